This design comes from an exercise in tuning for small area, a short achievable clock period and few clock cycles per item on the open sky130 flow, not from production work. Where RTL was checked, it was by simulation tests only, not by an equivalence proof against the original. Order is by start time. A run may have started before the one above it ended, and the first run may already hold edits. Not every run is shown, and edits may drop behaviour that the tests do not exercise. Only the layout flow was run in runs 5 to 8 and 18; the RTL was not checked for function there. Power is estimated from default activity; no workload was simulated.

### flow/config.mk
export PLATFORM = sky130hd
export DESIGN_NAME = linked_piece_set_table
export DESIGN_NICKNAME = linked_piece_set_table
export VERILOG_FILES = /design/flow/design.v
export SDC_FILE = /design/flow/constraint.sdc
export NUM_CORES = 4
export LEC_CHECK = 0
export CAP_MARGIN = 20
export CORE_MARGIN = 2
export CORE_UTILIZATION = 40
export SLEW_MARGIN = 20
### flow/constraint.sdc
create_clock -name core_clock -period 6.5 [get_ports {clk}]
set_input_delay 1.3000 -clock core_clock [delete_from_list [all_inputs] [get_ports {clk}]]
set_output_delay 1.3000 -clock core_clock [all_outputs]
set_load 0.01 [all_outputs]
### flow/design.v
package lpst_pkg;
    localparam int KEY_W   = 14;
    localparam int SLOT_W  = 5;
    localparam int IN_W    = 16;
    localparam int OUT_W   = 8;
    typedef enum logic [1:0] {
        CMD_FIND   = 2'd0,
        CMD_ADD    = 2'd1,
        CMD_REMOVE = 2'd2,
        CMD_CLEAR  = 2'd3
    } cmd_t;
    typedef enum logic [1:0] {
        ST_DONE      = 2'd0,
        ST_NOT_FOUND = 2'd1,
        ST_DUPLICATE = 2'd2,
        ST_POOL_FULL = 2'd3
    } status_t;
    typedef enum logic [1:0] {
        S_IDLE  = 2'd0,
        S_WALK  = 2'd1,
        S_APPLY = 2'd2
    } state_t;
    typedef struct packed {
        logic start;
        logic mark_used;
        logic mark_free;
        logic clear_all;
    } free_ctl_t;
    typedef struct packed {
        logic done;
        logic found;
    } free_sts_t;
endpackage
module lpst_ram #(
    parameter int DEPTH = 32,
    parameter int WIDTH = 14,
    localparam int AW = (DEPTH > 1) ? $clog2(DEPTH) : 1
) (
    input  logic             clk,
    input  logic             wr_en,
    input  logic [AW-1:0]    wr_addr,
    input  logic [WIDTH-1:0] wr_data,
    input  logic             rd_en,
    input  logic [AW-1:0]    rd_addr,
    output logic [WIDTH-1:0] rd_data
);
    logic [WIDTH-1:0] mem [DEPTH];
    always_ff @(posedge clk)
    begin
        if (wr_en)
        begin
            mem[wr_addr] <= wr_data;
        end
    end
    always_ff @(posedge clk)
    begin
        if (rd_en)
        begin
            rd_data <= mem[rd_addr];
        end
    end
endmodule
import lpst_pkg::*;
module lpst_free_map
#(
    parameter int POOL_SLOTS = 32,
    localparam int IW = $clog2(POOL_SLOTS)
) (
    input  logic            clk,
    input  logic            rst_n,
    input  lpst_pkg::free_ctl_t       ctl,
    input  logic [IW-1:0]   mark_idx,
    output lpst_pkg::free_sts_t       sts,
    output logic [IW-1:0]   free_idx
);
    logic [POOL_SLOTS-1:0] used_reg, used_next;
    logic [IW:0]           idx_reg, idx_next;
    logic                  busy_reg, busy_next;
    logic                  done_reg, done_next;
    logic                  found_reg, found_next;
    always_comb
    begin
        used_next  = used_reg;
        idx_next   = idx_reg;
        busy_next  = busy_reg;
        done_next  = done_reg;
        found_next = found_reg;
        if (ctl.start)
        begin
            idx_next   = '0;
            busy_next  = 1'b1;
            done_next  = 1'b0;
            found_next = 1'b0;
        end
        else if (busy_reg)
        begin
            if (idx_reg == (IW+1)'(POOL_SLOTS))
            begin
                busy_next = 1'b0;
                done_next = 1'b1;
            end
            else if (!used_reg[idx_reg[IW-1:0]])
            begin
                busy_next  = 1'b0;
                done_next  = 1'b1;
                found_next = 1'b1;
            end
            else
            begin
                idx_next = idx_reg + 1'b1;
            end
        end
        if (ctl.mark_used)
        begin
            used_next[mark_idx] = 1'b1;
            done_next           = 1'b0;
        end
        if (ctl.mark_free)
        begin
            used_next[mark_idx] = 1'b0;
            done_next           = 1'b0;
        end
        if (ctl.clear_all)
        begin
            used_next = '0;
            done_next = 1'b0;
        end
    end
    always_ff @(posedge clk or negedge rst_n)
    begin
        if (!rst_n)
        begin
            used_reg  <= '0;
            idx_reg   <= '0;
            busy_reg  <= 1'b0;
            done_reg  <= 1'b0;
            found_reg <= 1'b0;
        end
        else
        begin
            used_reg  <= used_next;
            idx_reg   <= idx_next;
            busy_reg  <= busy_next;
            done_reg  <= done_next;
            found_reg <= found_next;
        end
    end
    assign sts.done  = done_reg;
    assign sts.found = found_reg;
    assign free_idx  = idx_reg[IW-1:0];
endmodule
import lpst_pkg::*;
module lpst_ctrl
#(
    parameter int POOL_SLOTS = 32,
    localparam int IW = $clog2(POOL_SLOTS)
) (
    input  logic               clk,
    input  logic               rst_n,
    input  logic               s_tvalid,
    output logic               s_tready,
    input  logic [IN_W-1:0]    s_tdata,
    output logic               m_tvalid,
    input  logic               m_tready,
    output logic [OUT_W-1:0]   m_tdata,
    output logic               entry_we,
    output logic [IW-1:0]      entry_waddr,
    output logic [KEY_W-1:0]   entry_wdata,
    input  logic [KEY_W-1:0]   entry_q,
    output logic               link_we,
    output logic [IW-1:0]      link_waddr,
    output logic [IW-1:0]      link_wdata,
    input  logic [IW-1:0]      link_q,
    output logic               rd_en,
    output logic [IW-1:0]      rd_addr,
    output lpst_pkg::free_ctl_t          free_ctl,
    output logic [IW-1:0]      mark_idx,
    input  lpst_pkg::free_sts_t          free_sts,
    input  logic [IW-1:0]      free_idx
);
    lpst_pkg::state_t   state_reg;
    lpst_pkg::state_t   state_next;
    lpst_pkg::cmd_t     cmd_reg;
    lpst_pkg::cmd_t     cmd_next;
    logic [KEY_W-1:0]   key_reg, key_next;
    logic [IW-1:0]      cur_reg, cur_next;
    logic [IW-1:0]      prev_reg, prev_next;
    logic               prev_valid_reg, prev_valid_next;
    logic               found_reg, found_next;
    logic [IW-1:0]      hit_reg, hit_next;
    logic               hit_tail_reg, hit_tail_next;
    logic [IW-1:0]      nxt_reg, nxt_next;
    logic [IW-1:0]      head_reg, head_next;
    logic [IW-1:0]      tail_reg, tail_next;
    logic               empty_reg, empty_next;
    lpst_pkg::status_t  status_reg;
    lpst_pkg::status_t  status_next;
    logic [SLOT_W-1:0]  slot_reg, slot_next;
    logic               m_valid_reg, m_valid_next;
    logic               accept;
    logic               match;
    logic               walk_end;
    logic               out_free;
    logic               apply_go;
    logic [IW-1:0]      res_idx;
    logic [IW+SLOT_W-1:0] res_wide;
    assign s_tready = (state_reg == S_IDLE);
    assign accept   = s_tvalid && s_tready;
    assign match    = (entry_q == key_reg);
    assign walk_end = match || (cur_reg == tail_reg);
    assign out_free = !m_valid_reg || m_tready;
    assign apply_go = out_free &&
                      !((cmd_reg == CMD_ADD) && !found_reg && !free_sts.done);
    always_comb
    begin
        state_next = state_reg;
        case (state_reg)
            S_IDLE:
            begin
                if (accept)
                begin
                    if ((lpst_pkg::cmd_t'(s_tdata[1:0]) == CMD_CLEAR) || empty_reg)
                    begin
                        state_next = S_APPLY;
                    end
                    else
                    begin
                        state_next = S_WALK;
                    end
                end
            end
            S_WALK:
            begin
                if (walk_end)
                begin
                    state_next = S_APPLY;
                end
            end
            S_APPLY:
            begin
                if (apply_go)
                begin
                    state_next = S_IDLE;
                end
            end
            default:
            begin
                state_next = S_IDLE;
            end
        endcase
    end
    always_comb
    begin
        cmd_next        = cmd_reg;
        key_next        = key_reg;
        cur_next        = cur_reg;
        prev_next       = prev_reg;
        prev_valid_next = prev_valid_reg;
        found_next      = found_reg;
        hit_next        = hit_reg;
        hit_tail_next   = hit_tail_reg;
        nxt_next        = nxt_reg;
        head_next       = head_reg;
        tail_next       = tail_reg;
        empty_next      = empty_reg;
        status_next     = status_reg;
        slot_next       = slot_reg;
        m_valid_next    = m_valid_reg && !m_tready;
        entry_we    = 1'b0;
        entry_waddr = free_idx;
        entry_wdata = key_reg;
        link_we     = 1'b0;
        link_waddr  = tail_reg;
        link_wdata  = free_idx;
        rd_en       = 1'b0;
        rd_addr     = head_reg;
        free_ctl    = '0;
        mark_idx    = free_idx;
        res_idx     = '0;
        res_wide    = '0;
        case (state_reg)
            S_IDLE:
            begin
                if (accept)
                begin
                    cmd_next        = lpst_pkg::cmd_t'(s_tdata[1:0]);
                    key_next        = s_tdata[IN_W-1:2];
                    cur_next        = head_reg;
                    prev_valid_next = 1'b0;
                    found_next      = 1'b0;
                    rd_en           = !empty_reg;
                    rd_addr         = head_reg;
                    free_ctl.start  = 1'b1;
                end
            end
            S_WALK:
            begin
                if (match)
                begin
                    found_next    = 1'b1;
                    hit_next      = cur_reg;
                    hit_tail_next = (cur_reg == tail_reg);
                    nxt_next      = link_q;
                end
                else if (cur_reg != tail_reg)
                begin
                    rd_en           = 1'b1;
                    rd_addr         = link_q;
                    prev_next       = cur_reg;
                    prev_valid_next = 1'b1;
                    cur_next        = link_q;
                end
            end
            S_APPLY:
            begin
                if (apply_go)
                begin
                    status_next = ST_DONE;
                    case (cmd_reg)
                        CMD_FIND:
                        begin
                            if (found_reg)
                            begin
                                res_idx = hit_reg;
                            end
                            else
                            begin
                                status_next = ST_NOT_FOUND;
                            end
                        end
                        CMD_ADD:
                        begin
                            if (found_reg)
                            begin
                                status_next = ST_DUPLICATE;
                            end
                            else if (!free_sts.found)
                            begin
                                status_next = ST_POOL_FULL;
                            end
                            else
                            begin
                                link_we            = !empty_reg;
                                link_waddr         = tail_reg;
                                link_wdata         = free_idx;
                                entry_we           = 1'b1;
                                head_next          = empty_reg ? free_idx : head_reg;
                                tail_next          = free_idx;
                                empty_next         = 1'b0;
                                free_ctl.mark_used = 1'b1;
                                mark_idx           = free_idx;
                                res_idx            = free_idx;
                            end
                        end
                        CMD_REMOVE:
                        begin
                            if (!found_reg)
                            begin
                                status_next = ST_NOT_FOUND;
                            end
                            else
                            begin
                                if (prev_valid_reg)
                                begin
                                    if (hit_tail_reg)
                                    begin
                                        tail_next = prev_reg;
                                    end
                                    else
                                    begin
                                        link_we    = 1'b1;
                                        link_waddr = prev_reg;
                                        link_wdata = nxt_reg;
                                    end
                                end
                                else if (hit_tail_reg)
                                begin
                                    empty_next = 1'b1;
                                end
                                else
                                begin
                                    head_next = nxt_reg;
                                end
                                free_ctl.mark_free = 1'b1;
                                mark_idx           = hit_reg;
                                res_idx            = hit_reg;
                            end
                        end
                        CMD_CLEAR:
                        begin
                            free_ctl.clear_all = 1'b1;
                            empty_next         = 1'b1;
                        end
                        default:
                        begin
                            status_next = ST_DONE;
                        end
                    endcase
                    res_wide     = (IW+SLOT_W)'(res_idx);
                    slot_next    = res_wide[SLOT_W-1:0];
                    m_valid_next = 1'b1;
                end
            end
            default:
            begin
                m_valid_next = m_valid_reg && !m_tready;
            end
        endcase
    end
    always_ff @(posedge clk or negedge rst_n)
    begin
        if (!rst_n)
        begin
            state_reg      <= S_IDLE;
            empty_reg      <= 1'b1;
            m_valid_reg    <= 1'b0;
            found_reg      <= 1'b0;
            prev_valid_reg <= 1'b0;
        end
        else
        begin
            state_reg      <= state_next;
            empty_reg      <= empty_next;
            m_valid_reg    <= m_valid_next;
            found_reg      <= found_next;
            prev_valid_reg <= prev_valid_next;
        end
    end
    always_ff @(posedge clk)
    begin
        cmd_reg      <= cmd_next;
        key_reg      <= key_next;
        cur_reg      <= cur_next;
        prev_reg     <= prev_next;
        hit_reg      <= hit_next;
        hit_tail_reg <= hit_tail_next;
        nxt_reg      <= nxt_next;
        head_reg     <= head_next;
        tail_reg     <= tail_next;
        status_reg   <= status_next;
        slot_reg     <= slot_next;
    end
    assign m_tvalid = m_valid_reg;
    assign m_tdata  = {1'b0, slot_reg, status_reg};
endmodule
import lpst_pkg::*;
module linked_piece_set_table
#(
    parameter int POOL_SLOTS = 32
) (
    input  logic             clk,
    input  logic             rst_n,
    input  logic             s_tvalid,
    output logic             s_tready,
    input  logic [IN_W-1:0]  s_tdata,    
    output logic             m_tvalid,
    input  logic             m_tready,
    output logic [OUT_W-1:0] m_tdata     
);
    localparam int IW = $clog2(POOL_SLOTS);
    logic               entry_we;
    logic [IW-1:0]      entry_waddr;
    logic [KEY_W-1:0]   entry_wdata;
    logic [KEY_W-1:0]   entry_q;
    logic               link_we;
    logic [IW-1:0]      link_waddr;
    logic [IW-1:0]      link_wdata;
    logic [IW-1:0]      link_q;
    logic               rd_en;
    logic [IW-1:0]      rd_addr;
    lpst_pkg::free_ctl_t          free_ctl;
    lpst_pkg::free_sts_t          free_sts;
    logic [IW-1:0]      mark_idx;
    logic [IW-1:0]      free_idx;
    lpst_ctrl #(
        .POOL_SLOTS (POOL_SLOTS)
    ) u_ctrl (
        .clk         (clk),
        .rst_n       (rst_n),
        .s_tvalid    (s_tvalid),
        .s_tready    (s_tready),
        .s_tdata     (s_tdata),
        .m_tvalid    (m_tvalid),
        .m_tready    (m_tready),
        .m_tdata     (m_tdata),
        .entry_we    (entry_we),
        .entry_waddr (entry_waddr),
        .entry_wdata (entry_wdata),
        .entry_q     (entry_q),
        .link_we     (link_we),
        .link_waddr  (link_waddr),
        .link_wdata  (link_wdata),
        .link_q      (link_q),
        .rd_en       (rd_en),
        .rd_addr     (rd_addr),
        .free_ctl    (free_ctl),
        .mark_idx    (mark_idx),
        .free_sts    (free_sts),
        .free_idx    (free_idx)
    );
    lpst_ram #(
        .DEPTH (POOL_SLOTS),
        .WIDTH (KEY_W)
    ) u_entry_ram (
        .clk     (clk),
        .wr_en   (entry_we),
        .wr_addr (entry_waddr),
        .wr_data (entry_wdata),
        .rd_en   (rd_en),
        .rd_addr (rd_addr),
        .rd_data (entry_q)
    );
    lpst_ram #(
        .DEPTH (POOL_SLOTS),
        .WIDTH (IW)
    ) u_link_ram (
        .clk     (clk),
        .wr_en   (link_we),
        .wr_addr (link_waddr),
        .wr_data (link_wdata),
        .rd_en   (rd_en),
        .rd_addr (rd_addr),
        .rd_data (link_q)
    );
    lpst_free_map #(
        .POOL_SLOTS (POOL_SLOTS)
    ) u_free_map (
        .clk      (clk),
        .rst_n    (rst_n),
        .ctl      (free_ctl),
        .mark_idx (mark_idx),
        .sts      (free_sts),
        .free_idx (free_idx)
    );
endmodule
### flow/run.sh
#!/bin/bash
# synth_recipe.tcl (not shown) runs the flow's synth.tcl, then flattens the netlist and writes it again
# the make line also repeats each setting of config.mk as NAME=value (left out here)
make -C /OpenROAD-flow-scripts/flow DESIGN_CONFIG=/design/flow/config.mk WORK_HOME=/design/flow/orfs CLKGATE_MAP_FILE= SYNTH_SCRIPT=/design/flow/synth_recipe.tcl finish
==> results_dict.tcl, run 1 <==
set metrics [dict create \
    max_slew_margin 0.277 \
    clk_latency_ps 640 \
    grt_usage 0.217 \
    gr-total-overflow 0 \
    antenna_found_initial 0 \
    crit_chain "buf_4 > xor2_1 > nor4_4 > nand4_4 > nand2_2 > inv_2 > o31ai_4 > buf_4 > nand3_1 > a41oi_1 > nor4_2" \
    r2r_cells 11 \
    yosys.area_share.simple 0.111 \
    synth_fp_nets 2350 \
    arrival_ps 4880 \
    core_mm2 0.0771 \
    synthCells 2317 \
    crit_top_cell "buf_4" \
    grt_start_max_net_pins 155 \
    worstHoldStart "u_free_map.idx_reg[5]" \
    wl_mm 86.5 \
    hold_class "reg -> reg" \
    whs_path_depth 2 \
    fin_nets 2326 \
    setup_violations 0 \
    crit_family "simple AND/OR/NAND/NOR gates" \
    ff2ff_setup_slack_ps 1980 \
    drive_gt1_frac 0.109 \
    crit_slowest_cell "a41oi_1" \
    r2r-start "u_ctrl.key_reg[13]" \
    tritoncts "built" \
    cts-root-buf "clkbuf_16" \
    dr.first_iter.drc_count 2468 \
    maxCapViolCount 0 \
    total_power_mw 13.2 \
    cp_max_fo 33 \
    gp_congestion 0.879 \
    rsz0062_at_grt "no" \
    synth_comb_area_leader "compound AO/OA/AOI/OAI gates" \
    synthArstFlopShare 0.0646 \
    largest_register_ffs 448 \
    die_area_mm2 0.0797 \
    synthToLayoutAreaGrowth_pct 12.4 \
    dpl.hpwl_mm 49.2 \
    cp-startpoint "u_ctrl.key_reg[13]" \
    tns_ps 0 \
    postCtsHoldBufs 0 \
    synthDistinctLibCells 65 \
    io_pins 30 \
    final_common_cell "edfxtp_1" \
    start_util 0.402 \
    outcome "finished clean" \
    cts-resized-gates 0 \
    critPathKind "reg -> reg" \
    syn_avg_cell_area_um2 13.4 \
    drv_slew 0 \
    yosys_warnings 4 \
    required_ps 6860 \
    fmax_mhz 221 \
    cts.clk_slew.worst_paths_ps 60 \
    min_period_ps 4520 \
    synthFlopType "edfxtp_1" \
    critPathCaptureType "register" \
    synth_fa_ha_area_frac 0.00525 \
    num_rows 102 \
    power_density_mw_per_mm2 378 \
    post_drt_wl_per_cell_um 25.5 \
    cts_made_buffers 75 \
    synthMuxAreaShare 0.0110 \
    numClockSinks 728 \
    slowest_delay_ps 690 \
    via_per_inst 6.16 \
    grt_pass1_vias 20200 \
    fp.dieW_um 282 \
    ir_worst_vdd_v 0.000235 \
    grt_pass1_wl_mm 128 \
    worstReg2RegEnd "u_entry_ram.rd_data[7]" \
    ys_seq_elements 728 \
    startpoint_type "register" \
    final_cell_mix "edfxtp_1 (681), nand3_1 (387), o21ai_0 (320)" \
    min_period_over_period 0.695 \
    hold_end "u_free_map.idx_reg[5]" \
    total_leakage_power_nw 10.8 \
    worstMarginPinSlew_ps 1080 \
    clockBufferDepth 3 \
    final.setup_skew_ps 21.6 \
    port_buffers 28 \
    cts_setup_buffers 0 \
    syn_area_mm2 0.0310 \
    antenna_cells 0 \
    synth_seq_area_share 0.698 \
    synth_compound_area_frac 0.135 \
    dr.pass1.iters 6 \
    htree_levels 3 \
    synthXorXnorAreaFrac 0.00845 \
    finalHoldViolCount 0 \
    antenna_left 0 \
    synth-edff-count 681 \
    drc_errors 0 \
    vias 20900 \
    die_y_um 282 \
    worstPathBufferInverterCount 3 \
]
==> per-stage QoR <==
step / setup WS [ps] / cells / util / cell area [µm²] / hold WS (ps)
4_1_cts: 1990 / 3393 / 0.452 / 34800 / 549
3_3_place_gp: 1870 / 3256 / 0.420 / 32400 / 530
5_1_grt: 1770 / 3393 / 0.452 / 34800 / 570
2_1_floorplan: 2560 / 2317 / - / 31000 / 449
3_5_place_dp: 1830 / 3256 / 0.421 / 32400 / 527
6_report: 1980 / 3393 / 0.452 / 34800 / 547
==> power by group <==
part           leakage [nW]  total, mW  internal (mW)  switching [mW]
combinational          2.86       3.30          0.921            2.38
sequential             6.82       5.67           5.51           0.163
clock                  1.16       4.19           2.35            1.84
total                  10.8       13.2           8.77            4.39
==> how the worst max path moves through the flow <==
stage	end	depth (start not counted)
after CTS	u_entry_ram.rd_data[7]	11
after detailed placement	u_link_ram.mem[10][1]	7
after global placement	u_link_ram.mem[30][0]	7
after global routing	u_entry_ram.rd_data[7]	11
final	u_entry_ram.rd_data[7]	11
after floorplan	u_link_ram.mem[0][0]	6
==> metal layers <==
metal  vias up  track usage  share of wire
met5         -            0              0
met4         0       0.0777          0.028
met3       166       0.0404          0.089
met2      1072        0.346           0.47
met1     10500        0.297           0.41
li1       9130            -              -
==> area by class of cell <==
cell class / instances / area, µm²
inverter: 17 / 63.8
timing repair buffer: 102 / 896
clock inverter: 52 / 473
multi-input combinational: 1369 / 8530
tap: 1040 / 1300
fill: 6798 / 42300
sequential: 728 / 21600
clock buffer: 85 / 1910
==> worst register-to-register path, cell delays in order, from the launching register on <==
cell,delay [ps]
edfxtp_1,330
buf_4,390
xor2_1,210
nor4_4,370
nand4_4,330
nand2_2,390
inv_2,200
o31ai_4,580
buf_4,510
nand3_1,150
a41oi_1,690
nor4_2,110
==> cell usage after synthesis (all sizes together) (3+ instances only) <==
cell type	count	area, µm²
nand2	76	290
o22ai	39	244
o21ai	327	1640
ha	13	163
nand2b	13	81.3
and2	6	37.5
mux2	6	67.6
o31ai	5	37.5
nor2b	8	50.1
and4	3	26.3
and3	5	31.3
mux4	8	180
nand3	390	1960
xor2	20	175
dfrtp	46	1150
a41oi	39	342
nand4	5	61.3
clkbuf	118	448
a211oi	31	233
a32oi	153	1340
nor4	23	295
xnor2	9	86.3
a22o	3	26.3
edfxtp	681	20400
nand3b	6	45.0
buf	85	442
nor2	96	363
a21oi	42	233
inv	17	63.8
nor3	12	109
a31oi	4	31.3
mux2i	9	93.8
==> cell families (layout without fill, tap and decap cells) <==
logic type / after synthesis / in the layout
mux: 23 / 23
buf+inv: 220 / 256
other cells: 1 / 1
xor+xnor: 29 / 29
simple gates: 654 / 654
compound gates: 649 / 649
fa+ha+maj: 13 / 13
flops: 728 / 728
Testbench counts, summed over its fixed seeds: cycles 432,671, items 24,000.
==> inputs of run 2 (changes only) <==
==> flow/design.v (replaced) <==
package lpst_pkg;
    localparam int KEY_W   = 14;
    localparam int SLOT_W  = 5;
    localparam int IN_W    = 16;
    localparam int OUT_W   = 8;
    localparam logic [1:0] CMD_FIND   = 2'd0;
    localparam logic [1:0] CMD_ADD    = 2'd1;
    localparam logic [1:0] CMD_REMOVE = 2'd2;
    localparam logic [1:0] CMD_CLEAR  = 2'd3;
    localparam logic [1:0] ST_DONE      = 2'd0;
    localparam logic [1:0] ST_NOT_FOUND = 2'd1;
    localparam logic [1:0] ST_DUPLICATE = 2'd2;
    localparam logic [1:0] ST_POOL_FULL = 2'd3;
endpackage
module linked_piece_set_table (
    input  logic        clk,
    input  logic        rst_n,
    input  logic        s_tvalid,
    output logic        s_tready,
    input  logic [15:0] s_tdata,
    output logic        m_tvalid,
    input  logic        m_tready,
    output logic [7:0]  m_tdata
);
    localparam int N = 32;
    logic        i_valid;
    logic [1:0]  i_cmd;
    logic [13:0] i_key;
    logic [13:0] key_q [N];
    logic [N-1:0] valid_q;
    logic        q0v, q1v;
    logic [6:0]  q0d, q1d;
    logic        exec;
    logic        pop;
    assign exec     = i_valid && !(q0v && q1v);
    assign s_tready = !i_valid || !(q0v && q1v);
    assign pop      = q0v && m_tready;
    always_ff @(posedge clk or negedge rst_n)
    begin
        if (!rst_n)
            i_valid <= 1'b0;
        else if (s_tready)
            i_valid <= s_tvalid;
    end
    always_ff @(posedge clk)
    begin
        if (s_tready)
        begin
            i_cmd <= s_tdata[1:0];
            i_key <= s_tdata[15:2];
        end
    end
    logic [N-1:0] hit;
    logic [N-1:0] lowfree;
    logic         any_hit;
    logic         full;
    logic [4:0]   hit_idx;
    logic [4:0]   free_idx;
    always_comb
    begin
        for (int i = 0; i < N; i++)
            hit[i] = valid_q[i] && (key_q[i] == i_key);
    end
    assign lowfree[0] = !valid_q[0];
    for (genvar g = 1; g < N; g++)
    begin : g_lowfree
        assign lowfree[g] = !valid_q[g] && (&valid_q[g-1:0]);
    end
    assign any_hit = |hit;
    assign full    = &valid_q;
    always_comb
    begin
        hit_idx  = '0;
        free_idx = '0;
        for (int i = 0; i < N; i++)
        begin
            hit_idx  = hit_idx  | ({5{hit[i]}} & 5'(i));
            free_idx = free_idx | ({5{lowfree[i]}} & 5'(i));
        end
    end
    logic is_find, is_add, is_rem, is_clr;
    assign is_find = (i_cmd == 2'd0);
    assign is_add  = (i_cmd == 2'd1);
    assign is_rem  = (i_cmd == 2'd2);
    assign is_clr  = (i_cmd == 2'd3);
    logic [1:0] r_status;
    logic [4:0] r_slot;
    logic [6:0] r_data;
    always_comb
    begin
        r_status[1] = is_add && (any_hit || full);
        r_status[0] = ((is_find || is_rem) && !any_hit) || (is_add && !any_hit && full);
        if (is_add)
            r_slot = (any_hit || full) ? 5'd0 : free_idx;
        else if (is_clr)
            r_slot = 5'd0;
        else
            r_slot = hit_idx;
        r_data = {r_slot, r_status};
    end
    always_ff @(posedge clk or negedge rst_n)
    begin
        if (!rst_n)
            valid_q <= '0;
        else if (exec)
        begin
            if (is_clr)
                valid_q <= '0;
            else if (is_rem)
                valid_q <= valid_q & ~hit;
            else if (is_add && !any_hit)
                valid_q <= valid_q | lowfree;
        end
    end
    always_ff @(posedge clk)
    begin
        for (int i = 0; i < N; i++)
            if (!valid_q[i])
                key_q[i] <= i_key;
    end
    always_ff @(posedge clk or negedge rst_n)
    begin
        if (!rst_n)
        begin
            q0v <= 1'b0;
            q1v <= 1'b0;
        end
        else
        begin
            if (pop)
            begin
                q0v <= q1v || exec;
                q1v <= q1v && exec;
            end
            else
            begin
                q0v <= q0v || exec;
                q1v <= q1v || (q0v && exec);
            end
        end
    end
    always_ff @(posedge clk)
    begin
        if (pop ? !q1v : !q0v)
            q0d <= r_data;
        else if (pop)
            q0d <= q1d;
        if (pop ? q1v : (q0v && !q1v))
            q1d <= r_data;
    end
    assign m_tvalid = q0v;
    assign m_tdata  = {1'b0, q0d};
endmodule
==> run 2 against run 1 <==
Effect of this change:
- first-iteration DRC count decreased by 54%
- final area decreased by 26%
- die area decreased by 25%
- core utilization decreased by 0.33 points
- synthesized area decreased by 25%
- combinational power decreased by 57%
- via count decreased by 36%
- power decreased by 33%
- clock skew increased by 0.60 ps
- non-clock buffer count decreased by 37
- largest cell class unchanged
- highest routed layer unchanged
==> results_dict.tcl, run 2 <==
set metrics [dict create \
    largest_register_ffs 448 \
    worstMarginPinSlew_ps 1150 \
    min_period_over_period 0.643 \
    antenna_cells 0 \
    final.setup_skew_ps 22.2 \
    finalHoldViolCount 0 \
    fp.dieW_um 244 \
    cts_made_buffers 54 \
    critPathKind "reg -> reg" \
    ys_top_cells_by_area "edfxtp_1 (62%), xnor2_1 (9.9%), xor2_1 (5.0%)" \
    hold_class "reg -> reg" \
    r2r_cells 9 \
    fillers 5144 \
    synthFlopType "edfxtp_1" \
    grt_usage 0.191 \
    dr.first_iter.drc_count 1146 \
    multiInputGateArea_mm2 0.00705 \
    io_pins 30 \
    required_ps 6960 \
    start_util 0.402 \
    setup_violations 0 \
    synth_common_cells "edfxtp_1 (478), xnor2_1 (261), xor2_1 (133)" \
    gr-total-overflow 0 \
    numClockSinks 513 \
    power_density_mw_per_mm2 341 \
    drive_gt1_frac 0.0788 \
    yosys.area_share.simple 0.0944 \
    grt_pass1_wl_mm 85.9 \
    synth_top_area_share 0.620 \
    ir_worst_vdd_v 0.000208 \
    synthMuxAreaShare 0.000974 \
    post_drt_wl_per_cell_um 23.1 \
    grt_pass1_vias 13300 \
    critical_path.endpoint "valid_q[11]" \
    wl_mm 56.8 \
    ff2ff_setup_slack_ps 2320 \
    synth_fa_ha_area_frac 0 \
    worstReg2RegEnd "valid_q[11]" \
    synth_comb_area_leader "XOR/XNOR gates" \
    setup_slack_ps 2320 \
    syn_area_mm2 0.0231 \
    arrival_ps 4630 \
    maxCapViolCount 0 \
    max_slew_margin 0.228 \
    fin_nets 1681 \
    synth.most_common_cell "edfxtp_1" \
    vias 13400 \
    die_area_mm2 0.0598 \
    tritoncts "built" \
    synthXorXnorAreaFrac 0.150 \
    via_per_inst 5.43 \
    antenna_found_initial 0 \
    synthToLayoutAreaGrowth_pct 11.4 \
    critPathCaptureType "register" \
    syn_avg_cell_area_um2 14.4 \
    antenna_left 0 \
    synth_compound_area_frac 0.0592 \
    grt_start_max_net_pins 66 \
    dpl_worst_slack_ps 2360 \
    htree_levels 2 \
    core_mm2 0.0575 \
    dr.pass1.iters 6 \
    synthDistinctLibCells 87 \
    total_leakage_power_nw 8.78 \
    regMostFlops "key_q" \
    cp_max_fo 33 \
    rsz0062_at_grt "no" \
    tns_ps 0 \
    fmax_mhz 239 \
    cts-resized-gates 0 \
    ys_seq_elements 513 \
    synthCells 1612 \
    startpoint_type "register" \
    port_buffers 28 \
    drv_slew 0 \
    cts_setup_buffers 0 \
    final_common_cell "edfxtp_1" \
    synth_top_cell_by_area "edfxtp_1" \
    postCtsHoldBufs 0 \
    outcome "finished clean" \
    min_period_ps 4180 \
    cts-root-buf "clkbuf_16" \
    synthArstFlopShare 0.0682 \
    regArea_mm2 0.0152 \
    synth_seq_area_share 0.658 \
    dpl.hpwl_mm 36.6 \
    die_y_um 244 \
    num_rows 88 \
    r2r-start "i_key[11]" \
    final_cell_mix "edfxtp_1 (478), xnor2_1 (261), xor2_1 (133)" \
    clockBufferDepth 3 \
    cp-startpoint "i_key[11]" \
    drc_errors 0 \
    gp_congestion 0.936 \
    yosys_warnings 2 \
    clk_latency_ps 610 \
    cts.clk_slew.worst_paths_ps 60 \
    synth-edff-count 478 \
    synth_fp_nets 1632 \
]
-- run 2: area by class of cell --
| class | instances | share of cell area |
|---|---|---|
| clock buffer | 73 | 0.0572 |
| inverter | 57 | 0.00830 |
| multi-input combinational | 970 | 0.274 |
| sequential | 513 | 0.591 |
| tap | 765 | 0.0371 |
| clock inverter | 23 | 0.00719 |
| timing repair buffer | 65 | 0.0253 |
-- run 2: kinds of logic after synthesis --
kind of cell,after synthesis
AO/OA/AOI/OAI,190
XOR/XNOR,395
buffers and inverters,129
flip-flops,513
multiplexers,2
other,1
AND/OR/NAND/NOR,382
-- run 2: how the worst min path moves through the flow --
| stage | start | to | slack (ps) | cells past startpoint |
|---|---|---|---|---|
| after CTS | q1d[1] | q0d[1] | 530 | 2 |
| after floorplan | valid_q[14] | valid_q[14] | 490 | 2 |
| after global placement | q1d[1] | q0d[1] | 510 | 2 |
| final | q1d[1] | q0d[1] | 540 | 2 |
| after detailed placement | q1d[1] | q0d[1] | 520 | 2 |
| after global routing | q1d[1] | q0d[1] | 570 | 2 |
-- run 2: per-layer routing --
layer | track usage | wire [µm] | share of wire | vias up
met5 | 0 | 0 | 0 | -
met4 | 0.0621 | 1490 | 0.026 | 0
met3 | 0.0283 | 2470 | 0.043 | 101
met2 | 0.309 | 26800 | 0.47 | 360
met1 | 0.264 | 26100 | 0.46 | 6806
li1 | - | - | - | 6115
-- run 2: worst max-delay path, cell delays in order (launching register included) --
cell and delay [ps]:
edfxtp_1 550, buf_4 500, inv_1 190, a2111oi_0 900, nand4_1 270, o32ai_1 570, nor4_1 220, nand4_2 270
nand2b_4 390, a221oi_1 140
-- run 2: report_power, final --
| group | internal, mW | switching (mW) |
|---|---|---|
| Combinational | 0.572 | 0.843 |
| Clock | 1.66 | 1.28 |
| Sequential | 4.19 | 0.245 |
-- run 2: through the flow --
| stage | instance area (µm²) | power [mW] | hold slack, ps | util | instances |
|---|---|---|---|---|---|
| finish | 25800 | 8.79 | 536 | 0.448 | 2466 |
| CTS | 25800 | 8.86 | 531 | 0.448 | 2466 |
| detailed placement | 24100 | 5.93 | 518 | 0.419 | 2370 |
| floorplan | 23100 | 5.50 | 491 | - | 1612 |
| global placement | 24100 | 5.90 | 505 | 0.419 | 2370 |
| global route | 25800 | 9.14 | 567 | 0.448 | 2466 |
Testbench counts for the RTL of run 2, summed over its fixed seeds: cycles 24,016, items 24,000.
==> inputs of run 3 (changes only) <==
--- a/flow/config.mk
+++ b/flow/config.mk
@@ -7,2 +7,3 @@
 export LEC_CHECK = 0
+export ABC_CLOCK_PERIOD_IN_PS = 3000
 export CAP_MARGIN = 20
@@ -10,2 +11,3 @@
 export CORE_UTILIZATION = 40
+export SETUP_SLACK_MARGIN = 3.5
 export SLEW_MARGIN = 20
==> run 3 against run 2 <==
Effect of this change:
- critical endpoint is now q0d[4]
- still clean on timing, DRC and antenna
- worst setup slack improved by 1100 ps
- fmax rose by 37%
- synthesized area did not move
==> results_dict.tcl, run 3 <==
set metrics [dict create \
    gr-total-overflow 0 \
    synthCells 1612 \
    synthDistinctLibCells 87 \
    synth_common_cells "edfxtp_1 (478), xnor2_1 (261), xor2_1 (133)" \
    power_density_mw_per_mm2 333 \
    finalHoldViolCount 0 \
    min_period_over_period 0.469 \
    critPathCaptureType "register" \
    dr.first_iter.drc_count 1265 \
    synthToLayoutAreaGrowth_pct 17.4 \
    tritoncts "built" \
    final_common_cell "edfxtp_1" \
    antenna_cells 0 \
    ys_seq_elements 513 \
    drc_errors 0 \
    use_met1 0.294 \
    dpl.hpwl_mm 35.2 \
    grt_pass1_vias 13700 \
    syn_area_mm2 0.0231 \
    synth_fp_nets 1632 \
    setup_slack_ps 3450 \
    antenna_found_initial 0 \
    fin_nets 1747 \
    dr.pass1.iters 5 \
    synthArstFlopShare 0.0682 \
    vias 14100 \
    maxCapViolCount 0 \
    wl_mm 65.1 \
    gp_congestion 0.902 \
    via_per_inst 5.58 \
    required_ps 6850 \
    tns_ps 0 \
    synth.most_common_cell "edfxtp_1" \
    final.setup_skew_ps 28.4 \
    post_drt_wl_per_cell_um 25.7 \
    crit_slowest_cell "or4_1" \
    max_slew_margin 0.354 \
    final_util 0.473 \
    arrival_ps 3400 \
    finalInstanceArea_mm2 0.0272 \
    fmax_mhz 328 \
    crit_chain "buf_4 > buf_12 > xnor2_1 > nand4_1 > or4_1 > o2bb2a_1 > and4bb_2 > nand4_4 > o31ai_1 > mux2_2" \
    num_rows 88 \
    clockBufferDepth 3 \
    slowest_delay_ps 540 \
    postCtsHoldBufs 0 \
    grt_pass1_wl_mm 92.5 \
    antenna_left 0 \
    start_util 0.402 \
    grt_use_met3 0.0304 \
    regMostFlops "key_q" \
    core_mm2 0.0575 \
    critPathKind "reg -> reg" \
    cp_max_fo 16 \
    synthFlopType "edfxtp_1" \
    fillers 4958 \
    hold_class "reg -> reg" \
    io_pins 30 \
    place_area_mm2 0.0240 \
    rsz0062_at_grt "yes" \
    numClockSinks 513 \
    grt_start_max_net_pins 48 \
    cts_made_buffers 54 \
    gr-max-usage-layer "met2" \
    final_cell_mix "edfxtp_1 (478), xnor2_1 (261), xor2_1 (133)" \
    drv_slew 0 \
    synth-edff-count 478 \
    die_area_mm2 0.0598 \
    met2_usage 0.330 \
    die_y_um 244 \
    htree_levels 2 \
    startpoint_type "register" \
    total_leakage_power_nw 9.34 \
    syn_avg_cell_area_um2 14.4 \
    setup_violations 0 \
    ir_worst_vdd_v 0.000219 \
    ys_top_cells_by_area "edfxtp_1 (62%), xnor2_1 (9.9%), xor2_1 (5.0%)" \
    largest_register_ffs 448 \
    fp.dieW_um 244 \
    worstMarginPinSlew_ps 969 \
    min_period_ps 3050 \
    dpl_worst_slack_ps 2590 \
    grt_usage 0.210 \
    synth_seq_area_share 0.658 \
    drive_gt1_frac 0.150 \
    clk_latency_ps 620 \
    yosys_warnings 2 \
    synth_top_cell_by_area "edfxtp_1" \
    cts-root-buf "clkbuf_16" \
    outcome "finished clean" \
    port_buffers 28 \
    synth_top_area_share 0.620 \
    cts.clk_slew.worst_paths_ps 60 \
]
run 3: cell counts after synthesis:
No cell type changed its count.
run 3: critical path: cells and delay by family, from the launching register on:
kind	cells	cell delay [ps]
multiplexers	1	270
buffers and inverters	2	330
XOR/XNOR	1	200
AND/OR/NAND/NOR	4	1120
AO/OA/AOI/OAI	2	440
flip-flops	1	390
run 3: power by group:
part	leakage, nW	total (mW)	internal (mW)	switching [mW]
logic	3.04	1.69	0.684	1.01
registers	5.49	4.43	4.19	0.236
clock network	0.815	2.94	1.67	1.27
run 3: cell type report:
class | instances | area [µm²] | share of cell area
well taps | 765 | 957 | 0.0352
repair inverters | 1 | 5.00 | 0.000184
flip-flops and latches | 513 | 15200 | 0.561
repair buffers | 127 | 1490 | 0.0548
clock inverters | 29 | 198 | 0.00728
inverters | 57 | 245 | 0.00903
clock buffers | 70 | 1470 | 0.0542
multi-input cells | 973 | 7560 | 0.278
run 3: metrics by stage:
stage	hold WS [ps]	power [mW]	std cells
6_report	532	9.05	2535
4_1_cts	531	9.03	2510
3_5_place_dp	517	5.91	2364
3_3_place_gp	511	5.87	2364
2_1_floorplan	491	5.51	1612
5_1_grt	552	9.39	2535
run 3: cells by family after synthesis:
group                  synth area share
flip-flops                        0.658
AND/OR/NAND/NOR                  0.0944
other                          0.000162
XOR/XNOR                          0.150
AO/OA/AOI/OAI                    0.0592
buffers and inverters            0.0370
multiplexers                   0.000973
run 3: routing by layer:
layer | vias up | wire (µm)
met1 | 7221 | 28700
met3 | 125 | 4070
li1 | 6259 | -
met4 | 0 | 2470
met5 | - | 0
met2 | 542 | 29900
run 3: worst paths after layout:
check | slack [ps] | from | to | cells after the start
worst max-delay path | 3450 | i_key[13] | q0d[4] | 10
worst min-delay path | 530 | q1d[1] | q0d[1] | 2
worst max register to register | 3450 | i_key[13] | q0d[4] | 10
worst min register to register | 530 | q1d[1] | q0d[1] | 2
max in group asynchronous | 5010 | rst_n | q0v | 1
min in group asynchronous | 840 | rst_n | i_valid | 1
run 3: timing repair:
action,CTS,global route
pin swaps,12,11
endpoints found under the setup margin,47,45
resized for setup,101,44
setup buffers,38,19
gates cloned,9,6
hold endpoints to repair,0,0
==> inputs of run 4 (changes only) <==
--- a/flow/config.mk
+++ b/flow/config.mk
@@ -7,3 +7,3 @@
 export LEC_CHECK = 0
-export ABC_CLOCK_PERIOD_IN_PS = 3000
+export ABC_CLOCK_PERIOD_IN_PS = 2500
 export CAP_MARGIN = 20
@@ -11,3 +11,3 @@
 export CORE_UTILIZATION = 40
-export SETUP_SLACK_MARGIN = 3.5
+export SETUP_SLACK_MARGIN = 4.0
 export SLEW_MARGIN = 20
==> run 4 against run 3 <==
Effect of this change:
- still clean
- flip-flop and latch count unchanged
- worst setup slack worse by 28 ps
- clock skew down 1.1 ps
- clock power up 7.5%
- critical path depth up 1
- count of clock-buffer cells in the layout down 8
- hold slack better by 5.0 ps
==> results_dict.tcl, run 4 <==
set metrics [dict create \
    critPathKind "reg -> reg" \
    gp_congestion 0.985 \
    post_drt_wl_per_cell_um 28.1 \
    synthMuxAreaShare 0.000974 \
    clk_latency_ps 610 \
    outcome "finished clean" \
    yosys.area_share.simple 0.0944 \
    worstMarginPinSlew_ps 945 \
    regMostFlops "key_q" \
    ys_seq_elements 513 \
    synth_common_cells "edfxtp_1 (478), xnor2_1 (261), xor2_1 (133)" \
    postCtsHoldBufs 0 \
    yosys_warnings 2 \
    vias 15200 \
    synth_seq_area_share 0.658 \
    maxCapViolCount 0 \
    dr.first_iter.drc_count 1548 \
    die_y_um 244 \
    min_period_ps 3070 \
    drive_gt1_frac 0.260 \
    fillers 4779 \
    synthCells 1612 \
    tritoncts "built" \
    p_switching_mw 2.75 \
    core_mm2 0.0575 \
    via_per_inst 5.71 \
    syn_area_mm2 0.0231 \
    synth_fp_nets 1632 \
    htree_levels 2 \
    ir_worst_vdd_v 0.000212 \
    num_rows 88 \
    die_area_mm2 0.0598 \
    grt_pass1_wl_mm 105 \
    port_buffers 28 \
    synth_top_cell_by_area "edfxtp_1" \
    antenna_found_initial 2 \
    critPathCaptureType "register" \
    synthArstFlopShare 0.0682 \
    cp_max_fo 6 \
    total_power_mw 9.72 \
    setup_slack_ps 3430 \
    required_ps 6850 \
    tns_ps 0 \
    hold_class "reg -> reg" \
    grt_pass1_vias 14700 \
    start_util 0.402 \
    wl_mm 74.7 \
    grt_start_max_net_pins 40 \
    final_util 0.514 \
    setup_violations 0 \
    fmax_mhz 325 \
    pwr-share-clk 0.325 \
    cts_made_buffers 55 \
    final_common_cell "edfxtp_1" \
    synth.most_common_cell "edfxtp_1" \
    power_density_mw_per_mm2 329 \
    arrival_ps 3430 \
    synthXorXnorAreaFrac 0.150 \
    dpl.hpwl_mm 35.9 \
    max_slew_margin 0.370 \
    synthDistinctLibCells 87 \
    swShare 0.282 \
    gr-total-overflow 0 \
    final.setup_skew_ps 27.3 \
    clockBufferDepth 3 \
    dr.pass1.iters 5 \
    synth_compound_area_frac 0.0592 \
    combPwrFrac 0.219 \
    synthToLayoutAreaGrowth_pct 27.7 \
    grt_usage 0.244 \
    largest_register_ffs 448 \
    final_cell_mix "edfxtp_1 (478), xnor2_1 (249), buf_4 (145)" \
    synth-edff-count 478 \
    ys_top_cells_by_area "edfxtp_1 (62%), xnor2_1 (9.9%), xor2_1 (5.0%)" \
    rsz0062_at_grt "yes" \
    syn_avg_cell_area_um2 14.4 \
    finalHoldViolCount 0 \
    cts-root-buf "clkbuf_16" \
    total_leakage_power_nw 10.6 \
    min_period_over_period 0.473 \
    synthFlopType "edfxtp_1" \
    cts.clk_slew.worst_paths_ps 70 \
    synth_comb_area_leader "XOR/XNOR gates" \
    drv_slew 0 \
    synth_fa_ha_area_frac 0 \
    antenna_left 0 \
    startpoint_type "register" \
    fp.dieW_um 244 \
    fin_nets 1875 \
    io_pins 30 \
    synth_top_area_share 0.620 \
    antenna_cells 0 \
    numClockSinks 513 \
    dpl_worst_slack_ps 2360 \
    internal-power_mw 6.98 \
    p_seq_frac 0.456 \
    drc_errors 0 \
]
## run 4: cells by family after synthesis
group,count (synthesis)
AND/OR/NAND/NOR,382
AO/OA/AOI/OAI,190
other,1
flip-flops,513
buffers and inverters,129
multiplexers,2
XOR/XNOR,395
## run 4: final timing paths
| path | startpoint | to | slack (ps) | cells past startpoint |
|---|---|---|---|---|
| min in group asynchronous | rst_n | q1v | 830 | 1 |
| max in group asynchronous | rst_n | valid_q[2] | 5020 | 1 |
| worst max register to register | i_key[11] | q0d[4] | 3430 | 11 |
| worst max-delay path | i_key[11] | q0d[4] | 3430 | 11 |
| worst min-delay path | valid_q[14] | valid_q[14] | 540 | 2 |
| worst min register to register | valid_q[14] | valid_q[14] | 540 | 2 |
## run 4: power groups by stage
stage          combinational [mW]  sequential, mW  clock (mW)
2_1_floorplan                1.05            4.48           0
3_3_place_gp                 1.39            4.50           0
3_5_place_dp                 1.42            4.52           0
4_1_cts                      1.96            4.42        3.19
5_1_grt                      2.24            4.48        3.32
6_report                     2.13            4.44        3.16
## run 4: metal layers
layer | vias to the layer above | GRT usage | routed length (µm)
met5 | - | 0 | 11
met4 | 2 | 0.0933 | 2860
met3 | 177 | 0.0425 | 5840
met1 | 7805 | 0.331 | 30600
met2 | 699 | 0.392 | 35300
li1 | 6518 | - | -
## run 4: final cells by class
cell class | instances | area (µm²) | area share
inverters | 57 | 251 | 0.00851
clock inverters | 37 | 348 | 0.0118
repair inverters | 1 | 7.51 | 0.000254
multi-input cells | 973 | 8250 | 0.279
repair buffers | 254 | 3060 | 0.104
well taps | 765 | 957 | 0.0324
flip-flops and latches | 513 | 15200 | 0.515
clock buffers | 62 | 1450 | 0.0489
## run 4: critical path, cell delays in order (launching register included)
cell and delay (ps):
edfxtp_1 450, buf_12 190, buf_12 130, xnor2_2 120
nand4_1 130, or4_4 600, o32ai_4 430, nor4_4 120
nand4_4 180, buf_12 130, o31ai_4 50, mux2_4 270
## run 4: through the flow
stage | instance area (µm²) | cells | hold slack, ps
final | 29600 | 2662 | 537
after global routing | 29600 | 2662 | 560
after detailed placement | 24200 | 2364 | 494
after global placement | 24200 | 2364 | 497
after floorplan | 23400 | 1612 | 491
after CTS | 28400 | 2600 | 543
## run 4: repair_timing
| action | in CTS | in global routing |
|---|---|---|
| endpoints found under the setup margin | 55 | 49 |
| cloned | 24 | 2 |
| setup buffers | 113 | 60 |
| gates resized for setup | 204 | 94 |
| pin swaps | 34 | 39 |
==> inputs of run 5 (changes only) <==
--- a/flow/design.v
+++ b/flow/design.v
@@ -25,14 +25,18 @@
     localparam int N = 32;
-    logic        i_valid;
-    logic [1:0]  i_cmd;
-    logic [13:0] i_key;
-    logic [13:0] key_q [N];
+    logic [13:0]  key_q [N];
     logic [N-1:0] valid_q;
-    logic        q0v, q1v;
-    logic [6:0]  q0d, q1d;
-    logic        exec;
-    logic        pop;
-    assign exec     = i_valid && !(q0v && q1v);
-    assign s_tready = !i_valid || !(q0v && q1v);
+    logic [N-1:0] valid_d;
+    logic         i_valid;
+    logic [1:0]   i_cmd;
+    logic [N-1:0] i_match;
+    logic         q0v, q1v;
+    logic         q1_free;
+    logic [6:0]   q0d, q1d;
+    logic         take;
+    logic         exec;
+    logic         pop;
+    assign take     = q1_free;
+    assign exec     = i_valid && q1_free;
     assign pop      = q0v && m_tready;
+    assign s_tready = q1_free;
     always_ff @(posedge clk or negedge rst_n)
@@ -41,3 +45,3 @@
             i_valid <= 1'b0;
-        else if (s_tready)
+        else if (take)
             i_valid <= s_tvalid;
@@ -46,6 +50,7 @@
     begin
-        if (s_tready)
+        if (take)
         begin
             i_cmd <= s_tdata[1:0];
-            i_key <= s_tdata[15:2];
+            for (int i = 0; i < N; i++)
+                i_match[i] <= (key_q[i] == s_tdata[15:2]);
         end
@@ -58,7 +63,5 @@
     logic [4:0]   free_idx;
-    always_comb
-    begin
-        for (int i = 0; i < N; i++)
-            hit[i] = valid_q[i] && (key_q[i] == i_key);
-    end
+    assign hit     = valid_q & i_match;
+    assign any_hit = |hit;
+    assign full    = &valid_q;
     assign lowfree[0] = !valid_q[0];
@@ -68,4 +71,2 @@
     end
-    assign any_hit = |hit;
-    assign full    = &valid_q;
     always_comb
@@ -100,2 +101,15 @@
     end
+    always_comb
+    begin
+        valid_d = valid_q;
+        if (exec)
+        begin
+            if (is_clr)
+                valid_d = '0;
+            else if (is_rem)
+                valid_d = valid_q & ~hit;
+            else if (is_add && !any_hit)
+                valid_d = valid_q | lowfree;
+        end
+    end
     always_ff @(posedge clk or negedge rst_n)
@@ -104,11 +118,4 @@
             valid_q <= '0;
-        else if (exec)
-        begin
-            if (is_clr)
-                valid_q <= '0;
-            else if (is_rem)
-                valid_q <= valid_q & ~hit;
-            else if (is_add && !any_hit)
-                valid_q <= valid_q | lowfree;
-        end
+        else
+            valid_q <= valid_d;
     end
@@ -117,4 +124,4 @@
         for (int i = 0; i < N; i++)
-            if (!valid_q[i])
-                key_q[i] <= i_key;
+            if (take && !valid_d[i])
+                key_q[i] <= s_tdata[15:2];
     end
@@ -124,4 +131,5 @@
         begin
-            q0v <= 1'b0;
-            q1v <= 1'b0;
+            q0v     <= 1'b0;
+            q1v     <= 1'b0;
+            q1_free <= 1'b1;
         end
@@ -131,4 +139,5 @@
             begin
-                q0v <= q1v || exec;
-                q1v <= q1v && exec;
+                q0v     <= q1v || exec;
+                q1v     <= q1v && exec;
+                q1_free <= !(q1v && exec);
             end
@@ -136,4 +145,5 @@
             begin
-                q0v <= q0v || exec;
-                q1v <= q1v || (q0v && exec);
+                q0v     <= q0v || exec;
+                q1v     <= q1v || (q0v && exec);
+                q1_free <= !(q1v || (q0v && exec));
             end
==> run 5 against run 4 <==
Effect of this change:
- sequential share of layout area up 5.3 points
- synthesized area down 0.18%
- die area down 0.18%
- flip-flop and latch count up 19
- combinational power up about 40%
- final area down 5.8%
- synthesized cell count down 1.1%
- clock power down 4%
- first-iteration DRC count down 27%
- largest cell class unchanged
- critical endpoint is now s_tready
==> results_dict.tcl, run 5 <==
set metrics [dict create \
    outcome "finished clean" \
    min_period_over_period 0.410 \
    postCtsHoldBufs 0 \
    synthArstFlopShare 0.0677 \
    synthDistinctLibCells 64 \
    via_per_inst 5.34 \
    ir_worst_vdd_v 0.000210 \
    cts.clk_slew.worst_paths_ps 60 \
    fin_nets 1717 \
    htree_levels 2 \
    setup_violations 0 \
    yosys_warnings 2 \
    ys_seq_elements 532 \
    synth_top_area_share 0.645 \
    total_leakage_power_nw 9.26 \
    regMostFlops "key_q" \
    port_buffers 28 \
    swShare 0.297 \
    worstMarginPinSlew_ps 963 \
    synth_common_cells "edfxtp_1 (496), xnor2_1 (321), xor2_1 (128)" \
    pwr-share-clk 0.260 \
    vias 13400 \
    synthFlopType "edfxtp_1" \
    syn_area_mm2 0.0231 \
    die_y_um 244 \
    clk_latency_ps 610 \
    place_area_mm2 0.0243 \
    largest_register_ffs 448 \
    io_pins 30 \
    fillers 4875 \
    slowest_delay_ps 650 \
    crit_chain "buf_6" \
    required_ps 5200 \
    tritoncts "built" \
    cts-root-buf "clkbuf_16" \
    tns_ps 0 \
    crit_family "flip-flops" \
    critPathKind "reg -> out" \
    gp_congestion 0.928 \
    cts_made_buffers 55 \
    internal-power_mw 8.17 \
    arrival_ps 1370 \
    combPwrFrac 0.258 \
    cp_max_fo 4 \
    syn_avg_cell_area_um2 14.5 \
    fp.dieW_um 244 \
    grt_pass1_vias 13100 \
    synth_top_cell_by_area "edfxtp_1" \
    power_density_mw_per_mm2 417 \
    clockBufferDepth 3 \
    synthCells 1594 \
    antenna_cells 0 \
    wl_mm 57.7 \
    finalInstanceArea_mm2 0.0278 \
    drive_gt1_frac 0.190 \
    num_rows 88 \
    start_util 0.403 \
    rsz0062_at_grt "yes" \
    grt_start_max_net_pins 54 \
    p_seq_frac 0.482 \
    core_mm2 0.0574 \
    final_cell_mix "edfxtp_1 (496), xnor2_1 (321), xor2_1 (128)" \
    critPathCaptureType "output pin" \
    synth_seq_area_share 0.684 \
    min_period_ps 2670 \
    synthToLayoutAreaGrowth_pct 20.6 \
    synth_fp_nets 1614 \
    antenna_found_initial 1 \
    grt_pass1_wl_mm 84.8 \
    synth.most_common_cell "edfxtp_1" \
    dpl.hpwl_mm 32.7 \
    final_common_cell "edfxtp_1" \
    dr.first_iter.drc_count 1131 \
    final.setup_skew_ps 23.4 \
    finalHoldViolCount 0 \
    worstPathBufferInverterCount 1 \
    dr.pass1.iters 7 \
    post_drt_wl_per_cell_um 23.0 \
    numClockSinks 532 \
    maxCapViolCount 0 \
    hold_class "reg -> reg" \
    gr-total-overflow 0 \
    startpoint_type "register" \
    ys_top_cells_by_area "edfxtp_1 (65%), xnor2_1 (12%), xor2_1 (4.9%)" \
    antenna_left 0 \
    grt_usage 0.189 \
    drv_slew 0 \
    p_switching_mw 3.44 \
    die_area_mm2 0.0597 \
    fmax_mhz 375 \
    crit_slowest_cell "dfstp_4" \
    drc_errors 0 \
    max_slew_margin 0.358 \
    synth-edff-count 496 \
]
[run 5: layout make-up]
| cell class | instances | area [µm²] | share of cell area |
|---|---|---|---|
| Sequential cell | 532 | 15800 | 0.568 |
| Tap cell | 765 | 957 | 0.0344 |
| Timing Repair Buffer | 129 | 1590 | 0.0572 |
| Multi-Input combinational cell | 967 | 7720 | 0.277 |
| Inverter | 12 | 50.0 | 0.00180 |
| Clock buffer | 74 | 1460 | 0.0524 |
| Clock inverter | 30 | 249 | 0.00894 |
[run 5: metal layers]
layer  vias to the layer above  global-route usage  share of wire
met2                       408               0.300           0.47
met3                        84              0.0316          0.054
met4                         0              0.0463          0.019
met1                      6833               0.272           0.46
li1                       6072                   -              -
met5                         -                   0              0
[run 5: what timing repair did]
action / in CTS / in global routing
pin swaps: 28 / 25
setup buffers: 45 / 19
gates resized for setup: 214 / 67
cloned: 9 / 4
setup endpoints to repair: 533 / 487
[run 5: final timing paths]
kind,end,from,depth (start not counted),slack [ps]
hold reg to reg,q0d[4],q1d[4],1,560
max in group asynchronous,valid_q[12],rst_n,1,4970
setup reg to reg,key_q[11][7],i_match[14],7,3840
min in group asynchronous,i_valid,rst_n,1,840
hold / removal,q0d[4],q1d[4],1,560
setup / recovery,s_tready,q1_free,1,3830
[run 5: power groups by stage]
stage | Combinational [mW] | Sequential [mW] | Clock, mW
after floorplan | 1.62 | 5.61 | 0
after global placement | 2.24 | 5.66 | 0
after detailed placement | 2.28 | 5.70 | 0
after CTS | 2.87 | 5.61 | 3.09
after global routing | 3.23 | 5.71 | 3.21
final | 2.99 | 5.60 | 3.02
[run 5: through the flow]
step | util | total power, mW | hold WS, ps | cells | setup slack (ps)
5_1_grt | 0.485 | 12.1 | 581 | 2509 | 3770
3_3_place_gp | 0.424 | 7.89 | 535 | 2328 | 2790
2_1_floorplan | - | 7.23 | 500 | 1594 | 3950
3_5_place_dp | 0.424 | 7.98 | 538 | 2328 | 2840
4_1_cts | 0.476 | 11.6 | 554 | 2486 | 3790
6_report | 0.485 | 11.6 | 560 | 2509 | 3830
[run 5: worst register-to-register path: stages, from the launching register on]
cell,delay (ps)
edfxtp_1,450
a222oi_1,430
and4bb_1,270
and4b_4,310
nand3_4,180
buf_6,180
or3_4,360
and3_4,230
[run 5: kinds of logic (layout without fill, tap and decap cells)]
logic type | after synthesis | in the layout | synth area share
other cells | 1 | 1 | 0.000162
mux | 8 | 8 | 0.00385
xor+xnor | 449 | 449 | 0.170
flops | 532 | 532 | 0.684
buf+inv | 99 | 245 | 0.0172
simple gates | 373 | 376 | 0.0855
compound gates | 132 | 133 | 0.0390
==> inputs of run 6 (changes only) <==
--- a/flow/config.mk
+++ b/flow/config.mk
@@ -7,3 +7,3 @@
 export LEC_CHECK = 0
-export ABC_CLOCK_PERIOD_IN_PS = 2500
+export ABC_CLOCK_PERIOD_IN_PS = 3000
 export CAP_MARGIN = 20
@@ -11,3 +11,3 @@
 export CORE_UTILIZATION = 40
-export SETUP_SLACK_MARGIN = 4.0
+export SETUP_SLACK_MARGIN = 3.5
 export SLEW_MARGIN = 20
==> run 6 against run 5 <==
Effect of this change:
- power fell by 3.4%
- first-iteration DRC count down 10%
- sequential power rose by 0.9%
- core utilization fell by 2.7 points
- register-to-register slack worse by 300 ps
- via count decreased by 3.8%
- non-clock buffer count down 58
- critical path depth up 2
- combinational power fell by about 20%
- worst setup slack worse by 300 ps
- critical endpoint is now key_q[24][3]
- largest power group unchanged
- highest routed layer unchanged
==> results_dict.tcl, run 6 <==
set metrics [dict create \
    cts_made_buffers 55 \
    largest_register_ffs 448 \
    pwr-share-clk 0.283 \
    tritoncts "built" \
    synthCells 1594 \
    htree_levels 2 \
    critPathCaptureType "register" \
    fmax_mhz 338 \
    finalHoldViolCount 0 \
    rsz0062_at_grt "yes" \
    maxCapViolCount 0 \
    hold_slack_ps 527 \
    cp_max_fo 17 \
    synth-edff-count 496 \
    num_rows 88 \
    synth_fp_nets 1614 \
    final_common_cell "edfxtp_1" \
    die_y_um 244 \
    synth_seq_area_share 0.684 \
    final_cell_mix "edfxtp_1 (496), xnor2_1 (321), xor2_1 (128)" \
    r2r_cells 3 \
    yosys_warnings 2 \
    core_mm2 0.0574 \
    ff2ff_setup_slack_ps 3540 \
    numClockSinks 532 \
    dr.pass1.iters 6 \
    syn_area_mm2 0.0231 \
    synth_top_area_share 0.645 \
    wl_mm 54.1 \
    cts.clk_slew.worst_paths_ps 60 \
    ir_worst_vdd_v 0.000210 \
    worstPathBufferInverterCount 2 \
    worstHoldStart "q1d[1]" \
    antenna_left 0 \
    grt_start_max_net_pins 65 \
    regMostFlops "key_q" \
    fp.dieW_um 244 \
    swShare 0.291 \
    p_switching_mw 3.27 \
    grt_usage 0.184 \
    outcome "finished clean" \
    post_drt_wl_per_cell_um 22.1 \
    combPwrFrac 0.213 \
    place_area_mm2 0.0243 \
    synthFlopType "edfxtp_1" \
    clockBufferDepth 3 \
    tns_ps 0 \
    cts-root-buf "clkbuf_16" \
    clk_latency_ps 620 \
    cp_num_cells 3 \
    synthArstFlopShare 0.0677 \
    slowest_delay_ps 930 \
    min_period_ps 2960 \
    finalInstanceArea_mm2 0.0263 \
    synthToLayoutAreaGrowth_pct 13.9 \
    hold_class "reg -> reg" \
    synthDistinctLibCells 64 \
    setup_violations 0 \
    r2r-start "q1_free" \
    whs_path_depth 1 \
    synth.most_common_cell "edfxtp_1" \
    hold_end "q0d[1]" \
    antenna_found_initial 1 \
    dpl.hpwl_mm 32.1 \
    total_leakage_power_nw 8.65 \
    arrival_ps 3190 \
    max_slew_margin 0.304 \
    final.setup_skew_ps 35.2 \
    die_area_mm2 0.0597 \
    io_pins 30 \
    synth_top_cell_by_area "edfxtp_1" \
    crit_family "buffers and inverters" \
    min_period_over_period 0.456 \
    crit_chain "buf_4 > clkinv_1 > nor2_2" \
    internal-power_mw 7.95 \
    start_util 0.403 \
    gr-total-overflow 0 \
    synth_common_cells "edfxtp_1 (496), xnor2_1 (321), xor2_1 (128)" \
    gp_congestion 0.929 \
    power_density_mw_per_mm2 426 \
    postCtsHoldBufs 0 \
    crit_slowest_cell "nor2_2" \
    via_per_inst 5.27 \
    startpoint_type "register" \
    ys_top_cells_by_area "edfxtp_1 (65%), xnor2_1 (12%), xor2_1 (4.9%)" \
    vias 12900 \
    grt_pass1_wl_mm 83.0 \
    drive_gt1_frac 0.113 \
    ys_seq_elements 532 \
    dr.first_iter.drc_count 1018 \
    required_ps 6720 \
    worstReg2RegEnd "key_q[24][3]" \
    worstMarginPinSlew_ps 1040 \
    critPathKind "reg -> reg" \
    grt_pass1_vias 13100 \
    drc_errors 0 \
    drv_slew 0 \
    p_seq_frac 0.504 \
    port_buffers 28 \
    syn_avg_cell_area_um2 14.5 \
    fin_nets 1655 \
]
run 6: how the worst max path moves through the flow:
stage	startpoint	to	slack, ps
final	q1_free	key_q[24][3]	3540
after global routing	q1_free	key_q[18][4]	3370
after CTS	q1_free	key_q[18][3]	3270
after detailed placement	q1_free	key_q[5][2]	2770
after global placement	q1_free	key_q[8][13]	2820
after floorplan	q1_free	key_q[27][0]	3520
run 6: power groups by stage:
stage / registers [mW] / clock network, mW / logic (mW)
finish: 5.65 / 3.18 / 2.39
global route: 5.76 / 3.37 / 2.63
CTS: 5.67 / 3.26 / 2.39
detailed placement: 5.74 / 0 / 2.28
global placement: 5.71 / 0 / 2.25
floorplan: 5.62 / 0 / 1.55
run 6: routing by layer:
metal	share of wire	wire [µm]	vias up	track usage
li1	-	-	5921	-
met1	0.47	25400	6560	0.266
met2	0.46	24900	331	0.289
met3	0.046	2500	78	0.0271
met4	0.023	1240	0	0.0554
met5	0	0	-	0
run 6: timing repair:
item                                    4_1_cts  5_1_grt
endpoints found under the hold margin         0        0
endpoints found under the setup margin      337      188
gates resized for setup                      16       13
gates cloned                                  1        0
setup buffers                                 5        4
pin swaps                                     1        5
run 6: kinds of logic after synthesis:
logic type             after synthesis  share of synthesized area
XOR/XNOR                           449                      0.170
flip-flops                         532                      0.684
multiplexers                         8                    0.00385
AO/OA/AOI/OAI                      132                     0.0390
other                                1                   0.000162
buffers and inverters               99                     0.0172
AND/OR/NAND/NOR                    373                     0.0855
run 6: layout make-up:
type                    instances  area [µm²]
flip-flops and latches        532       15800
clock buffers                  79        1580
well taps                     765         957
diodes                          1        2.50
fillers                      5019       31100
inverters                      12        45.0
repair buffers                 71         637
clock inverters                23         248
multi-input cells             963        7040
run 6: through the flow:
step / power, mW / instances / setup slack [ps] / util
floorplan: 7.17 / 1594 / 3520 / -
global placement: 7.96 / 2333 / 2820 / 0.423
detailed placement: 8.03 / 2333 / 2770 / 0.423
CTS: 11.3 / 2441 / 3270 / 0.457
global route: 11.8 / 2445 / 3370 / 0.459
finish: 11.2 / 2446 / 3540 / 0.459
==> inputs of run 7 (changes only) <==
--- a/flow/design.v
+++ b/flow/design.v
@@ -32,3 +32,4 @@
     logic         q0v, q1v;
-    logic         q1_free;
+    logic         q1_free;      
+    logic         rdy_q;        
     logic [6:0]   q0d, q1d;
@@ -37,6 +38,6 @@
     logic         pop;
-    assign take     = q1_free;
+    assign take     = rdy_q;
     assign exec     = i_valid && q1_free;
     assign pop      = q0v && m_tready;
-    assign s_tready = q1_free;
+    assign s_tready = rdy_q;
     always_ff @(posedge clk or negedge rst_n)
@@ -134,2 +135,3 @@
             q1_free <= 1'b1;
+            rdy_q   <= 1'b0;
         end
@@ -142,2 +144,3 @@
                 q1_free <= !(q1v && exec);
+                rdy_q   <= !(q1v && exec);
             end
@@ -148,2 +151,3 @@
                 q1_free <= !(q1v || (q0v && exec));
+                rdy_q   <= !(q1v || (q0v && exec));
             end
--- a/flow/config.mk
+++ b/flow/config.mk
@@ -7,3 +7,3 @@
 export LEC_CHECK = 0
-export ABC_CLOCK_PERIOD_IN_PS = 3000
+export ABC_CLOCK_PERIOD_IN_PS = 2500
 export CAP_MARGIN = 20
@@ -11,3 +11,3 @@
 export CORE_UTILIZATION = 40
-export SETUP_SLACK_MARGIN = 3.5
+export SETUP_SLACK_MARGIN = 4.3
 export SLEW_MARGIN = 20
==> run 7 against run 6 <==
Effect of this change:
- hold slack improved by 38 ps
- sequential share of layout area decreased by 4.0 points
- combinational power rose by 33%
- register-to-register slack better by 280 ps
- largest cell class unchanged
- synthesized area fell by 1.3%
- critical path depth up 5
- count of clock-buffer cells in the layout shrank 8
- non-clock buffer count increased by 74
- global-route usage is 2.7 points higher
- final area up 7.3%
- power grew 5.2%
- critical path type unchanged
- still clean on timing, DRC and antenna
==> results_dict.tcl, run 7 <==
set metrics [dict create \
    outcome "finished clean" \
    r2r_cells 8 \
    largest_register_ffs 448 \
    regMostFlops "key_q" \
    arrival_ps 3040 \
    drv_slew 0 \
    clockBufferDepth 3 \
    fp.dieW_um 243 \
    gr-total-overflow 0 \
    via_per_inst 5.66 \
    required_ps 6860 \
    htree_levels 2 \
    core_mm2 0.0564 \
    antenna_left 0 \
    synth_top_cell_by_area "edfxtp_1" \
    hold_class "reg -> reg" \
    num_rows 87 \
    maxCapViolCount 0 \
    fillers 4748 \
    synth_fp_nets 1537 \
    port_buffers 28 \
    finalInstanceArea_mm2 0.0282 \
    pwr-share-clk 0.248 \
    tns_ps 0 \
    antenna_found_initial 1 \
    synth_seq_area_share 0.694 \
    max_slew_margin 0.330 \
    grt_pass1_wl_mm 91.4 \
    ir_worst_vdd_v 0.000286 \
    grt_pass1_vias 13200 \
    final.setup_skew_ps 17.1 \
    vias 13900 \
    p_seq_frac 0.482 \
    synthToLayoutAreaGrowth_pct 23.8 \
    ys_seq_elements 533 \
    cp-startpoint "i_match[6]" \
    swShare 0.311 \
    fmax_mhz 373 \
    grt_usage 0.211 \
    clk_latency_ps 610 \
    critPathKind "reg -> reg" \
    dr.pass1.iters 5 \
    min_period_over_period 0.412 \
    hold_end "q0d[4]" \
    r2r-start "i_match[6]" \
    numClockSinks 533 \
    synth_top_area_share 0.653 \
    worstReg2RegEnd "key_q[13][10]" \
    drc_errors 0 \
    fin_nets 1674 \
    grt_start_max_net_pins 65 \
    worstMarginPinSlew_ps 995 \
    synthDistinctLibCells 63 \
    io_pins 30 \
    synth_common_cells "edfxtp_1 (496), xnor2_1 (320), xor2_1 (128)" \
    final_cell_mix "edfxtp_1 (496), xnor2_1 (320), xor2_1 (128)" \
    post_drt_wl_per_cell_um 27.2 \
    cts-root-buf "clkbuf_16" \
    dpl.hpwl_mm 30.5 \
    start_util 0.404 \
    total_leakage_power_nw 9.47 \
    ff2ff_setup_slack_ps 3820 \
    whs_path_depth 1 \
    die_area_mm2 0.0589 \
    worstHoldStart "q1d[4]" \
    synth-edff-count 496 \
    wl_mm 66.6 \
    power_density_mw_per_mm2 418 \
    setup_violations 0 \
    cts_made_buffers 54 \
    min_period_ps 2680 \
    startpoint_type "register" \
    finalHoldViolCount 0 \
    synthCells 1517 \
    synthArstFlopShare 0.0694 \
    antenna_cells 0 \
    ys_top_cells_by_area "edfxtp_1 (65%), xnor2_1 (12%), xor2_1 (4.9%)" \
    combPwrFrac 0.269 \
    cp_max_fo 7 \
    gp_congestion 0.888 \
    internal-power_mw 8.13 \
    place_area_mm2 0.0239 \
    rsz0062_at_grt "yes" \
    yosys_warnings 2 \
    drive_gt1_frac 0.202 \
    postCtsHoldBufs 0 \
    final_common_cell "edfxtp_1" \
    syn_avg_cell_area_um2 15.0 \
    cts.clk_slew.worst_paths_ps 60 \
    syn_area_mm2 0.0228 \
    die_y_um 243 \
    critPathCaptureType "register" \
    p_switching_mw 3.67 \
    dr.first_iter.drc_count 1588 \
    tritoncts "built" \
    synth.most_common_cell "edfxtp_1" \
    synthFlopType "edfxtp_1" \
]
run 7: cell types whose count changed in the layout (fill, tap and decap cells not counted), sizes merged, moves of 10 or more:
cell,previous run,this run
a21o,12,2
o21a,2,13
nor2,40,55
nor2b,10,0
nand2,77,29
buf,57,123
run 7: cell families after synthesis:
family / count (synthesis) / share of synthesized area
AO/OA/AOI/OAI: 133 / 0.0402
XOR/XNOR: 448 / 0.172
buffers and inverters: 88 / 0.0160
flip-flops: 533 / 0.694
multiplexers: 5 / 0.00247
other: 1 / 0.000165
AND/OR/NAND/NOR: 309 / 0.0750
run 7: power groups by stage:
stage	registers [mW]	logic [mW]	clock network, mW
finish	5.69	3.17	2.93
CTS	5.69	2.94	2.98
floorplan	5.63	1.56	0
global placement	5.74	2.26	0
detailed placement	5.77	2.28	0
global route	5.79	3.38	3.11
run 7: repair_timing:
item,4_1_cts,5_1_grt
setup endpoints to repair,535,514
gates cloned,32,11
gates resized for setup,266,65
setup buffers,47,20
pin swaps,39,32
run 7: cell type report:
type / count / area (µm²) / area share
clock buffers: 71 / 1440 / 0.0509
clock inverters: 28 / 203 / 0.00718
inverters: 8 / 30.0 / 0.00106
multi-input cells: 912 / 7590 / 0.269
flip-flops and latches: 533 / 15800 / 0.561
well taps: 756 / 946 / 0.0335
repair buffers: 145 / 2180 / 0.0774
run 7: how the worst max path moves through the flow:
stage | endpoint | cells past startpoint | slack, ps
6_report | key_q[13][10] | 8 | 3820
5_1_grt | q0d[3] | 16 | 3770
4_1_cts | s_tready | 2 | 3880
3_5_place_dp | i_match[10] | 6 | 3090
3_3_place_gp | i_match[10] | 6 | 3110
2_1_floorplan | key_q[28][0] | 7 | 4120
run 7: per-layer routing:
layer	vias up	GRT usage	share of wire
li1	5924	-	-
met1	7116	0.301	0.43
met2	692	0.319	0.45
met3	143	0.0493	0.090
met4	2	0.0689	0.035
met5	-	0	0.00018
run 7: critical path: stages, from the launching register on:
cell and delay, ps:
edfxtp_1 480, a222oi_1 440, and4b_2 370, nand4_4 170
or2_4 360, buf_12 150, o21ai_4 160, nor2_4 90
buf_8 200
run 7: stage by stage:
step                      utilization  cells  worst slack (ps)  power (mW)  hold WS [ps]
final                           0.500   2453              3820        11.8           565
after detailed placement        0.425   2244              3090        8.04           545
after floorplan                     -   1517              4120        7.19           495
after CTS                       0.487   2422              3880        11.6           562
after global placement          0.425   2244              3110        8.00           556
after global routing            0.500   2453              3770        12.3           584
==> inputs of run 8 (changes only) <==
--- a/flow/config.mk
+++ b/flow/config.mk
@@ -11,3 +11,3 @@
 export CORE_UTILIZATION = 40
-export SETUP_SLACK_MARGIN = 4.3
+export SETUP_SLACK_MARGIN = 4.0
 export SLEW_MARGIN = 20
==> run 8 against run 7 <==
Effect of this change:
- still clean on timing, DRC and antenna
- power fell by 4.4%
- sequential power fell by 1%
- critical path depth fell by 1
- flip-flop and latch count did not move
- register-to-register slack improved by 110 ps
- critical endpoint is now key_q[24][1]
- largest power group unchanged
- highest routed layer is now met4
==> results_dict.tcl, run 8 <==
set metrics [dict create \
    maxCapViolCount 0 \
    vias 12700 \
    r2r-start "valid_q[6]" \
    critPathCaptureType "register" \
    fp.dieW_um 243 \
    post_drt_wl_per_cell_um 22.5 \
    die_y_um 243 \
    regMostFlops "key_q" \
    start_util 0.404 \
    worstPathBufferInverterCount 1 \
    cts-root-buf "clkbuf_16" \
    synth_common_cells "edfxtp_1 (496), xnor2_1 (320), xor2_1 (128)" \
    synthArstFlopShare 0.0694 \
    swShare 0.293 \
    ff2ff_setup_slack_ps 3930 \
    port_buffers 28 \
    drv_slew 0 \
    final_common_cell "edfxtp_1" \
    rsz0062_at_grt "yes" \
    internal-power_mw 7.98 \
    cp_max_fo 7 \
    slowest_delay_ps 420 \
    hold_slack_ps 557 \
    finalInstanceArea_mm2 0.0268 \
    antenna_left 0 \
    worstMarginPinSlew_ps 990 \
    synthCells 1517 \
    grt_pass1_vias 12500 \
    grt_usage 0.180 \
    largest_register_ffs 448 \
    dpl.hpwl_mm 30.3 \
    min_period_over_period 0.396 \
    hold_class "reg -> reg" \
    die_area_mm2 0.0589 \
    via_per_inst 5.31 \
    r2r_cells 7 \
    pwr-share-clk 0.277 \
    instances_no_fill 2400 \
    startpoint_type "register" \
    cp_num_cells 7 \
    crit_slowest_cell "a222oi_1" \
    clockBufferDepth 3 \
    num_rows 87 \
    whs_path_depth 1 \
    synth_top_cell_by_area "edfxtp_1" \
    p_switching_mw 3.30 \
    final.setup_skew_ps 23.8 \
    worstHoldStart "q1d[0]" \
    synthDistinctLibCells 63 \
    dr.pass1.iters 6 \
    total_leakage_power_nw 8.88 \
    fillers 4934 \
    required_ps 6830 \
    ys_top_cells_by_area "edfxtp_1 (65%), xnor2_1 (12%), xor2_1 (4.9%)" \
    tns_ps 0 \
    synth_seq_area_share 0.694 \
    power_density_mw_per_mm2 421 \
    fin_nets 1618 \
    grt_pass1_wl_mm 80.4 \
    gp_congestion 0.863 \
    place_area_mm2 0.0239 \
    final_util 0.475 \
    min_period_ps 2570 \
    ir_worst_vdd_v 0.000249 \
    wl_mm 54.0 \
    syn_area_mm2 0.0228 \
    htree_levels 2 \
    arrival_ps 2900 \
    synth.most_common_cell "edfxtp_1" \
    syn_avg_cell_area_um2 15.0 \
    dr.first_iter.drc_count 1425 \
    hold_end "q0d[0]" \
    antenna_found_initial 0 \
    grt_start_max_net_pins 65 \
    cts_made_buffers 54 \
    worstReg2RegEnd "key_q[24][1]" \
    cts.clk_slew.worst_paths_ps 60 \
    io_pins 30 \
    outcome "finished clean" \
    final_cell_mix "edfxtp_1 (496), xnor2_1 (320), xor2_1 (128)" \
    core_mm2 0.0564 \
    dp_cells 2249 \
    p_seq_frac 0.499 \
    fmax_mhz 389 \
    yosys_warnings 2 \
    antenna_cells 0 \
    setup_violations 0 \
    tritoncts "built" \
    crit_chain "a222oi_1 > and4b_2 > nand4_4 > or2_4 > o41ai_4 > buf_4 > nor2_4" \
    postCtsHoldBufs 0 \
    critPathKind "reg -> reg" \
    gr-total-overflow 0 \
    ys_seq_elements 533 \
    drc_errors 0 \
    crit_family "simple AND/OR/NAND/NOR gates" \
    synthToLayoutAreaGrowth_pct 17.5 \
    numClockSinks 533 \
    max_slew_margin 0.340 \
    synth_top_area_share 0.653 \
    synth-edff-count 496 \
    synthFlopType "edfxtp_1" \
    clk_latency_ps 610 \
    finalHoldViolCount 0 \
    synth_fp_nets 1537 \
    combPwrFrac 0.224 \
    drive_gt1_frac 0.170 \
]
==> run 8: cell types whose count changed in the layout (fill, tap and decap cells not counted), moves of 10 or more <==
cell / before / now
buf_6: 43 / 18
buf_4: 32 / 42
bufbuf_16: 10 / 0
nor2_4: 25 / 10
dfrtp_1: 30 / 17
buf_16: 13 / 1
dfrtp_2: 6 / 18
==> run 8: cells by family after synthesis <==
family | synth area share
flip-flops | 0.694
XOR/XNOR | 0.172
AND/OR/NAND/NOR | 0.0750
AO/OA/AOI/OAI | 0.0402
buffers and inverters | 0.0160
multiplexers | 0.00247
other | 0.000165
==> run 8: per-stage QoR <==
stage	setup WS [ps]	total power [mW]
2_1_floorplan	4000	7.12
4_1_cts	3880	11.2
6_report	3930	11.3
3_5_place_dp	2650	7.92
5_1_grt	3860	11.8
3_3_place_gp	2640	7.85
==> run 8: worst reg2reg max path: stages, from the launching register on <==
cell and delay, ps:
dfrtp_2 410, a222oi_1 420, and4b_2 350, nand4_4 160
or2_4 330, o41ai_4 310, buf_4 200, nor2_4 90
==> run 8: repair_timing <==
| item | 4_1_cts | 5_1_grt |
|---|---|---|
| cloned | 4 | 6 |
| setup buffers | 16 | 23 |
| resized for setup | 152 | 75 |
| pin swaps | 9 | 17 |
| setup endpoints to repair | 515 | 425 |
==> run 8: how the worst max path moves through the flow <==
stage	start	to	slack, ps
after floorplan	s_tdata[3]	i_match[0]	4000
after global placement	s_tdata[13]	i_match[15]	2640
after detailed placement	s_tdata[9]	i_match[31]	2650
after CTS	rdy_q	s_tready	3880
after global routing	valid_q[6]	key_q[24][13]	3860
final	valid_q[6]	key_q[24][1]	3930
==> run 8: cell type report <==
class	count	area, µm²	share of cell area
Tap cell	756	946	0.0353
Inverter	8	30.0	0.00112
Clock inverter	29	284	0.0106
Sequential cell	533	15800	0.591
Timing Repair Buffer	97	1050	0.0393
Clock buffer	73	1500	0.0561
Multi-Input combinational cell	904	7130	0.266
==> run 8: per-layer routing <==
metal	wire [µm]	track usage	vias to the layer above
met3	3200	0.0304	77
met5	0	0	-
met1	26200	0.277	6507
met4	940	0.0462	0
met2	23600	0.265	359
li1	-	-	5791
==> run 8: power by group through the flow <==
stage / clock network [mW] / registers (mW) / logic [mW]
floorplan: 0 / 5.63 / 1.49
global placement: 0 / 5.72 / 2.14
detailed placement: 0 / 5.75 / 2.17
CTS: 3.19 / 5.63 / 2.38
global route: 3.32 / 5.73 / 2.76
finish: 3.13 / 5.62 / 2.53
==> inputs of run 9 (changes only) <==
--- a/flow/design.v
+++ b/flow/design.v
@@ -31,12 +31,9 @@
     logic [N-1:0] i_match;
-    logic         q0v, q1v;
-    logic         q1_free;      
-    logic         rdy_q;        
-    logic [6:0]   q0d, q1d;
-    logic         take;
-    logic         exec;
+    logic [2:0]   qv;           
+    logic [6:0]   qd [3];
+    logic         rdy_q;
+    logic         accept;
     logic         pop;
-    assign take     = rdy_q;
-    assign exec     = i_valid && q1_free;
-    assign pop      = q0v && m_tready;
+    assign accept   = s_tvalid && rdy_q;
+    assign pop      = qv[0] && m_tready;
     assign s_tready = rdy_q;
@@ -46,4 +43,4 @@
             i_valid <= 1'b0;
-        else if (take)
-            i_valid <= s_tvalid;
+        else
+            i_valid <= accept;
     end
@@ -51,8 +48,5 @@
     begin
-        if (take)
-        begin
-            i_cmd <= s_tdata[1:0];
-            for (int i = 0; i < N; i++)
-                i_match[i] <= (key_q[i] == s_tdata[15:2]);
-        end
+        i_cmd <= s_tdata[1:0];
+        for (int i = 0; i < N; i++)
+            i_match[i] <= (key_q[i] == s_tdata[15:2]);
     end
@@ -105,3 +99,3 @@
         valid_d = valid_q;
-        if (exec)
+        if (i_valid)
         begin
@@ -125,4 +119,14 @@
         for (int i = 0; i < N; i++)
-            if (take && !valid_d[i])
+            if (!valid_d[i])
                 key_q[i] <= s_tdata[15:2];
+    end
+    logic [2:0] qv_d;
+    always_comb
+    begin
+        if (pop)
+            qv_d = {1'b0, qv[2:1]};
+        else
+            qv_d = qv;
+        if (i_valid)
+            qv_d = {qv_d[1:0], 1'b1};
     end
@@ -132,6 +136,4 @@
         begin
-            q0v     <= 1'b0;
-            q1v     <= 1'b0;
-            q1_free <= 1'b1;
-            rdy_q   <= 1'b0;
+            qv    <= '0;
+            rdy_q <= 1'b0;
         end
@@ -139,16 +141,4 @@
         begin
-            if (pop)
-            begin
-                q0v     <= q1v || exec;
-                q1v     <= q1v && exec;
-                q1_free <= !(q1v && exec);
-                rdy_q   <= !(q1v && exec);
-            end
-            else
-            begin
-                q0v     <= q0v || exec;
-                q1v     <= q1v || (q0v && exec);
-                q1_free <= !(q1v || (q0v && exec));
-                rdy_q   <= !(q1v || (q0v && exec));
-            end
+            qv    <= qv_d;
+            rdy_q <= !(qv_d[2] || (qv_d[1] && accept));
         end
@@ -157,11 +147,17 @@
     begin
-        if (pop ? !q1v : !q0v)
-            q0d <= r_data;
-        else if (pop)
-            q0d <= q1d;
-        if (pop ? q1v : (q0v && !q1v))
-            q1d <= r_data;
+        if (pop)
+        begin
+            qd[0] <= qv[1] ? qd[1] : r_data;
+            qd[1] <= qv[2] ? qd[2] : r_data;
+            qd[2] <= r_data;
+        end
+        else
+        begin
+            if (!qv[0]) qd[0] <= r_data;
+            if (!qv[1]) qd[1] <= r_data;
+            if (!qv[2]) qd[2] <= r_data;
+        end
     end
-    assign m_tvalid = q0v;
-    assign m_tdata  = {1'b0, q0d};
+    assign m_tvalid = qv[0];
+    assign m_tdata  = {1'b0, qd[0]};
 endmodule
==> run 9 against run 8 <==
Effect of this change:
- flip-flop and latch count grew 7
- register-to-register slack improved by 70 ps
- sequential share of layout area shrank 0.59 points
- worst setup slack better by 66 ps
- fmax increased by 2.6%
- hold slack lost 89 ps
==> results_dict.tcl, run 9 <==
set metrics [dict create \
    maxCapViolCount 0 \
    synthMuxAreaShare 0.00289 \
    critPathCaptureType "register" \
    gp_congestion 0.893 \
    max_slew_margin 0.334 \
    synth_top_cell_by_area "edfxtp_1" \
    required_ps 6850 \
    synthDistinctLibCells 67 \
    rsz0062_at_grt "yes" \
    synthXorXnorAreaFrac 0.171 \
    grt_pass1_wl_mm 79.2 \
    fp.dieW_um 244 \
    via_per_inst 5.31 \
    cp-startpoint "valid_q[23]" \
    synth_common_cells "edfxtp_1 (455), xnor2_1 (320), xor2_1 (128)" \
    core_mm2 0.0566 \
    fin_nets 1679 \
    synth.most_common_cell "edfxtp_1" \
    critPathKind "reg -> reg" \
    synthCells 1592 \
    r2r-start "valid_q[23]" \
    grt_pass1_vias 13000 \
    htree_levels 2 \
    dr.first_iter.drc_count 951 \
    arrival_ps 2860 \
    synth_comb_area_leader "XOR/XNOR gates" \
    cts_made_buffers 54 \
    total_leakage_power_nw 9.14 \
    drc_errors 0 \
    clockBufferDepth 3 \
    io_pins 30 \
    clk_latency_ps 620 \
    drv_slew 0 \
    setup_slack_ps 3990 \
    synth_fp_nets 1612 \
    vias 13100 \
    synth_seq_area_share 0.677 \
    yosys_warnings 3 \
    worstHoldStart "qd[2][0]" \
    die_y_um 244 \
    dpl.hpwl_mm 30.4 \
    num_rows 87 \
    synthArstFlopShare 0.0685 \
    fmax_mhz 399 \
    synth-edff-count 455 \
    antenna_cells 0 \
    grt_start_max_net_pins 65 \
    yosys.area_share.simple 0.0818 \
    syn_avg_cell_area_um2 14.4 \
    post_drt_wl_per_cell_um 21.6 \
    die_area_mm2 0.0593 \
    cp_max_fo 7 \
    min_period_ps 2510 \
    synthToLayoutAreaGrowth_pct 15.9 \
    finalHoldViolCount 0 \
    final_cell_mix "edfxtp_1 (455), xnor2_1 (320), xor2_1 (128)" \
    drive_gt1_frac 0.158 \
    dr.pass1.iters 5 \
    final.setup_skew_ps 26.4 \
    largest_register_ffs 448 \
    ff2ff_setup_slack_ps 3990 \
    min_period_over_period 0.386 \
    cts-root-buf "clkbuf_16" \
    ys_seq_elements 540 \
    grt_usage 0.174 \
    synth_compound_area_frac 0.0497 \
    outcome "finished clean" \
    tns_ps 0 \
    ys_top_cells_by_area "edfxtp_1 (60%), xnor2_1 (12%), xor2_1 (4.9%)" \
    synthFlopType "edfxtp_1" \
    wl_mm 53.2 \
    startpoint_type "register" \
    regMostFlops "key_q" \
    gr-total-overflow 0 \
    dpl_worst_slack_ps 3260 \
    syn_area_mm2 0.0230 \
    power_density_mw_per_mm2 308 \
    worstMarginPinSlew_ps 989 \
    antenna_left 0 \
    hold_class "reg -> reg" \
    final_common_cell "edfxtp_1" \
    antenna_found_initial 1 \
    start_util 0.406 \
    setup_violations 0 \
    cts.clk_slew.worst_paths_ps 60 \
    synth_fa_ha_area_frac 0 \
    ir_worst_vdd_v 0.000225 \
    synth_top_area_share 0.595 \
    numClockSinks 540 \
    tritoncts "built" \
    port_buffers 28 \
]
==> run 9: cell types whose count changed after synthesis, moves of 6 or more <==
cell	delta
o21ai_1	-6
o21ai_0	+7
and4_1	+6
a21oi_1	+11
edfxtp_1	-41
a31oi_1	+6
nand2_1	+19
dfxtp_1	+48
buf_2	+10
o22ai_1	+9
o22a_1	+7
==> run 9: kinds of logic after synthesis <==
kind of cell           after synthesis
AO/OA/AOI/OAI                      167
XOR/XNOR                           448
buffers and inverters               98
flip-flops                         540
multiplexers                         6
other                                1
AND/OR/NAND/NOR                    332
==> run 9: worst paths after layout <==
kind | end | depth (start not counted)
setup reg to reg | key_q[23][1] | 8
hold / removal | qd[2][0] | 2
setup / recovery | key_q[23][1] | 8
min in group asynchronous | qv[0] | 1
max in group asynchronous | valid_q[9] | 1
hold reg to reg | qd[2][0] | 2
==> run 9: final cells by class <==
cell class	count	area, µm²
fillers	4930	30000
clock inverters	26	285
flip-flops and latches	540	15600
multi-input cells	959	7440
repair buffers	93	833
well taps	756	946
clock buffers	75	1480
inverters	11	41.3
==> run 9: timing repair <==
action                     in CTS  in global routing
hold buffers                    0                  0
setup endpoints to repair     454                396
pin swaps                      11                 17
gates cloned                    1                  5
resized for setup              87                 74
setup buffers                  11                 32
==> run 9: through the flow <==
step	cell area (µm²)	total power, mW	util	instances	hold slack (ps)
finish	26600	8.18	0.470	2460	468
global route	26600	8.50	0.470	2460	492
CTS	26100	8.23	0.461	2423	473
detailed placement	24000	5.16	0.424	2310	456
global placement	24000	5.14	0.424	2310	443
floorplan	23000	4.86	-	1592	425
==> run 9: critical path, stage by stage (launching register included) <==
cell     delay (ps)
dfrtp_2         470
a22o_1          240
and4b_2         340
nand4_1         140
buf_6           170
nor3_4          280
buf_6           170
a31oi_4         110
or2_4           320
==> run 9: report_power, final <==
part | switching (mW) | internal [mW] | total [mW]
combinational | 0.495 | 0.355 | 0.850
clock | 1.33 | 1.76 | 3.08
sequential | 0.162 | 4.09 | 4.25
==> run 9: layer usage <==
metal	vias up	wire [µm]	GRT usage
met5	-	0	0
met4	0	1160	0.0463
met3	98	3310	0.0382
met2	384	24700	0.278
met1	6599	24100	0.241
li1	5980	-	-
Testbench counts for the RTL of run 9, summed over its fixed seeds: cycles 24,016, items 24,000.
==> inputs of run 10 (changes only) <==
--- a/flow/config.mk
+++ b/flow/config.mk
@@ -10,3 +10,3 @@
 export CORE_MARGIN = 2
-export CORE_UTILIZATION = 40
+export CORE_UTILIZATION = 55
 export SETUP_SLACK_MARGIN = 4.0
==> run 10 against run 9 <==
Effect of this change:
- still clean on timing, DRC and antenna
- core utilization rose by 17 points
- count of clock-buffer cells in the layout is 11 higher
- cell count shrank 8.8%
- final area down 0.93%
- wire length shrank 0.24%
- critical path type unchanged
==> results_dict.tcl, run 10 <==
set metrics [dict create \
    ff2ff_setup_slack_ps 4000 \
    synthCells 1592 \
    final_util 0.643 \
    fin_nets 1684 \
    drv_slew 0 \
    core_mm2 0.0410 \
    synth_top_cell_by_area "edfxtp_1" \
    antenna_left 0 \
    htree_levels 2 \
    antenna_found_initial 0 \
    dpl_worst_slack_ps 3130 \
    drc_errors 0 \
    critPathKind "reg -> reg" \
    regMostFlops "key_q" \
    numClockSinks 540 \
    max_slew_margin 0.403 \
    ys_seq_elements 540 \
    tns_ps 0 \
    power_density_mw_per_mm2 310 \
    hold_class "reg -> reg" \
    dpl.hpwl_mm 31.5 \
    clockBufferDepth 3 \
    synth-edff-count 455 \
    final_cell_mix "edfxtp_1 (455), xnor2_1 (320), xor2_1 (128)" \
    instances_no_fill 2244 \
    synthFlopType "edfxtp_1" \
    drive_gt1_frac 0.156 \
    synthToLayoutAreaGrowth_pct 14.8 \
    hold_slack_ps 474 \
    crit_chain "a22o_1 > nor4_4 > and4_4 > nand3_4 > buf_6 > nor3_4 > a22oi_2 > clkbuf_16" \
    r2r_cells 8 \
    startpoint_type "register" \
    vias 13100 \
    syn_area_mm2 0.0230 \
    num_rows 74 \
    gp_congestion 0.870 \
    cts-root-buf "clkbuf_16" \
    gr-total-overflow 0 \
    setup_violations 0 \
    total_power_mw 8.17 \
    die_y_um 208 \
    grt_pass1_wl_mm 79.7 \
    dr.first_iter.drc_count 1169 \
    min_period_ps 2500 \
    io_pins 30 \
    synth.most_common_cell "edfxtp_1" \
    syn_avg_cell_area_um2 14.4 \
    rsz0062_at_grt "yes" \
    grt_usage 0.245 \
    final.setup_skew_ps 30.3 \
    finalInstanceArea_mm2 0.0264 \
    finalHoldViolCount 0 \
    grt_start_max_net_pins 47 \
    port_buffers 28 \
    arrival_ps 2880 \
    setup_slack_ps 4000 \
    fmax_mhz 401 \
    synth_top_area_share 0.595 \
    maxCapViolCount 0 \
    yosys_warnings 3 \
    post_drt_wl_per_cell_um 23.6 \
    slowest_delay_ps 450 \
    synth_common_cells "edfxtp_1 (455), xnor2_1 (320), xor2_1 (128)" \
    synth_seq_area_share 0.677 \
    outcome "finished clean" \
    total_leakage_power_nw 9.19 \
    synthArstFlopShare 0.0685 \
    grt_pass1_vias 12700 \
    worstMarginPinSlew_ps 895 \
    ys_top_cells_by_area "edfxtp_1 (60%), xnor2_1 (12%), xor2_1 (4.9%)" \
    synth_fp_nets 1612 \
    cp_max_fo 7 \
    tritoncts "built" \
    cts_made_buffers 56 \
    largest_register_ffs 448 \
    postCtsHoldBufs 0 \
    dp_cells 2092 \
    required_ps 6880 \
    start_util 0.560 \
    fp.dieW_um 208 \
    via_per_inst 5.82 \
    final_common_cell "edfxtp_1" \
    cts.clk_slew.worst_paths_ps 60 \
    dr.pass1.iters 5 \
    place_area_mm2 0.0238 \
    whs_path_depth 2 \
    ir_worst_vdd_v 0.000258 \
    die_area_mm2 0.0434 \
    synthDistinctLibCells 67 \
    wl_mm 53.1 \
    crit_slowest_cell "dfrtp_2" \
    min_period_over_period 0.384 \
    clk_latency_ps 620 \
    critPathCaptureType "register" \
]
run 10: path summary, 6_finish.rpt:
| path | from | endpoint |
|---|---|---|
| setup / recovery | valid_q[9] | key_q[27][3] |
| hold / removal | qd[2][1] | qd[2][1] |
| setup reg to reg | valid_q[9] | key_q[27][3] |
| hold reg to reg | qd[2][1] | qd[2][1] |
| max in group asynchronous | rst_n | i_valid |
| min in group asynchronous | rst_n | valid_q[10] |
run 10: where the power goes:
group	switching, mW	total (mW)	internal [mW]
Clock	1.31	3.03	1.72
Combinational	0.511	0.884	0.373
Sequential	0.167	4.25	4.09
Total	1.99	8.17	6.18
run 10: area by class of cell:
cell class,count,area (µm²)
fill,3053,14700
multi-input combinational,958,7410
timing repair buffer,97,917
antenna,1,2.50
clock inverter,19,120
tap,532,666
clock buffer,86,1630
sequential,540,15600
inverter,11,41.3
run 10: routing by layer:
metal / GRT usage / part of all wire
met4: 0.0660 / 0.022
met1: 0.370 / 0.48
met3: 0.0386 / 0.052
met5: 0 / 0
met2: 0.371 / 0.45
run 10: logic make-up (layout without fill, tap and decap cells):
| kind of cell | count (synthesis) | after routing | synth area share |
|---|---|---|---|
| xor+xnor | 448 | 448 | 0.171 |
| flops | 540 | 540 | 0.677 |
| buf+inv | 98 | 213 | 0.0172 |
| compound gates | 167 | 168 | 0.0497 |
| simple gates | 332 | 335 | 0.0818 |
| mux | 6 | 6 | 0.00289 |
| other cells | 1 | 2 | 0.000163 |
run 10: timing repair:
action | in CTS | in global routing
pin swaps | 12 | 18
gates resized for setup | 95 | 63
endpoints found under the setup margin | 495 | 415
setup buffers | 12 | 28
cloned | 1 | 5
run 10: worst max-delay path, delay by kind of cell (launching register included):
kind | cells | cell delay [ps]
AND/OR/NAND/NOR | 4 | 1000
buffers and inverters | 2 | 390
AO/OA/AOI/OAI | 2 | 440
flip-flops | 1 | 450
==> inputs of run 11 (changes only) <==
--- a/flow/config.mk
+++ b/flow/config.mk
@@ -10,3 +10,4 @@
 export CORE_MARGIN = 2
-export CORE_UTILIZATION = 55
+export CORE_UTILIZATION = 40
+export CTS_BUF_LIST = sky130_fd_sc_hd__clkbuf_4 sky130_fd_sc_hd__clkbuf_8
 export SETUP_SLACK_MARGIN = 4.0
==> run 11 against run 10 <==
Effect of this change:
- non-clock buffer count fell by 6
- hold slack worse by 1.7 ps
- register-to-register slack lost 80 ps
- combinational power decreased by 2.4%
- final area up 1.3%
- flip-flop and latch count unchanged
- worst setup slack worse by 77 ps
- cell count rose by 13%
- clock power up 1%
- wire length rose by 1.6%
- core utilization decreased by 17 points
- sequential share of layout area shrank 0.74 points
- critical path type unchanged
- critical endpoint is now key_q[23][8]
==> results_dict.tcl, run 11 <==
set metrics [dict create \
    clk_latency_ps 690 \
    ff2ff_setup_slack_ps 3930 \
    routed.top_layer "met4" \
    maxCapViolCount 0 \
    rsz0062_at_grt "yes" \
    synth.most_common_cell "edfxtp_1" \
    synthCells 1592 \
    crit_top_cell "buf_6" \
    worstHoldStart "qd[2][0]" \
    critPathKind "reg -> reg" \
    vias 13200 \
    min_period_over_period 0.396 \
    grt_pass1_vias 13500 \
    postCtsHoldBufs 0 \
    regMostFlops "key_q" \
    yosys_warnings 3 \
    post_drt_wl_per_cell_um 21.3 \
    synth-edff-count 455 \
    die_area_mm2 0.0593 \
    synth_common_cells "edfxtp_1 (455), xnor2_1 (320), xor2_1 (128)" \
    die_y_um 244 \
    grt_usage 0.181 \
    synth_top_area_share 0.595 \
    synthArstFlopShare 0.0685 \
    cts_made_buffers 90 \
    synthToLayoutAreaGrowth_pct 16.3 \
    ir_worst_vdd_v 0.000161 \
    antenna_cells 0 \
    r2r-start "valid_q[26]" \
    setup_violations 0 \
    synthDistinctLibCells 67 \
    hold_class "reg -> reg" \
    fin_nets 1713 \
    num_rows 87 \
    cts.clk_slew.worst_paths_ps 60 \
    dpl.hpwl_mm 30.4 \
    outcome "finished clean" \
    dr.first_iter.drc_count 1069 \
    start_util 0.406 \
    cp_max_fo 8 \
    synth_fp_nets 1612 \
    port_buffers 28 \
    whs_path_depth 2 \
    antenna_found_initial 1 \
    cp-startpoint "valid_q[26]" \
    slowest_delay_ps 490 \
    crit_chain "a22oi_2 > and4b_2 > nand4_1 > buf_6 > nor3_4 > buf_6 > a31oi_4 > or2_4" \
    tritoncts "built" \
    largest_register_ffs 448 \
    r2r_cells 8 \
    dr_wl_met2_mm 24.4 \
    total_power_mw 8.19 \
    total_leakage_power_nw 9.26 \
    min_period_ps 2570 \
    gp_congestion 0.893 \
    required_ps 6910 \
    startpoint_type "register" \
    worstMarginPinSlew_ps 984 \
    io_pins 30 \
    clockBufferDepth 3 \
    antenna_left 0 \
    cts-root-buf "clkbuf_8" \
    power_density_mw_per_mm2 307 \
    tns_ps 0 \
    syn_area_mm2 0.0230 \
    htree_levels 3 \
    gr-total-overflow 0 \
    final.setup_skew_ps 34.9 \
    via_per_inst 5.25 \
    synthFlopType "edfxtp_1" \
    grt_pass1_wl_mm 81.8 \
    wl_met3_mm 3.43 \
    drive_gt1_frac 0.189 \
    finalHoldViolCount 0 \
    core_mm2 0.0566 \
    final_cell_mix "edfxtp_1 (455), xnor2_1 (320), xor2_1 (128)" \
    wl_mm 53.9 \
    syn_avg_cell_area_um2 14.4 \
    numClockSinks 540 \
    drv_slew 0 \
    synth_seq_area_share 0.677 \
    drc_errors 0 \
    max_slew_margin 0.344 \
    grt_start_max_net_pins 65 \
    crit_slowest_cell "dfrtp_2" \
    synth_top_cell_by_area "edfxtp_1" \
    ys_seq_elements 540 \
    arrival_ps 2980 \
    fmax_mhz 389 \
    critPathCaptureType "register" \
    wl_met1_mm 24.7 \
    fp.dieW_um 244 \
    ys_top_cells_by_area "edfxtp_1 (60%), xnor2_1 (12%), xor2_1 (4.9%)" \
    dr.pass1.iters 5 \
    final_common_cell "edfxtp_1" \
]
[run 11: final timing paths]
kind	endpoint
setup / recovery	key_q[23][8]
hold / removal	qd[2][0]
setup reg to reg	key_q[23][8]
hold reg to reg	qd[2][0]
max in group asynchronous	valid_q[25]
min in group asynchronous	qv[0]
[run 11: where the power goes]
group,total (mW),internal [mW],switching (mW)
logic,0.863,0.361,0.502
clock network,3.07,1.70,1.37
registers,4.25,4.09,0.166
[run 11: layout make-up]
cell class | instances | area [µm²]
sequential | 540 | 15600
clock buffer | 140 | 1690
multi-input combinational | 959 | 7430
clock inverter | 28 | 188
timing repair buffer | 91 | 833
fill | 4969 | 29900
tap | 756 | 946
inverter | 11 | 41.3
[run 11: critical path, delay by kind of cell, from the launching register on]
| kind | cells | cell delay, ps |
|---|---|---|
| flops | 1 | 490 |
| compound gates | 2 | 390 |
| simple gates | 4 | 1060 |
| buf+inv | 2 | 330 |
[run 11: stage by stage]
stage,setup WS [ps],utilization,area [µm²],std cells,hold slack (ps)
finish,3930,0.472,26700,2525,472
global route,3890,0.472,26700,2525,491
CTS,3910,0.465,26300,2502,472
detailed placement,3260,0.424,24000,2310,456
global placement,3230,0.424,24000,2310,443
floorplan,3970,-,23000,1592,425
[run 11: cell families after synthesis]
logic type / after synthesis / synth area share
compound gates: 167 / 0.0497
flops: 540 / 0.677
other cells: 1 / 0.000163
simple gates: 332 / 0.0818
mux: 6 / 0.00289
buf+inv: 98 / 0.0172
xor+xnor: 448 / 0.171
[run 11: what timing repair did]
item | CTS | global route
setup buffers | 21 | 19
cloned | 3 | 4
gates resized for setup | 94 | 58
endpoints found under the setup margin | 444 | 393
pin swaps | 17 | 16
[run 11: metal layers]
metal	vias to the layer above	track usage
li1	6064	-
met1	6666	0.247
met2	414	0.284
met3	100	0.0479
met4	0	0.0560
met5	-	0
==> inputs of run 12 (changes only) <==
--- a/flow/config.mk
+++ b/flow/config.mk
@@ -7,3 +7,3 @@
 export LEC_CHECK = 0
-export ABC_CLOCK_PERIOD_IN_PS = 2500
+export ABC_CLOCK_PERIOD_IN_PS = 2300
 export CAP_MARGIN = 20
@@ -11,4 +11,3 @@
 export CORE_UTILIZATION = 40
-export CTS_BUF_LIST = sky130_fd_sc_hd__clkbuf_4 sky130_fd_sc_hd__clkbuf_8
-export SETUP_SLACK_MARGIN = 4.0
+export SETUP_SLACK_MARGIN = 4.2
 export SLEW_MARGIN = 20
==> run 12 against run 11 <==
Effect of this change:
- global-route usage increased by 1.4 points
- worst setup slack improved by 54 ps
- power increased by 3.2%
- core utilization increased by 2.4 points
==> results_dict.tcl, run 12 <==
set metrics [dict create \
    outcome "finished clean" \
    slowest_delay_ps 490 \
    grt_start_max_net_pins 65 \
    min_period_ps 2520 \
    wl_mm 59.5 \
    fmax_mhz 397 \
    rsz0062_at_grt "yes" \
    tns_ps 0 \
    clk_latency_ps 650 \
    start_util 0.406 \
    final_cell_mix "edfxtp_1 (455), xnor2_1 (320), xor2_1 (128)" \
    arrival_ps 2880 \
    cts.clk_slew.worst_paths_ps 60 \
    syn_avg_cell_area_um2 14.4 \
    port_buffers 28 \
    synth-edff-count 455 \
    final.setup_skew_ps 50.3 \
    yosys_warnings 3 \
    synth_top_cell_by_area "edfxtp_1" \
    grt_usage 0.195 \
    post_drt_wl_per_cell_um 23.5 \
    cts-root-buf "clkbuf_16" \
    crit_family "simple AND/OR/NAND/NOR gates" \
    regMostFlops "key_q" \
    crit_slowest_cell "dfrtp_2" \
    ir_worst_vdd_v 0.000230 \
    drive_gt1_frac 0.214 \
    antenna_cells 0 \
    min_period_over_period 0.387 \
    setup_slack_ps 3980 \
    die_area_mm2 0.0593 \
    startpoint_type "register" \
    dr.pass1.iters 5 \
    synth_top_area_share 0.595 \
    dr.first_iter.drc_count 1345 \
    crit_chain "a22oi_2 > and4_1 > nand4_1 > buf_6 > buf_4 > nor2_2 > nand3_1 > and3_4" \
    ys_seq_elements 540 \
    antenna_left 0 \
    gr-total-overflow 0 \
    synth_common_cells "edfxtp_1 (455), xnor2_1 (320), xor2_1 (128)" \
    max_slew_margin 0.282 \
    cp_max_fo 14 \
    antenna_found_initial 0 \
    dpl.hpwl_mm 30.9 \
    numClockSinks 540 \
    grt_pass1_wl_mm 87.2 \
    synthFlopType "edfxtp_1" \
    finalHoldViolCount 0 \
    total_leakage_power_nw 9.76 \
    synth_fp_nets 1612 \
    drc_errors 0 \
    required_ps 6860 \
    synthToLayoutAreaGrowth_pct 22.2 \
    num_rows 87 \
    power_density_mw_per_mm2 301 \
    via_per_inst 5.46 \
    hold_class "reg -> reg" \
    drv_slew 0 \
    postCtsHoldBufs 0 \
    cts_made_buffers 56 \
    core_mm2 0.0566 \
    fin_nets 1751 \
    synthArstFlopShare 0.0685 \
    grt_pass1_vias 13600 \
    largest_register_ffs 448 \
    synth_seq_area_share 0.677 \
    setup_violations 0 \
    critPathKind "reg -> reg" \
    synth.most_common_cell "edfxtp_1" \
    synthDistinctLibCells 67 \
    gp_congestion 0.908 \
    io_pins 30 \
    clockBufferDepth 3 \
    dpl_worst_slack_ps 2750 \
    worstPathBufferInverterCount 2 \
    synthCells 1592 \
    syn_area_mm2 0.0230 \
    fp.dieW_um 244 \
    critPathCaptureType "register" \
    htree_levels 2 \
    die_y_um 244 \
    tritoncts "built" \
    ys_top_cells_by_area "edfxtp_1 (60%), xnor2_1 (12%), xor2_1 (4.9%)" \
    vias 13800 \
    final_common_cell "edfxtp_1" \
    worstMarginPinSlew_ps 1070 \
    maxCapViolCount 0 \
]
run 12: through the flow:
step                      utilization  std cells  total power, mW  hold slack [ps]  area [µm²]
after floorplan                     -       1592             4.88              425       23200
after global placement          0.425       2305             5.15              437       24100
after detailed placement        0.425       2305             5.17              444       24100
after CTS                       0.485       2499             8.48              458       27400
after global routing            0.496       2535             8.76              504       28000
final                           0.496       2535             8.45              453       28000
run 12: path summary, 6_finish.rpt:
kind	slack, ps	from	cells past startpoint	to
max in group asynchronous	4990	rst_n	1	valid_q[2]
hold / removal	450	qd[2][0]	2	qd[2][0]
min in group asynchronous	820	rst_n	1	valid_q[18]
hold reg to reg	450	qd[2][0]	2	qd[2][0]
setup / recovery	3980	valid_q[20]	8	key_q[15][13]
setup reg to reg	3980	valid_q[20]	8	key_q[15][13]
run 12: timing repair:
item | in CTS | in global routing
pin swaps | 50 | 35
resized for setup | 200 | 78
setup buffers | 75 | 29
hold endpoints to repair | 0 | 0
endpoints found under the setup margin | 526 | 492
cloned | 13 | 7
run 12: final cells by class:
| class | instances | area, µm² |
|---|---|---|
| fillers | 4818 | 28600 |
| flip-flops and latches | 540 | 15600 |
| multi-input cells | 970 | 7930 |
| repair buffers | 152 | 1680 |
| clock buffers | 79 | 1570 |
| well taps | 756 | 946 |
| clock inverters | 27 | 297 |
| inverters | 11 | 41.3 |
run 12: tightest hold or removal path: stages, from the launching register on:
cell     delay [ps]
dfxtp_1         320
nand2_1          40
o21ai_0          50
run 12: cells by family (layout without fill, tap and decap cells):
family | count (synthesis) | in the layout | share of synthesized area
other | 1 | 1 | 0.000163
buffers and inverters | 98 | 269 | 0.0172
multiplexers | 6 | 6 | 0.00289
flip-flops | 540 | 540 | 0.677
AO/OA/AOI/OAI | 167 | 178 | 0.0497
XOR/XNOR | 448 | 448 | 0.171
AND/OR/NAND/NOR | 332 | 337 | 0.0818
run 12: metal layers:
layer  routed length (µm)  vias up  track usage  part of all wire
li1                     -     6153            -                 -
met1                26400     7083        0.271              0.44
met2                27600      506        0.309              0.46
met3                 4060       99       0.0379             0.068
met4                 1410        0       0.0647             0.024
met5                    0        -            0                 0
run 12: power breakdown:
group,internal [mW],total [mW],switching [mW]
combinational,0.409,0.976,0.568
clock,1.85,3.22,1.37
sequential,4.08,4.25,0.168
total,6.35,8.45,2.11
==> inputs of run 13 (changes only) <==
--- a/flow/config.mk
+++ b/flow/config.mk
@@ -7,3 +7,3 @@
 export LEC_CHECK = 0
-export ABC_CLOCK_PERIOD_IN_PS = 2300
+export ABC_CLOCK_PERIOD_IN_PS = 4000
 export CAP_MARGIN = 20
@@ -11,3 +11,3 @@
 export CORE_UTILIZATION = 40
-export SETUP_SLACK_MARGIN = 4.2
+export SETUP_SLACK_MARGIN = 4.0
 export SLEW_MARGIN = 20
==> run 13 against run 12 <==
Effect of this change:
- still clean on timing, DRC and antenna
- combinational power down 13%
- synthesized area did not move
- worst setup slack improved by 10 ps
- hold slack improved by 15 ps
- via count fell by 5.6%
- count of clock-buffer cells in the layout shrank 4
- clock skew fell by 24 ps
- final area decreased by 5.1%
- sequential power barely moved
- non-clock buffer count is 59 lower
- flip-flop and latch count is the same
- largest cell class unchanged
- largest power group unchanged
==> results_dict.tcl, run 13 <==
set metrics [dict create \
    max_slew_margin 0.334 \
    rsz0062_at_grt "yes" \
    startpoint_type "register" \
    io_pins 30 \
    hold_slack_ps 468 \
    regMostFlops "key_q" \
    largest_register_ffs 448 \
    die_y_um 244 \
    worstHoldStart "qd[2][0]" \
    core_mm2 0.0566 \
    htree_levels 2 \
    finalHoldViolCount 0 \
    drv_slew 0 \
    vias 13100 \
    critPathCaptureType "register" \
    synth_seq_area_share 0.677 \
    clk_latency_ps 620 \
    grt_start_max_net_pins 65 \
    clockBufferDepth 3 \
    syn_avg_cell_area_um2 14.4 \
    fp.dieW_um 244 \
    worstReg2RegEnd "key_q[23][1]" \
    fmax_mhz 399 \
    numClockSinks 540 \
    wl_mm 53.2 \
    dpl.hpwl_mm 30.4 \
    cts-root-buf "clkbuf_16" \
    synthDistinctLibCells 67 \
    ff2ff_setup_slack_ps 3990 \
    yosys_warnings 3 \
    final_common_cell "edfxtp_1" \
    postCtsHoldBufs 0 \
    min_period_over_period 0.386 \
    synthCells 1592 \
    whs_path_depth 2 \
    outcome "finished clean" \
    port_buffers 28 \
    maxCapViolCount 0 \
    synth_common_cells "edfxtp_1 (455), xnor2_1 (320), xor2_1 (128)" \
    antenna_cells 0 \
    start_util 0.406 \
    gr-total-overflow 0 \
    grt_pass1_vias 13000 \
    num_rows 87 \
    final.setup_skew_ps 26.4 \
    grt_usage 0.174 \
    required_ps 6850 \
    synthArstFlopShare 0.0685 \
    synthFlopType "edfxtp_1" \
    cts_made_buffers 54 \
    ys_top_cells_by_area "edfxtp_1 (60%), xnor2_1 (12%), xor2_1 (4.9%)" \
    fillers 4930 \
    power_density_mw_per_mm2 308 \
    critPathKind "reg -> reg" \
    tns_ps 0 \
    min_period_ps 2510 \
    place_area_mm2 0.0240 \
    synth_fp_nets 1612 \
    syn_area_mm2 0.0230 \
    ir_worst_vdd_v 0.000225 \
    drc_errors 0 \
    setup_violations 0 \
    synthToLayoutAreaGrowth_pct 15.9 \
    drive_gt1_frac 0.158 \
    hold_class "reg -> reg" \
    final_util 0.470 \
    post_drt_wl_per_cell_um 21.6 \
    synth.most_common_cell "edfxtp_1" \
    dr.pass1.iters 5 \
    via_per_inst 5.31 \
    antenna_left 0 \
    total_leakage_power_nw 9.14 \
    r2r_cells 8 \
    total_power_mw 8.18 \
    fin_nets 1679 \
    r2r-start "valid_q[23]" \
    finalInstanceArea_mm2 0.0266 \
    synth-edff-count 455 \
    antenna_found_initial 1 \
    dr.first_iter.drc_count 951 \
    grt_pass1_wl_mm 79.2 \
    final_cell_mix "edfxtp_1 (455), xnor2_1 (320), xor2_1 (128)" \
    cts.clk_slew.worst_paths_ps 60 \
    synth_top_area_share 0.595 \
    die_area_mm2 0.0593 \
    gp_congestion 0.893 \
    arrival_ps 2860 \
    hold_end "qd[2][0]" \
    tritoncts "built" \
    worstMarginPinSlew_ps 989 \
    synth_top_cell_by_area "edfxtp_1" \
    ys_seq_elements 540 \
    cp_max_fo 7 \
]
-- run 13: cell counts after synthesis --
No cell type changed its count.
-- run 13: where the power goes --
group	total, mW	switching (mW)	internal, mW
sequential	4.25	0.162	4.09
combinational	0.850	0.495	0.355
clock	3.08	1.33	1.76
-- run 13: critical path, cell delays in order, from the launching register on --
cell,delay [ps]
dfrtp_2,470
a22o_1,240
and4b_2,340
nand4_1,140
buf_6,170
nor3_4,280
buf_6,170
a31oi_4,110
or2_4,320
-- run 13: final cells by class --
type | count | area [µm²] | share of cell area
clock inverter | 26 | 285 | 0.0107
multi-input combinational | 959 | 7440 | 0.280
clock buffer | 75 | 1480 | 0.0556
sequential | 540 | 15600 | 0.586
tap | 756 | 946 | 0.0355
inverter | 11 | 41.3 | 0.00155
timing repair buffer | 93 | 833 | 0.0313
-- run 13: cell families after synthesis --
group	synth area share
simple gates	0.0818
xor+xnor	0.171
flops	0.677
buf+inv	0.0172
compound gates	0.0497
mux	0.00289
other cells	0.000163
-- run 13: worst max path at each step --
stage,startpoint,cells past startpoint,endpoint
CTS,qd[0][3],1,m_tdata[3]
detailed placement,s_tdata[14],6,i_match[14]
finish,valid_q[23],8,key_q[23][1]
global route,valid_q[2],8,key_q[27][5]
floorplan,valid_q[29],8,key_q[30][0]
global placement,s_tdata[5],6,i_match[10]
-- run 13: stage by stage --
step / instances / worst slack, ps
after detailed placement: 2310 / 3260
after floorplan: 1592 / 3970
after CTS: 2423 / 3990
final: 2460 / 3990
after global placement: 2310 / 3230
after global routing: 2460 / 3920
-- run 13: timing repair --
action	4_1_cts	5_1_grt
pin swaps	11	17
resized for setup	87	74
endpoints found under the setup margin	454	396
setup buffers	11	32
gates cloned	1	5
-- run 13: layer usage --
metal / share of wire / track usage
met1: 0.45 / 0.241
met2: 0.46 / 0.278
met3: 0.062 / 0.0382
met4: 0.022 / 0.0463
met5: 0 / 0
==> inputs of run 14 (changes only) <==
--- a/flow/config.mk
+++ b/flow/config.mk
@@ -7,3 +7,3 @@
 export LEC_CHECK = 0
-export ABC_CLOCK_PERIOD_IN_PS = 4000
+export ABC_CLOCK_PERIOD_IN_PS = 2500
 export CAP_MARGIN = 20
@@ -11,3 +11,3 @@
 export CORE_UTILIZATION = 40
-export SETUP_SLACK_MARGIN = 4.0
+export SETUP_SLACK_MARGIN = 3.9
 export SLEW_MARGIN = 20
==> run 14 against run 13 <==
Effect of this change:
- sequential power about the same
- cell count fell by 0.89%
- hold slack worse by 8.6 ps
- sequential share of layout area grew 0.82 points
- die area unchanged
- flip-flop and latch count did not move
- largest power group unchanged
- fmax shrank 1.1%
- register-to-register slack got worse by 30 ps
- final area shrank 1.5%
- global-route usage shrank 0.084 points
- power increased by 1.1%
==> results_dict.tcl, run 14 <==
set metrics [dict create \
    outcome "finished clean" \
    multiInputGateArea_mm2 0.00717 \
    min_period_ps 2530 \
    tritoncts "built" \
    max_slew_margin 0.335 \
    gr-total-overflow 0 \
    clockBufferDepth 3 \
    ir_worst_vdd_v 0.000244 \
    syn_area_mm2 0.0230 \
    num_rows 87 \
    cts_made_buffers 56 \
    antenna_left 0 \
    ys_seq_elements 540 \
    final.setup_skew_ps 39.0 \
    synthDistinctLibCells 67 \
    wl_mm 50.9 \
    r2r-start "valid_q[26]" \
    dpl_worst_slack_ps 2950 \
    slowest_delay_ps 350 \
    grt_pass1_vias 12900 \
    rsz0062_at_grt "yes" \
    grt_pass1_wl_mm 79.1 \
    fmax_mhz 395 \
    final_cell_mix "edfxtp_1 (455), xnor2_1 (320), xor2_1 (128)" \
    setup_violations 0 \
    start_util 0.406 \
    worstMarginPinSlew_ps 998 \
    synth_seq_area_share 0.677 \
    ys_top_cells_by_area "edfxtp_1 (60%), xnor2_1 (12%), xor2_1 (4.9%)" \
    cp_max_fo 1 \
    largest_register_ffs 448 \
    postCtsHoldBufs 0 \
    dr.pass1.iters 8 \
    yosys_warnings 3 \
    cts.clk_slew.worst_paths_ps 60 \
    synthArstFlopShare 0.0685 \
    synth.most_common_cell "edfxtp_1" \
    synth_top_area_share 0.595 \
    synthFlopType "edfxtp_1" \
    worstPathBufferInverterCount 1 \
    hold_class "reg -> reg" \
    synthToLayoutAreaGrowth_pct 14.1 \
    critPathCaptureType "output pin" \
    antenna_cells 0 \
    gp_congestion 0.956 \
    drv_slew 0 \
    crit_slowest_cell "edfxtp_1" \
    syn_avg_cell_area_um2 14.4 \
    final_common_cell "edfxtp_1" \
    dp_cells 2323 \
    synth_fp_nets 1612 \
    instances_no_fill 2438 \
    numClockSinks 540 \
    maxCapViolCount 0 \
    grt_usage 0.173 \
    hold_end "qd[2][0]" \
    fillers 5025 \
    critPathKind "reg -> out" \
    ff2ff_setup_slack_ps 3970 \
    regMostFlops "key_q" \
    total_leakage_power_nw 8.96 \
    worstHoldStart "qd[2][0]" \
    fin_nets 1655 \
    antenna_found_initial 1 \
    setup_slack_ps 3970 \
    r2r_cells 7 \
    finalHoldViolCount 0 \
    min_period_over_period 0.390 \
    synth_top_cell_by_area "edfxtp_1" \
    grt_start_max_net_pins 65 \
    startpoint_type "register" \
    synthCells 1592 \
    power_density_mw_per_mm2 316 \
    tns_ps 0 \
    drive_gt1_frac 0.115 \
    htree_levels 2 \
    required_ps 5200 \
    via_per_inst 5.25 \
    crit_family "flip-flops" \
    crit_chain "dlygate4sd2_1" \
    whs_path_depth 2 \
    worstReg2RegEnd "key_q[7][11]" \
    core_mm2 0.0566 \
    clk_latency_ps 630 \
    die_y_um 244 \
    regArea_mm2 0.0156 \
    die_area_mm2 0.0593 \
    dpl.hpwl_mm 29.7 \
    vias 12800 \
    port_buffers 28 \
    synth-edff-count 455 \
    post_drt_wl_per_cell_um 20.9 \
    drc_errors 0 \
    dr.first_iter.drc_count 1037 \
    io_pins 30 \
    arrival_ps 1230 \
    synth_common_cells "edfxtp_1 (455), xnor2_1 (320), xor2_1 (128)" \
    fp.dieW_um 244 \
    cts-root-buf "clkbuf_16" \
]
[run 14: cells by family after synthesis]
family                 synth area share
flip-flops                        0.677
XOR/XNOR                          0.171
AND/OR/NAND/NOR                  0.0818
AO/OA/AOI/OAI                    0.0497
buffers and inverters            0.0172
multiplexers                    0.00289
other                          0.000163
[run 14: layer usage]
layer / GRT usage / up-vias / wire, µm
li1: - / 5922 / -
met1: 0.255 / 6451 / 24400
met2: 0.266 / 345 / 22900
met3: 0.0278 / 77 / 2620
met4: 0.0477 / 0 / 955
met5: 0 / - / 0
[run 14: how the worst max path moves through the flow]
stage,start,to,slack (ps),depth (start not counted)
6_report,qd[0][5],m_tdata[5],3970,1
5_1_grt,s_tdata[15],i_match[15],3790,6
4_1_cts,s_tdata[15],i_match[15],3800,6
3_5_place_dp,s_tdata[13],i_match[15],2950,6
3_3_place_gp,s_tdata[13],i_match[15],2940,6
2_1_floorplan,s_tdata[4],i_match[13],3910,6
[run 14: timing repair]
item | in CTS | in global routing
hold endpoints to repair | 0 | 0
pin swaps | 4 | 7
cloned | 0 | 2
setup endpoints to repair | 393 | 245
gates resized for setup | 40 | 34
setup buffers | 5 | 3
[run 14: per-stage QoR]
stage / power, mW / area (µm²) / hold slack (ps) / utilization
final: 8.27 / 26200 / 459 / 0.463
after global routing: 8.61 / 26200 / 483 / 0.463
after CTS: 8.36 / 26000 / 459 / 0.460
after detailed placement: 5.15 / 24100 / 442 / 0.425
after global placement: 5.13 / 24100 / 440 / 0.425
after floorplan: 4.86 / 23000 / 425 / -
[run 14: final cells by class]
cell class	count	share of cell area
clock buffers	77	0.0580
clock inverters	28	0.0126
inverters	11	0.00158
multi-input cells	956	0.274
flip-flops and latches	540	0.594
well taps	756	0.0361
repair buffers	70	0.0241
[run 14: report_power, final]
part | total, mW | switching [mW] | internal, mW
combinational | 0.820 | 0.472 | 0.348
sequential | 4.25 | 0.168 | 4.09
clock | 3.20 | 1.32 | 1.88
==> inputs of run 15 (changes only) <==
--- a/flow/config.mk
+++ b/flow/config.mk
@@ -7,3 +7,2 @@
 export LEC_CHECK = 0
-export ABC_CLOCK_PERIOD_IN_PS = 2500
 export CAP_MARGIN = 20
@@ -11,3 +10,5 @@
 export CORE_UTILIZATION = 40
-export SETUP_SLACK_MARGIN = 3.9
+export CTS_CLUSTER_DIAMETER = 100
+export CTS_CLUSTER_SIZE = 30
+export SETUP_SLACK_MARGIN = 4.0
 export SLEW_MARGIN = 20
==> run 15 against run 14 <==
Effect of this change:
- power fell by 18%
- register-to-register slack lost 70 ps
- non-clock buffer count up 18
- flip-flop and latch count did not move
- largest power group unchanged
==> results_dict.tcl, run 15 <==
set metrics [dict create \
    cp_max_fo 7 \
    syn_avg_cell_area_um2 14.4 \
    dpl.hpwl_mm 30.4 \
    cts-root-buf "clkbuf_16" \
    wl_met1_mm 23.7 \
    hold_class "reg -> reg" \
    start_util 0.406 \
    grt_start_max_net_pins 65 \
    synthCells 1592 \
    vias 12700 \
    port_buffers 28 \
    drive_gt1_frac 0.122 \
    die_y_um 244 \
    num_rows 87 \
    die_area_mm2 0.0593 \
    max_slew_margin 0.367 \
    tritoncts "built" \
    ys_top_cells_by_area "edfxtp_1 (60%), xnor2_1 (12%), xor2_1 (4.9%)" \
    postCtsHoldBufs 0 \
    gp_congestion 0.893 \
    synth_fp_nets 1612 \
    tns_ps 0 \
    regMostFlops "key_q" \
    critPathCaptureType "register" \
    power_density_mw_per_mm2 267 \
    fp.dieW_um 244 \
    core_mm2 0.0566 \
    syn_area_mm2 0.0230 \
    startpoint_type "register" \
    grt_pass1_vias 12900 \
    numClockSinks 540 \
    finalHoldViolCount 0 \
    arrival_ps 2970 \
    final.setup_skew_ps 29.5 \
    synth_top_cell_by_area "edfxtp_1" \
    ff2ff_setup_slack_ps 3900 \
    dr.first_iter.drc_count 1106 \
    final_util 0.450 \
    yosys_warnings 3 \
    clockBufferDepth 3 \
    antenna_cells 0 \
    routed.top_layer "met4" \
    min_period_ps 2600 \
    synth_common_cells "edfxtp_1 (455), xnor2_1 (320), xor2_1 (128)" \
    wl_mm 51.7 \
    ys_seq_elements 540 \
    synth.most_common_cell "edfxtp_1" \
    largest_register_ffs 448 \
    drc_errors 0 \
    clk_latency_ps 600 \
    antenna_left 0 \
    setup_violations 0 \
    outcome "finished clean" \
    wl_met3_mm 2.87 \
    synth_seq_area_share 0.677 \
    worstMarginPinSlew_ps 950 \
    synthToLayoutAreaGrowth_pct 10.9 \
    drv_slew 0 \
    via_per_inst 5.31 \
    grt_pass1_wl_mm 78.8 \
    critPathKind "reg -> reg" \
    post_drt_wl_per_cell_um 21.6 \
    dr.pass1.iters 5 \
    final_common_cell "edfxtp_1" \
    rsz0062_at_grt "yes" \
    synth-edff-count 455 \
    synthArstFlopShare 0.0685 \
    cts_made_buffers 22 \
    ir_worst_vdd_v 0.000195 \
    cts.clk_slew.worst_paths_ps 110 \
    total_leakage_power_nw 8.58 \
    fmax_mhz 384 \
    min_period_over_period 0.401 \
    grt_usage 0.172 \
    synthDistinctLibCells 67 \
    gr-total-overflow 0 \
    htree_levels 1 \
    final_cell_mix "edfxtp_1 (455), xnor2_1 (320), xor2_1 (128)" \
    io_pins 30 \
    required_ps 6860 \
    synth_top_area_share 0.595 \
    fin_nets 1640 \
    antenna_found_initial 1 \
    synthFlopType "edfxtp_1" \
    dr_wl_met2_mm 23.9 \
    maxCapViolCount 0 \
]
## run 15: cell types whose count changed in the layout (fill, tap and decap cells not counted), sizes merged, moves of 2 or more
cell,previous run,this run
bufinv,6,0
inv,11,14
dlygate4sd2,7,0
clkinvlp,2,0
buf,57,82
clkinv,20,2
clkbuf,77,37
clkdlybuf4s15,2,0
## run 15: layout make-up
class / instances / area [µm²]
clock buffers: 35 / 599
clock inverters: 5 / 53.8
multi-input cells: 957 / 7380
flip-flops and latches: 540 / 15600
fillers: 5022 / 31100
repair buffers: 88 / 871
well taps: 756 / 946
inverters: 11 / 41.3
## run 15: repair_timing
action,CTS,global route
pin swaps,17,11
gates cloned,2,3
setup buffers,25,12
endpoints found under the setup margin,465,354
gates resized for setup,103,59
## run 15: power by group
group | internal, mW | switching, mW | leakage [nW]
Clock | 0.662 | 1.05 | 0.313
Combinational | 0.357 | 0.493 | 2.62
Sequential | 4.08 | 0.163 | 5.65
## run 15: layer usage
| layer | track usage | up-vias |
|---|---|---|
| li1 | - | 5860 |
| met1 | 0.244 | 6480 |
| met2 | 0.275 | 309 |
| met3 | 0.0322 | 59 |
| met4 | 0.0418 | 0 |
| met5 | 0 | - |
## run 15: through the flow
step	instance area (µm²)	setup WS [ps]	hold slack, ps	power (mW)	cells
detailed placement	24000	3260	456	5.16	2310
CTS	25100	4000	485	6.85	2377
finish	25500	3900	481	6.80	2392
global route	25500	3840	503	7.08	2392
floorplan	23000	3970	425	4.86	1592
global placement	24000	3230	443	5.14	2310
## run 15: path summary, 6_finish.rpt
path / startpoint / depth (start not counted) / to
setup reg to reg: valid_q[9] / 9 / key_q[27][12]
hold reg to reg: qd[2][0] / 2 / qd[2][0]
min in group asynchronous: rst_n / 1 / rdy_q
hold / removal: qd[2][0] / 2 / qd[2][0]
max in group asynchronous: rst_n / 1 / valid_q[9]
setup / recovery: valid_q[9] / 9 / key_q[27][12]
## run 15: cells by family after synthesis
group                  after synthesis  synth area share
XOR/XNOR                           448             0.171
multiplexers                         6           0.00289
buffers and inverters               98            0.0172
AO/OA/AOI/OAI                      167            0.0497
flip-flops                         540             0.677
AND/OR/NAND/NOR                    332            0.0818
other                                1          0.000163
## run 15: critical path, stage by stage (launching register included)
cell and delay [ps]:
dfrtp_2 430, a22o_1 250, nor4_4 330, buf_4 170, and4_4 260, nand3_4 150, buf_6 170, nor3_4 220
a22oi_2 170, clkbuf_16 220
==> inputs of run 16 (changes only) <==
--- a/flow/config.mk
+++ b/flow/config.mk
@@ -7,2 +7,3 @@
 export LEC_CHECK = 0
+export ABC_AREA = 1
 export CAP_MARGIN = 20
@@ -10,4 +11,2 @@
 export CORE_UTILIZATION = 40
-export CTS_CLUSTER_DIAMETER = 100
-export CTS_CLUSTER_SIZE = 30
 export SETUP_SLACK_MARGIN = 4.0
==> run 16 against run 15 <==
Effect of this change:
- still clean
- worst setup slack better by 85 ps
- count of clock-buffer cells in the layout up 51
- first-iteration DRC count up 25%
- hold slack worse by 25 ps
- via count up 27%
- global-route usage up 2.7 points
- die area up 4.5%
- core utilization up 2.3 points
- final area up 9.9%
- sequential power down 2%
- wire length up 22%
==> results_dict.tcl, run 16 <==
set metrics [dict create \
    worstMarginPinSlew_ps 1170 \
    gr-total-overflow 0 \
    fillers 5339 \
    num_rows 89 \
    critical_path.endpoint "qd[0][1]" \
    dr_wl_met2_mm 28.3 \
    ys_seq_elements 540 \
    fp.dieW_um 249 \
    drc_errors 0 \
    pwr-share-clk 0.393 \
    wl_met3_mm 4.07 \
    outcome "finished clean" \
    min_period_ps 2520 \
    cp-startpoint "valid_q[30]" \
    ys_top_cells_by_area "edfxtp_1 (57%), nand2_1 (6.2%), dfxtp_1 (4.0%)" \
    yosys_warnings 3 \
    cts.clk_slew.worst_paths_ps 60 \
    gp_congestion 0.877 \
    antenna_found_initial 1 \
    ir_worst_vdd_v 0.000225 \
    synth-edff-count 455 \
    r2r-start "valid_q[30]" \
    setup_violations 0 \
    combPwrFrac 0.105 \
    drive_gt1_frac 0.203 \
    min_period_over_period 0.388 \
    syn_area_mm2 0.0240 \
    startpoint_type "register" \
    tns_ps 0 \
    core_mm2 0.0592 \
    die_area_mm2 0.0620 \
    p_seq_frac 0.502 \
    synth_top_area_share 0.569 \
    total_leakage_power_nw 10.8 \
    port_buffers 28 \
    synth_fp_nets 2128 \
    critPathCaptureType "register" \
    synthCells 2108 \
    maxCapViolCount 0 \
    synth_seq_area_share 0.648 \
    numClockSinks 540 \
    hold_class "reg -> reg" \
    via_per_inst 5.36 \
    postCtsHoldBufs 0 \
    fin_nets 2217 \
    routed.top_layer "met4" \
    synthFlopType "edfxtp_1" \
    regArea_mm2 0.0156 \
    grt_pass1_vias 15600 \
    crit_top_cell "buf_4" \
    cp_max_fo 4 \
    worstReg2RegEnd "qd[0][1]" \
    arrival_ps 2850 \
    synth_top_cell_by_area "edfxtp_1" \
    grt_start_max_net_pins 57 \
    htree_levels 2 \
    synthArstFlopShare 0.0685 \
    start_util 0.405 \
    slowest_delay_ps 420 \
    vias 16200 \
    ff2ff_setup_slack_ps 3980 \
    regMostFlops "key_q" \
    synth.most_common_cell "edfxtp_1" \
    largest_register_ffs 448 \
    io_pins 30 \
    clockBufferDepth 3 \
    antenna_left 0 \
    clk_latency_ps 640 \
    grt_usage 0.200 \
    cts_made_buffers 57 \
    finalInstanceArea_mm2 0.0280 \
    grt_pass1_wl_mm 94.5 \
    dr.first_iter.drc_count 1382 \
    final.setup_skew_ps 59.0 \
    swShare 0.245 \
    synth_common_cells "edfxtp_1 (455), nand2_1 (398), inv_1 (145)" \
    dr.pass1.iters 6 \
    crit_chain "nand2_2 > nand2_2 > nor2_4 > nand4_1 > nor2_2 > buf_4 > buf_4 > buf_4 > buf_4 > buf_4 > buf_4 > buf_4 > buf_4 > nand3_2 > nand2_2 > o21ai_2 > nand2_1 > o21ai_0" \
    multiInputGateArea_mm2 0.00775 \
    power_density_mw_per_mm2 294 \
    crit_slowest_cell "dfrtp_1" \
    wl_met1_mm 29.0 \
    finalHoldViolCount 0 \
    syn_avg_cell_area_um2 11.4 \
    final_common_cell "edfxtp_1" \
    die_y_um 249 \
    post_drt_wl_per_cell_um 20.9 \
    fmax_mhz 397 \
    drv_slew 0 \
    final_cell_mix "edfxtp_1 (455), nand2_1 (383), nor2_1 (121)" \
    wl_mm 63.1 \
    cts-root-buf "clkbuf_16" \
    rsz0062_at_grt "yes" \
    synthDistinctLibCells 58 \
    dpl.hpwl_mm 37.8 \
    antenna_cells 0 \
    synthToLayoutAreaGrowth_pct 16.6 \
    tritoncts "built" \
    place_area_mm2 0.0250 \
    critPathKind "reg -> reg" \
    required_ps 6830 \
    r2r_cells 18 \
    p_switching_mw 2.02 \
    internal-power_mw 6.22 \
    max_slew_margin 0.208 \
]
-- run 16: routing by layer --
metal,vias to the layer above,global-route usage
met5,-,0
met4,0,0.0649
met3,107,0.0346
met2,529,0.308
met1,7978,0.287
li1,7560,-
-- run 16: cell families (layout without fill, tap and decap cells) --
group,count (synthesis),in the layout,share of synthesized area
other,1,1,0.000156
multiplexers,1,1,0.000417
flip-flops,540,540,0.648
buffers and inverters,246,383,0.0412
AO/OA/AOI/OAI,234,234,0.0626
AND/OR/NAND/NOR,897,897,0.179
XOR/XNOR,189,189,0.0689
-- run 16: layout make-up --
type / count / share of cell area
flip-flops and latches: 540 / 0.556
multi-input cells: 1322 / 0.277
clock buffers: 86 / 0.0581
repair buffers: 116 / 0.0403
well taps: 773 / 0.0345
inverters: 156 / 0.0241
clock inverters: 21 / 0.00876
repair inverters: 4 / 0.00112
-- run 16: critical path, delay by kind of cell (launching register included) --
kind	cells	cell delay (ps)
compound gates	2	150
buf+inv	8	780
flops	1	420
simple gates	8	900
-- run 16: power groups by stage --
stage / Combinational [mW] / Sequential (mW) / Clock, mW
after floorplan: 0.550 / 4.19 / 0
after global placement: 0.822 / 4.20 / 0
after detailed placement: 0.837 / 4.21 / 0
after CTS: 0.855 / 4.14 / 3.30
after global routing: 0.962 / 4.16 / 3.43
final: 0.869 / 4.14 / 3.23
-- run 16: worst min path at each step --
stage	from	to	slack, ps	cells after the start
after global routing	qd[2][1]	qd[2][1]	480	2
final	qd[2][1]	qd[2][1]	460	2
after floorplan	qd[2][1]	qd[2][1]	420	2
after global placement	qd[2][1]	qd[2][1]	440	2
after detailed placement	qd[2][1]	qd[2][1]	440	2
after CTS	qd[2][1]	qd[2][1]	450	2
-- run 16: what timing repair did --
item | CTS | global route
setup buffers | 38 | 19
gates cloned | 2 | 4
pin swaps | 6 | 18
gates resized for setup | 137 | 91
setup endpoints to repair | 512 | 484
-- run 16: metrics by stage --
step                utilization  worst slack, ps  hold slack, ps  power (mW)  cells
floorplan                     -             4000             423        4.74   2108
global placement          0.422             2650             438        5.03   2848
detailed placement        0.422             2680             440        5.05   2848
CTS                       0.464             3910             455        8.29   2995
global route              0.473             3890             481        8.56   3018
finish                    0.473             3980             456        8.24   3018
==> inputs of run 17 (changes only) <==
--- a/flow/config.mk
+++ b/flow/config.mk
@@ -7,3 +7,2 @@
 export LEC_CHECK = 0
-export ABC_AREA = 1
 export CAP_MARGIN = 20
@@ -11,3 +10,5 @@
 export CORE_UTILIZATION = 40
-export SETUP_SLACK_MARGIN = 4.0
+export CTS_CLUSTER_DIAMETER = 100
+export CTS_CLUSTER_SIZE = 30
+export SETUP_SLACK_MARGIN = 4.1
 export SLEW_MARGIN = 20
==> run 17 against run 16 <==
Effect of this change:
- still clean on timing, DRC and antenna
- core utilization fell by 1.2 points
- critical path depth shrank 9
- power decreased by 17%
- sequential share of layout area increased by 4.1 points
- clock skew shrank 34 ps
- fmax shrank 1.1%
- highest routed layer unchanged
==> results_dict.tcl, run 17 <==
set metrics [dict create \
    gp_congestion 0.925 \
    fmax_mhz 392 \
    syn_avg_cell_area_um2 14.4 \
    antenna_found_initial 1 \
    synth.most_common_cell "edfxtp_1" \
    tritoncts "built" \
    core_mm2 0.0566 \
    fp.dieW_um 244 \
    setup_violations 0 \
    whs_path_depth 2 \
    crit_chain "a222oi_1 > and3_1 > nand4_1 > buf_6 > nor3_4 > buf_6 > and3_4 > o22ai_4 > buf_12" \
    vias 13000 \
    synth-edff-count 455 \
    die_y_um 244 \
    grt_usage 0.176 \
    ys_top_cells_by_area "edfxtp_1 (60%), xnor2_1 (12%), xor2_1 (4.9%)" \
    largest_register_ffs 448 \
    power_density_mw_per_mm2 262 \
    synthToLayoutAreaGrowth_pct 13.6 \
    regMostFlops "key_q" \
    synthCells 1592 \
    outcome "finished clean" \
    final.setup_skew_ps 25.4 \
    synth_fp_nets 1612 \
    finalHoldViolCount 0 \
    numClockSinks 540 \
    cts-root-buf "clkbuf_16" \
    rsz0062_at_grt "yes" \
    cts.clk_slew.worst_paths_ps 110 \
    clockBufferDepth 3 \
    yosys_warnings 3 \
    wl_mm 53.9 \
    maxCapViolCount 0 \
    dr.first_iter.drc_count 1258 \
    synth_common_cells "edfxtp_1 (455), xnor2_1 (320), xor2_1 (128)" \
    critPathKind "reg -> reg" \
    io_pins 30 \
    min_period_ps 2550 \
    hold_end "qd[2][0]" \
    die_area_mm2 0.0593 \
    post_drt_wl_per_cell_um 22.3 \
    antenna_left 0 \
    synth_top_area_share 0.595 \
    final_common_cell "edfxtp_1" \
    worstHoldStart "qd[2][0]" \
    via_per_inst 5.36 \
    total_leakage_power_nw 8.89 \
    drv_slew 0 \
    port_buffers 28 \
    fin_nets 1667 \
    max_slew_margin 0.345 \
    crit_top_cell "buf_6" \
    worstReg2RegEnd "key_q[18][3]" \
    num_rows 87 \
    synth_seq_area_share 0.677 \
    r2r-start "valid_q[0]" \
    ys_seq_elements 540 \
    dr.pass1.iters 5 \
    critPathCaptureType "register" \
    synthFlopType "edfxtp_1" \
    grt_pass1_vias 12600 \
    synthDistinctLibCells 67 \
    r2r_cells 9 \
    startpoint_type "register" \
    arrival_ps 2890 \
    dpl.hpwl_mm 31.5 \
    cts_made_buffers 22 \
    cp_max_fo 14 \
    syn_area_mm2 0.0230 \
    crit_family "simple AND/OR/NAND/NOR gates" \
    hold_class "reg -> reg" \
    ff2ff_setup_slack_ps 3950 \
    clk_latency_ps 590 \
    synth_top_cell_by_area "edfxtp_1" \
    gr-total-overflow 0 \
    start_util 0.406 \
    grt_pass1_wl_mm 79.7 \
    drive_gt1_frac 0.147 \
    drc_errors 0 \
    min_period_over_period 0.392 \
    htree_levels 1 \
    grt_start_max_net_pins 52 \
    ir_worst_vdd_v 0.000198 \
    cp_num_cells 9 \
    required_ps 6850 \
    tns_ps 0 \
    synthArstFlopShare 0.0685 \
    crit_slowest_cell "a222oi_1" \
    worstPathBufferInverterCount 3 \
    final_cell_mix "edfxtp_1 (455), xnor2_1 (320), xor2_1 (128)" \
    slowest_delay_ps 480 \
    total_power_mw 6.83 \
    worstMarginPinSlew_ps 973 \
]
==> run 17: worst max path at each step <==
stage,startpoint,to,slack [ps]
floorplan,valid_q[29],key_q[30][0],3970
global placement,s_tdata[6],i_match[7],2770
detailed placement,s_tdata[13],i_match[7],2730
CTS,valid_q[0],key_q[31][2],3950
global route,valid_q[14],key_q[18][3],3900
finish,valid_q[0],key_q[18][3],3950
==> run 17: layout make-up <==
class	count	area, µm²
Inverter	11	41.3
Timing Repair Buffer	112	1290
Clock buffer	34	596
Fill cell	5028	30500
Antenna cell	1	2.50
Clock inverter	5	56.3
Multi-Input combinational cell	960	7580
Sequential cell	540	15600
Tap cell	756	946
==> run 17: per-stage QoR <==
stage | setup slack [ps] | instance area [µm²] | cells | utilization | hold slack, ps
4_1_cts | 3950 | 25600 | 2389 | 0.452 | 471
5_1_grt | 3900 | 26100 | 2418 | 0.461 | 506
2_1_floorplan | 3970 | 23100 | 1592 | - | 425
6_report | 3950 | 26100 | 2419 | 0.461 | 472
3_3_place_gp | 2770 | 24000 | 2310 | 0.425 | 436
3_5_place_dp | 2730 | 24000 | 2310 | 0.425 | 444
==> run 17: timing repair <==
item | in CTS | in global routing
endpoints found under the setup margin | 509 | 430
hold endpoints to repair | 0 | 0
resized for setup | 155 | 69
gates cloned | 2 | 7
setup buffers | 38 | 22
hold buffers | 0 | 0
pin swaps | 31 | 21
==> run 17: metal layers <==
| metal | vias to the layer above | GRT usage | wire (µm) |
|---|---|---|---|
| met5 | - | 0 | 0 |
| met4 | 0 | 0.0443 | 1170 |
| met3 | 71 | 0.0356 | 3630 |
| met2 | 378 | 0.263 | 23700 |
| met1 | 6607 | 0.262 | 25400 |
| li1 | 5912 | - | - |
==> run 17: cells by family after synthesis <==
family	Yosys count	share of synthesized area
mux	6	0.00289
xor+xnor	448	0.171
simple gates	332	0.0818
compound gates	167	0.0497
buf+inv	98	0.0172
flops	540	0.677
other cells	1	0.000163
==> run 17: worst register-to-register path, delay by kind of cell, from the launching register on <==
family / cells / cell delay [ps]
and+or+nand+nor: 4 / 820
DFF: 1 / 430
buffers and inverters: 3 / 500
AOI/OAI and AO/OA: 2 / 570
==> run 17: where the power goes <==
group          internal, mW  switching, mW
Clock                 0.660           1.05
Sequential             4.08          0.158
Combinational         0.375          0.517
==> inputs of run 18 (changes only) <==
--- a/flow/design.v
+++ b/flow/design.v
@@ -30,3 +30,3 @@
     logic [1:0]   i_cmd;
-    logic [N-1:0] i_match;
+    logic [13:0]  i_key;
     logic [2:0]   qv;           
@@ -49,4 +49,3 @@
         i_cmd <= s_tdata[1:0];
-        for (int i = 0; i < N; i++)
-            i_match[i] <= (key_q[i] == s_tdata[15:2]);
+        i_key <= s_tdata[15:2];
     end
@@ -58,3 +57,7 @@
     logic [4:0]   free_idx;
-    assign hit     = valid_q & i_match;
+    always_comb
+    begin
+        for (int i = 0; i < N; i++)
+            hit[i] = valid_q[i] && (key_q[i] == i_key);
+    end
     assign any_hit = |hit;
@@ -119,4 +122,4 @@
         for (int i = 0; i < N; i++)
-            if (!valid_d[i])
-                key_q[i] <= s_tdata[15:2];
+            if (!valid_q[i])
+                key_q[i] <= i_key;
     end
--- a/flow/config.mk
+++ b/flow/config.mk
@@ -12,3 +12,3 @@
 export CTS_CLUSTER_SIZE = 30
-export SETUP_SLACK_MARGIN = 4.1
+export SETUP_SLACK_MARGIN = 4.0
 export SLEW_MARGIN = 20
==> run 18 against run 17 <==
Effect of this change:
- still clean on timing, DRC and antenna
- via count rose by 16%
- flip-flop and latch count is 18 lower
- global-route usage is 6.3 points higher
- count of clock-buffer cells in the layout is 1 higher
- fmax is 14% lower
- hold slack got worse by 1.6 ps
- critical path depth increased by 2
- sequential power decreased by 2%
- largest cell class unchanged
==> results_dict.tcl, run 18 <==
set metrics [dict create \
    outcome "finished clean" \
    synthCells 1660 \
    grt_pass1_vias 14500 \
    swShare 0.269 \
    numClockSinks 522 \
    dr.pass1.iters 7 \
    dpl.hpwl_mm 34.6 \
    yosys_warnings 3 \
    num_rows 88 \
    largest_register_ffs 448 \
    gr-total-overflow 0 \
    total_leakage_power_nw 9.74 \
    final_common_cell "edfxtp_1" \
    r2r_cells 11 \
    r2r-start "i_key[12]" \
    p_switching_mw 1.90 \
    min_period_over_period 0.457 \
    finalInstanceArea_mm2 0.0284 \
    synth_top_area_share 0.587 \
    ys_seq_elements 522 \
    rsz0062_at_grt "yes" \
    synthDistinctLibCells 66 \
    clockBufferDepth 3 \
    synthArstFlopShare 0.0709 \
    synth_fp_nets 1680 \
    worstHoldStart "qd[2][0]" \
    p_seq_frac 0.588 \
    die_area_mm2 0.0601 \
    place_area_mm2 0.0240 \
    fin_nets 1876 \
    synthFlopType "edfxtp_1" \
    wl_mm 73.4 \
    regMostFlops "key_q" \
    ys_top_cells_by_area "edfxtp_1 (59%), xnor2_1 (17%), dfrtp_1 (4.0%)" \
    dr.first_iter.drc_count 1691 \
    syn_area_mm2 0.0233 \
    ir_worst_vdd_v 0.000207 \
    fmax_mhz 336 \
    io_pins 30 \
    setup_violations 0 \
    syn_avg_cell_area_um2 14.0 \
    finalHoldViolCount 0 \
    maxCapViolCount 0 \
    ff2ff_setup_slack_ps 3530 \
    grt_usage 0.239 \
    arrival_ps 3480 \
    critPathKind "reg -> reg" \
    grt_start_max_net_pins 43 \
    final.setup_skew_ps 31.8 \
    core_mm2 0.0576 \
    grt_pass1_wl_mm 104 \
    drc_errors 0 \
    htree_levels 1 \
    tns_ps 0 \
    vias 15100 \
    hold_end "qd[2][0]" \
    combPwrFrac 0.171 \
    pwr-share-clk 0.241 \
    whs_path_depth 2 \
    tritoncts "built" \
    gp_congestion 0.937 \
    antenna_found_initial 2 \
    synthToLayoutAreaGrowth_pct 21.9 \
    worstMarginPinSlew_ps 986 \
    cp_max_fo 11 \
    port_buffers 28 \
    fp.dieW_um 245 \
    drv_slew 0 \
    via_per_inst 5.72 \
    die_y_um 245 \
    critPathCaptureType "register" \
    required_ps 7010 \
    cts_made_buffers 21 \
    synth_seq_area_share 0.653 \
    cts.clk_slew.worst_paths_ps 120 \
    internal-power_mw 5.16 \
    power_density_mw_per_mm2 249 \
    synth_common_cells "edfxtp_1 (455), xnor2_1 (449), nand4_1 (113)" \
    antenna_cells 0 \
    synth-edff-count 455 \
    final_util 0.492 \
    max_slew_margin 0.343 \
    min_period_ps 2970 \
    final_cell_mix "edfxtp_1 (455), xnor2_1 (436), buf_4 (127)" \
    hold_class "reg -> reg" \
    worstReg2RegEnd "valid_q[13]" \
    start_util 0.404 \
    startpoint_type "register" \
    synth.most_common_cell "edfxtp_1" \
    cts-root-buf "clkbuf_16" \
    drive_gt1_frac 0.227 \
    antenna_left 0 \
    post_drt_wl_per_cell_um 27.8 \
    synth_top_cell_by_area "edfxtp_1" \
    clk_latency_ps 600 \
]
## run 18: changes by cell type after synthesis, moves of 36 or more
cell,change
buf_1,-36
nand2_1,+37
nand4_1,+42
nor4_1,+41
xnor2_1,+129
xor2_1,-128
## run 18: worst max path at each step
stage,from,to,cells after the start
CTS,i_key[2],valid_q[13],10
finish,i_key[12],valid_q[13],11
floorplan,i_key[1],valid_q[30],11
global route,i_key[12],valid_q[13],11
detailed placement,i_key[4],valid_q[22],9
global placement,i_key[4],valid_q[22],9
## run 18: layout make-up
type | instances | area [µm²]
Tap cell | 765 | 957
Clock inverter | 3 | 25.0
Fill cell | 4817 | 29200
Multi-Input combinational cell | 1022 | 8220
Inverter | 38 | 165
Timing Repair Buffer | 251 | 3120
Sequential cell | 522 | 15300
Clock buffer | 35 | 609
## run 18: worst max-delay path, cell delays in order (launching register included)
cell and delay, ps:
dfxtp_4 490, buf_12 150, buf_16 180, xnor2_1 90, nand4_1 190, nor4_4 90, nor4_1 310, nand4_1 260
buf_4 220, or2_4 280, or3_4 390, o31ai_2 230
## run 18: cell families after synthesis
group	share of synthesized area
flops	0.653
buf+inv	0.0374
simple gates	0.0962
compound gates	0.0442
other cells	0.000161
xor+xnor	0.169
## run 18: metal layers
| metal | share of wire | vias to the layer above | GRT usage |
|---|---|---|---|
| met3 | 0.077 | 128 | 0.0292 |
| met5 | 0 | - | 0 |
| met1 | 0.42 | 7755 | 0.335 |
| li1 | - | 6482 | - |
| met4 | 0.033 | 0 | 0.0737 |
| met2 | 0.47 | 715 | 0.390 |
## run 18: repair_timing
item / in CTS / in global routing
setup buffers: 166 / 28
setup endpoints to repair: 62 / 55
pin swaps: 63 / 44
hold buffers: 0 / 0
hold endpoints to repair: 0 / 0
resized for setup: 246 / 57
cloned: 8 / 6
## run 18: power groups by stage
stage	clock network [mW]	registers, mW	logic [mW]
global route	1.83	4.18	1.29
global placement	0	4.30	0.787
CTS	1.73	4.15	1.15
finish	1.70	4.15	1.20
floorplan	0	4.18	0.675
detailed placement	0	4.31	0.795
## run 18: through the flow
step                      power, mW  worst slack, ps  cells  hold WS [ps]
after floorplan                4.85             3910   1660           425
after global placement         5.09             2620   2390           433
after detailed placement       5.11             2570   2390           449
after CTS                      7.02             3590   2602           469
after global routing           7.30             3480   2636           499
final                          7.06             3530   2636           470
==> inputs of run 19 (changes only) <==
--- a/flow/design.v
+++ b/flow/design.v
@@ -30,3 +30,3 @@
     logic [1:0]   i_cmd;
-    logic [13:0]  i_key;
+    logic [N-1:0] i_match;
     logic [2:0]   qv;           
@@ -49,3 +49,4 @@
         i_cmd <= s_tdata[1:0];
-        i_key <= s_tdata[15:2];
+        for (int i = 0; i < N; i++)
+            i_match[i] <= (key_q[i] == s_tdata[15:2]);
     end
@@ -57,7 +58,3 @@
     logic [4:0]   free_idx;
-    always_comb
-    begin
-        for (int i = 0; i < N; i++)
-            hit[i] = valid_q[i] && (key_q[i] == i_key);
-    end
+    assign hit     = valid_q & i_match;
     assign any_hit = |hit;
@@ -122,4 +119,4 @@
         for (int i = 0; i < N; i++)
-            if (!valid_q[i])
-                key_q[i] <= i_key;
+            if (!valid_d[i])
+                key_q[i] <= s_tdata[15:2];
     end
--- a/flow/config.mk
+++ b/flow/config.mk
@@ -12,3 +12,4 @@
 export CTS_CLUSTER_SIZE = 30
-export SETUP_SLACK_MARGIN = 4.0
+export SETUP_SLACK_MARGIN = 4.1
 export SLEW_MARGIN = 20
+export TNS_END_PERCENT = 10
==> run 19 against run 18 <==
Effect of this change:
- register-to-register slack better by 440 ps
- wire length down 31%
- sequential power up 2%
- synthesized cell count down 4.1%
- largest cell class unchanged
==> results_dict.tcl, run 19 <==
set metrics [dict create \
    outcome "finished clean" \
    wl_mm 50.3 \
    required_ps 6850 \
    clk_latency_ps 590 \
    clockBufferDepth 3 \
    whs_path_depth 2 \
    dr.first_iter.drc_count 1069 \
    critPathCaptureType "register" \
    crit_chain "a222oi_1 > buf_4 > and3_4 > and4_4 > nand3_4 > buf_4 > nor2_1 > o22ai_1 > buf_4" \
    die_area_mm2 0.0593 \
    hold_class "reg -> reg" \
    regMostFlops "key_q" \
    num_rows 87 \
    grt_pass1_vias 12500 \
    ff2ff_setup_slack_ps 3970 \
    start_util 0.406 \
    syn_area_mm2 0.0230 \
    arrival_ps 2880 \
    fmax_mhz 395 \
    synthFlopType "edfxtp_1" \
    grt_pass1_wl_mm 77.8 \
    crit_top_cell "buf_4" \
    io_pins 30 \
    synth_seq_area_share 0.677 \
    synth_top_area_share 0.595 \
    dp_cells 2325 \
    synth_common_cells "edfxtp_1 (455), xnor2_1 (320), xor2_1 (128)" \
    vias 12500 \
    r2r_cells 9 \
    cts.clk_slew.worst_paths_ps 110 \
    tritoncts "built" \
    total_leakage_power_nw 8.47 \
    instances_no_fill 2394 \
    fp.dieW_um 244 \
    finalHoldViolCount 0 \
    antenna_cells 0 \
    synthArstFlopShare 0.0685 \
    cts-root-buf "clkbuf_16" \
    ys_seq_elements 540 \
    synthDistinctLibCells 67 \
    max_slew_margin 0.347 \
    setup_violations 0 \
    power_density_mw_per_mm2 268 \
    place_area_mm2 0.0241 \
    drv_slew 0 \
    post_drt_wl_per_cell_um 21.0 \
    dr.pass1.iters 5 \
    synth_top_cell_by_area "edfxtp_1" \
    synth-edff-count 455 \
    gp_congestion 0.898 \
    cp_max_fo 14 \
    drive_gt1_frac 0.111 \
    finalInstanceArea_mm2 0.0253 \
    crit_slowest_cell "dfrtp_2" \
    critPathKind "reg -> reg" \
    synth.most_common_cell "edfxtp_1" \
    min_period_ps 2530 \
    dpl.hpwl_mm 29.6 \
    synth_fp_nets 1612 \
    rsz0062_at_grt "yes" \
    final_util 0.446 \
    port_buffers 28 \
    ir_worst_vdd_v 0.000236 \
    grt_usage 0.169 \
    htree_levels 1 \
    min_period_over_period 0.390 \
    gr-total-overflow 0 \
    grt_start_max_net_pins 50 \
    slowest_delay_ps 450 \
    core_mm2 0.0566 \
    via_per_inst 5.24 \
    drc_errors 0 \
    fin_nets 1642 \
    ys_top_cells_by_area "edfxtp_1 (60%), xnor2_1 (12%), xor2_1 (4.9%)" \
    antenna_found_initial 0 \
    numClockSinks 540 \
    antenna_left 0 \
    synthToLayoutAreaGrowth_pct 10.1 \
    die_y_um 244 \
    cts_made_buffers 22 \
    syn_avg_cell_area_um2 14.4 \
    hold_slack_ps 484 \
    startpoint_type "register" \
    final_common_cell "edfxtp_1" \
    tns_ps 0 \
    worstMarginPinSlew_ps 980 \
    postCtsHoldBufs 0 \
    yosys_warnings 3 \
    final_cell_mix "edfxtp_1 (455), xnor2_1 (320), xor2_1 (128)" \
    largest_register_ffs 448 \
    synthCells 1592 \
    final.setup_skew_ps 35.7 \
    maxCapViolCount 0 \
]
[run 19: changes by cell type in the layout (fill, tap and decap cells not counted), sizes merged, moves of 18 or more]
cell,change
nand4,-43
inv,-21
nand2,-36
nor3,+25
xnor2,-129
dfxtp,+18
nor4,-39
buf,-145
xor2,+128
[run 19: logic make-up (layout without fill, tap and decap cells)]
family / Yosys count / in the layout / synth area share
flip-flops: 540 / 540 / 0.677
other: 1 / 1 / 0.000163
AO/OA/AOI/OAI: 167 / 167 / 0.0497
buffers and inverters: 98 / 142 / 0.0172
XOR/XNOR: 448 / 448 / 0.171
AND/OR/NAND/NOR: 332 / 334 / 0.0818
multiplexers: 6 / 6 / 0.00289
[run 19: worst max-delay path: cells and delay by family (launching register included)]
kind | cells | cell delay (ps)
AO/OA/AOI/OAI | 2 | 440
buffers and inverters | 3 | 620
flip-flops | 1 | 450
AND/OR/NAND/NOR | 4 | 750
[run 19: what timing repair did]
action	in CTS	in global routing
setup buffers	11	14
gates resized for setup	71	49
endpoints found under the setup margin	521	466
pin swaps	10	9
cloned	2	2
[run 19: layout make-up]
cell class	instances	area (µm²)
fill	5041	31300
sequential	540	15600
multi-input combinational	956	7210
tap	756	946
timing repair buffer	91	843
clock buffer	35	603
clock inverter	5	53.8
inverter	11	41.3
[run 19: layer usage]
| metal | vias up | share of wire | global-route usage | wire length, µm |
|---|---|---|---|---|
| met5 | - | 0 | 0 | 0 |
| met4 | 0 | 0.015 | 0.0247 | 733 |
| met3 | 49 | 0.038 | 0.0206 | 1910 |
| met2 | 271 | 0.46 | 0.269 | 23100 |
| met1 | 6363 | 0.49 | 0.253 | 24600 |
| li1 | 5861 | - | - | - |
[run 19: path summary, 6_finish.rpt]
kind	from	end
setup / recovery	valid_q[2]	key_q[19][10]
hold / removal	qd[2][0]	qd[2][0]
setup reg to reg	valid_q[2]	key_q[19][10]
hold reg to reg	qd[2][0]	qd[2][0]
max in group asynchronous	rst_n	valid_q[12]
min in group asynchronous	rst_n	valid_q[5]
[run 19: where the power goes]
group	internal, mW	switching (mW)	total, mW	leakage [nW]
registers	4.08	0.153	4.23	5.64
clock network	0.665	1.03	1.70	0.316
logic	0.362	0.490	0.851	2.52
[run 19: metrics by stage]
stage | power, mW | setup slack, ps
after floorplan | 4.86 | 3910
after CTS | 6.85 | 3960
after global placement | 5.14 | 3190
after detailed placement | 5.15 | 3150
after global routing | 7.08 | 3920
final | 6.78 | 3970
Testbench counts for the RTL of run 19, summed over its fixed seeds: cycles 24,016, items 24,000.
==> inputs of run 20 (changes only) <==
--- a/flow/config.mk
+++ b/flow/config.mk
@@ -7,3 +7,3 @@
 export LEC_CHECK = 0
-export CAP_MARGIN = 20
+export CAP_MARGIN = 0
 export CORE_MARGIN = 2
@@ -13,3 +13,2 @@
 export SETUP_SLACK_MARGIN = 4.1
-export SLEW_MARGIN = 20
-export TNS_END_PERCENT = 10
+export SLEW_MARGIN = 0
==> run 20 against run 19 <==
Effect of this change:
- count of clock-buffer cells in the layout fell by 1
- wire length rose by 7.1%
- power rose by 0.74%
- via count rose by 3.4%
- clock power barely moved
- critical path type unchanged
==> results_dict.tcl, run 20 <==
set metrics [dict create \
    max_slew_margin 0.345 \
    synth_top_cell_by_area "edfxtp_1" \
    gp_congestion 0.925 \
    antenna_found_initial 1 \
    r2r_cells 9 \
    cts-root-buf "clkbuf_16" \
    htree_levels 1 \
    fp.dieW_um 244 \
    start_util 0.406 \
    slowest_delay_ps 480 \
    num_rows 87 \
    arrival_ps 2890 \
    whs_path_depth 2 \
    synthMuxAreaShare 0.00289 \
    p_switching_mw 1.72 \
    min_period_ps 2550 \
    postCtsHoldBufs 0 \
    final.setup_skew_ps 25.4 \
    synth.most_common_cell "edfxtp_1" \
    dr.pass1.iters 5 \
    grt_start_max_net_pins 52 \
    ys_seq_elements 540 \
    worstMarginPinSlew_ps 973 \
    synthXorXnorAreaFrac 0.171 \
    grt_usage 0.176 \
    ff2ff_setup_slack_ps 3950 \
    p_seq_frac 0.620 \
    synthFlopType "edfxtp_1" \
    pwr-share-clk 0.250 \
    outcome "finished clean" \
    drive_gt1_frac 0.147 \
    vias 13000 \
    fin_nets 1667 \
    numClockSinks 540 \
    largest_register_ffs 448 \
    maxCapViolCount 0 \
    worstHoldStart "qd[2][0]" \
    tritoncts "built" \
    dr.first_iter.drc_count 1258 \
    hold_class "reg -> reg" \
    critPathKind "reg -> reg" \
    regMostFlops "key_q" \
    drv_slew 0 \
    gr-total-overflow 0 \
    yosys_warnings 3 \
    finalHoldViolCount 0 \
    ir_worst_vdd_v 0.000198 \
    synth_compound_area_frac 0.0497 \
    synth_fp_nets 1612 \
    min_period_over_period 0.392 \
    die_area_mm2 0.0593 \
    grt_pass1_vias 12600 \
    finalInstanceArea_mm2 0.0261 \
    combPwrFrac 0.131 \
    drc_errors 0 \
    synthCells 1592 \
    wl_mm 53.9 \
    final_util 0.461 \
    required_ps 6850 \
    instances_no_fill 2419 \
    setup_violations 0 \
    cts.clk_slew.worst_paths_ps 110 \
    core_mm2 0.0566 \
    clockBufferDepth 3 \
    crit_chain "a222oi_1 > and3_1 > nand4_1 > buf_6 > nor3_4 > buf_6 > and3_4 > o22ai_4 > buf_12" \
    cp_max_fo 14 \
    synth_seq_area_share 0.677 \
    dpl.hpwl_mm 31.5 \
    antenna_left 0 \
    tns_ps 0 \
    die_y_um 244 \
    worstReg2RegEnd "key_q[18][3]" \
    startpoint_type "register" \
    syn_area_mm2 0.0230 \
    post_drt_wl_per_cell_um 22.3 \
    fmax_mhz 392 \
    dp_cells 2310 \
    rsz0062_at_grt "yes" \
    crit_slowest_cell "a222oi_1" \
    final_cell_mix "edfxtp_1 (455), xnor2_1 (320), xor2_1 (128)" \
    setup_slack_ps 3950 \
    ys_top_cells_by_area "edfxtp_1 (60%), xnor2_1 (12%), xor2_1 (4.9%)" \
    total_leakage_power_nw 8.89 \
    synthArstFlopShare 0.0685 \
    dpl_worst_slack_ps 2730 \
    hold_slack_ps 472 \
    synth_top_area_share 0.595 \
    critPathCaptureType "register" \
    total_power_mw 6.83 \
    port_buffers 28 \
    hold_end "qd[2][0]" \
    synth_common_cells "edfxtp_1 (455), xnor2_1 (320), xor2_1 (128)" \
    worstPathBufferInverterCount 3 \
    synth-edff-count 455 \
    final_common_cell "edfxtp_1" \
    clk_latency_ps 590 \
    via_per_inst 5.36 \
    place_area_mm2 0.0240 \
    crit_family "simple AND/OR/NAND/NOR gates" \
    synth_fa_ha_area_frac 0 \
    crit_top_cell "buf_6" \
    syn_avg_cell_area_um2 14.4 \
    synth_comb_area_leader "XOR/XNOR gates" \
    power_density_mw_per_mm2 262 \
    io_pins 30 \
    grt_pass1_wl_mm 79.7 \
    swShare 0.252 \
    r2r-start "valid_q[0]" \
    synthDistinctLibCells 67 \
    internal-power_mw 5.11 \
    synthToLayoutAreaGrowth_pct 13.6 \
    cts_made_buffers 22 \
    yosys.area_share.simple 0.0818 \
]
[run 20: cell families after synthesis]
| logic type | after synthesis |
|---|---|
| compound gates | 167 |
| xor+xnor | 448 |
| buf+inv | 98 |
| flops | 540 |
| mux | 6 |
| other cells | 1 |
| simple gates | 332 |
[run 20: what timing repair did]
action / 4_1_cts / 5_1_grt
endpoints found under the setup margin: 509 / 430
gates cloned: 2 / 7
pin swaps: 31 / 21
setup buffers: 38 / 22
resized for setup: 155 / 70
[run 20: layout make-up]
class                           count  area, µm²
Multi-Input combinational cell    960       7580
Antenna cell                        1       2.50
Clock buffer                       34        596
Tap cell                          756        946
Timing Repair Buffer              112       1290
Inverter                           11       41.3
Fill cell                        5028      30500
Clock inverter                      5       56.3
Sequential cell                   540      15600
[run 20: worst max-delay path by stage]
stage                startpoint           end  cells after the start
finish               valid_q[0]  key_q[18][3]                      9
global route        valid_q[14]  key_q[18][3]                      9
CTS                  valid_q[0]  key_q[31][2]                      8
detailed placement  s_tdata[13]    i_match[7]                      6
global placement     s_tdata[6]    i_match[7]                      6
floorplan           valid_q[29]  key_q[30][0]                      8
[run 20: power groups by stage]
stage	logic, mW	clock network (mW)	registers [mW]
floorplan	0.594	0	4.27
finish	0.892	1.71	4.23
global placement	0.822	0	4.32
CTS	0.876	1.75	4.23
global route	0.987	1.86	4.27
detailed placement	0.830	0	4.33
[run 20: worst min-delay path, stage by stage (launching register included)]
cell and delay [ps]:
dfxtp_1 350, nand2_1 50, o21ai_0 50
[run 20: per-layer routing]
layer  GRT usage  up-vias  wire length (µm)
met3      0.0356       71              3630
met4      0.0443        0              1170
met5           0        -                 0
met1       0.262     6607             25400
li1            -     5912                 -
met2       0.263      378             23700
==> inputs of run 21 (changes only) <==
--- a/flow/config.mk
+++ b/flow/config.mk
@@ -7,3 +7,3 @@
 export LEC_CHECK = 0
-export CAP_MARGIN = 0
+export CAP_MARGIN = 20
 export CORE_MARGIN = 2
@@ -12,3 +12,4 @@
 export CTS_CLUSTER_SIZE = 30
-export SETUP_SLACK_MARGIN = 4.1
-export SLEW_MARGIN = 0
+export SETUP_SLACK_MARGIN = 4.2
+export SLEW_MARGIN = 20
+export TNS_END_PERCENT = 5
==> run 21 against run 20 <==
Effect of this change:
- fmax is 0.41% higher
- critical path type is now reg -> out
- non-clock buffer count is 22 lower
- via count shrank 2.1%
- flip-flop and latch count stayed put
- critical path depth fell by 8
- wire length is 1.5% lower
- sequential power is essentially flat
- synthesized cell count unchanged
- power up 1.1%
==> results_dict.tcl, run 21 <==
set metrics [dict create \
    pwr-share-clk 0.259 \
    gr-max-usage-layer "met2" \
    finalHoldViolCount 0 \
    grt_start_max_net_pins 65 \
    setup_slack_ps 3960 \
    power_density_mw_per_mm2 271 \
    port_buffers 28 \
    htree_levels 1 \
    fin_nets 1642 \
    tritoncts "built" \
    io_pins 30 \
    cp_max_fo 1 \
    ys_seq_elements 540 \
    largest_register_ffs 448 \
    synth_top_cell_by_area "edfxtp_1" \
    arrival_ps 1240 \
    max_slew_margin 0.356 \
    swShare 0.254 \
    crit_slowest_cell "edfxtp_1" \
    use_met1 0.272 \
    gp_congestion 0.904 \
    total_power_mw 6.91 \
    syn_avg_cell_area_um2 14.4 \
    grt_use_met3 0.0186 \
    critPathKind "reg -> out" \
    synthCells 1592 \
    die_area_mm2 0.0593 \
    place_area_mm2 0.0241 \
    drive_gt1_frac 0.119 \
    rsz0062_at_grt "yes" \
    dpl_worst_slack_ps 2690 \
    synthToLayoutAreaGrowth_pct 10.8 \
    dr.first_iter.drc_count 1196 \
    finalInstanceArea_mm2 0.0254 \
    synth_top_area_share 0.595 \
    gr-total-overflow 0 \
    synthFlopType "edfxtp_1" \
    antenna_cells 0 \
    num_rows 87 \
    postCtsHoldBufs 0 \
    final_cell_mix "edfxtp_1 (455), xnor2_1 (320), xor2_1 (128)" \
    internal-power_mw 5.15 \
    clk_latency_ps 600 \
    final_common_cell "edfxtp_1" \
    start_util 0.406 \
    combPwrFrac 0.129 \
    synth_fp_nets 1612 \
    yosys_warnings 3 \
    via_per_inst 5.31 \
    crit_chain "dlygate4sd2_1" \
    min_period_ps 2540 \
    startpoint_type "register" \
    maxCapViolCount 0 \
    core_mm2 0.0566 \
    outcome "finished clean" \
    fp.dieW_um 244 \
    post_drt_wl_per_cell_um 22.2 \
    final.setup_skew_ps 27.3 \
    critPathCaptureType "output pin" \
    tns_ps 0 \
    setup_violations 0 \
    vias 12700 \
    ys_top_cells_by_area "edfxtp_1 (60%), xnor2_1 (12%), xor2_1 (4.9%)" \
    p_switching_mw 1.76 \
    antenna_left 0 \
    synthArstFlopShare 0.0685 \
    synth-edff-count 455 \
    ir_worst_vdd_v 0.000211 \
    grt_pass1_vias 12300 \
    synthDistinctLibCells 67 \
    grt_pass1_wl_mm 80.2 \
    antenna_found_initial 0 \
    wl_mm 53.0 \
    dr.pass1.iters 6 \
    grt_usage 0.177 \
    p_seq_frac 0.612 \
    cts-root-buf "clkbuf_16" \
    worstPathBufferInverterCount 1 \
    cts.clk_slew.worst_paths_ps 110 \
    hold_class "reg -> reg" \
    clockBufferDepth 3 \
    dpl.hpwl_mm 32.1 \
    slowest_delay_ps 360 \
    drv_slew 0 \
    cts_made_buffers 23 \
    die_y_um 244 \
    required_ps 5200 \
    synth_common_cells "edfxtp_1 (455), xnor2_1 (320), xor2_1 (128)" \
    synth.most_common_cell "edfxtp_1" \
    hold_slack_ps 491 \
    regMostFlops "key_q" \
    worstMarginPinSlew_ps 966 \
    total_leakage_power_nw 8.56 \
    crit_family "flip-flops" \
    synth_seq_area_share 0.677 \
    drc_errors 0 \
    syn_area_mm2 0.0230 \
    fmax_mhz 394 \
    met2_usage 0.274 \
    numClockSinks 540 \
    min_period_over_period 0.390 \
]
==> run 21: cell counts after synthesis <==
No cell type changed its count.
==> run 21: kinds of logic after synthesis <==
group / after synthesis / synth area share
other cells: 1 / 0.000163
simple gates: 332 / 0.0818
compound gates: 167 / 0.0497
buf+inv: 98 / 0.0172
flops: 540 / 0.677
mux: 6 / 0.00289
xor+xnor: 448 / 0.171
==> run 21: what timing repair did <==
| item | in CTS | in global routing |
|---|---|---|
| setup buffers | 18 | 11 |
| pin swaps | 10 | 11 |
| cloned | 2 | 1 |
| gates resized for setup | 99 | 34 |
| endpoints found under the setup margin | 541 | 513 |
==> run 21: layout make-up <==
cell class	count	area [µm²]
clock buffers	33	613
clock inverters	6	88.8
fillers	5064	31200
inverters	11	41.3
multi-input cells	956	7310
flip-flops and latches	540	15600
well taps	756	946
repair buffers	90	863
==> run 21: per-layer routing <==
layer,up-vias,part of all wire
li1,5864,-
met5,-,0
met4,0,0.019
met2,253,0.44
met1,6517,0.50
met3,58,0.039
==> run 21: worst paths after layout <==
path	start	cells past startpoint	slack [ps]	to
max in group asynchronous	rst_n	1	4980	valid_q[1]
min in group asynchronous	rst_n	1	840	valid_q[3]
worst max-delay path	qd[0][6]	1	3960	m_tdata[6]
worst max register to register	valid_q[13]	8	3980	key_q[18][5]
worst min-delay path	qd[2][1]	2	490	qd[2][1]
worst min register to register	qd[2][1]	2	490	qd[2][1]
==> run 21: per-stage QoR <==
step | util | cells
final | 0.449 | 2392
after global routing | 0.449 | 2392
after CTS | 0.446 | 2380
after detailed placement | 0.425 | 2321
after global placement | 0.425 | 2320
after floorplan | - | 1592
==> run 21: power groups by stage <==
| stage | sequential (mW) | combinational [mW] | clock, mW |
|---|---|---|---|
| finish | 4.23 | 0.892 | 1.79 |
| global route | 4.26 | 0.977 | 1.95 |
| CTS | 4.23 | 0.892 | 1.84 |
| detailed placement | 4.32 | 0.846 | 0 |
| global placement | 4.31 | 0.836 | 0 |
| floorplan | 4.27 | 0.586 | 0 |
==> inputs of run 22 (changes only) <==
--- a/flow/config.mk
+++ b/flow/config.mk
@@ -12,4 +12,4 @@
 export CTS_CLUSTER_SIZE = 30
-export SETUP_SLACK_MARGIN = 4.2
+export SETUP_SLACK_MARGIN = 4.1
 export SLEW_MARGIN = 20
-export TNS_END_PERCENT = 5
+export TNS_END_PERCENT = 0
==> run 22 against run 21 <==
Effect of this change:
- still clean
- cell count down 0.50%
- count of clock-buffer cells in the layout unchanged
- sequential power about the same
- combinational power down 7.4%
- first-iteration DRC count down 18%
- largest cell class unchanged
- largest power group unchanged
==> results_dict.tcl, run 22 <==
set metrics [dict create \
    drive_gt1_frac 0.0905 \
    min_period_over_period 0.394 \
    htree_levels 1 \
    max_slew_margin 0.337 \
    whs_path_depth 2 \
    synth_top_cell_by_area "edfxtp_1" \
    startpoint_type "register" \
    synthCells 1592 \
    synth_fp_nets 1612 \
    worstMarginPinSlew_ps 995 \
    cp_num_cells 7 \
    ys_top_cells_by_area "edfxtp_1 (60%), xnor2_1 (12%), xor2_1 (4.9%)" \
    synth_compound_area_frac 0.0497 \
    ys_seq_elements 540 \
    setup_violations 0 \
    fmax_mhz 391 \
    via_per_inst 5.25 \
    yosys_warnings 3 \
    largest_register_ffs 448 \
    clk_latency_ps 590 \
    final.setup_skew_ps 24.5 \
    synthArstFlopShare 0.0685 \
    synth_fa_ha_area_frac 0 \
    synth_comb_area_leader "XOR/XNOR gates" \
    syn_area_mm2 0.0230 \
    vias 12500 \
    synthXorXnorAreaFrac 0.171 \
    gr-total-overflow 0 \
    synth-edff-count 455 \
    dr.first_iter.drc_count 981 \
    numClockSinks 540 \
    outcome "finished clean" \
    dr.pass1.iters 5 \
    crit_chain "a22oi_2 > and4b_2 > nand4_1 > buf_4 > nor3_4 > a41oi_1 > or2_4" \
    grt_pass1_vias 12400 \
    synth.most_common_cell "edfxtp_1" \
    syn_avg_cell_area_um2 14.4 \
    grt_usage 0.167 \
    gp_congestion 0.956 \
    required_ps 6830 \
    antenna_found_initial 1 \
    critPathKind "reg -> reg" \
    start_util 0.406 \
    die_area_mm2 0.0593 \
    crit_family "simple AND/OR/NAND/NOR gates" \
    min_period_ps 2560 \
    r2r_cells 7 \
    core_mm2 0.0566 \
    final_cell_mix "edfxtp_1 (455), xnor2_1 (320), xor2_1 (128)" \
    grt_start_max_net_pins 65 \
    grt_pass1_wl_mm 77.1 \
    port_buffers 28 \
    antenna_cells 0 \
    synth_common_cells "edfxtp_1 (455), xnor2_1 (320), xor2_1 (128)" \
    drv_slew 0 \
    fp.dieW_um 244 \
    synth_seq_area_share 0.677 \
    tns_ps 0 \
    wl_mm 49.4 \
    crit_slowest_cell "dfrtp_1" \
    total_leakage_power_nw 8.42 \
    rsz0062_at_grt "yes" \
    maxCapViolCount 0 \
    synthFlopType "edfxtp_1" \
    num_rows 87 \
    cp_max_fo 14 \
    yosys.area_share.simple 0.0818 \
    hold_class "reg -> reg" \
    drc_errors 0 \
    synthToLayoutAreaGrowth_pct 9.32 \
    clockBufferDepth 3 \
    synthDistinctLibCells 67 \
    fin_nets 1627 \
    cts_made_buffers 23 \
    io_pins 30 \
    finalHoldViolCount 0 \
    worstPathBufferInverterCount 1 \
    cts-root-buf "clkbuf_16" \
    synthMuxAreaShare 0.00289 \
    antenna_left 0 \
    hold_slack_ps 475 \
    arrival_ps 2890 \
    post_drt_wl_per_cell_um 20.8 \
    critPathCaptureType "register" \
    power_density_mw_per_mm2 274 \
    ir_worst_vdd_v 0.000183 \
    synth_top_area_share 0.595 \
    regMostFlops "key_q" \
    tritoncts "built" \
    dpl.hpwl_mm 29.7 \
    slowest_delay_ps 500 \
    final_common_cell "edfxtp_1" \
    cts.clk_slew.worst_paths_ps 110 \
    die_y_um 244 \
]
-- run 22: changes by cell type in the layout (fill, tap and decap cells not counted), sizes merged --
cell,before,now
buf,77,64
bufinv,0,1
clkdlybuf4s15,4,0
clkinvlp,0,1
dlygate4sd2,5,9
inv,15,16
or2,6,4
-- run 22: metal layers --
layer,vias to the layer above,share of wire,global-route usage
met2,248,0.45,0.263
met3,59,0.036,0.0187
met5,-,0,0
met1,6365,0.49,0.253
met4,0,0.018,0.0307
li1,5825,-,-
-- run 22: stage by stage --
step,std cells,util,setup WS (ps),power [mW],area (µm²)
2_1_floorplan,1592,-,3910,4.86,23000
3_3_place_gp,2323,0.425,2940,5.13,24100
3_5_place_dp,2323,0.425,2950,5.15,24100
4_1_cts,2368,0.439,3810,6.92,24900
5_1_grt,2380,0.443,3870,7.16,25100
6_report,2380,0.443,3940,6.87,25100
-- run 22: final cells by class --
| type | count | area, µm² |
|---|---|---|
| multi-input cells | 954 | 7140 |
| well taps | 756 | 946 |
| flip-flops and latches | 540 | 15600 |
| clock inverters | 9 | 106 |
| inverters | 11 | 41.3 |
| fillers | 5092 | 31500 |
| repair buffers | 77 | 692 |
| clock buffers | 33 | 613 |
-- run 22: where the power goes --
group	switching (mW)	internal, mW	leakage [nW]
clock	1.07	0.730	0.344
combinational	0.473	0.353	2.41
sequential	0.164	4.08	5.66
total	1.71	5.16	8.42
-- run 22: repair_timing --
item	CTS	global route
pin swaps	1	5
setup endpoints to repair	507	512
hold buffers	0	0
setup buffers	3	12
resized for setup	35	37
-- run 22: cell families (layout without fill, tap and decap cells) --
group	after synthesis	in the layout
other cells	1	1
buf+inv	98	130
mux	6	6
flops	540	540
xor+xnor	448	448
simple gates	332	332
compound gates	167	167
-- run 22: worst paths after layout --
path	startpoint	to	slack (ps)
setup reg to reg	valid_q[26]	key_q[7][0]	3940
min in group asynchronous	rst_n	i_valid	870
hold / removal	qd[2][0]	qd[2][0]	470
hold reg to reg	qd[2][0]	qd[2][0]	470
setup / recovery	valid_q[26]	key_q[7][0]	3940
max in group asynchronous	rst_n	valid_q[4]	4940
-- run 22: worst reg2reg max path, stage by stage (launching register included) --
cell and delay [ps]:
dfrtp_1 500, a22oi_2 290, and4b_2 330, nand4_1 100, buf_4 180, nor3_4 320, a41oi_1 210, or2_4 370
==> inputs of run 23 (changes only) <==
--- a/flow/config.mk
+++ b/flow/config.mk
@@ -7,2 +7,3 @@
 export LEC_CHECK = 0
+export ABC_AREA = 1
 export CAP_MARGIN = 20
@@ -14,2 +15,2 @@
 export SLEW_MARGIN = 20
-export TNS_END_PERCENT = 0
+export TNS_END_PERCENT = 10
==> run 23 against run 22 <==
Effect of this change:
- still clean on timing, DRC and antenna
- core utilization is 1.5 points higher
- first-iteration DRC count is 45% higher
- die area rose by 4.5%
- non-clock buffer count up 53
- flip-flop and latch count did not move
- final area increased by 8.3%
- largest power group unchanged
==> results_dict.tcl, run 23 <==
set metrics [dict create \
    outcome "finished clean" \
    cp_max_fo 14 \
    start_util 0.405 \
    r2r-start "valid_q[22]" \
    synthToLayoutAreaGrowth_pct 13.2 \
    ys_seq_elements 540 \
    critPathKind "reg -> reg" \
    via_per_inst 5.41 \
    grt_usage 0.196 \
    fmax_mhz 393 \
    hold_slack_ps 471 \
    gr-total-overflow 0 \
    min_period_over_period 0.391 \
    ys_top_cells_by_area "edfxtp_1 (57%), nand2_1 (6.2%), dfxtp_1 (4.0%)" \
    drc_errors 0 \
    drv_slew 0 \
    largest_register_ffs 448 \
    hold_class "reg -> reg" \
    antenna_left 0 \
    use_met1 0.283 \
    synth_top_cell_by_area "edfxtp_1" \
    synthFlopType "edfxtp_1" \
    clk_latency_ps 640 \
    rsz0062_at_grt "yes" \
    synth.most_common_cell "edfxtp_1" \
    worstMarginPinSlew_ps 943 \
    fin_nets 2199 \
    startpoint_type "register" \
    grt_pass1_wl_mm 93.5 \
    power_density_mw_per_mm2 259 \
    numClockSinks 540 \
    synth_seq_area_share 0.648 \
    syn_avg_cell_area_um2 11.4 \
    synth-edff-count 455 \
    tns_ps 0 \
    grt_pass1_vias 15400 \
    final_common_cell "edfxtp_1" \
    setup_slack_ps 3960 \
    cts_made_buffers 26 \
    synthArstFlopShare 0.0685 \
    yosys_warnings 3 \
    post_drt_wl_per_cell_um 20.9 \
    core_mm2 0.0592 \
    grt_use_met3 0.0208 \
    gr-max-usage-layer "met2" \
    cp-startpoint "valid_q[22]" \
    setup_violations 0 \
    dr.first_iter.drc_count 1424 \
    dpl.hpwl_mm 37.7 \
    critPathCaptureType "register" \
    regMostFlops "key_q" \
    arrival_ps 2940 \
    final_cell_mix "edfxtp_1 (455), nand2_1 (387), nor2_1 (120)" \
    gp_congestion 0.917 \
    max_slew_margin 0.363 \
    clockBufferDepth 3 \
    htree_levels 1 \
    required_ps 6900 \
    synthCells 2108 \
    wl_mm 62.0 \
    vias 16100 \
    cts.clk_slew.worst_paths_ps 110 \
    syn_area_mm2 0.0240 \
    antenna_cells 0 \
    synth_top_area_share 0.569 \
    die_area_mm2 0.0620 \
    min_period_ps 2540 \
    antenna_found_initial 3 \
    grt_start_max_net_pins 63 \
    fp.dieW_um 249 \
    worstHoldStart "qd[2][1]" \
    drive_gt1_frac 0.185 \
    total_leakage_power_nw 10.4 \
    port_buffers 28 \
    io_pins 30 \
    synth_fp_nets 2128 \
    maxCapViolCount 0 \
    tritoncts "built" \
    met2_usage 0.316 \
    die_y_um 249 \
    synthDistinctLibCells 58 \
    dr.pass1.iters 5 \
    final.setup_skew_ps 56.7 \
    num_rows 89 \
    synth_common_cells "edfxtp_1 (455), nand2_1 (398), inv_1 (145)" \
    finalHoldViolCount 0 \
    ir_worst_vdd_v 0.000274 \
    dpl_worst_slack_ps 2330 \
    cts-root-buf "clkbuf_16" \
]
==> run 23: cell count changes in the layout (fill, tap and decap cells not counted), sizes merged, moves of 21 or more <==
cell	delta
buf	+48
inv	+130
nand2	+363
nand3	+52
nor2	+93
nor3	-32
o21ai	+80
o22ai	+21
or2	+97
xnor2	-214
xor2	-45
==> run 23: repair_timing <==
action	in CTS	in global routing
hold buffers	0	0
setup buffers	51	20
gates cloned	3	3
gates resized for setup	135	61
pin swaps	10	15
endpoints found under the setup margin	522	519
==> run 23: kinds of logic after synthesis <==
logic type	count (synthesis)	synth area share
DFF	540	0.648
xor gates and xnor gates	189	0.0689
other	1	0.000156
AOI/OAI and AO/OA	234	0.0626
muxes	1	0.000417
and+or+nand+nor	897	0.179
buffers and inverters	246	0.0412
==> run 23: final cells by class <==
type,instances,area [µm²]
multi-input combinational,1322,7710
tap,773,967
sequential,540,15600
clock inverter,11,224
timing repair inverter,3,20.0
fill,5426,32100
clock buffer,37,713
timing repair buffer,130,1300
inverter,156,673
==> run 23: critical path, cell delays in order, from the launching register on <==
cell	delay (ps)
dfrtp_2	460
nand2_1	110
nand2_1	70
nor2_2	110
nand3b_1	130
nor2_2	210
nand2_4	100
nor2_8	160
buf_12	150
inv_8	50
o21ai_1	120
nand3_1	100
o21ai_2	200
clkinvlp_4	150
buf_4	210
==> run 23: path summary, 6_finish.rpt <==
path	endpoint	slack, ps	cells after the start
hold / removal	qd[2][1]	470	2
hold reg to reg	qd[2][1]	470	2
setup reg to reg	key_q[28][6]	3960	14
min in group asynchronous	valid_q[1]	810	1
max in group asynchronous	valid_q[22]	5000	1
setup / recovery	key_q[28][6]	3960	14
==> run 23: per-stage QoR <==
stage | power [mW] | utilization | std cells | instance area [µm²]
after CTS | 7.07 | 0.451 | 2949 | 26700
final | 7.04 | 0.459 | 2972 | 27200
after detailed placement | 5.04 | 0.422 | 2847 | 25000
after floorplan | 4.74 | - | 2108 | 24100
after global routing | 7.33 | 0.459 | 2972 | 27200
after global placement | 5.02 | 0.422 | 2847 | 25000
==> run 23: power by group <==
group          total, mW  switching, mW  internal, mW
clock               2.04           1.20         0.840
sequential          4.13          0.112          4.02
combinational      0.878          0.554         0.324
==> run 23: routing by layer <==
metal | vias to the layer above | part of all wire
li1 | 7497 | -
met1 | 7965 | 0.45
met2 | 507 | 0.46
met3 | 102 | 0.064
met4 | 0 | 0.028
met5 | - | 0
==> inputs of run 24 (changes only) <==
--- a/flow/config.mk
+++ b/flow/config.mk
@@ -7,8 +7,8 @@
 export LEC_CHECK = 0
-export ABC_AREA = 1
 export CAP_MARGIN = 20
 export CORE_MARGIN = 2
-export CORE_UTILIZATION = 40
+export CORE_UTILIZATION = 50
 export CTS_CLUSTER_DIAMETER = 100
 export CTS_CLUSTER_SIZE = 30
+export PLACE_DENSITY = 0.75
 export SETUP_SLACK_MARGIN = 4.1
==> run 24 against run 23 <==
Effect of this change:
- still clean on timing, DRC and antenna
- final area is 7.8% lower
- combinational power shrank 2.5%
- clock power down 21%
- critical path depth is 6 lower
- power down 4.8%
- flip-flop and latch count stayed put
- synthesized area down 4.4%
- critical path type unchanged
- critical endpoint is now key_q[18][13]
- largest cell class unchanged
==> results_dict.tcl, run 24 <==
set metrics [dict create \
    gp_congestion 0.940 \
    finalHoldViolCount 0 \
    regMostFlops "key_q" \
    port_buffers 28 \
    dr.first_iter.drc_count 1327 \
    startpoint_type "register" \
    slowest_delay_ps 480 \
    arrival_ps 2820 \
    synth_fp_nets 1612 \
    synthDistinctLibCells 67 \
    post_drt_wl_per_cell_um 21.0 \
    drive_gt1_frac 0.109 \
    htree_levels 1 \
    synth_common_cells "edfxtp_1 (455), xnor2_1 (320), xor2_1 (128)" \
    fp.dieW_um 218 \
    dpl.hpwl_mm 28.4 \
    rsz0062_at_grt "yes" \
    total_leakage_power_nw 8.51 \
    critPathKind "reg -> reg" \
    synthToLayoutAreaGrowth_pct 9.13 \
    grt_pass1_wl_mm 73.8 \
    max_slew_margin 0.364 \
    maxCapViolCount 0 \
    crit_slowest_cell "dfrtp_2" \
    antenna_found_initial 0 \
    worstPathBufferInverterCount 2 \
    min_period_over_period 0.383 \
    dr.pass1.iters 5 \
    cts_made_buffers 21 \
    io_pins 30 \
    cts-root-buf "clkbuf_16" \
    clockBufferDepth 3 \
    power_density_mw_per_mm2 268 \
    cts.clk_slew.worst_paths_ps 110 \
    setup_violations 0 \
    worstMarginPinSlew_ps 953 \
    final.setup_skew_ps 13.1 \
    tns_ps 0 \
    ir_worst_vdd_v 0.000198 \
    vias 12800 \
    fillers 3628 \
    outcome "finished clean" \
    fmax_mhz 402 \
    synth_top_area_share 0.595 \
    clk_latency_ps 570 \
    ys_top_cells_by_area "edfxtp_1 (60%), xnor2_1 (12%), xor2_1 (4.9%)" \
    synth_seq_area_share 0.677 \
    syn_area_mm2 0.0230 \
    min_period_ps 2490 \
    total_power_mw 6.71 \
    synth-edff-count 455 \
    grt_start_max_net_pins 47 \
    via_per_inst 5.69 \
    yosys_warnings 3 \
    grt_usage 0.199 \
    tritoncts "built" \
    regArea_mm2 0.0156 \
    drc_errors 0 \
    synthCells 1592 \
    antenna_left 0 \
    required_ps 6830 \
    die_y_um 218 \
    crit_chain "a222oi_1 > and3_4 > nand4_1 > buf_6 > nor3_4 > and3_1 > o22ai_1 > buf_6" \
    hold_class "reg -> reg" \
    cp_max_fo 14 \
    grt_pass1_vias 12800 \
    synth_top_cell_by_area "edfxtp_1" \
    wl_mm 47.1 \
    largest_register_ffs 448 \
    start_util 0.506 \
    drv_slew 0 \
    gr-total-overflow 0 \
    core_mm2 0.0454 \
    fin_nets 1652 \
    hold_slack_ps 481 \
    die_area_mm2 0.0476 \
    crit_family "simple AND/OR/NAND/NOR gates" \
    antenna_cells 0 \
    num_rows 78 \
    synthArstFlopShare 0.0685 \
    numClockSinks 540 \
    syn_avg_cell_area_um2 14.4 \
    final_common_cell "edfxtp_1" \
    crit_top_cell "buf_6" \
    critPathCaptureType "register" \
    multiInputGateArea_mm2 0.00722 \
    synth.most_common_cell "edfxtp_1" \
    ys_seq_elements 540 \
    synthFlopType "edfxtp_1" \
    final_cell_mix "edfxtp_1 (455), xnor2_1 (320), xor2_1 (128)" \
]
-- run 24: tightest hold or removal path: stages, from the launching register on --
cell and delay, ps:
dfxtp_1 350, nand2_1 50, o21ai_0 60
-- run 24: power by group --
part | internal (mW) | switching, mW | leakage (nW)
clock network | 0.627 | 0.986 | 0.282
registers | 4.08 | 0.159 | 5.66
logic | 0.365 | 0.491 | 2.57
total | 5.07 | 1.64 | 8.51
-- run 24: cell families (layout without fill, tap and decap cells) --
logic type | Yosys count | in the layout | share of synthesized area
buffers and inverters | 98 | 150 | 0.0172
flip-flops | 540 | 540 | 0.677
multiplexers | 6 | 6 | 0.00289
other | 1 | 1 | 0.000163
AO/OA/AOI/OAI | 167 | 167 | 0.0497
AND/OR/NAND/NOR | 332 | 335 | 0.0818
XOR/XNOR | 448 | 448 | 0.171
-- run 24: metal layers --
metal,routed length (µm),GRT usage
met1,21200,0.294
met2,21800,0.315
met3,3040,0.0273
met4,1050,0.0454
met5,0,0
-- run 24: path summary, 6_finish.rpt --
path,start,end,slack (ps),depth (start not counted)
max,valid_q[0],key_q[18][13],4010,8
min,qd[2][0],qd[2][0],480,2
max reg2reg,valid_q[0],key_q[18][13],4010,8
min reg2reg,qd[2][0],qd[2][0],480,2
max in group asynchronous,rst_n,valid_q[2],4970,1
min in group asynchronous,rst_n,rdy_q,850,1
-- run 24: cell type report --
cell class | count | area share
Sequential cell | 540 | 0.621
Multi-Input combinational cell | 957 | 0.288
Timing Repair Buffer | 101 | 0.0350
Tap cell | 600 | 0.0300
Clock buffer | 37 | 0.0234
Inverter | 11 | 0.00165
Clock inverter | 1 | 0.000350
-- run 24: repair_timing --
action                     4_1_cts  5_1_grt
hold buffers                     0        0
cloned                           1        2
pin swaps                        9        8
gates resized for setup         61       47
setup buffers                   28        6
setup endpoints to repair      513      422
-- run 24: metrics by stage --
step	worst slack (ps)	util	instance area (µm²)	std cells
finish	4010	0.552	25100	2247
CTS	3970	0.548	24900	2239
global route	3970	0.552	25100	2247
global placement	3370	0.526	23900	2171
floorplan	3910	-	23000	1592
detailed placement	3370	0.527	23900	2172
==> inputs of run 25 (changes only) <==
--- a/flow/design.v
+++ b/flow/design.v
@@ -30,3 +30,3 @@
     logic [1:0]   i_cmd;
-    logic [N-1:0] i_match;
+    logic [N-1:0] i_hit;
     logic [2:0]   qv;           
@@ -50,3 +50,3 @@
         for (int i = 0; i < N; i++)
-            i_match[i] <= (key_q[i] == s_tdata[15:2]);
+            i_hit[i] <= valid_d[i] && (key_q[i] == s_tdata[15:2]);
     end
@@ -58,3 +58,3 @@
     logic [4:0]   free_idx;
-    assign hit     = valid_q & i_match;
+    assign hit     = i_hit;
     assign any_hit = |hit;
--- a/flow/config.mk
+++ b/flow/config.mk
@@ -9,6 +9,5 @@
 export CORE_MARGIN = 2
-export CORE_UTILIZATION = 50
+export CORE_UTILIZATION = 40
 export CTS_CLUSTER_DIAMETER = 100
 export CTS_CLUSTER_SIZE = 30
-export PLACE_DENSITY = 0.75
 export SETUP_SLACK_MARGIN = 4.1
==> run 25 against run 24 <==
Effect of this change:
- sequential share of layout area down 0.46 points
- fmax down 2.4%
- register-to-register slack better by 30 ps
- power down 1.1%
==> results_dict.tcl, run 25 <==
set metrics [dict create \
    outcome "finished clean" \
    fmax_mhz 392 \
    synthArstFlopShare 0.0685 \
    total_power_mw 6.63 \
    setup_slack_ps 3950 \
    die_y_um 242 \
    syn_area_mm2 0.0226 \
    fp.dieW_um 242 \
    synthDistinctLibCells 60 \
    finalHoldViolCount 0 \
    grt_pass1_wl_mm 75.7 \
    grt_pass1_vias 11800 \
    htree_levels 1 \
    dr.pass1.iters 5 \
    num_rows 87 \
    place_area_mm2 0.0238 \
    dpl.hpwl_mm 30.1 \
    cts.clk_slew.worst_paths_ps 110 \
    crit_slowest_cell "edfxtp_1" \
    gr-total-overflow 0 \
    worstPathBufferInverterCount 1 \
    finalInstanceArea_mm2 0.0253 \
    die_area_mm2 0.0583 \
    post_drt_wl_per_cell_um 21.1 \
    grt_usage 0.168 \
    postCtsHoldBufs 0 \
    synth_seq_area_share 0.689 \
    ir_worst_vdd_v 0.000217 \
    antenna_left 0 \
    port_buffers 28 \
    worstMarginPinSlew_ps 895 \
    final_common_cell "edfxtp_1" \
    min_period_over_period 0.392 \
    setup_violations 0 \
    synthCells 1552 \
    crit_chain "dlygate4sd2_1" \
    synthFlopType "edfxtp_1" \
    max_slew_margin 0.403 \
    fillers 4991 \
    synth_common_cells "edfxtp_1 (455), xnor2_1 (302), xor2_1 (146)" \
    tritoncts "built" \
    yosys_warnings 3 \
    synthToLayoutAreaGrowth_pct 11.9 \
    start_util 0.403 \
    via_per_inst 5.23 \
    crit_family "flip-flops" \
    antenna_cells 0 \
    hold_class "reg -> reg" \
    clockBufferDepth 3 \
    cts_made_buffers 22 \
    synth-edff-count 455 \
    drv_slew 0 \
    required_ps 5200 \
    total_leakage_power_nw 8.76 \
    numClockSinks 540 \
    power_density_mw_per_mm2 263 \
    hold_slack_ps 472 \
    synth_fp_nets 1572 \
    synth.most_common_cell "edfxtp_1" \
    syn_avg_cell_area_um2 14.5 \
    instances_no_fill 2381 \
    final_util 0.450 \
    dpl_worst_slack_ps 3070 \
    antenna_found_initial 0 \
    ys_top_cells_by_area "edfxtp_1 (61%), xnor2_1 (12%), xor2_1 (5.7%)" \
    tns_ps 0 \
    cts-root-buf "clkbuf_16" \
    io_pins 30 \
    fin_nets 1629 \
    min_period_ps 2550 \
    final.setup_skew_ps 45.1 \
    rsz0062_at_grt "yes" \
    arrival_ps 1250 \
    maxCapViolCount 0 \
    final_cell_mix "edfxtp_1 (455), xnor2_1 (302), xor2_1 (146)" \
    core_mm2 0.0561 \
    dr.first_iter.drc_count 1337 \
    synth_top_area_share 0.605 \
    gp_congestion 0.890 \
    largest_register_ffs 448 \
    vias 12500 \
    drc_errors 0 \
    clk_latency_ps 610 \
    critPathCaptureType "output pin" \
    wl_mm 50.3 \
    ys_seq_elements 540 \
    grt_start_max_net_pins 65 \
    cp_max_fo 1 \
    startpoint_type "register" \
    regMostFlops "key_q" \
    dp_cells 2306 \
    synth_top_cell_by_area "edfxtp_1" \
    drive_gt1_frac 0.117 \
    slowest_delay_ps 380 \
    critPathKind "reg -> out" \
]
[run 25: tightest hold or removal path, delay by kind of cell (launching register included)]
family | cells | cell delay, ps
and+or+nand+nor | 1 | 40
AOI/OAI and AO/OA | 1 | 60
DFF | 1 | 350
[run 25: repair_timing]
item,4_1_cts,5_1_grt
setup buffers,10,24
cloned,1,0
pin swaps,8,14
endpoints found under the setup margin,485,231
resized for setup,71,71
[run 25: kinds of logic after synthesis]
family          Yosys count  share of synthesized area
mux                       1                   0.000444
flops                   540                      0.689
buf+inv                 114                     0.0194
other cells               1                   0.000166
xor+xnor                448                      0.174
simple gates            312                     0.0787
compound gates          136                     0.0383
[run 25: report_power, final]
| group | switching, mW | leakage (nW) | internal [mW] |
|---|---|---|---|
| sequential | 0.144 | 5.69 | 4.02 |
| clock | 1.05 | 0.315 | 0.667 |
| combinational | 0.433 | 2.76 | 0.317 |
| total | 1.63 | 8.76 | 5.01 |
[run 25: final timing paths]
kind                          endpoint  startpoint  slack, ps  depth (start not counted)
max                         m_tdata[1]    qd[0][1]       3950                          1
min                           qd[2][0]    qd[2][0]        470                          2
max reg2reg                   qd[0][3]  valid_q[5]       4040                          7
min reg2reg                   qd[2][0]    qd[2][0]        470                          2
max in group asynchronous   valid_q[6]       rst_n       5050                          1
min in group asynchronous  valid_q[13]       rst_n        810                          1
[run 25: layer usage]
metal,vias up,global-route usage,wire [µm]
met1,6343,0.259,24800
met4,0,0.0278,767
met5,-,0,0
li1,5752,-,-
met2,307,0.259,22600
met3,49,0.0201,2080
[run 25: final cells by class]
type | count | area [µm²] | share of cell area
repair buffers | 106 | 988 | 0.0391
inverters | 40 | 158 | 0.00624
multi-input cells | 899 | 6910 | 0.274
flip-flops and latches | 540 | 15600 | 0.617
clock inverters | 4 | 72.6 | 0.00287
clock buffers | 36 | 603 | 0.0239
well taps | 756 | 946 | 0.0375
Testbench counts for the RTL of run 25, summed over its fixed seeds: cycles 24,016, items 24,000.
==> inputs of run 26 (changes only) <==
--- a/flow/config.mk
+++ b/flow/config.mk
@@ -9,5 +9,6 @@
 export CORE_MARGIN = 2
-export CORE_UTILIZATION = 40
+export CORE_UTILIZATION = 50
 export CTS_CLUSTER_DIAMETER = 100
 export CTS_CLUSTER_SIZE = 30
+export PLACE_DENSITY = 0.75
 export SETUP_SLACK_MARGIN = 4.1
==> run 26 against run 25 <==
Effect of this change:
- sequential power about the same
- via count down 0.92%
- critical path depth unchanged
- fmax up 4.5%
- count of clock-buffer cells in the layout unchanged
- power down 0.80%
- first-iteration DRC count up 8.2%
- critical endpoint is now m_tdata[0]
- die area down 20%
==> results_dict.tcl, run 26 <==
set metrics [dict create \
    outcome "finished clean" \
    core_mm2 0.0444 \
    gr-total-overflow 0 \
    via_per_inst 5.62 \
    gp_congestion 0.897 \
    synth.most_common_cell "edfxtp_1" \
    synthArstFlopShare 0.0685 \
    rsz0062_at_grt "yes" \
    grt_pass1_vias 12100 \
    fillers 3505 \
    dr.pass1.iters 5 \
    ff2ff_setup_slack_ps 4080 \
    syn_avg_cell_area_um2 14.5 \
    syn_area_mm2 0.0226 \
    post_drt_wl_per_cell_um 21.3 \
    dpl_worst_slack_ps 3000 \
    cp_max_fo 1 \
    antenna_found_initial 0 \
    vias 12300 \
    finalHoldViolCount 0 \
    port_buffers 28 \
    clk_latency_ps 580 \
    drc_errors 0 \
    crit_family "flip-flops" \
    synthToLayoutAreaGrowth_pct 9.66 \
    total_power_mw 6.58 \
    critPathCaptureType "output pin" \
    setup_slack_ps 4060 \
    synth_fp_nets 1572 \
    maxCapViolCount 0 \
    grt_usage 0.201 \
    ys_top_cells_by_area "edfxtp_1 (61%), xnor2_1 (12%), xor2_1 (5.7%)" \
    final_common_cell "edfxtp_1" \
    min_period_over_period 0.376 \
    p_seq_frac 0.633 \
    htree_levels 1 \
    internal-power_mw 4.99 \
    synthFlopType "edfxtp_1" \
    io_pins 30 \
    hold_class "reg -> reg" \
    fin_nets 1609 \
    worstMarginPinSlew_ps 925 \
    synth_common_cells "edfxtp_1 (455), xnor2_1 (302), xor2_1 (146)" \
    synth-edff-count 455 \
    die_area_mm2 0.0468 \
    ir_worst_vdd_v 0.000198 \
    min_period_ps 2440 \
    tritoncts "built" \
    dp_cells 2141 \
    swShare 0.242 \
    start_util 0.508 \
    drive_gt1_frac 0.105 \
    setup_violations 0 \
    yosys_warnings 3 \
    total_leakage_power_nw 8.63 \
    synth_seq_area_share 0.689 \
    ys_seq_elements 540 \
    cp-startpoint "qd[0][0]" \
    synth_top_area_share 0.605 \
    wl_mm 46.8 \
    cts-root-buf "clkbuf_16" \
    cts_made_buffers 22 \
    critPathKind "reg -> out" \
    grt_pass1_wl_mm 72.7 \
    max_slew_margin 0.384 \
    regMostFlops "key_q" \
    synthCells 1552 \
    synthDistinctLibCells 60 \
    num_rows 77 \
    dr.first_iter.drc_count 1446 \
    crit_slowest_cell "edfxtp_1" \
    final.setup_skew_ps 34.0 \
    worstPathBufferInverterCount 1 \
    slowest_delay_ps 360 \
    power_density_mw_per_mm2 266 \
    instances_no_fill 2197 \
    antenna_cells 0 \
    antenna_left 0 \
    dpl.hpwl_mm 28.0 \
    final_cell_mix "edfxtp_1 (455), xnor2_1 (302), xor2_1 (146)" \
    crit_chain "clkdlybuf4s15_1" \
    required_ps 5200 \
    grt_start_max_net_pins 65 \
    largest_register_ffs 448 \
    r2r-start "valid_q[7]" \
    numClockSinks 540 \
    clockBufferDepth 3 \
    tns_ps 0 \
    cts.clk_slew.worst_paths_ps 90 \
    fp.dieW_um 216 \
    synth_top_cell_by_area "edfxtp_1" \
    worstHoldStart "qd[2][0]" \
    startpoint_type "register" \
    p_switching_mw 1.59 \
    drv_slew 0 \
    fmax_mhz 410 \
    combPwrFrac 0.109 \
    pwr-share-clk 0.258 \
    arrival_ps 1140 \
    final_util 0.557 \
    die_y_um 216 \
]
-- run 26: changes by cell type in the layout (fill, tap and decap cells not counted), moves of 3 or more --
cell           before  now
buf_12              6    3
buf_4              67   52
clkbuf_2            0    7
dfxtp_1            43   46
dlygate4sd2_1       6    0
nor3_2              0    4
nor4_1             59   63
nor4_2             11    5
-- run 26: metrics by stage --
stage	hold WS (ps)	cell area, µm²
CTS	471	24600
detailed placement	450	23600
global route	518	24700
finish	473	24700
floorplan	425	22600
global placement	439	23600
-- run 26: power groups by stage --
stage                     registers [mW]  clock network, mW  logic (mW)
final                               4.17               1.70       0.720
after CTS                           4.16               1.73       0.729
after global placement              4.23                  0       0.694
after detailed placement            4.25                  0       0.714
after global routing                4.19               1.84       0.799
after floorplan                     4.20                  0       0.509
-- run 26: final cells by class --
cell class	count	area [µm²]	share of cell area
tap	592	741	0.0299
clock inverter	4	51.3	0.00207
inverter	40	154	0.00622
multi-input combinational	898	6860	0.277
timing repair buffer	87	769	0.0311
sequential	540	15600	0.629
clock buffer	36	603	0.0244
-- run 26: worst paths after layout --
kind,to,depth (start not counted)
max,m_tdata[0],1
min in group asynchronous,valid_q[14],1
max reg2reg,qd[0][2],6
max in group asynchronous,qv[0],1
min reg2reg,qd[2][0],2
min,qd[2][0],2
-- run 26: metal layers --
layer / part of all wire / up-vias / GRT usage
met2: 0.46 / 342 / 0.315
met3: 0.055 / 49 / 0.0276
met5: 0 / - / 0
met1: 0.47 / 6231 / 0.303
li1: - / 5715 / -
met4: 0.015 / 0 / 0.0384
-- run 26: cells by family after synthesis --
logic type / after synthesis / share of synthesized area
buffers and inverters: 114 / 0.0194
other: 1 / 0.000166
flip-flops: 540 / 0.689
AO/OA/AOI/OAI: 136 / 0.0383
XOR/XNOR: 448 / 0.174
AND/OR/NAND/NOR: 312 / 0.0787
multiplexers: 1 / 0.000444
-- run 26: repair_timing --
item	4_1_cts	5_1_grt
resized for setup	82	45
cloned	0	0
endpoints found under the setup margin	459	135
pin swaps	8	9
setup buffers	7	9
hold buffers	0	0
==> inputs of run 27 (changes only) <==
--- a/flow/config.mk
+++ b/flow/config.mk
@@ -9,6 +9,6 @@
 export CORE_MARGIN = 2
-export CORE_UTILIZATION = 50
+export CORE_UTILIZATION = 60
 export CTS_CLUSTER_DIAMETER = 100
 export CTS_CLUSTER_SIZE = 30
-export PLACE_DENSITY = 0.75
+export PLACE_DENSITY = 0.85
 export SETUP_SLACK_MARGIN = 4.1
==> run 27 against run 26 <==
Effect of this change:
- still clean
- flip-flop and latch count unchanged
- synthesized area unchanged
- die area is 16% lower
- count of clock-buffer cells in the layout increased by 1
- register-to-register slack got worse by 70 ps
- first-iteration DRC count fell by 22%
- cell count shrank 4.9%
- synthesized cell count unchanged
- critical path depth up 7
- core utilization grew 11 points
- critical path type is now reg -> reg
- critical endpoint is now i_hit[23]
==> results_dict.tcl, run 27 <==
set metrics [dict create \
    core_mm2 0.0373 \
    tns_ps 0 \
    final.setup_skew_ps 15.9 \
    critPathCaptureType "register" \
    grt_start_max_net_pins 47 \
    worstPathBufferInverterCount 3 \
    fp.dieW_um 198 \
    grt_pass1_wl_mm 72.4 \
    post_drt_wl_per_cell_um 22.3 \
    yosys_warnings 3 \
    io_pins 30 \
    power_density_mw_per_mm2 262 \
    critPathKind "reg -> reg" \
    total_leakage_power_nw 8.80 \
    drive_gt1_frac 0.116 \
    synth_common_cells "edfxtp_1 (455), xnor2_1 (302), xor2_1 (146)" \
    hold_class "reg -> reg" \
    min_period_ps 2490 \
    htree_levels 1 \
    final_cell_mix "edfxtp_1 (455), xnor2_1 (302), xor2_1 (146)" \
    final_util 0.666 \
    syn_area_mm2 0.0226 \
    maxCapViolCount 0 \
    die_y_um 198 \
    hold_slack_ps 471 \
    synthToLayoutAreaGrowth_pct 10.1 \
    numClockSinks 540 \
    dr.pass1.iters 5 \
    synth_seq_area_share 0.689 \
    crit_top_cell "buf_4" \
    dr.first_iter.drc_count 1132 \
    largest_register_ffs 448 \
    finalHoldViolCount 0 \
    drc_errors 0 \
    synthCells 1552 \
    gp_congestion 0.959 \
    outcome "finished clean" \
    ys_top_cells_by_area "edfxtp_1 (61%), xnor2_1 (12%), xor2_1 (5.7%)" \
    cts.clk_slew.worst_paths_ps 120 \
    crit_family "simple AND/OR/NAND/NOR gates" \
    rsz0062_at_grt "yes" \
    ys_seq_elements 540 \
    antenna_cells 0 \
    place_area_mm2 0.0235 \
    synthFlopType "edfxtp_1" \
    fin_nets 1621 \
    antenna_found_initial 0 \
    fillers 2477 \
    synth-edff-count 455 \
    cts_made_buffers 21 \
    max_slew_margin 0.398 \
    die_area_mm2 0.0392 \
    ir_worst_vdd_v 0.000184 \
    grt_usage 0.243 \
    syn_avg_cell_area_um2 14.5 \
    wl_mm 46.6 \
    synthDistinctLibCells 60 \
    tritoncts "built" \
    worstMarginPinSlew_ps 903 \
    arrival_ps 2940 \
    clockBufferDepth 3 \
    synth_fp_nets 1572 \
    clk_latency_ps 560 \
    synthArstFlopShare 0.0685 \
    final_common_cell "edfxtp_1" \
    cp_max_fo 16 \
    slowest_delay_ps 620 \
    synth_top_area_share 0.605 \
    dpl.hpwl_mm 27.3 \
    crit_chain "nand4_1 > or4_4 > buf_4 > nor2_4 > buf_4 > a32oi_1 > buf_6 > nor4_2" \
    finalInstanceArea_mm2 0.0248 \
    min_period_over_period 0.383 \
    num_rows 71 \
    synth.most_common_cell "edfxtp_1" \
    fmax_mhz 402 \
    drv_slew 0 \
    grt_pass1_vias 12500 \
    startpoint_type "register" \
    crit_slowest_cell "or4_4" \
    via_per_inst 6.01 \
    setup_violations 0 \
    required_ps 6960 \
    gr-total-overflow 0 \
    regMostFlops "key_q" \
    antenna_left 0 \
    cts-root-buf "clkbuf_16" \
    synth_top_cell_by_area "edfxtp_1" \
    start_util 0.605 \
    port_buffers 28 \
    vias 12600 \
]
## run 27: cell counts after synthesis
No cell type changed its count.
## run 27: logic make-up (layout without fill, tap and decap cells)
logic type / Yosys count / count (layout) / synth area share
flops: 540 / 540 / 0.689
xor+xnor: 448 / 448 / 0.174
simple gates: 312 / 314 / 0.0787
compound gates: 136 / 136 / 0.0383
buf+inv: 114 / 175 / 0.0194
other cells: 1 / 1 / 0.000166
mux: 1 / 1 / 0.000444
## run 27: final cells by class
| class | instances | area, µm² | area share |
|---|---|---|---|
| Clock buffer | 37 | 586 | 0.0236 |
| Inverter | 40 | 154 | 0.00620 |
| Multi-Input combinational cell | 900 | 6990 | 0.281 |
| Timing Repair Buffer | 98 | 948 | 0.0382 |
| Tap cell | 474 | 593 | 0.0239 |
| Sequential cell | 540 | 15600 | 0.627 |
## run 27: what timing repair did
action / in CTS / in global routing
endpoints found under the hold margin: 0 / 0
cloned: 1 / 2
pin swaps: 4 / 16
gates resized for setup: 108 / 60
hold buffers: 0 / 0
endpoints found under the setup margin: 458 / 76
setup buffers: 6 / 18
## run 27: worst paths after layout
kind / startpoint / end / slack, ps / depth (start not counted)
max: valid_q[8] / i_hit[23] / 4010 / 8
min: qd[2][0] / qd[2][0] / 470 / 2
max reg2reg: valid_q[8] / i_hit[23] / 4010 / 8
min reg2reg: qd[2][0] / qd[2][0] / 470 / 2
max in group asynchronous: rst_n / valid_q[6] / 5030 / 1
min in group asynchronous: rst_n / rdy_q / 850 / 1
## run 27: metal layers
metal	GRT usage	part of all wire	routed length (µm)
met3	0.0300	0.060	2810
met5	0	0	0
met2	0.391	0.48	22500
met1	0.354	0.44	20400
met4	0.0702	0.020	917
## run 27: tightest hold or removal path, stage by stage (launching register included)
cell,delay (ps)
dfxtp_1,350
nand2_1,40
o21ai_0,50
## run 27: per-stage QoR
stage / total power [mW] / instances / setup WS, ps
after floorplan: 4.71 / 1552 / 3890
after global placement: 4.93 / 2025 / 3020
after detailed placement: 4.96 / 2025 / 3010
after CTS: 6.52 / 2069 / 3950
after global routing: 6.76 / 2089 / 3960
final: 6.52 / 2089 / 4010
## run 27: report_power, final
group          total (mW)  switching [mW]  internal [mW]
Clock                1.60           0.974          0.624
Combinational       0.751           0.427          0.324
Sequential           4.17           0.146           4.02
Total                6.52            1.55           4.97
==> inputs of run 28 (changes only) <==
--- a/flow/config.mk
+++ b/flow/config.mk
@@ -9,7 +9,7 @@
 export CORE_MARGIN = 2
-export CORE_UTILIZATION = 60
+export CORE_UTILIZATION = 50
 export CTS_CLUSTER_DIAMETER = 100
 export CTS_CLUSTER_SIZE = 30
-export PLACE_DENSITY = 0.85
-export SETUP_SLACK_MARGIN = 4.1
+export PLACE_DENSITY = 0.75
+export SETUP_SLACK_MARGIN = 4.3
 export SLEW_MARGIN = 20
==> run 28 against run 27 <==
Effect of this change:
- still clean
- count of clock-buffer cells in the layout stayed put
- final area is 6.2% higher
- non-clock buffer count is 63 higher
- register-to-register slack better by 90 ps
- hold slack better by 13 ps
- core utilization is 7.2 points lower
- via count is 4.4% higher
- flip-flop and latch count stayed put
- worst setup slack better by 85 ps
- wire length is 13% higher
- cell count is 8.8% higher
- critical endpoint is now qd[0][4]
- largest cell class unchanged
==> results_dict.tcl, run 28 <==
set metrics [dict create \
    synth-edff-count 455 \
    synthToLayoutAreaGrowth_pct 16.9 \
    synthFlopType "edfxtp_1" \
    drc_errors 0 \
    final.setup_skew_ps 35.9 \
    min_period_over_period 0.370 \
    vias 13100 \
    cts_made_buffers 22 \
    tns_ps 0 \
    num_rows 77 \
    fmax_mhz 416 \
    drive_gt1_frac 0.175 \
    final_cell_mix "edfxtp_1 (455), xnor2_1 (302), xor2_1 (146)" \
    critPathCaptureType "register" \
    synth.most_common_cell "edfxtp_1" \
    port_buffers 28 \
    worstReg2RegEnd "qd[0][4]" \
    cp_max_fo 6 \
    fp.dieW_um 216 \
    synth_seq_area_share 0.689 \
    gp_congestion 0.943 \
    die_area_mm2 0.0468 \
    dpl.hpwl_mm 27.7 \
    clockBufferDepth 3 \
    hold_class "reg -> reg" \
    rsz0062_at_grt "yes" \
    via_per_inst 5.77 \
    core_mm2 0.0444 \
    max_slew_margin 0.372 \
    cp-startpoint "valid_q[6]" \
    dr.pass1.iters 7 \
    postCtsHoldBufs 0 \
    synthDistinctLibCells 60 \
    post_drt_wl_per_cell_um 23.2 \
    synthArstFlopShare 0.0685 \
    ir_worst_vdd_v 0.000174 \
    syn_area_mm2 0.0226 \
    critical_path.endpoint "qd[0][4]" \
    worstMarginPinSlew_ps 942 \
    total_leakage_power_nw 9.51 \
    grt_pass1_wl_mm 75.1 \
    synth_top_area_share 0.605 \
    maxCapViolCount 0 \
    worstHoldStart "qd[2][1]" \
    final_util 0.594 \
    ys_seq_elements 540 \
    clk_latency_ps 580 \
    regMostFlops "key_q" \
    grt_start_max_net_pins 51 \
    final_common_cell "edfxtp_1" \
    fin_nets 1685 \
    arrival_ps 2730 \
    cts.clk_slew.worst_paths_ps 110 \
    grt_usage 0.210 \
    numClockSinks 540 \
    startpoint_type "register" \
    r2r_cells 6 \
    hold_slack_ps 484 \
    ys_top_cells_by_area "edfxtp_1 (61%), xnor2_1 (12%), xor2_1 (5.7%)" \
    required_ps 6830 \
    syn_avg_cell_area_um2 14.5 \
    ff2ff_setup_slack_ps 4100 \
    die_y_um 216 \
    min_period_ps 2400 \
    finalHoldViolCount 0 \
    tritoncts "built" \
    r2r-start "valid_q[6]" \
    antenna_found_initial 0 \
    wl_mm 52.7 \
    power_density_mw_per_mm2 254 \
    synth_fp_nets 1572 \
    outcome "finished clean" \
    cts-root-buf "clkbuf_16" \
    synth_common_cells "edfxtp_1 (455), xnor2_1 (302), xor2_1 (146)" \
    start_util 0.508 \
    gr-total-overflow 0 \
    largest_register_ffs 448 \
    grt_pass1_vias 12400 \
    critPathKind "reg -> reg" \
    io_pins 30 \
    setup_violations 0 \
    antenna_cells 0 \
    antenna_left 0 \
    synth_top_cell_by_area "edfxtp_1" \
    dr.first_iter.drc_count 1486 \
    htree_levels 1 \
    drv_slew 0 \
    fillers 3257 \
    yosys_warnings 3 \
    synthCells 1552 \
]
run 28: cell counts after synthesis:
Identical to the previous run, type by type.
run 28: layout make-up:
| type | count | area (µm²) | area share |
|---|---|---|---|
| sequential | 540 | 15600 | 0.591 |
| multi-input combinational | 900 | 7310 | 0.277 |
| timing repair buffer | 161 | 1910 | 0.0725 |
| tap | 592 | 741 | 0.0281 |
| clock buffer | 37 | 638 | 0.0242 |
| inverter | 40 | 155 | 0.00588 |
| clock inverter | 3 | 37.5 | 0.00142 |
run 28: per-layer routing:
| metal | global-route usage | up-vias | share of wire |
|---|---|---|---|
| met5 | 0 | - | 0 |
| met4 | 0.0498 | 0 | 0.026 |
| met3 | 0.0319 | 81 | 0.069 |
| met2 | 0.326 | 498 | 0.46 |
| met1 | 0.312 | 6658 | 0.44 |
| li1 | - | 5884 | - |
run 28: cells by family (layout without fill, tap and decap cells):
group                  Yosys count  after routing  share of synthesized area
multiplexers                     1              1                   0.000444
other                            1              1                   0.000166
AND/OR/NAND/NOR                312            313                     0.0787
AO/OA/AOI/OAI                  136            137                     0.0383
buffers and inverters          114            241                     0.0194
flip-flops                     540            540                      0.689
XOR/XNOR                       448            448                      0.174
run 28: through the flow:
step                setup WS [ps]  cell area, µm²  cells  power [mW]
floorplan                    4070           22900   1552        4.73
CTS                          4080           25300   2218        6.66
global placement             2870           23600   2138        4.93
finish                       4100           26400   2273        6.70
detailed placement           2860           23600   2138        4.96
global route                 4060           26400   2273        6.95
run 28: how the worst min path moves through the flow:
stage,endpoint,slack (ps),cells after the start
floorplan,qd[2][1],430,2
global placement,qd[2][1],440,2
detailed placement,qd[2][0],450,2
CTS,qd[2][0],480,2
global route,qd[2][0],500,2
finish,qd[2][1],480,2
run 28: repair_timing:
action                                  in CTS  in global routing
endpoints found under the setup margin     542                477
pin swaps                                   20                 41
gates resized for setup                    172                116
cloned                                       4                 11
setup buffers                               36                 44
run 28: report_power, final:
| part | leakage (nW) | switching, mW | total (mW) | internal, mW |
|---|---|---|---|---|
| registers | 5.69 | 0.145 | 4.17 | 4.02 |
| logic | 3.50 | 0.472 | 0.828 | 0.356 |
| clock network | 0.324 | 1.02 | 1.71 | 0.693 |
run 28: worst max-delay path: stages (launching register included):
cell and delay [ps]:
dfrtp_2 410, nand4_1 200, or4_4 630, or3_4 440, and3_4 230, a21boi_2 180, a21oi_1 90
==> inputs of run 29 (changes only) <==
--- a/flow/config.mk
+++ b/flow/config.mk
@@ -12,4 +12,4 @@
 export CTS_CLUSTER_SIZE = 30
-export PLACE_DENSITY = 0.75
-export SETUP_SLACK_MARGIN = 4.3
+export PLACE_DENSITY = 0.8
+export SETUP_SLACK_MARGIN = 4.1
 export SLEW_MARGIN = 20
==> run 29 against run 28 <==
Effect of this change:
- still clean
- wire length shrank 12%
- count of clock-buffer cells in the layout shrank 1
- synthesized cell count did not move
- hold slack lost 1.5 ps
- synthesized area is the same
- final area down 5.4%
- combinational power shrank 8.1%
- power down 1.5%
- non-clock buffer count shrank 58
- clock skew shrank 2.1 ps
- worst setup slack lost 70 ps
- first-iteration DRC count fell by 14%
- critical path type is now reg -> out
- critical endpoint is now m_tdata[1]
- largest cell class unchanged
- largest power group unchanged
==> results_dict.tcl, run 29 <==
set metrics [dict create \
    swShare 0.240 \
    p_seq_frac 0.630 \
    antenna_left 0 \
    fp.dieW_um 216 \
    setup_violations 0 \
    dpl.hpwl_mm 27.7 \
    synth_compound_area_frac 0.0383 \
    grt_start_max_net_pins 65 \
    cp_num_cells 1 \
    num_rows 77 \
    synthXorXnorAreaFrac 0.174 \
    vias 12600 \
    core_mm2 0.0444 \
    whs_path_depth 2 \
    tritoncts "built" \
    final.setup_skew_ps 33.8 \
    clockBufferDepth 3 \
    antenna_cells 0 \
    synth.most_common_cell "edfxtp_1" \
    numClockSinks 540 \
    grt_usage 0.196 \
    fillers 3423 \
    slowest_delay_ps 380 \
    outcome "finished clean" \
    critPathCaptureType "output pin" \
    syn_avg_cell_area_um2 14.5 \
    antenna_found_initial 0 \
    synthCells 1552 \
    worstPathBufferInverterCount 1 \
    synth_seq_area_share 0.689 \
    gr-total-overflow 0 \
    ys_seq_elements 540 \
    max_slew_margin 0.391 \
    dr.pass1.iters 8 \
    crit_family "flip-flops" \
    rsz0062_at_grt "yes" \
    wl_mm 46.4 \
    worstMarginPinSlew_ps 914 \
    final_cell_mix "edfxtp_1 (455), xnor2_1 (302), xor2_1 (146)" \
    synth_common_cells "edfxtp_1 (455), xnor2_1 (302), xor2_1 (146)" \
    start_util 0.508 \
    grt_pass1_vias 12200 \
    arrival_ps 1170 \
    power_density_mw_per_mm2 264 \
    finalHoldViolCount 0 \
    maxCapViolCount 0 \
    min_period_ps 2470 \
    final_util 0.562 \
    pwr-share-clk 0.254 \
    synth_top_cell_by_area "edfxtp_1" \
    post_drt_wl_per_cell_um 20.9 \
    io_pins 30 \
    cts_made_buffers 22 \
    internal-power_mw 5.01 \
    die_y_um 216 \
    hold_class "reg -> reg" \
    yosys_warnings 3 \
    tns_ps 0 \
    fmax_mhz 404 \
    fin_nets 1626 \
    final_common_cell "edfxtp_1" \
    cts.clk_slew.worst_paths_ps 100 \
    cp_max_fo 1 \
    drv_slew 0 \
    drive_gt1_frac 0.117 \
    syn_area_mm2 0.0226 \
    crit_slowest_cell "edfxtp_1" \
    grt_pass1_wl_mm 71.9 \
    synthMuxAreaShare 0.000444 \
    synthFlopType "edfxtp_1" \
    ir_worst_vdd_v 0.000299 \
    combPwrFrac 0.115 \
    dr.first_iter.drc_count 1274 \
    synth_top_area_share 0.605 \
    synth-edff-count 455 \
    cts-root-buf "clkbuf_16" \
    synth_fa_ha_area_frac 0 \
    p_switching_mw 1.59 \
    synthToLayoutAreaGrowth_pct 10.6 \
    r2r_cells 6 \
    regMostFlops "key_q" \
    synth_comb_area_leader "XOR/XNOR gates" \
    yosys.area_share.simple 0.0787 \
    required_ps 5200 \
    ys_top_cells_by_area "edfxtp_1 (61%), xnor2_1 (12%), xor2_1 (5.7%)" \
    largest_register_ffs 448 \
    synthArstFlopShare 0.0685 \
    total_leakage_power_nw 8.74 \
    via_per_inst 5.67 \
    die_area_mm2 0.0468 \
    gp_congestion 0.931 \
    crit_chain "clkdlybuf4s15_1" \
    htree_levels 1 \
    synthDistinctLibCells 60 \
    startpoint_type "register" \
    postCtsHoldBufs 0 \
    critPathKind "reg -> out" \
    synth_fp_nets 1572 \
    port_buffers 28 \
    min_period_over_period 0.381 \
    drc_errors 0 \
    clk_latency_ps 580 \
]
run 29: cell families (layout without fill, tap and decap cells):
logic type             Yosys count  after routing
flip-flops                     540            540
XOR/XNOR                       448            448
multiplexers                     1              1
other                            1              1
buffers and inverters          114            183
AO/OA/AOI/OAI                  136            136
AND/OR/NAND/NOR                312            313
run 29: metal layers:
layer,global-route usage,part of all wire,wire length (µm)
met5,0,0,0
met4,0.0354,0.015,678
met3,0.0239,0.055,2560
met2,0.320,0.48,22300
met1,0.288,0.45,20800
run 29: worst paths after layout:
| check | to | startpoint | slack (ps) |
|---|---|---|---|
| hold reg to reg | qd[2][0] | qd[2][0] | 480 |
| min in group asynchronous | valid_q[7] | rst_n | 850 |
| setup / recovery | m_tdata[1] | qd[0][1] | 4030 |
| setup reg to reg | qd[0][3] | valid_q[4] | 4060 |
| max in group asynchronous | valid_q[5] | rst_n | 5020 |
| hold / removal | qd[2][0] | qd[2][0] | 480 |
run 29: power by group through the flow:
stage                     sequential [mW]  combinational (mW)  clock (mW)
after floorplan                      4.20               0.509           0
after global placement               4.23               0.699           0
after detailed placement             4.25               0.716           0
after CTS                            4.17               0.731        1.71
after global routing                 4.19               0.837        1.80
final                                4.16               0.761        1.68
run 29: what timing repair did:
action,CTS,global route
resized for setup,87,61
gates cloned,1,0
pin swaps,8,12
hold endpoints to repair,0,0
endpoints found under the setup margin,398,114
setup buffers,12,21
run 29: layout make-up:
| class | instances | area (µm²) | share of cell area |
|---|---|---|---|
| repair buffers | 103 | 951 | 0.0381 |
| clock inverters | 4 | 57.6 | 0.00231 |
| clock buffers | 36 | 603 | 0.0242 |
| multi-input cells | 899 | 6880 | 0.276 |
| well taps | 592 | 741 | 0.0297 |
| flip-flops and latches | 540 | 15600 | 0.624 |
| inverters | 40 | 150 | 0.00602 |
run 29: stage by stage:
| step | instances | worst slack (ps) | hold WS [ps] | total power, mW | instance area, µm² |
|---|---|---|---|---|---|
| 2_1_floorplan | 1552 | 3890 | 425 | 4.71 | 22600 |
| 3_3_place_gp | 2140 | 3160 | 439 | 4.93 | 23600 |
| 3_5_place_dp | 2140 | 3070 | 459 | 4.96 | 23600 |
| 4_1_cts | 2193 | 3990 | 484 | 6.60 | 24600 |
| 5_1_grt | 2214 | 3980 | 521 | 6.83 | 25000 |
| 6_report | 2214 | 4030 | 483 | 6.60 | 25000 |
run 29: worst reg2reg max path: cells and delay by family, from the launching register on:
| kind | cells | cell delay [ps] |
|---|---|---|
| flops | 1 | 440 |
| simple gates | 3 | 1040 |
| compound gates | 3 | 800 |
==> inputs of run 30 (changes only) <==
--- a/flow/config.mk
+++ b/flow/config.mk
@@ -9,6 +9,6 @@
 export CORE_MARGIN = 2
-export CORE_UTILIZATION = 50
+export CORE_UTILIZATION = 45
 export CTS_CLUSTER_DIAMETER = 100
 export CTS_CLUSTER_SIZE = 30
-export PLACE_DENSITY = 0.8
+export PLACE_DENSITY = 0.7
 export SETUP_SLACK_MARGIN = 4.1
==> run 30 against run 29 <==
Effect of this change:
- still clean on timing, DRC and antenna
- first-iteration DRC count up 3.5%
- global-route usage down 1.5 points
- die area increased by 11%
- hold slack got worse by 10 ps
- non-clock buffer count unchanged
- cell count is 3.5% higher
- final area is 0.98% higher
- wire length up 5.3%
- critical endpoint is now m_tdata[6]
==> results_dict.tcl, run 30 <==
set metrics [dict create \
    outcome "finished clean" \
    synthCells 1552 \
    clockBufferDepth 3 \
    synthToLayoutAreaGrowth_pct 11.7 \
    syn_area_mm2 0.0226 \
    htree_levels 1 \
    dr.pass1.iters 5 \
    drive_gt1_frac 0.120 \
    synthDistinctLibCells 60 \
    fin_nets 1625 \
    dpl_worst_slack_ps 2860 \
    crit_chain "buf_2" \
    maxCapViolCount 0 \
    final.setup_skew_ps 22.2 \
    syn_avg_cell_area_um2 14.5 \
    p_seq_frac 0.636 \
    dpl.hpwl_mm 28.0 \
    synth-edff-count 455 \
    final_util 0.505 \
    combPwrFrac 0.117 \
    tns_ps 0 \
    dr.first_iter.drc_count 1319 \
    regMostFlops "key_q" \
    crit_slowest_cell "edfxtp_1" \
    swShare 0.241 \
    grt_pass1_wl_mm 73.5 \
    finalHoldViolCount 0 \
    clk_latency_ps 580 \
    antenna_cells 0 \
    io_pins 30 \
    hold_class "reg -> reg" \
    cts-root-buf "clkbuf_16" \
    cts_made_buffers 21 \
    synth_fp_nets 1572 \
    numClockSinks 540 \
    start_util 0.453 \
    whs_path_depth 2 \
    total_power_mw 6.55 \
    gr-total-overflow 0 \
    via_per_inst 5.45 \
    synth_top_cell_by_area "edfxtp_1" \
    pwr-share-clk 0.246 \
    arrival_ps 1130 \
    drv_slew 0 \
    die_y_um 228 \
    total_leakage_power_nw 8.82 \
    startpoint_type "register" \
    antenna_found_initial 0 \
    final_common_cell "edfxtp_1" \
    vias 12500 \
    setup_violations 0 \
    ys_seq_elements 540 \
    worstMarginPinSlew_ps 937 \
    max_slew_margin 0.375 \
    multiInputGateArea_mm2 0.00699 \
    post_drt_wl_per_cell_um 21.3 \
    critPathKind "reg -> out" \
    antenna_left 0 \
    required_ps 5200 \
    cts.clk_slew.worst_paths_ps 110 \
    final_cell_mix "edfxtp_1 (455), xnor2_1 (302), xor2_1 (146)" \
    synth_seq_area_share 0.689 \
    critPathCaptureType "output pin" \
    internal-power_mw 4.97 \
    worstReg2RegEnd "qd[0][4]" \
    min_period_over_period 0.373 \
    setup_slack_ps 4070 \
    ff2ff_setup_slack_ps 4090 \
    synthArstFlopShare 0.0685 \
    grt_usage 0.181 \
    fp.dieW_um 228 \
    yosys_warnings 3 \
    ys_top_cells_by_area "edfxtp_1 (61%), xnor2_1 (12%), xor2_1 (5.7%)" \
    rsz0062_at_grt "yes" \
    synth_common_cells "edfxtp_1 (455), xnor2_1 (302), xor2_1 (146)" \
    grt_pass1_vias 12100 \
    die_area_mm2 0.0520 \
    num_rows 82 \
    grt_start_max_net_pins 65 \
    drc_errors 0 \
    synth.most_common_cell "edfxtp_1" \
    r2r_cells 6 \
    hold_end "qd[2][1]" \
    cp_max_fo 1 \
    regArea_mm2 0.0156 \
    min_period_ps 2430 \
    slowest_delay_ps 410 \
    worstHoldStart "qd[2][1]" \
    gp_congestion 0.908 \
    synth_top_area_share 0.605 \
    port_buffers 28 \
    p_switching_mw 1.58 \
    fillers 4138 \
    worstPathBufferInverterCount 1 \
    fmax_mhz 412 \
    tritoncts "built" \
    core_mm2 0.0499 \
    synthFlopType "edfxtp_1" \
    ir_worst_vdd_v 0.000217 \
    largest_register_ffs 448 \
    wl_mm 48.8 \
    r2r-start "valid_q[6]" \
    power_density_mw_per_mm2 260 \
    crit_family "flip-flops" \
]
-- run 30: cell counts after synthesis --
Identical to the previous run, type by type.
-- run 30: stage by stage --
step                instances  area, µm²  hold WS, ps
floorplan                1552      22600          425
global placement         2219      23700          438
detailed placement       2219      23700          448
CTS                      2268      24700          474
global route             2292      25200          526
finish                   2292      25200          472
-- run 30: what timing repair did --
| action | 4_1_cts | 5_1_grt |
|---|---|---|
| cloned | 0 | 4 |
| setup buffers | 11 | 20 |
| hold buffers | 0 | 0 |
| pin swaps | 9 | 12 |
| resized for setup | 106 | 79 |
| setup endpoints to repair | 460 | 166 |
-- run 30: layout make-up --
type,count,area share
Clock buffer,37,0.0232
Multi-Input combinational cell,899,0.277
Timing Repair Buffer,103,0.0423
Tap cell,672,0.0334
Sequential cell,540,0.618
Inverter,40,0.00596
Clock inverter,1,0.000347
-- run 30: power by group through the flow --
stage	sequential [mW]	combinational, mW	clock, mW
after floorplan	4.20	0.509	0
after global placement	4.24	0.705	0
after detailed placement	4.25	0.721	0
after CTS	4.17	0.740	1.66
after global routing	4.20	0.843	1.77
final	4.17	0.767	1.61
-- run 30: worst min-delay path: cells and delay by family (launching register included) --
family	cells	cell delay, ps
compound gates	1	60
simple gates	1	40
flops	1	340
-- run 30: metal layers --
| metal | global-route usage | routed length (µm) | vias up |
|---|---|---|---|
| met2 | 0.279 | 22200 | 348 |
| met4 | 0.0349 | 1030 | 0 |
| li1 | - | - | 5751 |
| met3 | 0.0246 | 2510 | 54 |
| met5 | 0 | 0 | - |
| met1 | 0.276 | 23100 | 6345 |
-- run 30: how the worst max path moves through the flow --
| stage | start | to | slack [ps] | depth (start not counted) |
|---|---|---|---|---|
| final | qd[0][6] | m_tdata[6] | 4070 | 1 |
| after global routing | i_hit[30] | i_hit[23] | 3980 | 9 |
| after CTS | qd[0][0] | m_tdata[0] | 3990 | 1 |
| after detailed placement | s_tdata[8] | i_hit[30] | 2860 | 6 |
| after global placement | s_tdata[8] | i_hit[30] | 2810 | 6 |
| after floorplan | s_tdata[8] | i_hit[13] | 3890 | 6 |
-- run 30: cells by family (layout without fill, tap and decap cells) --
group	Yosys count	count (layout)	synth area share
xor gates and xnor gates	448	448	0.174
other	1	1	0.000166
DFF	540	540	0.689
buffers and inverters	114	181	0.0194
muxes	1	1	0.000444
AOI/OAI and AO/OA	136	136	0.0383
and+or+nand+nor	312	313	0.0787
==> inputs of run 31 (changes only) <==
--- a/flow/config.mk
+++ b/flow/config.mk
@@ -9,8 +9,8 @@
 export CORE_MARGIN = 2
-export CORE_UTILIZATION = 45
+export CORE_UTILIZATION = 50
 export CTS_CLUSTER_DIAMETER = 100
 export CTS_CLUSTER_SIZE = 30
-export PLACE_DENSITY = 0.7
+export PLACE_DENSITY = 0.75
 export SETUP_SLACK_MARGIN = 4.1
 export SLEW_MARGIN = 20
-export TNS_END_PERCENT = 10
+export TNS_END_PERCENT = 20
==> run 31 against run 30 <==
Effect of this change:
- synthesized area unchanged
- count of clock-buffer cells in the layout did not move
- worst setup slack better by 8.2 ps
- critical path depth up 5
- via count about the same
- die area fell by 9.8%
- wire length decreased by 3.5%
- hold slack better by 8.0 ps
- core utilization grew 6.0 points
- final area shrank 0.31%
- fmax is 0.34% higher
- flip-flop and latch count unchanged
- critical endpoint is now qd[0][3]
- largest cell class unchanged
==> results_dict.tcl, run 31 <==
set metrics [dict create \
    synth.most_common_cell "edfxtp_1" \
    numClockSinks 540 \
    ir_worst_vdd_v 0.000192 \
    cts_made_buffers 22 \
    synthFlopType "edfxtp_1" \
    io_pins 30 \
    dr.pass1.iters 5 \
    synthDistinctLibCells 60 \
    slowest_delay_ps 620 \
    crit_chain "nand4_1 > or4_4 > a2111oi_1 > a211oi_1 > nand2b_1 > a31oi_1" \
    crit_family "simple AND/OR/NAND/NOR gates" \
    final_common_cell "edfxtp_1" \
    start_util 0.508 \
    synthToLayoutAreaGrowth_pct 11.3 \
    fmax_mhz 414 \
    outcome "finished clean" \
    antenna_cells 0 \
    yosys_warnings 3 \
    routed.top_layer "met4" \
    grt_pass1_wl_mm 72.4 \
    tritoncts "built" \
    regMostFlops "key_q" \
    dpl_worst_slack_ps 2940 \
    wl_met1_mm 21.1 \
    tns_ps 0 \
    grt_start_max_net_pins 53 \
    required_ps 6910 \
    fin_nets 1624 \
    whs_path_depth 2 \
    gp_congestion 0.996 \
    dpl.hpwl_mm 27.5 \
    vias 12500 \
    power_density_mw_per_mm2 264 \
    worstMarginPinSlew_ps 910 \
    post_drt_wl_per_cell_um 21.3 \
    port_buffers 28 \
    min_period_ps 2420 \
    cts-root-buf "clkbuf_16" \
    worstPathBufferInverterCount 0 \
    hold_end "qd[2][1]" \
    final_cell_mix "edfxtp_1 (455), xnor2_1 (302), xor2_1 (146)" \
    synth_common_cells "edfxtp_1 (455), xnor2_1 (302), xor2_1 (146)" \
    grt_pass1_vias 12300 \
    grt_usage 0.199 \
    die_y_um 216 \
    total_leakage_power_nw 8.88 \
    via_per_inst 5.65 \
    synth_seq_area_share 0.689 \
    synth_top_area_share 0.605 \
    syn_area_mm2 0.0226 \
    drc_errors 0 \
    min_period_over_period 0.372 \
    clk_latency_ps 570 \
    clockBufferDepth 3 \
    ys_top_cells_by_area "edfxtp_1 (61%), xnor2_1 (12%), xor2_1 (5.7%)" \
    max_slew_margin 0.393 \
    synth_fp_nets 1572 \
    ys_seq_elements 540 \
    largest_register_ffs 448 \
    synth_top_cell_by_area "edfxtp_1" \
    cts.clk_slew.worst_paths_ps 110 \
    synth-edff-count 455 \
    rsz0062_at_grt "yes" \
    synthCells 1552 \
    ff2ff_setup_slack_ps 4080 \
    setup_violations 0 \
    num_rows 77 \
    startpoint_type "register" \
    fp.dieW_um 216 \
    fillers 3448 \
    cp_max_fo 6 \
    drive_gt1_frac 0.128 \
    worstHoldStart "qd[2][1]" \
    wl_mm 47.1 \
    critPathKind "reg -> reg" \
    synthArstFlopShare 0.0685 \
    r2r_cells 6 \
    htree_levels 1 \
    syn_avg_cell_area_um2 14.5 \
    r2r-start "valid_q[12]" \
    antenna_found_initial 0 \
    antenna_left 0 \
    crit_slowest_cell "or4_4" \
    core_mm2 0.0444 \
    gr-total-overflow 0 \
    wl_met3_mm 2.94 \
    setup_slack_ps 4080 \
    critPathCaptureType "register" \
    die_area_mm2 0.0468 \
    drv_slew 0 \
    dr_wl_met2_mm 22.3 \
    arrival_ps 2830 \
    hold_class "reg -> reg" \
    maxCapViolCount 0 \
    worstReg2RegEnd "qd[0][3]" \
    final.setup_skew_ps 27.8 \
    finalHoldViolCount 0 \
    dr.first_iter.drc_count 1369 \
]
-- run 31: cell counts after synthesis --
No cell type changed its count.
-- run 31: layout make-up --
type / count / area (µm²) / share of cell area
multi-input cells: 899 / 7020 / 0.279
repair buffers: 101 / 960 / 0.0382
well taps: 592 / 741 / 0.0295
flip-flops and latches: 540 / 15600 / 0.620
inverters: 40 / 150 / 0.00598
clock inverters: 3 / 30.0 / 0.00120
clock buffers: 37 / 649 / 0.0258
-- run 31: cell families (layout without fill, tap and decap cells) --
logic type,after synthesis,in the layout,synth area share
and+or+nand+nor,312,313,0.0787
DFF,540,540,0.689
buffers and inverters,114,181,0.0194
xor gates and xnor gates,448,448,0.174
AOI/OAI and AO/OA,136,136,0.0383
other,1,1,0.000166
muxes,1,1,0.000444
-- run 31: how the worst max path moves through the flow --
stage          depth (start not counted)         from    endpoint  slack (ps)
4_1_cts                                1     qd[0][2]  m_tdata[2]        3940
6_report                               6  valid_q[12]    qd[0][3]        4080
2_1_floorplan                          5   s_tdata[2]   i_hit[26]        4000
3_5_place_dp                           6   s_tdata[7]   i_hit[27]        2940
5_1_grt                                7    i_hit[10]   i_hit[17]        4040
3_3_place_gp                           6   s_tdata[7]   i_hit[27]        2920
-- run 31: per-stage QoR --
step | cells | hold slack [ps] | power, mW | area (µm²) | utilization
after floorplan | 1552 | 425 | 4.71 | 22700 | -
after global placement | 2141 | 438 | 4.93 | 23600 | 0.531
after detailed placement | 2141 | 448 | 4.96 | 23600 | 0.531
after CTS | 2190 | 474 | 6.64 | 24700 | 0.556
after global routing | 2212 | 510 | 6.89 | 25100 | 0.566
final | 2212 | 480 | 6.62 | 25100 | 0.566
-- run 31: report_power, final --
group | switching (mW) | leakage, nW | internal (mW)
Combinational | 0.425 | 2.87 | 0.317
Clock | 1.01 | 0.327 | 0.706
Sequential | 0.145 | 5.68 | 4.02
-- run 31: metal layers --
metal | GRT usage | up-vias
li1 | - | 5740
met1 | 0.287 | 6268
met2 | 0.324 | 421
met3 | 0.0267 | 58
met4 | 0.0438 | 0
met5 | 0 | -
-- run 31: timing repair --
| item | in CTS | in global routing |
|---|---|---|
| gates cloned | 0 | 2 |
| setup endpoints to repair | 505 | 153 |
| resized for setup | 95 | 86 |
| hold buffers | 0 | 0 |
| setup buffers | 9 | 20 |
| pin swaps | 7 | 20 |
-- run 31: worst register-to-register path: stages, from the launching register on --
cell and delay, ps:
dfrtp_2 460, nand4_1 180, or4_4 620, a2111oi_1 390
a211oi_1 190, nand2b_1 220, a31oi_1 200
==> inputs of run 32 (changes only) <==
--- a/flow/config.mk
+++ b/flow/config.mk
@@ -13,4 +13,4 @@
 export PLACE_DENSITY = 0.75
-export SETUP_SLACK_MARGIN = 4.1
+export SETUP_SLACK_MARGIN = 4.15
 export SLEW_MARGIN = 20
-export TNS_END_PERCENT = 20
+export TNS_END_PERCENT = 10
==> run 32 against run 31 <==
Effect of this change:
- largest cell class unchanged
- synthesized area unchanged
- non-clock buffer count increased by 13
- flip-flop and latch count unchanged
- critical path type unchanged
- combinational power about the same
- clock skew rose by 1.1 ps
- synthesized cell count unchanged
- still clean
==> results_dict.tcl, run 32 <==
set metrics [dict create \
    slowest_delay_ps 610 \
    antenna_cells 0 \
    hold_class "reg -> reg" \
    synth_top_area_share 0.605 \
    min_period_ps 2410 \
    synthDistinctLibCells 60 \
    crit_chain "nand4_4 > or4_4 > or3_4 > and3_4 > o21ai_1 > a31oi_1" \
    synth.most_common_cell "edfxtp_1" \
    post_drt_wl_per_cell_um 21.3 \
    largest_register_ffs 448 \
    final_cell_mix "edfxtp_1 (455), xnor2_1 (302), xor2_1 (146)" \
    gp_congestion 0.873 \
    fp.dieW_um 216 \
    grt_pass1_vias 12300 \
    postCtsHoldBufs 0 \
    maxCapViolCount 0 \
    wl_mm 47.5 \
    start_util 0.508 \
    startpoint_type "register" \
    synth_common_cells "edfxtp_1 (455), xnor2_1 (302), xor2_1 (146)" \
    p_switching_mw 1.58 \
    drive_gt1_frac 0.130 \
    syn_avg_cell_area_um2 14.5 \
    drc_errors 0 \
    power_density_mw_per_mm2 263 \
    dpl.hpwl_mm 27.7 \
    synthToLayoutAreaGrowth_pct 12.3 \
    cts-root-buf "clkbuf_16" \
    synthFlopType "edfxtp_1" \
    synth_fp_nets 1572 \
    worstMarginPinSlew_ps 935 \
    core_mm2 0.0444 \
    ir_worst_vdd_v 0.000195 \
    cts_made_buffers 22 \
    cp_max_fo 7 \
    final.setup_skew_ps 28.8 \
    synth_seq_area_share 0.689 \
    port_buffers 28 \
    required_ps 6800 \
    finalHoldViolCount 0 \
    critPathKind "reg -> reg" \
    antenna_left 0 \
    synthArstFlopShare 0.0685 \
    total_leakage_power_nw 8.95 \
    synth-edff-count 455 \
    numClockSinks 540 \
    num_rows 77 \
    htree_levels 1 \
    rsz0062_at_grt "yes" \
    max_slew_margin 0.377 \
    dr.first_iter.drc_count 1211 \
    clk_latency_ps 580 \
    pwr-share-clk 0.264 \
    crit_slowest_cell "or4_4" \
    combPwrFrac 0.111 \
    grt_usage 0.198 \
    grt_pass1_wl_mm 72.1 \
    regMostFlops "key_q" \
    internal-power_mw 5.08 \
    syn_area_mm2 0.0226 \
    drv_slew 0 \
    arrival_ps 2700 \
    tns_ps 0 \
    die_y_um 216 \
    instances_no_fill 2227 \
    p_seq_frac 0.625 \
    gr-total-overflow 0 \
    synthCells 1552 \
    setup_violations 0 \
    min_period_over_period 0.370 \
    die_area_mm2 0.0468 \
    synth_top_cell_by_area "edfxtp_1" \
    fmax_mhz 415 \
    fin_nets 1639 \
    dr.pass1.iters 5 \
    dp_cells 2139 \
    ys_top_cells_by_area "edfxtp_1 (61%), xnor2_1 (12%), xor2_1 (5.7%)" \
    antenna_found_initial 1 \
    io_pins 30 \
    via_per_inst 5.66 \
    cts.clk_slew.worst_paths_ps 110 \
    final_common_cell "edfxtp_1" \
    tritoncts "built" \
    clockBufferDepth 3 \
    outcome "finished clean" \
    ys_seq_elements 540 \
    swShare 0.238 \
    yosys_warnings 3 \
    critPathCaptureType "register" \
    grt_start_max_net_pins 65 \
    fillers 3435 \
    vias 12600 \
]
[run 32: cell counts after synthesis]
No cell type changed its count.
[run 32: metal layers]
metal,share of wire,GRT usage,up-vias
li1,-,-,5796
met3,0.053,0.0237,53
met2,0.47,0.321,350
met4,0.020,0.0470,2
met5,0.00021,0,-
met1,0.45,0.288,6406
[run 32: critical path, delay by kind of cell (launching register included)]
kind	cells	cell delay, ps
AND/OR/NAND/NOR	4	1400
flip-flops	1	460
AO/OA/AOI/OAI	2	260
[run 32: cell families after synthesis]
kind of cell	share of synthesized area
buffers and inverters	0.0194
DFF	0.689
other	0.000166
muxes	0.000444
AOI/OAI and AO/OA	0.0383
and+or+nand+nor	0.0787
xor gates and xnor gates	0.174
[run 32: repair_timing]
| action | CTS | global route |
|---|---|---|
| gates resized for setup | 79 | 95 |
| endpoints found under the hold margin | 0 | 0 |
| endpoints found under the setup margin | 460 | 312 |
| setup buffers | 8 | 35 |
| gates cloned | 2 | 3 |
| pin swaps | 8 | 18 |
[run 32: power groups by stage]
stage          clock network [mW]  logic, mW  registers, mW
6_report                     1.76      0.740           4.17
5_1_grt                      1.91      0.810           4.20
4_1_cts                      1.80      0.723           4.17
3_5_place_dp                    0      0.713           4.25
3_3_place_gp                    0      0.695           4.23
2_1_floorplan                   0      0.513           4.20
[run 32: metrics by stage]
step	total power [mW]	area [µm²]	hold WS (ps)	util	worst slack, ps
finish	6.67	25300	476	0.570	4090
CTS	6.69	24600	476	0.555	3940
detailed placement	4.96	23600	448	0.531	2980
global placement	4.93	23600	441	0.531	3060
global route	6.92	25300	493	0.570	4000
floorplan	4.72	22700	425	-	4020
[run 32: layout make-up]
cell class / count / area [µm²] / share of cell area
clock buffers: 37 / 649 / 0.0256
clock inverters: 3 / 56.3 / 0.00222
inverters: 40 / 154 / 0.00607
multi-input cells: 901 / 7010 / 0.277
flip-flops and latches: 540 / 15600 / 0.615
well taps: 592 / 741 / 0.0292
repair buffers: 114 / 1150 / 0.0455
[run 32: worst paths after layout]
| path | startpoint | endpoint | slack, ps | cells past startpoint |
|---|---|---|---|---|
| worst min-delay path | qd[2][0] | qd[2][0] | 480 | 2 |
| worst max-delay path | valid_q[1] | qd[0][2] | 4090 | 6 |
| min in group asynchronous | rst_n | qv[0] | 850 | 1 |
| worst max register to register | valid_q[1] | qd[0][2] | 4090 | 6 |
| worst min register to register | qd[2][0] | qd[2][0] | 480 | 2 |
| max in group asynchronous | rst_n | valid_q[16] | 5000 | 1 |
==> inputs of run 33 (changes only) <==
--- a/flow/config.mk
+++ b/flow/config.mk
@@ -12,4 +12,5 @@
 export CTS_CLUSTER_SIZE = 30
+export HOLD_SLACK_MARGIN = 0
 export PLACE_DENSITY = 0.75
-export SETUP_SLACK_MARGIN = 4.15
+export SETUP_SLACK_MARGIN = 4.1
 export SLEW_MARGIN = 20
==> run 33 against run 32 <==
Effect of this change:
- worst setup slack got worse by 34 ps
- flip-flop and latch count unchanged
- sequential share of layout area increased by 1.4 points
- non-clock buffer count decreased by 27
- core utilization decreased by 1.3 points
- via count decreased by 2.1%
- clock skew increased by 5.2 ps
- wire length decreased by 1.4%
- cell count decreased by 1.3%
- hold slack got worse by 2.6 ps
- global-route usage increased by 0.27 points
- critical endpoint is now m_tdata[0]
==> results_dict.tcl, run 33 <==
set metrics [dict create \
    synth_compound_area_frac 0.0383 \
    synth-edff-count 455 \
    outcome "finished clean" \
    wl_mm 46.8 \
    slowest_delay_ps 360 \
    fmax_mhz 410 \
    grt_usage 0.201 \
    gr-total-overflow 0 \
    grt_use_met3 0.0276 \
    clockBufferDepth 3 \
    grt_start_max_net_pins 65 \
    fin_nets 1609 \
    synthDistinctLibCells 60 \
    power_density_mw_per_mm2 266 \
    ys_seq_elements 540 \
    critPathKind "reg -> out" \
    dpl.hpwl_mm 28.0 \
    gp_congestion 0.897 \
    startpoint_type "register" \
    synth_seq_area_share 0.689 \
    fillers 3505 \
    synth_comb_area_leader "XOR/XNOR gates" \
    regMostFlops "key_q" \
    max_slew_margin 0.384 \
    worstPathBufferInverterCount 1 \
    synthXorXnorAreaFrac 0.174 \
    arrival_ps 1140 \
    maxCapViolCount 0 \
    use_met1 0.303 \
    largest_register_ffs 448 \
    cts-root-buf "clkbuf_16" \
    port_buffers 28 \
    numClockSinks 540 \
    required_ps 5200 \
    core_mm2 0.0444 \
    synth_fp_nets 1572 \
    fp.dieW_um 216 \
    crit_family "flip-flops" \
    synth_top_cell_by_area "edfxtp_1" \
    htree_levels 1 \
    final_cell_mix "edfxtp_1 (455), xnor2_1 (302), xor2_1 (146)" \
    min_period_ps 2440 \
    dr.pass1.iters 5 \
    antenna_cells 0 \
    die_y_um 216 \
    synthCells 1552 \
    die_area_mm2 0.0468 \
    dr.first_iter.drc_count 1446 \
    via_per_inst 5.62 \
    antenna_left 0 \
    syn_avg_cell_area_um2 14.5 \
    final.setup_skew_ps 34.0 \
    drc_errors 0 \
    final_common_cell "edfxtp_1" \
    gr-max-usage-layer "met2" \
    start_util 0.508 \
    multiInputGateArea_mm2 0.00686 \
    synthArstFlopShare 0.0685 \
    min_period_over_period 0.376 \
    crit_chain "clkdlybuf4s15_1" \
    ir_worst_vdd_v 0.000198 \
    regArea_mm2 0.0156 \
    drive_gt1_frac 0.105 \
    grt_pass1_vias 12100 \
    synth.most_common_cell "edfxtp_1" \
    clk_latency_ps 580 \
    synth_top_area_share 0.605 \
    crit_slowest_cell "edfxtp_1" \
    worstMarginPinSlew_ps 925 \
    io_pins 30 \
    num_rows 77 \
    synth_common_cells "edfxtp_1 (455), xnor2_1 (302), xor2_1 (146)" \
    met2_usage 0.315 \
    cts.clk_slew.worst_paths_ps 90 \
    ys_top_cells_by_area "edfxtp_1 (61%), xnor2_1 (12%), xor2_1 (5.7%)" \
    finalHoldViolCount 0 \
    antenna_found_initial 0 \
    final_util 0.557 \
    hold_class "reg -> reg" \
    yosys_warnings 3 \
    tns_ps 0 \
    synthMuxAreaShare 0.000444 \
    tritoncts "built" \
    cp_max_fo 1 \
    rsz0062_at_grt "yes" \
    total_leakage_power_nw 8.63 \
    synth_fa_ha_area_frac 0 \
    drv_slew 0 \
    yosys.area_share.simple 0.0787 \
    post_drt_wl_per_cell_um 21.3 \
    synthToLayoutAreaGrowth_pct 9.66 \
    syn_area_mm2 0.0226 \
    cts_made_buffers 22 \
    synthFlopType "edfxtp_1" \
    critPathCaptureType "output pin" \
    vias 12300 \
    grt_pass1_wl_mm 72.7 \
    setup_violations 0 \
]
## run 33: cell counts after synthesis
Identical to the previous run, type by type.
## run 33: report_power, final
group	internal, mW	total (mW)	leakage, nW	switching, mW
Sequential	4.02	4.17	5.69	0.144
Combinational	0.305	0.720	2.64	0.415
Clock	0.665	1.70	0.312	1.03
## run 33: area by class of cell
cell class                      count  area share
Multi-Input combinational cell    898       0.277
Inverter                           40     0.00622
Clock inverter                      4     0.00207
Tap cell                          592      0.0299
Sequential cell                   540       0.629
Clock buffer                       36      0.0244
Timing Repair Buffer               87      0.0311
## run 33: cell families (layout without fill, tap and decap cells)
logic type / after synthesis / after routing
AOI/OAI and AO/OA: 136 / 136
xor gates and xnor gates: 448 / 448
other: 1 / 1
muxes: 1 / 1
and+or+nand+nor: 312 / 312
DFF: 540 / 540
buffers and inverters: 114 / 167
## run 33: final timing paths
| kind | startpoint | to | slack (ps) | cells after the start |
|---|---|---|---|---|
| hold reg to reg | qd[2][0] | qd[2][0] | 470 | 2 |
| hold / removal | qd[2][0] | qd[2][0] | 470 | 2 |
| setup / recovery | qd[0][0] | m_tdata[0] | 4060 | 1 |
| setup reg to reg | valid_q[7] | qd[0][2] | 4080 | 6 |
| max in group asynchronous | rst_n | qv[0] | 5010 | 1 |
| min in group asynchronous | rst_n | valid_q[14] | 850 | 1 |
## run 33: metrics by stage
step / total power [mW] / area [µm²] / instances / setup slack (ps) / hold WS (ps)
2_1_floorplan: 4.71 / 22600 / 1552 / 3890 / 425
4_1_cts: 6.62 / 24600 / 2188 / 3920 / 471
3_3_place_gp: 4.93 / 23600 / 2141 / 2970 / 439
5_1_grt: 6.84 / 24700 / 2197 / 4000 / 518
6_report: 6.58 / 24700 / 2197 / 4060 / 473
3_5_place_dp: 4.96 / 23600 / 2141 / 3000 / 450
## run 33: per-layer routing
metal	vias up	part of all wire
met1	6231	0.47
met3	49	0.055
met2	342	0.46
met4	0	0.015
li1	5715	-
met5	-	0
## run 33: timing repair
item / CTS / global route
hold buffers: 0 / 0
endpoints found under the setup margin: 459 / 135
setup buffers: 7 / 9
pin swaps: 8 / 9
resized for setup: 82 / 45
==> inputs of run 34 (changes only) <==
--- a/flow/config.mk
+++ b/flow/config.mk
@@ -12,3 +12,3 @@
 export CTS_CLUSTER_SIZE = 30
-export HOLD_SLACK_MARGIN = 0
+export GPL_ROUTABILITY_DRIVEN = 0
 export PLACE_DENSITY = 0.75
==> run 34 against run 33 <==
Effect of this change:
- clock power is essentially flat
- wire length fell by 1.7%
- flip-flop and latch count unchanged
- combinational power increased by 1%
- sequential power about the same
- non-clock buffer count increased by 18
- via count grew 2.2%
- cell count grew 0.86%
- critical endpoint is now m_tdata[1]
==> results_dict.tcl, run 34 <==
set metrics [dict create \
    outcome "finished clean" \
    critPathKind "reg -> out" \
    critPathCaptureType "output pin" \
    worstHoldStart "qd[2][0]" \
    setup_violations 0 \
    startpoint_type "register" \
    largest_register_ffs 448 \
    clockBufferDepth 3 \
    final.setup_skew_ps 37.1 \
    hold_class "reg -> reg" \
    die_y_um 216 \
    grt_start_max_net_pins 65 \
    yosys_warnings 3 \
    synth_common_cells "edfxtp_1 (455), xnor2_1 (302), xor2_1 (146)" \
    dr.first_iter.drc_count 1301 \
    required_ps 5200 \
    worstMarginPinSlew_ps 910 \
    total_power_mw 6.57 \
    p_seq_frac 0.633 \
    synth.most_common_cell "edfxtp_1" \
    synthFlopType "edfxtp_1" \
    vias 12600 \
    final_common_cell "edfxtp_1" \
    synthCells 1552 \
    syn_avg_cell_area_um2 14.5 \
    tns_ps 0 \
    fp.dieW_um 216 \
    regArea_mm2 0.0156 \
    max_slew_margin 0.393 \
    syn_area_mm2 0.0226 \
    antenna_found_initial 0 \
    synth_fp_nets 1572 \
    port_buffers 28 \
    drv_slew 0 \
    dpl.hpwl_mm 26.7 \
    cp-startpoint "qd[0][1]" \
    grt_usage 0.193 \
    cts.clk_slew.worst_paths_ps 100 \
    num_rows 77 \
    min_period_over_period 0.380 \
    p_switching_mw 1.58 \
    pwr-share-clk 0.256 \
    r2r-start "valid_q[10]" \
    clk_latency_ps 580 \
    synth_top_cell_by_area "edfxtp_1" \
    cts_made_buffers 22 \
    multiInputGateArea_mm2 0.00686 \
    drive_gt1_frac 0.115 \
    finalHoldViolCount 0 \
    post_drt_wl_per_cell_um 20.8 \
    final_cell_mix "edfxtp_1 (455), xnor2_1 (302), xor2_1 (146)" \
    die_area_mm2 0.0468 \
    numClockSinks 540 \
    cp_max_fo 1 \
    crit_chain "clkdlybuf4s15_1" \
    antenna_left 0 \
    power_density_mw_per_mm2 264 \
    ys_top_cells_by_area "edfxtp_1 (61%), xnor2_1 (12%), xor2_1 (5.7%)" \
    tritoncts "built" \
    worstPathBufferInverterCount 1 \
    slowest_delay_ps 380 \
    arrival_ps 1170 \
    fillers 3446 \
    rsz0062_at_grt "yes" \
    min_period_ps 2470 \
    grt_pass1_vias 12200 \
    via_per_inst 5.69 \
    internal-power_mw 5.00 \
    maxCapViolCount 0 \
    io_pins 30 \
    fmax_mhz 405 \
    core_mm2 0.0444 \
    synthToLayoutAreaGrowth_pct 10.5 \
    swShare 0.240 \
    start_util 0.508 \
    dr.pass1.iters 6 \
    cts-root-buf "clkbuf_16" \
    synth_seq_area_share 0.689 \
    gr-total-overflow 0 \
    synthDistinctLibCells 60 \
    total_leakage_power_nw 8.74 \
    combPwrFrac 0.111 \
    antenna_cells 0 \
    htree_levels 1 \
    fin_nets 1628 \
    drc_errors 0 \
    ir_worst_vdd_v 0.000209 \
    wl_mm 46.0 \
    synth-edff-count 455 \
    synth_top_area_share 0.605 \
    synthArstFlopShare 0.0685 \
    grt_pass1_wl_mm 70.7 \
    crit_slowest_cell "edfxtp_1" \
    regMostFlops "key_q" \
    ys_seq_elements 540 \
    crit_family "flip-flops" \
]
[run 34: cell counts after synthesis]
Identical to the previous run, type by type.
[run 34: power groups by stage]
| stage | Clock (mW) | Combinational [mW] | Sequential (mW) |
|---|---|---|---|
| final | 1.68 | 0.730 | 4.16 |
| after global placement | 0 | 0.689 | 4.23 |
| after CTS | 1.71 | 0.716 | 4.16 |
| after detailed placement | 0 | 0.710 | 4.24 |
| after global routing | 1.82 | 0.806 | 4.19 |
| after floorplan | 0 | 0.509 | 4.20 |
[run 34: what timing repair did]
item                                    4_1_cts  5_1_grt
pin swaps                                     2       12
resized for setup                            59       79
hold buffers                                  0        0
setup buffers                                 4       33
gates cloned                                  1        0
endpoints found under the setup margin      470      251
[run 34: through the flow]
| step | setup slack, ps | util | area [µm²] | hold WS [ps] | std cells |
|---|---|---|---|---|---|
| 2_1_floorplan | 3890 | - | 22600 | 425 | 1552 |
| 3_3_place_gp | 3270 | 0.530 | 23600 | 437 | 2138 |
| 3_5_place_dp | 3180 | 0.530 | 23600 | 451 | 2138 |
| 4_1_cts | 3950 | 0.550 | 24400 | 474 | 2183 |
| 5_1_grt | 3970 | 0.561 | 24900 | 497 | 2216 |
| 6_report | 4030 | 0.561 | 24900 | 487 | 2216 |
[run 34: layout make-up]
| cell class | instances | area share |
|---|---|---|
| clock buffer | 36 | 0.0242 |
| tap | 592 | 0.0297 |
| clock inverter | 4 | 0.00211 |
| multi-input combinational | 899 | 0.275 |
| timing repair buffer | 105 | 0.0381 |
| inverter | 40 | 0.00602 |
| sequential | 540 | 0.625 |
[run 34: path summary, 6_finish.rpt]
path / endpoint / slack (ps) / cells after the start
setup / recovery: m_tdata[1] / 4030 / 1
hold / removal: qd[2][0] / 490 / 2
setup reg to reg: qd[0][4] / 4030 / 6
hold reg to reg: qd[2][0] / 490 / 2
max in group asynchronous: valid_q[4] / 5010 / 1
min in group asynchronous: valid_q[2] / 840 / 1
[run 34: kinds of logic after synthesis]
logic type / synth area share
other: 0.000166
and+or+nand+nor: 0.0787
AOI/OAI and AO/OA: 0.0383
xor gates and xnor gates: 0.174
buffers and inverters: 0.0194
muxes: 0.000444
DFF: 0.689
[run 34: layer usage]
| metal | vias up | wire length, µm | track usage |
|---|---|---|---|
| met4 | 0 | 1120 | 0.0379 |
| met3 | 80 | 2660 | 0.0305 |
| li1 | 5753 | - | - |
| met1 | 6334 | 20700 | 0.279 |
| met5 | - | 0 | 0 |
| met2 | 436 | 21600 | 0.313 |
[run 34: tightest hold or removal path: stages, from the launching register on]
cell,delay (ps)
dfxtp_1,350
nand2_1,50
o21ai_0,60

afterwards: timing with drivers on the ports:
The flow's constraints put no driver on any port. The routed layouts listed below were extracted and timed again, unchanged, in two steps.
Step 1: set_driving_cell puts a clkbuf_16 on clk and a buf_2 on each other input, an assumption about the parent block.
Step 2 adds t to the input delays and takes it off the output delays; t is the mean of the earliest and latest rising clock arrival at the registers after step 1. Input paths then give back, and output paths get back, about the clock's delay inside the block.
Slacks: ideal / step 1 / step 2; pairs: ideal / step 1.
run | t, ns | setup slack, ns | worst register clock-pin slew, ns
run 1 | 0.697 | 1.982 / 1.982 / 1.813 | 0.06 / 0.06
run 2 | 0.656 | 2.320 / 2.320 / 2.320 | 0.06 / 0.06
run 3 | 0.668 | 3.453 / 3.453 / 3.453 | 0.06 / 0.06
run 4 | 0.659 | 3.426 / 3.426 / 3.426 | 0.07 / 0.07
run 5 | 0.653 | 3.834 / 3.779 / 3.383 | 0.07 / 0.07
run 6 | 0.655 | 3.538 / 3.538 / 3.054 | 0.07 / 0.07
run 7 | 0.663 | 3.821 / 3.821 / 3.524 | 0.06 / 0.06
run 8 | 0.655 | 3.927 / 3.886 / 3.385 | 0.06 / 0.06
run 9 | 0.669 | 3.993 / 3.987 / 3.475 | 0.07 / 0.07
run 10 | 0.660 | 4.005 / 4.005 / 3.429 | 0.07 / 0.07
run 11 | 0.725 | 3.928 / 3.919 / 3.379 | 0.07 / 0.07
run 12 | 0.681 | 3.983 / 3.962 / 3.558 | 0.07 / 0.07
run 13 | 0.669 | 3.993 / 3.987 / 3.475 | 0.07 / 0.07
run 14 | 0.669 | 3.966 / 3.903 / 3.338 | 0.06 / 0.06
run 15 | 0.644 | 3.896 / 3.896 / 3.478 | 0.12 / 0.12
run 16 | 0.669 | 3.981 / 3.981 / 3.396 | 0.06 / 0.06
run 17 | 0.631 | 3.952 / 3.952 / 3.529 | 0.12 / 0.12
run 18 | 0.641 | 3.528 / 3.528 / 3.313 | 0.12 / 0.12
run 19 | 0.631 | 3.967 / 3.946 / 3.488 | 0.12 / 0.12
run 20 | 0.631 | 3.952 / 3.952 / 3.529 | 0.12 / 0.12
run 21 | 0.648 | 3.962 / 3.903 / 3.364 | 0.12 / 0.12
run 22 | 0.633 | 3.941 / 3.888 / 3.355 | 0.11 / 0.11
run 23 | 0.669 | 3.958 / 3.901 / 3.353 | 0.11 / 0.11
run 24 | 0.616 | 4.011 / 3.961 / 3.531 | 0.12 / 0.12
run 25 | 0.651 | 3.949 / 3.889 / 3.394 | 0.12 / 0.12
run 26 | 0.623 | 4.058 / 4.002 / 3.521 | 0.12 / 0.12
run 27 | 0.611 | 4.011 / 4.011 / 3.491 | 0.12 / 0.12
run 28 | 0.620 | 4.096 / 4.048 / 3.607 | 0.12 / 0.12
run 29 | 0.622 | 4.026 / 3.971 / 3.543 | 0.12 / 0.12
run 30 | 0.625 | 4.075 / 4.022 / 3.549 | 0.12 / 0.12
run 31 | 0.617 | 4.083 / 4.052 / 3.515 | 0.11 / 0.11
run 32 | 0.621 | 4.092 / 4.036 / 3.577 | 0.12 / 0.12
run 33 | 0.623 | 4.058 / 4.002 / 3.521 | 0.12 / 0.12
run 34 | 0.623 | 4.033 / 3.975 / 3.487 | 0.12 / 0.12
After both steps every run listed still meets setup and hold. For run 14, which loses most, drivers alone change the setup slack by -0.063 ns; drivers and shift together by -0.628 ns.
